This design comes from an exercise in tuning for small area, a short achievable clock period and few clock cycles on the open sky130 flow, not from production work.
In this exercise RTL edits were held to simulation tests only and were not proved equivalent to the original.
Runs are listed by start time; runs that overlapped did not see each other's results, and the first one shown may already differ from the original design.
The series may have gaps, and a smaller design here may also do less where the tests do not look.

==> design/flow/design.v <==
package dram_responder_pkg;
    localparam logic [7:0] HOST_CMD_LOAD = 8'h01;
    localparam logic [7:0] HOST_CMD_DUMP = 8'h02;
    typedef enum logic [2:0] {
        S_CMD,
        S_ADDR,
        S_LEN,
        S_LOAD,
        S_DUMP_RD,
        S_DUMP_TX
    } host_state_e;
    function automatic logic [8:0] len_to_cnt(input logic [7:0] len);
        len_to_cnt = (len == 8'd0) ? 9'd256 : {1'b0, len};
    endfunction
endpackage
module dram_responder_sp_sram #(
    parameter int W_DATA = 8,
    parameter int W_ADDR = 8
) (
    input  logic              clk,
    input  logic              rst,
    input  logic              we_i,
    input  logic [W_ADDR-1:0] addr_i,
    input  logic [W_DATA-1:0] wdata_i,
    output logic [W_DATA-1:0] rdata_o
);
    logic [W_DATA-1:0] mem_q [2**W_ADDR];
    logic [W_DATA-1:0] rdata_q;
    always_ff @(posedge clk) begin
        if (we_i) begin
            mem_q[addr_i] <= wdata_i;
        end
    end
    always_ff @(posedge clk or posedge rst) begin
        if (rst) begin
            rdata_q <= '0;
        end else begin
            rdata_q <= mem_q[addr_i];
        end
    end
    assign rdata_o = rdata_q;
endmodule
module dram_responder #(
    parameter int W_DATA = 8,
    parameter int W_ADDR = 8
) (
    input  logic              clk,
    input  logic              rst,
    input  logic [W_ADDR-1:0] dram_addr,
    input  logic [W_DATA-1:0] dram_din,
    input  logic              dram_write,
    output logic [W_DATA-1:0] dram_dout,
    input  logic              cpu_idle,
    output logic              host_busy,
    input  logic [7:0]        host_in_data,
    input  logic              host_in_valid,
    output logic              host_in_ready,
    output logic [7:0]        host_out_data,
    output logic              host_out_valid,
    input  logic              host_out_ready,
    output logic              cmd_err
);
    dram_responder_pkg::host_state_e       state_q, state_d;
    logic [W_ADDR-1:0] hptr_q, hptr_d;
    logic [8:0]        cnt_q, cnt_d;
    logic              dump_q, dump_d;
    logic              stall_q, err_q, err_d;
    logic              in_fire, out_fire, stall, bad_op, cmd_ok;
    logic              in_ready, out_valid, busy;
    logic              mem_we;
    logic [W_ADDR-1:0] mem_addr;
    logic [W_DATA-1:0] mem_wdata, mem_rdata;
    assign in_fire  = host_in_valid && in_ready;
    assign out_fire = out_valid && host_out_ready;
    assign cmd_ok   = (host_in_data == dram_responder_pkg::HOST_CMD_LOAD) || (host_in_data == dram_responder_pkg::HOST_CMD_DUMP);
    assign stall    = (state_q == dram_responder_pkg::S_CMD) && host_in_valid && !cpu_idle;
    assign bad_op   = (state_q == dram_responder_pkg::S_CMD) && in_fire && !cmd_ok;
    assign err_d    = bad_op || (stall && !stall_q) || (busy && dram_write);
    always_ff @(posedge clk or posedge rst) begin
        if (rst) begin
            state_q <= dram_responder_pkg::S_CMD;
            hptr_q  <= '0;
            cnt_q   <= '0;
            dump_q  <= 1'b0;
            stall_q <= 1'b0;
            err_q   <= 1'b0;
        end else begin
            state_q <= state_d;
            hptr_q  <= hptr_d;
            cnt_q   <= cnt_d;
            dump_q  <= dump_d;
            stall_q <= stall;
            err_q   <= err_d;
        end
    end
    always_comb begin
        state_d = state_q;
        case (state_q)
            dram_responder_pkg::S_CMD:     if (in_fire && cmd_ok) state_d = dram_responder_pkg::S_ADDR;
            dram_responder_pkg::S_ADDR:    if (in_fire) state_d = dram_responder_pkg::S_LEN;
            dram_responder_pkg::S_LEN:     if (in_fire) state_d = dump_q ? dram_responder_pkg::S_DUMP_RD : dram_responder_pkg::S_LOAD;
            dram_responder_pkg::S_LOAD:    if (in_fire && cnt_q == 9'd1) state_d = dram_responder_pkg::S_CMD;
            dram_responder_pkg::S_DUMP_RD: state_d = dram_responder_pkg::S_DUMP_TX;
            dram_responder_pkg::S_DUMP_TX: if (out_fire) state_d = (cnt_q == 9'd1) ? dram_responder_pkg::S_CMD : dram_responder_pkg::S_DUMP_RD;
            default:   state_d = dram_responder_pkg::S_CMD;
        endcase
    end
    always_comb begin
        hptr_d = hptr_q;
        cnt_d  = cnt_q;
        dump_d = dump_q;
        case (state_q)
            dram_responder_pkg::S_CMD:  if (in_fire) dump_d = (host_in_data == dram_responder_pkg::HOST_CMD_DUMP);
            dram_responder_pkg::S_ADDR: if (in_fire) hptr_d = W_ADDR'(host_in_data);
            dram_responder_pkg::S_LEN:  if (in_fire) cnt_d = dram_responder_pkg::len_to_cnt(host_in_data);
            dram_responder_pkg::S_LOAD: begin
                if (in_fire) begin
                    hptr_d = hptr_q + 1'b1;
                    cnt_d  = cnt_q - 9'd1;
                end
            end
            dram_responder_pkg::S_DUMP_TX: begin
                if (out_fire) begin
                    hptr_d = hptr_q + 1'b1;
                    cnt_d  = cnt_q - 9'd1;
                end
            end
            default: ;
        endcase
    end
    always_comb begin
        in_ready  = 1'b0;
        out_valid = 1'b0;
        busy      = (state_q != dram_responder_pkg::S_CMD);
        case (state_q)
            dram_responder_pkg::S_CMD:                 in_ready = cpu_idle;
            dram_responder_pkg::S_ADDR, dram_responder_pkg::S_LEN, dram_responder_pkg::S_LOAD: in_ready = 1'b1;
            dram_responder_pkg::S_DUMP_TX:             out_valid = 1'b1;
            default: ;
        endcase
        mem_addr  = busy ? hptr_q : dram_addr;
        mem_we    = busy ? ((state_q == dram_responder_pkg::S_LOAD) && host_in_valid) : dram_write;
        mem_wdata = busy ? W_DATA'(host_in_data) : dram_din;
    end
    dram_responder_sp_sram #(
        .W_DATA(W_DATA),
        .W_ADDR(W_ADDR)
    ) u_ram (
        .clk    (clk),
        .rst    (rst),
        .we_i   (mem_we),
        .addr_i (mem_addr),
        .wdata_i(mem_wdata),
        .rdata_o(mem_rdata)
    );
    assign dram_dout      = mem_rdata;
    assign host_out_data  = 8'(mem_rdata);
    assign host_out_valid = out_valid;
    assign host_in_ready  = in_ready;
    assign host_busy      = busy;
    assign cmd_err        = err_q;
endmodule
==> design/flow/run.sh <==
#!/bin/bash
# synth_recipe.tcl (not shown) runs the flow's synth.tcl, then flattens the netlist and writes it again
# the make line also repeats each setting of config.mk as NAME=value (left out here)
make -C /OpenROAD-flow-scripts/flow DESIGN_CONFIG=/design/flow/config.mk WORK_HOME=/design/flow/orfs CLKGATE_MAP_FILE= SYNTH_SCRIPT=/design/flow/synth_recipe.tcl finish
==> design/flow/config.mk <==
export PLATFORM = sky130hd
export DESIGN_NAME = dram_responder
export DESIGN_NICKNAME = dram_responder
export VERILOG_FILES = /design/flow/design.v
export SDC_FILE = /design/flow/constraint.sdc
export NUM_CORES = 4
export LEC_CHECK = 0
export CAP_MARGIN = 20
export CORE_MARGIN = 2
export CORE_UTILIZATION = 45
export PLACE_DENSITY = 0.6
export SLEW_MARGIN = 20
==> design/flow/constraint.sdc <==
create_clock -name core_clock -period 5.5 [get_ports {clk}]
set_input_delay 1.1000 -clock core_clock [delete_from_list [all_inputs] [get_ports {clk}]]
set_output_delay 1.1000 -clock core_clock [all_outputs]
set_load 0.01 [all_outputs]
==> results_dict.tcl, run 1 <==
set metrics [dict create \
    status "finished clean" \
    cts_buffers 208 \
    min_period_ns 4.83 \
    die_w_um 433 \
    hold_violations 0 \
    drcViolationCount 0 \
    die-area_mm2 0.187 \
    io_buffers 49 \
    grt_pass1_wl_mm 343 \
    synth_seq_cells 2079 \
    fin_setup_tns_ns 0 \
    worst-setup-path-type "reg -> reg" \
    crit_arrival_ns 5.53 \
    ys.flop_type "edfxtp_1" \
    synth_cell_type_count 68 \
    r2r_cells 12 \
    routedWlPerCell_um 26.1 \
    rsz0062_at_grt "false" \
    fp.dieH_um 433 \
    netlist_instances 6120 \
    synth-edff-count 2048 \
    worst_setup_path_end_kind "flop" \
    final_net_count 6380 \
    cts_max_level 4 \
    gr-total-overflow 0 \
    tightestPinTransition_ns 1.20 \
    slew_viol_final 0 \
    crit_fanout 49 \
    slew_headroom 0.200 \
    yosysSeqAreaShare 0.752 \
    grt_max_degree 107 \
    hold_path.class "reg -> reg" \
    synthesis.area_mm2 0.0828 \
    seq_area_mm2 0.0623 \
    worst_slack_ns 0.668 \
    cp-start-kind "flop" \
    yosysMostFrequentCell "edfxtp_1" \
    clk_latency_ns 0.85 \
    finalSetupViolations 0 \
    period_share 0.878 \
    clockBufferDepth 3 \
    multi_input_area_mm2 0.0186 \
    final_layout_size_suffix_gt1_frac 0.115 \
    initial_core_util 0.453 \
    grt_pass1_vias 50538 \
    track_usage 0.248 \
    hold_path_depth 2 \
    fmax_mhz 207 \
    yosys-top-cells-count "2048 x edfxtp_1, 1431 x nand2_1, 481 x a21oi_1, 421 x nand3_1, 307 x nor2_1" \
    fin_worst_skew_ns 0.0505 \
    first_pass_iters 6 \
    holdWs_ns 0.525 \
    ys_warn_count 2 \
    num_rows 157 \
    wirelength_mm 234 \
    drv_cap 0 \
    cts-resized-gates 0 \
    synth_top_cells_by_area "edfxtp_1 74%, nand2_1 6.5%, a21oi_1 2.9%" \
    root_buffer "clkbuf_16" \
    core-area_mm2 0.183 \
    cts_tree "built" \
    syn_area_per_cell_um2 13.5 \
    post-route-util 0.520 \
    hpwlAfterDp_mm 142 \
    hold_buffers 0 \
    yosys.area.top_type "edfxtp_1" \
    critPathRequiredTime_ns 6.20 \
    clock-sinks 2079 \
    via_count 52844 \
    postRouteAntennaNets 0 \
    synth_top_area_frac 0.743 \
    ys_async_sr_fraction 0.0149 \
    dp_slack_ns 0.138 \
    via_per_inst 5.88 \
    fillCellCount 15191 \
    postCtsSetupBuffers 0 \
    antenna_found_initial 4 \
    place_congestion 0.924 \
    drt_iter0_drc 6432 \
    path_clk_slew_ns 0.06 \
    io_pins 50 \
    area_delta_synth_final_pct 14.8 \
]
==> logic make-up after synthesis <==
group / synth area share
muxes: 0.0136
xor gates and xnor gates: 0.000106
AOI/OAI and AO/OA: 0.0884
buffers and inverters: 0.0254
DFF: 0.752
adders and majority gates: 0.000453
and+or+nand+nor: 0.120
==> flip-flops by register name, indices dropped and copies added, names as in the netlist <==
register and count:
u_ram.mem_q 2048, cnt_q 9, hptr_q 8, u_ram.rdata_q 8, state_q 3, dump_q 1, err_q 1, stall_q 1
==> critical path, cell delays in order (launching register included) <==
cell and delay, ns:
dfrtp_1 0.73, or4b_2 0.84, buf_12 0.21, nand2_8 0.20
buf_12 0.25, buf_12 0.32, a22oi_1 0.15, a22oi_1 0.32
a21oi_1 0.18, buf_4 0.16, nor3_1 0.83, nand4_1 0.17
buf_4 0.20
==> cell usage in the layout, fill, tap and decap left out, types with 9 or more instances in the layout <==
master	synthesis	layout
edfxtp_1	2048	2048
nand2_1	1431	1420
a21oi_1	481	481
nand3_1	421	421
buf_4	32	345
nor2_1	307	301
clkbuf_16	0	209
a22oi_1	133	133
a32oi_1	108	108
a31oi_1	87	87
mux2i_1	90	86
o21ai_0	78	78
buf_12	0	63
nand4_1	62	62
a221oi_1	58	58
clkinv_1	1	53
and3_1	52	52
clkdlybuf4s50_1	0	49
clkbuf_1	174	42
a211oi_1	33	33
clkinv_2	0	32
dfrtp_1	31	31
o2111ai_1	23	23
a311oi_1	23	23
bufinv_16	0	19
inv_1	17	17
a41oi_1	17	17
a32o_1	15	15
or4_1	14	14
nor3_1	14	12
nor4_1	12	12
or3_1	10	10
nand2_4	0	9
==> metrics by stage <==
step,cells,cell area [um2]
after floorplan,6120,82800
after CTS,8981,95100
after global routing,8981,95100
after global placement,8601,88400
after detailed placement,8601,88400
final,8982,95100
==> path summary, 6_finish.rpt <==
path                                         end       start  slack [ns]
max in group asynchronous       u_ram.rdata_q[6]         rst        4.42
worst max-delay path            u_ram.rdata_q[6]  state_q[1]        0.67
worst max register to register  u_ram.rdata_q[6]  state_q[1]        0.67
min in group asynchronous               cnt_q[6]         rst        0.68
worst min register to register          cnt_q[8]    cnt_q[8]        0.53
worst min-delay path                    cnt_q[8]    cnt_q[8]        0.53
==> layer usage <==
layer  global-route usage  share of wire  wire, um  vias to the layer above
met2                0.390           0.47    110000                     2255
li1                     -              -         -                    23485
met4               0.0986          0.040      9440                        2
met3               0.0423          0.076     17900                      440
met5                    0       0.000034         8                        -
met1                0.343           0.41     96300                    26662
==> area by class of cell <==
cell class / count / area share
clock buffer: 254 / 0.0571
multi-input combinational: 3583 / 0.196
antenna: 1 / 0.0000263
tap: 2464 / 0.0324
timing repair buffer: 457 / 0.0457
clock inverter: 126 / 0.0131
sequential: 2079 / 0.655
inverter: 18 / 0.000711
Testbench counts, summed over its fixed seeds: cycles 32,791.
Power of run 1 is not shown: the default activity estimate is doubtful for this run.
==> run 2: changes to the inputs <==
==> design/flow/design.v (replaced) <==
package dram_responder_pkg;
    localparam logic [7:0] HOST_CMD_LOAD = 8'h01;
    localparam logic [7:0] HOST_CMD_DUMP = 8'h02;
    typedef enum logic [2:0] {
        S_CMD,
        S_ADDR,
        S_LEN,
        S_LOAD,
        S_DUMP_RD,
        S_DUMP_TX
    } host_state_e;
    function automatic logic [8:0] len_to_cnt(input logic [7:0] len);
        len_to_cnt = (len == 8'd0) ? 9'd256 : {1'b0, len};
    endfunction
endpackage
module dram_responder_sp_sram (
    input  logic       clk,
    input  logic       rst,
    input  logic       we_i,
    input  logic [7:0] waddr_i,
    input  logic [7:0] wdata_i,
    input  logic [7:0] raddr_i,
    output logic [7:0] rdata_o
);
    logic [2047:0] mem_q;
    logic [255:0]  wen;
    logic [15:0] dec_lo, dec_hi;
    always_comb begin
        dec_lo = '0;
        dec_hi = '0;
        dec_lo[waddr_i[3:0]] = 1'b1;
        dec_hi[waddr_i[7:4]] = we_i;
    end
    for (genvar i = 0; i < 256; i++) begin : g_word
        assign wen[i] = dec_hi[i / 16] & dec_lo[i % 16];
        always_ff @(posedge clk) begin
            if (wen[i]) mem_q[i*8 +: 8] <= wdata_i;
        end
    end
    function automatic logic [7:0] mux4(input logic [31:0] d, input logic [1:0] s);
        case (s)
            2'd0: mux4 = d[7:0];
            2'd1: mux4 = d[15:8];
            2'd2: mux4 = d[23:16];
            default: mux4 = d[31:24];
        endcase
    endfunction
    function automatic logic [7:0] mux16(input logic [127:0] d, input logic [3:0] s);
        mux16 = mux4({mux4(d[127:96], s[1:0]), mux4(d[95:64], s[1:0]),
                      mux4(d[63:32], s[1:0]), mux4(d[31:0], s[1:0])}, s[3:2]);
    endfunction
    logic [127:0] cand_d, cand_q;
    logic [3:0]   sel_q;
    for (genvar j = 0; j < 16; j++) begin : g_blk
        assign cand_d[j*8 +: 8] = mux16(mem_q[j*128 +: 128], raddr_i[3:0]);
    end
    always_ff @(posedge clk or posedge rst) begin
        if (rst) begin
            cand_q[7:0] <= '0;
            sel_q       <= '0;
        end else begin
            cand_q[7:0] <= cand_d[7:0];
            sel_q       <= raddr_i[7:4];
        end
    end
    always_ff @(posedge clk) begin
        cand_q[127:8] <= cand_d[127:8];
    end
    assign rdata_o = mux16(cand_q, sel_q);
endmodule
module dram_responder (
    input  logic       clk,
    input  logic       rst,
    input  logic [7:0] dram_addr,
    input  logic [7:0] dram_din,
    input  logic       dram_write,
    output logic [7:0] dram_dout,
    input  logic       cpu_idle,
    output logic       host_busy,
    input  logic [7:0] host_in_data,
    input  logic       host_in_valid,
    output logic       host_in_ready,
    output logic [7:0] host_out_data,
    output logic       host_out_valid,
    input  logic       host_out_ready,
    output logic       cmd_err
);
    logic       busy_q, s_addr_q, s_len_q, s_load_q, s_dump_q;
    logic       rdy_q;       
    logic       dump_q;      
    logic       last_q;      
    logic [7:0] ptr_q;       
    logic [7:0] cnt_q;       
    logic       stall_q, err_q;
    logic in_ready, in_fire, out_fire, cmd_ok, is_dump, stall, fin;
    logic [7:0] cnt_dec;
    assign in_ready = busy_q ? rdy_q : cpu_idle;
    assign in_fire  = host_in_valid && in_ready;
    assign out_fire = s_dump_q && host_out_ready;
    assign is_dump  = (host_in_data == dram_responder_pkg::HOST_CMD_DUMP);
    assign cmd_ok   = (host_in_data == dram_responder_pkg::HOST_CMD_LOAD) || is_dump;
    assign stall    = !busy_q && host_in_valid && !cpu_idle;
    assign cnt_dec  = cnt_q - 8'd1;
    assign fin      = last_q && ((s_load_q && host_in_valid) || out_fire);
    always_ff @(posedge clk or posedge rst) begin
        if (rst) begin
            busy_q   <= 1'b0;
            s_addr_q <= 1'b0;
            s_len_q  <= 1'b0;
            s_load_q <= 1'b0;
            s_dump_q <= 1'b0;
            rdy_q    <= 1'b0;
            stall_q  <= 1'b0;
            err_q    <= 1'b0;
        end else begin
            stall_q <= stall;
            err_q   <= (!busy_q && in_fire && !cmd_ok) || (stall && !stall_q) || (busy_q && dram_write);
            if (!busy_q) begin
                if (in_fire && cmd_ok) begin
                    busy_q   <= 1'b1;
                    s_addr_q <= 1'b1;
                    rdy_q    <= 1'b1;
                end
            end else if (s_addr_q) begin
                if (host_in_valid) begin
                    s_addr_q <= 1'b0;
                    s_len_q  <= 1'b1;
                end
            end else if (s_len_q) begin
                if (host_in_valid) begin
                    s_len_q  <= 1'b0;
                    s_load_q <= !dump_q;
                    s_dump_q <= dump_q;
                    rdy_q    <= !dump_q;
                end
            end else if (fin) begin
                busy_q   <= 1'b0;
                s_load_q <= 1'b0;
                s_dump_q <= 1'b0;
                rdy_q    <= 1'b0;
            end
        end
    end
    always_ff @(posedge clk) begin
        if (!busy_q) begin
            dump_q <= is_dump;
        end
        if (s_addr_q && host_in_valid) begin
            ptr_q <= host_in_data;
        end else if ((s_load_q && host_in_valid) || out_fire) begin
            ptr_q <= ptr_q + 8'd1;
        end
        if (s_len_q && host_in_valid) begin
            cnt_q  <= host_in_data;
            last_q <= (host_in_data == 8'd1);
        end else if ((s_load_q && host_in_valid) || out_fire) begin
            cnt_q  <= cnt_dec;
            last_q <= (cnt_dec == 8'd1);
        end
    end
    logic       mem_we;
    logic [7:0] mem_waddr, mem_wdata, mem_raddr, mem_rdata;
    assign mem_we    = busy_q ? (s_load_q && host_in_valid) : dram_write;
    assign mem_waddr = busy_q ? ptr_q : dram_addr;
    assign mem_wdata = busy_q ? host_in_data : dram_din;
    assign mem_raddr = busy_q ? (out_fire ? ptr_q + 8'd1 : ptr_q) : dram_addr;
    dram_responder_sp_sram u_ram (
        .clk    (clk),
        .rst    (rst),
        .we_i   (mem_we),
        .waddr_i(mem_waddr),
        .wdata_i(mem_wdata),
        .raddr_i(mem_raddr),
        .rdata_o(mem_rdata)
    );
    assign dram_dout      = mem_rdata;
    assign host_out_data  = mem_rdata;
    assign host_out_valid = s_dump_q;
    assign host_in_ready  = in_ready;
    assign host_busy      = busy_q;
    assign cmd_err        = err_q;
endmodule
==> results_dict.tcl, run 2 <==
set metrics [dict create \
    place_congestion 0.809 \
    synth-edff-count 2066 \
    hold_buffers 0 \
    r2r_cells 6 \
    synth_top_cells_by_area "edfxtp_1 73%, mux4_2 14%, nand3_1 3.1%" \
    root_buffer "clkbuf_16" \
    final_net_count 4511 \
    yosysMostFrequentCell "edfxtp_1" \
    cts_tree "built" \
    routedWlPerCell_um 30.1 \
    grt_max_degree 131 \
    fin_setup_tns_ns 0 \
    crit_fanout 39 \
    via_count 43087 \
    yosys-top-cells-count "2066 x edfxtp_1, 544 x mux4_2, 529 x nand3_1, 171 x nor2_1, 140 x clkbuf_1" \
    status "finished clean" \
    drv_cap 0 \
    drcViolationCount 0 \
    final_layout_size_suffix_gt1_frac 0.257 \
    largest_reg_flops 2048 \
    met2_usage 0.360 \
    die_w_um 439 \
    slew_viol_final 0 \
    crit_arrival_ns 3.59 \
    clock-sinks 2206 \
    fmax_mhz 213 \
    grt_use_met1 0.316 \
    die-area_mm2 0.193 \
    ys_warn_count 2 \
    first_pass_iters 5 \
    fp.dieH_um 439 \
    dp_slack_ns 0.578 \
    syn_area_per_cell_um2 20.2 \
    yosysSeqAreaShare 0.763 \
    post-route-util 0.517 \
    min_period_ns 4.69 \
    synth_cell_type_count 59 \
    ys_async_sr_fraction 0.00907 \
    instances_no_fill 7160 \
    postCtsSetupBuffers 0 \
    worst_slack_ns 0.810 \
    yosys.area.top_type "edfxtp_1" \
    critPathRequiredTime_ns 4.40 \
    finalSetupViolations 0 \
    ys.flop_type "edfxtp_1" \
    cts_max_level 4 \
    path_clk_slew_ns 0.06 \
    hpwlAfterDp_mm 128 \
    gr-usage-met3 0.0389 \
    track_usage 0.224 \
    clk_latency_ns 0.85 \
    final_common_cell "edfxtp_1" \
    antenna_found_initial 8 \
    cts-resized-gates 0 \
    worst-setup-path-type "reg -> out" \
    drt_iter0_drc 4915 \
    post-place-cells 6750 \
    area_delta_synth_final_pct 14.1 \
    top_register "u_ram.mem_q" \
    hold_path.class "reg -> reg" \
    cp-start-kind "flop" \
    fin_worst_skew_ns 0.0408 \
    io_buffers 49 \
    fillCellCount 14774 \
    tightestPinTransition_ns 1.08 \
    synth_seq_cells 2206 \
    top_regs "u_ram.mem_q (2048), u_ram.cand_q (128)" \
    rsz0062_at_grt "false" \
    grt_pass1_vias 43513 \
    via_per_inst 6.02 \
    hold_violations 0 \
    busiest_layer "met2" \
    num_rows 159 \
    synth_top_area_frac 0.729 \
    io_pins 50 \
    core-area_mm2 0.188 \
    final_cell_mix "2066 x edfxtp_1, 544 x mux4_2, 524 x nand3_1" \
    grt_pass1_wl_mm 314 \
    clockBufferDepth 3 \
    hold_path_depth 1 \
    wirelength_mm 215 \
    synthesis.area_mm2 0.0851 \
    postRouteAntennaNets 0 \
    initial_core_util 0.453 \
    cts_buffers 218 \
    worst_setup_path_end_kind "output pin" \
    gr-total-overflow 0 \
    slew_headroom 0.277 \
    netlist_instances 4221 \
    period_share 0.853 \
]
run 2: changes by cell type in the layout (fill, tap and decap cells not counted), sizes merged, moves of 115 or more:
cell,previous run,this run
nor2,308,171
a21oi,488,28
dfxtp,0,120
nor3,15,130
mux4,7,544
buf,408,293
nand2,1432,32
a22oi,133,0
run 2: layout make-up:
cell class                      count  area (um2)  share of cell area
Timing Repair Buffer              342        3270              0.0337
Clock buffer                      279        5860              0.0603
Clock inverter                    127        1210              0.0125
Tap cell                         2495        3120              0.0321
Multi-Input combinational cell   1700       18700               0.192
Antenna cell                        3        7.51           0.0000773
Sequential cell                  2206       64900               0.669
Inverter                            8        30.0            0.000309
run 2: worst paths after layout:
kind                                start                to  slack (ns)
max in group asynchronous             rst    u_ram.sel_q[0]        4.02
setup / recovery           u_ram.sel_q[0]      dram_dout[7]        0.81
hold reg to reg                     rdy_q             rdy_q        0.51
min in group asynchronous             rst    u_ram.sel_q[3]        0.80
setup reg to reg                   busy_q  u_ram.mem_q[793]        1.20
hold / removal                      rdy_q             rdy_q        0.51
run 2: logic make-up after synthesis:
group                      Yosys count  share of synthesized area
AOI/OAI and AO/OA                   63                    0.00475
xor gates and xnor gates            24                    0.00287
adders and majority gates            5                   0.000735
buffers and inverters              315                     0.0199
DFF                               2206                      0.763
muxes                              571                      0.148
and+or+nand+nor                   1037                     0.0610
run 2: layer usage:
metal / part of all wire / wire length, um / up-vias
li1: - / - / 17959
met1: 0.41 / 88700 / 23008
met2: 0.49 / 105000 / 1800
met3: 0.072 / 15500 / 316
met4: 0.029 / 6250 / 4
met5: 0.00013 / 27 / -
run 2: per-stage QoR:
stage          area [um2]  hold slack, ns
2_1_floorplan       85100           0.453
3_3_place_gp        90000           0.496
3_5_place_dp        90000           0.498
4_1_cts             97100           0.510
5_1_grt             97100           0.540
6_report            97100           0.506
run 2: worst max-delay path, cell delays in order, from the launching register on:
cell,delay (ns)
dfrtp_2,0.41
buf_12,0.21
nor2b_1,0.61
nand2_1,0.11
o211ai_1,0.25
a21oi_1,0.12
o21ai_0,0.27
buf_4,0.22
clkdlybuf4s50_1,0.55
Testbench counts for the RTL of run 2, summed over its fixed seeds: cycles 22,524.
Power of run 2 is not shown: the default activity estimate is doubtful for this run.
==> run 3: changes to the inputs <==
--- a/design/flow/config.mk
+++ b/design/flow/config.mk
@@ -6,7 +6,9 @@
 export NUM_CORES = 4
 export LEC_CHECK = 0
+export ABC_CLOCK_PERIOD_IN_PS = 3000
 export CAP_MARGIN = 20
 export CORE_MARGIN = 2
 export CORE_UTILIZATION = 45
 export PLACE_DENSITY = 0.6
+export SETUP_SLACK_MARGIN = 2.5
 export SLEW_MARGIN = 20
==> results_dict.tcl, run 3 <==
set metrics [dict create \
    status "finished clean" \
    crit_chain "buf_12, buf_12, mux4_2, mux4_2, buf_6" \
    synth-edff-count 2066 \
    die-area_mm2 0.193 \
    final_layout_size_suffix_gt1_frac 0.349 \
    fmax_mhz 240 \
    syn_area_per_cell_um2 20.2 \
    io_pins 50 \
    fp.dieH_um 439 \
    via_per_inst 6.07 \
    area_delta_synth_final_pct 21.7 \
    gr-total-overflow 0 \
    yosys.area.top_type "edfxtp_1" \
    synth_seq_cells 2206 \
    die_w_um 439 \
    track_usage 0.235 \
    routedWlPerCell_um 31.2 \
    clockBufferDepth 3 \
    slowest_stage "mux4_2" \
    worst_setup_path_end_kind "output pin" \
    hold_path.class "reg -> reg" \
    io_buffers 49 \
    worstHoldEndpoint "rdy_q" \
    netlist_instances 4221 \
    yosysMostFrequentCell "edfxtp_1" \
    postRouteAntennaNets 0 \
    final_cell_mix "2066 x edfxtp_1, 544 x mux4_2, 519 x nand3_1" \
    wl_met3_mm 16.0 \
    slew_headroom 0.245 \
    cts_tree "built" \
    r2r_cells 10 \
    period_share 0.757 \
    crit_arrival_ns 3.07 \
    wirelength_mm 229 \
    synth_cell_type_count 59 \
    fin_worst_skew_ns 0.0348 \
    crit_fanout 6 \
    clock-sinks 2206 \
    via_count 44489 \
    synth_top_cells_by_area "edfxtp_1 73%, mux4_2 14%, nand3_1 3.1%" \
    route.met2.wl_mm 111 \
    top_register "u_ram.mem_q" \
    synth_top_area_frac 0.729 \
    worst-setup-path-type "reg -> out" \
    grt_pass1_vias 44374 \
    ys_async_sr_fraction 0.00907 \
    highest_layer "met5" \
    root_buffer "clkbuf_16" \
    path_clk_slew_ns 0.06 \
    num_rows 159 \
    tightestPinTransition_ns 1.13 \
    rr_endpoint "u_ram.cand_q[113]" \
    critPathRequiredTime_ns 4.40 \
    cts_max_level 4 \
    hpwlAfterDp_mm 124 \
    fin_setup_tns_ns 0 \
    hold_buffers 0 \
    yosysSeqAreaShare 0.763 \
    largest_reg_flops 2048 \
    top_regs "u_ram.mem_q (2048), u_ram.cand_q (128)" \
    crit_family "multiplexers" \
    drt_iter0_drc 5227 \
    r2r_slack_ns 2.49 \
    place_congestion 0.810 \
    ys.flop_type "edfxtp_1" \
    first_pass_iters 7 \
    ys_warn_count 2 \
    cp-start-kind "flop" \
    grt_pass1_wl_mm 324 \
    min_period_ns 4.17 \
    core-area_mm2 0.188 \
    slew_viol_final 0 \
    clk_latency_ns 0.85 \
    hold_path_depth 1 \
    crit_buf_inv 3 \
    rr_startpoint "busy_q" \
    yosys-top-cells-count "2066 x edfxtp_1, 544 x mux4_2, 529 x nand3_1, 171 x nor2_1, 140 x clkbuf_1" \
    cts_buffers 219 \
    drcViolationCount 0 \
    antenna_found_initial 6 \
    drv_cap 0 \
    grt_max_degree 129 \
    crit_path_max_incr_delay_ns 0.64 \
    final_common_cell "edfxtp_1" \
    synthesis.area_mm2 0.0851 \
    hold_violations 0 \
    wirelength_met1_mm 93.1 \
    rsz0062_at_grt "true" \
    final_net_count 4680 \
    worstHoldStart "rdy_q" \
    finalSetupViolations 0 \
    initial_core_util 0.453 \
]
## run 3: cell counts after synthesis
Identical to the previous run, type by type.
## run 3: worst max-delay path by stage
| stage | slack (ns) | to | cells after the start | startpoint |
|---|---|---|---|---|
| after global routing | 1.32 | host_out_data[4] | 5 | u_ram.sel_q[0] |
| after floorplan | 1.76 | u_ram.mem_q[0] | 6 | busy_q |
| final | 1.33 | host_out_data[5] | 5 | u_ram.sel_q[0] |
| after detailed placement | 0.87 | u_ram.mem_q[1622] | 6 | dram_addr[0] |
| after global placement | 0.79 | u_ram.mem_q[1618] | 6 | dram_addr[0] |
| after CTS | 1.27 | dram_dout[3] | 5 | u_ram.sel_q[0] |
## run 3: logic make-up after synthesis
logic type / count (synthesis) / synth area share
buffers and inverters: 315 / 0.0199
AND/OR/NAND/NOR: 1037 / 0.0610
XOR/XNOR: 24 / 0.00287
AO/OA/AOI/OAI: 63 / 0.00475
flip-flops: 2206 / 0.763
adder cells (fa/ha/maj): 5 / 0.000735
multiplexers: 571 / 0.148
## run 3: timing repair
action | CTS | global route
gates cloned | 23 | 9
resized for setup | 268 | 48
endpoints found under the setup margin | 2391 | 1360
pin swaps | 137 | 37
setup buffers | 240 | 71
## run 3: layout make-up
type	count	area, um2
antenna	1	2.50
inverter	8	30.0
timing repair buffer	508	6740
multi-input combinational	1702	21600
fill	14173	84200
tap	2495	3120
clock inverter	92	905
sequential	2206	65000
clock buffer	322	6190
## run 3: per-stage QoR
stage                     area, um2  cells  hold WS [ns]  worst slack (ns)   util
final                        104000   7334         0.499              1.33  0.552
after global routing         104000   7334         0.520              1.32  0.552
after CTS                    102000   7253         0.501              1.27  0.545
after detailed placement      90900   6576         0.487             0.868  0.484
after global placement        90900   6576         0.489             0.795  0.484
after floorplan               87700   4221         0.453              1.76      -
## run 3: metal layers
metal  track usage  up-vias
met5             0        -
met2         0.375     1771
met1         0.330    23910
li1              -    18437
met3        0.0400      369
met4        0.0826        2
Power of run 3 is not shown: the default activity estimate is doubtful for this run.
==> run 4: changes to the inputs <==
--- a/design/flow/config.mk
+++ b/design/flow/config.mk
@@ -9,6 +9,6 @@
 export CAP_MARGIN = 20
 export CORE_MARGIN = 2
-export CORE_UTILIZATION = 45
-export PLACE_DENSITY = 0.6
+export CORE_UTILIZATION = 65
+export PLACE_DENSITY = 0.72
 export SETUP_SLACK_MARGIN = 2.5
 export SLEW_MARGIN = 20
==> results_dict.tcl, run 4 <==
set metrics [dict create \
    status "finished clean" \
    slew_headroom 0.223 \
    yosysSeqAreaShare 0.763 \
    final_common_cell "edfxtp_1" \
    area_delta_synth_final_pct 20.6 \
    fmax_mhz 241 \
    synth-edff-count 2066 \
    cts_buffers 207 \
    crit_path_max_incr_delay_ns 0.47 \
    top_register "u_ram.mem_q" \
    cts_max_level 4 \
    drcViolationCount 0 \
    wirelength_mm 225 \
    io_pins 50 \
    cp-start-kind "flop" \
    antenna_found_initial 14 \
    tightestPinTransition_ns 1.17 \
    synthesis.area_mm2 0.0851 \
    largest_reg_flops 2048 \
    synth_cell_type_count 59 \
    ys_warn_count 2 \
    postRouteAntennaNets 0 \
    finalSetupViolations 0 \
    hpwlAfterDp_mm 117 \
    hold_buffers 0 \
    hold_path_depth 1 \
    track_usage 0.331 \
    cts_tree "built" \
    place_congestion 0.838 \
    multi_input_area_mm2 0.0217 \
    gr-total-overflow 0 \
    ys_async_sr_fraction 0.00907 \
    ys.flop_type "edfxtp_1" \
    r2r_cells 11 \
    yosys-top-cells-count "2066 x edfxtp_1, 544 x mux4_2, 529 x nand3_1, 171 x nor2_1, 140 x clkbuf_1" \
    hold_violations 0 \
    first_pass_iters 8 \
    holdWs_ns 0.496 \
    io_buffers 49 \
    fin_setup_tns_ns 0 \
    path_clk_slew_ns 0.07 \
    worst-setup-path-type "reg -> out" \
    die_w_um 366 \
    routedWlPerCell_um 34.2 \
    via_count 46114 \
    grt_pass1_vias 44683 \
    cp.depth 9 \
    period_share 0.754 \
    initial_core_util 0.656 \
    slew_viol_final 0 \
    fp.dieH_um 366 \
    synth_top_cells_by_area "edfxtp_1 73%, mux4_2 14%, nand3_1 3.1%" \
    final_net_count 4694 \
    crit_arrival_ns 3.05 \
    via_per_inst 7.00 \
    fin_worst_skew_ns 0.0296 \
    clock-sinks 2206 \
    critPathRequiredTime_ns 4.40 \
    worst_setup_path_end_kind "output pin" \
    die-area_mm2 0.134 \
    top_regs "u_ram.mem_q (2048), u_ram.cand_q (128)" \
    min_period_ns 4.15 \
    core-area_mm2 0.130 \
    drv_cap 0 \
    clockBufferDepth 3 \
    fillCellCount 6295 \
    grt_pass1_wl_mm 317 \
    num_rows 132 \
    drt_iter0_drc 7090 \
    synth_top_area_frac 0.729 \
    hold_path.class "reg -> reg" \
    crit_chain "buf_12, buf_12, buf_4, mux2i_2, o211ai_1, a21oi_2, o21ai_1, buf_4, buf_6" \
    final_layout_size_suffix_gt1_frac 0.354 \
    slowest_stage "o211ai_1" \
    yosys.area.top_type "edfxtp_1" \
    final_cell_mix "2066 x edfxtp_1, 544 x mux4_2, 520 x nand3_1" \
    netlist_instances 4221 \
    crit_family "compound AO/OA/AOI/OAI gates" \
    clk_latency_ns 0.83 \
    crit_fanout 7 \
    crit_buf_inv 5 \
    syn_area_per_cell_um2 20.2 \
    yosysMostFrequentCell "edfxtp_1" \
    rsz0062_at_grt "true" \
    grt_max_degree 144 \
    synth_seq_cells 2206 \
    root_buffer "clkbuf_16" \
    seq_area_mm2 0.0650 \
]
## run 4: changes by cell type in the layout (fill, tap and decap cells not counted), sizes merged
cell | before | now
bufinv | 13 | 21
clkbuf | 331 | 302
clkdlybuf4s15 | 2 | 0
buf | 450 | 485
inv | 17 | 12
nand3 | 531 | 532
diode | 1 | 5
clkinvlp | 2 | 6
bufbuf | 16 | 5
mux2 | 12 | 13
## run 4: kinds of logic after synthesis
| logic type | Yosys count | share of synthesized area |
|---|---|---|
| xor gates and xnor gates | 24 | 0.00287 |
| AOI/OAI and AO/OA | 63 | 0.00475 |
| muxes | 571 | 0.148 |
| adders and majority gates | 5 | 0.000735 |
| buffers and inverters | 315 | 0.0199 |
| and+or+nand+nor | 1037 | 0.0610 |
| DFF | 2206 | 0.763 |
## run 4: area by class of cell
class | instances | share of cell area
diodes | 5 | 0.000122
clock buffers | 291 | 0.0569
clock inverters | 99 | 0.0102
inverters | 8 | 0.000293
multi-input cells | 1704 | 0.211
flip-flops and latches | 2206 | 0.633
well taps | 1742 | 0.0212
repair buffers | 532 | 0.0669
## run 4: through the flow
stage          std cells  instance area, um2  utilization  setup WS (ns)
4_1_cts             6454              101000        0.777           1.42
6_report            6587              103000        0.792           1.35
2_1_floorplan       4221               87700            -           1.76
5_1_grt             6582              103000        0.792           1.42
3_3_place_gp        5820               90000        0.694          0.807
3_5_place_dp        5820               90000        0.694          0.764
## run 4: worst reg2reg max path, cell delays in order, from the launching register on
cell      delay [ns]
edfxtp_1        0.46
ha_1            0.34
nand4b_1        0.26
o211ai_1        0.20
buf_6           0.20
buf_4           0.14
buf_16          0.18
buf_12          0.14
buf_16          0.16
mux4_2          0.55
nand3_1         0.15
nand4_1         0.19
## run 4: repair_timing
| item | CTS | global route |
|---|---|---|
| setup buffers | 229 | 114 |
| gates resized for setup | 257 | 61 |
| pin swaps | 124 | 65 |
| endpoints found under the setup margin | 2524 | 1629 |
| gates cloned | 15 | 13 |
## run 4: final timing paths
path                                     start          endpoint  slack (ns)
worst max-delay path            u_ram.sel_q[0]  host_out_data[7]        1.35
worst min-delay path                     rdy_q             rdy_q        0.50
worst max register to register        ptr_q[0]  u_ram.cand_q[40]        2.36
worst min register to register           rdy_q             rdy_q        0.50
max in group asynchronous                  rst            busy_q        4.23
min in group asynchronous                  rst    u_ram.sel_q[1]        0.71
## run 4: routing by layer
| metal | wire, um | GRT usage |
|---|---|---|
| met5 | 54 | 0 |
| met3 | 24300 | 0.0638 |
| met4 | 8340 | 0.116 |
| met2 | 110000 | 0.514 |
| met1 | 83000 | 0.483 |
Power of run 4 is not shown: the default activity estimate is doubtful for this run.
==> run 5: changes to the inputs <==
--- a/design/flow/design.v
+++ b/design/flow/design.v
@@ -18,54 +18,86 @@
     input  logic       rst,
     input  logic       we_i,
-    input  logic [7:0] waddr_i,
+    input  logic [7:0] addr_i,
     input  logic [7:0] wdata_i,
-    input  logic [7:0] raddr_i,
+    input  logic       re_i,
     output logic [7:0] rdata_o
 );
-    logic [2047:0] mem_q;
-    logic [255:0]  wen;
-    logic [15:0] dec_lo, dec_hi;
-    always_comb begin
-        dec_lo = '0;
-        dec_hi = '0;
-        dec_lo[waddr_i[3:0]] = 1'b1;
-        dec_hi[waddr_i[7:4]] = we_i;
-    end
+    logic [15:0] lo_n, hi_n, hiw_n;
+    dram_responder_dec4 u_dec_lo (.a_i(addr_i[3:0]), .en_i(1'b1), .y_no(lo_n));
+    dram_responder_dec4 u_dec_hi (.a_i(addr_i[7:4]), .en_i(1'b1), .y_no(hi_n));
+    dram_responder_dec4 u_dec_hw (.a_i(addr_i[7:4]), .en_i(we_i), .y_no(hiw_n));
+    logic [255:0] rsel, wen;
+    logic [7:0]   mem_q [256];
     for (genvar i = 0; i < 256; i++) begin : g_word
-        assign wen[i] = dec_hi[i / 16] & dec_lo[i % 16];
+        dram_responder_nor2 u_rsel (.a(lo_n[i % 16]), .b(hi_n[i / 16]), .y(rsel[i]));
+        dram_responder_nor2 u_wen  (.a(lo_n[i % 16]), .b(hiw_n[i / 16]), .y(wen[i]));
         always_ff @(posedge clk) begin
-            if (wen[i]) mem_q[i*8 +: 8] <= wdata_i;
-        end
-    end
-    function automatic logic [7:0] mux4(input logic [31:0] d, input logic [1:0] s);
-        case (s)
-            2'd0: mux4 = d[7:0];
-            2'd1: mux4 = d[15:8];
-            2'd2: mux4 = d[23:16];
-            default: mux4 = d[31:24];
-        endcase
-    endfunction
-    function automatic logic [7:0] mux16(input logic [127:0] d, input logic [3:0] s);
-        mux16 = mux4({mux4(d[127:96], s[1:0]), mux4(d[95:64], s[1:0]),
-                      mux4(d[63:32], s[1:0]), mux4(d[31:0], s[1:0])}, s[3:2]);
-    endfunction
-    logic [127:0] cand_d, cand_q;
-    logic [3:0]   sel_q;
-    for (genvar j = 0; j < 16; j++) begin : g_blk
-        assign cand_d[j*8 +: 8] = mux16(mem_q[j*128 +: 128], raddr_i[3:0]);
-    end
+            if (wen[i]) mem_q[i] <= wdata_i;
+        end
+    end
+    logic [7:0] rd_n;
+    for (genvar b = 0; b < 8; b++) begin : g_bit
+        logic [31:0]  t1;
+        logic [7:0]   t2_n;
+        logic [1:0]   t3;
+        for (genvar i = 0; i < 32; i++) begin : g_t1
+            dram_responder_ao8 u (
+                .w({mem_q[8*i+7][b], mem_q[8*i+6][b], mem_q[8*i+5][b], mem_q[8*i+4][b],
+                    mem_q[8*i+3][b], mem_q[8*i+2][b], mem_q[8*i+1][b], mem_q[8*i][b]}),
+                .s(rsel[8*i +: 8]), .y(t1[i]));
+        end
+        for (genvar i = 0; i < 8; i++) begin : g_t2
+            dram_responder_nor4 u (.a(t1[4*i]), .b(t1[4*i+1]), .c(t1[4*i+2]),
+                                   .d(t1[4*i+3]), .y(t2_n[i]));
+        end
+        for (genvar i = 0; i < 2; i++) begin : g_t3
+            dram_responder_nand4 u (.a(t2_n[4*i]), .b(t2_n[4*i+1]), .c(t2_n[4*i+2]),
+                                    .d(t2_n[4*i+3]), .y(t3[i]));
+        end
+        dram_responder_nor2 u_t4 (.a(t3[0]), .b(t3[1]), .y(rd_n[b]));
+    end
+    logic [7:0] rdata_q;
     always_ff @(posedge clk or posedge rst) begin
         if (rst) begin
-            cand_q[7:0] <= '0;
-            sel_q       <= '0;
-        end else begin
-            cand_q[7:0] <= cand_d[7:0];
-            sel_q       <= raddr_i[7:4];
-        end
-    end
-    always_ff @(posedge clk) begin
-        cand_q[127:8] <= cand_d[127:8];
-    end
-    assign rdata_o = mux16(cand_q, sel_q);
+            rdata_q <= '0;
+        end else if (re_i) begin
+            rdata_q <= ~rd_n;
+        end
+    end
+    assign rdata_o = rdata_q;
+endmodule
+module dram_responder_dec4 (
+    input  logic [3:0]  a_i,
+    input  logic        en_i,
+    output logic [15:0] y_no
+);
+    always_comb begin
+        for (int k = 0; k < 16; k++) y_no[k] = !(en_i && (a_i == 4'(k)));
+    end
+endmodule
+module dram_responder_nor2 (
+    input  logic a, b,
+    output logic y
+);
+    assign y = !(a || b);
+endmodule
+module dram_responder_ao8 (
+    input  logic [7:0] w,
+    input  logic [7:0] s,
+    output logic       y
+);
+    assign y = |(w & s);
+endmodule
+module dram_responder_nand4 (
+    input  logic a, b, c, d,
+    output logic y
+);
+    assign y = !(a && b && c && d);
+endmodule
+module dram_responder_nor4 (
+    input  logic a, b, c, d,
+    output logic y
+);
+    assign y = !(a || b || c || d);
 endmodule
 module dram_responder (
@@ -93,7 +125,8 @@
     logic [7:0] cnt_q;       
     logic       stall_q, err_q;
-    logic in_ready, in_fire, out_fire, cmd_ok, is_dump, stall, fin;
+    logic       busy_a_q, idle_w_q;
+    logic in_ready, in_fire, out_fire, cmd_ok, is_dump, stall, step, fin;
     logic [7:0] cnt_dec;
-    assign in_ready = busy_q ? rdy_q : cpu_idle;
+    assign in_ready = (cpu_idle && !busy_q) || rdy_q;
     assign in_fire  = host_in_valid && in_ready;
     assign out_fire = s_dump_q && host_out_ready;
@@ -102,5 +135,6 @@
     assign stall    = !busy_q && host_in_valid && !cpu_idle;
     assign cnt_dec  = cnt_q - 8'd1;
-    assign fin      = last_q && ((s_load_q && host_in_valid) || out_fire);
+    assign step     = (s_load_q && host_in_valid) || out_fire;
+    assign fin      = last_q && step;
     always_ff @(posedge clk or posedge rst) begin
         if (rst) begin
@@ -142,5 +176,13 @@
         end
     end
+    logic busy_d;
+    always_comb begin
+        busy_d = busy_q;
+        if (!busy_q) busy_d = in_fire && cmd_ok;
+        else if (!s_addr_q && !s_len_q && fin) busy_d = 1'b0;
+    end
     always_ff @(posedge clk) begin
+        busy_a_q <= busy_d;
+        idle_w_q <= !busy_d;
         if (!busy_q) begin
             dump_q <= is_dump;
@@ -148,5 +190,5 @@
         if (s_addr_q && host_in_valid) begin
             ptr_q <= host_in_data;
-        end else if ((s_load_q && host_in_valid) || out_fire) begin
+        end else if (step || (s_len_q && host_in_valid && dump_q)) begin
             ptr_q <= ptr_q + 8'd1;
         end
@@ -154,22 +196,22 @@
             cnt_q  <= host_in_data;
             last_q <= (host_in_data == 8'd1);
-        end else if ((s_load_q && host_in_valid) || out_fire) begin
+        end else if (step) begin
             cnt_q  <= cnt_dec;
             last_q <= (cnt_dec == 8'd1);
         end
     end
-    logic       mem_we;
-    logic [7:0] mem_waddr, mem_wdata, mem_raddr, mem_rdata;
-    assign mem_we    = busy_q ? (s_load_q && host_in_valid) : dram_write;
-    assign mem_waddr = busy_q ? ptr_q : dram_addr;
-    assign mem_wdata = busy_q ? host_in_data : dram_din;
-    assign mem_raddr = busy_q ? (out_fire ? ptr_q + 8'd1 : ptr_q) : dram_addr;
+    logic       mem_we, mem_re;
+    logic [7:0] mem_addr, mem_wdata, mem_rdata;
+    assign mem_we    = idle_w_q ? dram_write : (s_load_q && host_in_valid);
+    assign mem_wdata = idle_w_q ? dram_din : host_in_data;
+    assign mem_addr  = busy_a_q ? ptr_q : dram_addr;
+    assign mem_re    = !s_dump_q || host_out_ready;
     dram_responder_sp_sram u_ram (
         .clk    (clk),
         .rst    (rst),
         .we_i   (mem_we),
-        .waddr_i(mem_waddr),
+        .addr_i (mem_addr),
         .wdata_i(mem_wdata),
-        .raddr_i(mem_raddr),
+        .re_i   (mem_re),
         .rdata_o(mem_rdata)
     );
--- a/design/flow/config.mk
+++ b/design/flow/config.mk
@@ -6,9 +6,11 @@
 export NUM_CORES = 4
 export LEC_CHECK = 0
-export ABC_CLOCK_PERIOD_IN_PS = 3000
 export CAP_MARGIN = 20
 export CORE_MARGIN = 2
-export CORE_UTILIZATION = 65
-export PLACE_DENSITY = 0.72
+export CORE_UTILIZATION = 60
+export PLACE_DENSITY = 0.7
 export SETUP_SLACK_MARGIN = 2.5
 export SLEW_MARGIN = 20
+export SYNTH_HIERARCHICAL = 1
+export SYNTH_MINIMUM_KEEP_SIZE = 0
+export TNS_END_PERCENT = 5
==> results_dict.tcl, run 5 <==
set metrics [dict create \
    status "finished clean" \
    crit_path_max_incr_delay_ns 0.46 \
    rsz0062_at_grt "true" \
    fin_setup_tns_ns 0 \
    cp-start-kind "input port" \
    io_pins 50 \
    yosys.area.top_type "edfxtp_1" \
    crit_arrival_ns 4.17 \
    yosys-top-cells-count "2066 x edfxtp_1, 1025 x a22oi_1, 548 x nor2_1, 272 x nand4_1, 64 x nor4_2" \
    ys_async_sr_fraction 0.00768 \
    crit_buf_inv 4 \
    min_period_ns 3.51 \
    die-area_mm2 0.130 \
    final_layout_size_suffix_gt1_frac 0.249 \
    cts_tree "built" \
    via_per_inst 6.92 \
    multi_input_area_mm2 0.0163 \
    worst-setup-path-type "in -> reg" \
    slowest_stage "nor4_4" \
    crit_fanout 8 \
    hpwlAfterDp_mm 121 \
    via_count 45208 \
    syn_area_per_cell_um2 18.2 \
    ys_warn_count 10 \
    io_buffers 49 \
    largest_reg_flops 2048 \
    core-area_mm2 0.126 \
    clk_latency_ns 0.83 \
    hold_path_depth 1 \
    die_w_um 360 \
    area_delta_synth_final_pct 19.6 \
    drt_iter0_drc 7364 \
    yosysSeqAreaShare 0.822 \
    cts_max_level 4 \
    drv_cap 0 \
    synth_cell_type_count 46 \
    final_net_count 4761 \
    fp.dieH_um 360 \
    fin_worst_skew_ns 0.0222 \
    synth_top_area_frac 0.816 \
    cp.depth 14 \
    synth_top_cells_by_area "edfxtp_1 82%, a22oi_1 10%, nor2_1 2.7%" \
    root_buffer "clkbuf_16" \
    fmax_mhz 285 \
    r2r_cells 13 \
    crit_family "simple AND/OR/NAND/NOR gates" \
    synth-edff-count 2066 \
    clockBufferDepth 3 \
    tightestPinTransition_ns 1.11 \
    holdWs_ns 0.533 \
    slew_headroom 0.262 \
    ys.flop_type "edfxtp_1" \
    worst_setup_path_end_kind "flop" \
    clock-sinks 2084 \
    top_register "u_ram.mem_q" \
    antenna_found_initial 3 \
    wirelength_mm 205 \
    slew_viol_final 0 \
    postRouteAntennaNets 0 \
    initial_core_util 0.605 \
    num_rows 130 \
    final_cell_mix "2066 x edfxtp_1, 911 x a22oi_1, 328 x nor2_2" \
    routedWlPerCell_um 31.4 \
    crit_chain "clkdlybuf4s15_1, mux2_4, and3b_4, buf_12, nand2_8, buf_12, buf_4, nor2_2, a22oi_2, nand4_1, nor4_4, nand4_1, nor2_1, mux2i_1" \
    seq_area_mm2 0.0625 \
    track_usage 0.314 \
    final_common_cell "edfxtp_1" \
    critPathRequiredTime_ns 6.17 \
    synthesis.area_mm2 0.0760 \
    grt_max_degree 135 \
    hold_violations 0 \
    gr-total-overflow 0 \
    synth_seq_cells 2084 \
    cts_buffers 196 \
    first_pass_iters 7 \
    place_congestion 0.883 \
    grt_pass1_wl_mm 296 \
    drcViolationCount 0 \
    hold_path.class "reg -> reg" \
    netlist_instances 4187 \
    period_share 0.638 \
    yosysMostFrequentCell "edfxtp_1" \
    fillCellCount 7329 \
    grt_pass1_vias 43333 \
    finalSetupViolations 0 \
    path_clk_slew_ns 0.06 \
]
-- run 5: area by class of cell --
cell class / instances / area share
Tap cell: 1650 / 0.0227
Clock inverter: 107 / 0.00914
Timing Repair Buffer: 348 / 0.0442
Antenna cell: 1 / 0.0000275
Multi-Input combinational cell: 2090 / 0.179
Clock buffer: 249 / 0.0573
Sequential cell: 2084 / 0.687
Inverter: 8 / 0.000330
-- run 5: per-module statistics from Yosys (local to each module, per instance) --
module / copies in the design / cells / cell area [um2] / flip-flops and latches
dram_responder_sp_sram: 1 / 2075 / 61800 / 2056
dram_responder: 1 / 163 / 1710 / 28
dram_responder_dec4: 3 / 23 / 123 / 0
dram_responder_ao8: 256 / 5 / 36.3 / 0
dram_responder_nor4: 64 / 1 / 12.5 / 0
dram_responder_nand4: 16 / 1 / 6.26 / 0
dram_responder_nor2: 520 / 1 / 3.75 / 0
-- run 5: logic make-up after synthesis --
logic type,synth area share
other cells,0.0000493
xor+xnor,0.00150
fa+ha+maj,0.000494
compound gates,0.104
flops,0.822
buf+inv,0.00160
simple gates,0.0678
mux,0.00321
-- run 5: stage by stage --
stage | std cells | worst slack [ns] | utilization | area [um2]
2_1_floorplan | 4194 | 2.09 | - | 76100
3_3_place_gp | 6033 | 0.200 | 0.637 | 80100
3_5_place_dp | 6033 | 0.224 | 0.637 | 80100
4_1_cts | 6495 | 1.95 | 0.716 | 90000
5_1_grt | 6537 | 1.96 | 0.723 | 90900
6_report | 6537 | 1.99 | 0.723 | 90900
-- run 5: path summary, 6_finish.rpt --
kind | slack [ns] | endpoint | startpoint
max | 1.99 | u_ram.rdata_q[1] | dram_addr[0]
min | 0.53 | s_load_q | s_load_q
max reg2reg | 2.00 | u_ram.rdata_q[1] | busy_a_q
min reg2reg | 0.53 | s_load_q | s_load_q
max in group asynchronous | 4.28 | u_ram.rdata_q[2] | rst
min in group asynchronous | 0.58 | s_len_q | rst
-- run 5: timing repair --
action	CTS	global route
hold endpoints to repair	0	0
pin swaps	153	42
resized for setup	655	151
hold buffers	0	0
cloned	13	1
setup buffers	93	40
setup endpoints to repair	2028	2073
-- run 5: layer usage --
metal / vias up / wire (um) / GRT usage
met5: - / 9 / 0
met4: 2 / 9200 / 0.136
met3: 406 / 20200 / 0.0627
met2: 2831 / 98500 / 0.493
met1: 23114 / 77600 / 0.434
li1: 18855 / - / -
Testbench counts for the RTL of run 5, summed over its fixed seeds: cycles 22,524.
Power of run 5 is not shown: the default activity estimate is doubtful for this run.
==> run 6: changes to the inputs <==
==> design/flow/flow/run.sh (new file) <==
#!/bin/bash
# The standard layout (standard.sh, with the standard synthesis), except
# that the input and output port buffers are plain buffers
# (sky130_fd_sc_hd__buf_4) instead of the delay cell buffer_ports picks by
# default. Every port still gets its own buffer.
set -euo pipefail
bash standard.sh "BUFFER_PORTS_ARGS=-buffer_cell sky130_fd_sc_hd__buf_4" finish > standard.log 2>&1
==> design/flow/standard.sh (new file) <==
#!/bin/bash
# synth_recipe.tcl (not shown) runs the flow's synth.tcl, then flattens the netlist and writes it again
# the make line also repeats each setting of config.mk as NAME=value (left out here)
make -C /OpenROAD-flow-scripts/flow DESIGN_CONFIG=/design/flow/config.mk WORK_HOME=/design/flow/orfs CLKGATE_MAP_FILE= SYNTH_SCRIPT=/design/flow/synth_recipe.tcl "${@:-finish}"
removed: design/flow/run.sh
==> results_dict.tcl, run 6 <==
set metrics [dict create \
    fin_worst_skew_ns 0.0370 \
    yosysMostFrequentCell "edfxtp_1" \
    rr_endpoint "u_ram.rdata_q[7]" \
    die_w_um 360 \
    routedWlPerCell_um 31.4 \
    synth_top_cells_by_area "edfxtp_1 82%, a22oi_1 10%, nor2_1 2.7%" \
    top_register "u_ram.mem_q" \
    critPathRequiredTime_ns 6.18 \
    hpwlAfterDp_mm 119 \
    yosysSeqAreaShare 0.822 \
    crit_arrival_ns 4.37 \
    rsz0062_at_grt "true" \
    hold_path.class "in -> async" \
    first_pass_iters 6 \
    drv_cap 0 \
    synthesis.area_mm2 0.0760 \
    yosys.area.top_type "edfxtp_1" \
    clockBufferDepth 3 \
    r2r_cells 12 \
    fp.dieH_um 360 \
    track_usage 0.310 \
    final_cell_mix "2066 x edfxtp_1, 951 x a22oi_1, 304 x nor2_1" \
    io_buffers 49 \
    grt_pass1_vias 43186 \
    ys_async_sr_fraction 0.00768 \
    drt_iter0_drc 6920 \
    path_clk_slew_ns 0.07 \
    largest_reg_flops 2048 \
    synth_seq_cells 2084 \
    min_period_ns 3.69 \
    synth_top_area_frac 0.816 \
    synth-edff-count 2066 \
    netlist_instances 4187 \
    die-area_mm2 0.130 \
    hold_buffers 0 \
    via_count 44793 \
    r2r_slack_ns 1.81 \
    worst-setup-path-type "reg -> reg" \
    initial_core_util 0.605 \
    final_common_cell "edfxtp_1" \
    cp-start-kind "flop" \
    place_congestion 0.909 \
    clk_latency_ns 0.83 \
    cts_tree "built" \
    via_per_inst 6.92 \
    cts_buffers 195 \
    final_net_count 4686 \
    fin_setup_tns_ns 0 \
    num_rows 130 \
    slew_headroom 0.242 \
    core-area_mm2 0.126 \
    tightestPinTransition_ns 1.14 \
    fmax_mhz 271 \
    gr-total-overflow 0 \
    ys_warn_count 10 \
    wirelength_mm 203 \
    synth_cell_type_count 46 \
    area_delta_synth_final_pct 17.3 \
    period_share 0.671 \
    ys.flop_type "edfxtp_1" \
    root_buffer "clkbuf_16" \
    grt_pass1_wl_mm 292 \
    final_layout_size_suffix_gt1_frac 0.214 \
    clock-sinks 2084 \
    cts_max_level 4 \
    drcViolationCount 0 \
    yosys-top-cells-count "2066 x edfxtp_1, 1025 x a22oi_1, 548 x nor2_1, 272 x nand4_1, 64 x nor4_2" \
    rr_startpoint "ptr_q[4]" \
    slew_viol_final 0 \
    io_pins 50 \
    finalSetupViolations 0 \
    worst_setup_path_end_kind "flop" \
    status "finished clean" \
    antenna_found_initial 4 \
    syn_area_per_cell_um2 18.2 \
    grt_max_degree 145 \
    crit_fanout 8 \
    hold_violations 0 \
    postRouteAntennaNets 0 \
]
[run 6: cell counts after synthesis]
Identical to the previous run, type by type.
[run 6: per-module statistics from Yosys (local to each module, per instance), a selection]
module | cell area, um2 | copies in the design | flops+latches
dram_responder_dec4 | 123 | 3 | 0
dram_responder_nor4 | 12.5 | 64 | 0
dram_responder_sp_sram | 61800 | 1 | 2056
dram_responder | 1710 | 1 | 28
dram_responder_nand4 | 6.26 | 16 | 0
dram_responder_ao8 | 36.3 | 256 | 0
[run 6: logic make-up after synthesis]
| logic type | share of synthesized area |
|---|---|
| fa+ha+maj | 0.000494 |
| compound gates | 0.104 |
| xor+xnor | 0.00150 |
| flops | 0.822 |
| other cells | 0.0000493 |
| simple gates | 0.0678 |
| buf+inv | 0.00160 |
| mux | 0.00321 |
[run 6: final cells by class]
| cell class | count | area (um2) |
|---|---|---|
| inverters | 8 | 30.0 |
| well taps | 1650 | 2060 |
| clock buffers | 246 | 5230 |
| diodes | 1 | 2.50 |
| repair buffers | 273 | 2780 |
| flip-flops and latches | 2084 | 62500 |
| clock inverters | 116 | 1190 |
| fillers | 7490 | 36500 |
| multi-input cells | 2091 | 15400 |
[run 6: how the worst max path moves through the flow]
stage,start,endpoint,slack [ns],cells past startpoint
3_3_place_gp,dram_addr[1],u_ram.rdata_q[4],0.32,12
4_1_cts,busy_a_q,u_ram.rdata_q[4],2.09,12
2_1_floorplan,dram_addr[0],u_ram.rdata_q[2],2.09,10
6_report,ptr_q[4],u_ram.rdata_q[7],1.81,12
5_1_grt,busy_a_q,u_ram.rdata_q[0],1.84,12
3_5_place_dp,dram_addr[4],u_ram.rdata_q[4],0.36,11
[run 6: through the flow]
| step | instances | util | setup WS, ns | hold WS [ns] | instance area, um2 |
|---|---|---|---|---|---|
| after detailed placement | 5972 | 0.632 | 0.363 | 0.511 | 79500 |
| final | 6469 | 0.710 | 1.81 | 0.267 | 89200 |
| after global routing | 6468 | 0.710 | 1.84 | 0.264 | 89200 |
| after global placement | 5972 | 0.632 | 0.324 | 0.502 | 79500 |
| after CTS | 6448 | 0.705 | 2.09 | 0.237 | 88700 |
| after floorplan | 4194 | - | 2.09 | 0.472 | 76100 |
[run 6: routing by layer]
metal,track usage,vias to the layer above,part of all wire
li1,-,18734,-
met2,0.488,2911,0.48
met3,0.0565,453,0.098
met1,0.429,22689,0.38
met4,0.138,6,0.045
met5,0,-,0.00017
[run 6: timing repair]
item | 4_1_cts | 5_1_grt
gates cloned | 7 | 0
gates resized for setup | 424 | 100
pin swaps | 99 | 58
setup buffers | 107 | 19
endpoints found under the setup margin | 2016 | 1642
[run 6: worst max-delay path, stage by stage, from the launching register on]
cell and delay [ns]:
edfxtp_1 0.44, mux2_4 0.35, and3b_2 0.32, nand3_4 0.14, buf_12 0.17, nor2_4 0.06, buf_4 0.14, a22oi_2 0.18
nand4_1 0.26, nor4_4 0.52, nand4_1 0.51, nor2_1 0.28, mux2i_1 0.11
Power of run 6 is not shown: the default activity estimate is doubtful for this run.
==> run 7: changes to the inputs <==
--- a/design/flow/design.v
+++ b/design/flow/design.v
@@ -23,13 +23,14 @@
     output logic [7:0] rdata_o
 );
-    logic [15:0] lo_n, hi_n, hiw_n;
-    dram_responder_dec4 u_dec_lo (.a_i(addr_i[3:0]), .en_i(1'b1), .y_no(lo_n));
-    dram_responder_dec4 u_dec_hi (.a_i(addr_i[7:4]), .en_i(1'b1), .y_no(hi_n));
-    dram_responder_dec4 u_dec_hw (.a_i(addr_i[7:4]), .en_i(we_i), .y_no(hiw_n));
+    logic [15:0] lo_n, hi_n, wlo_n, whi_n;
+    dram_responder_dec4e u_dec_lo  (.a_i(addr_i[3:0]), .en_i(1'b1), .y_no(lo_n));
+    dram_responder_dec4e u_dec_hi  (.a_i(addr_i[7:4]), .en_i(1'b1), .y_no(hi_n));
+    dram_responder_dec4e u_dec_wlo (.a_i(addr_i[3:0]), .en_i(we_i), .y_no(wlo_n));
+    dram_responder_dec4e u_dec_whi (.a_i(addr_i[7:4]), .en_i(we_i), .y_no(whi_n));
     logic [255:0] rsel, wen;
     logic [7:0]   mem_q [256];
     for (genvar i = 0; i < 256; i++) begin : g_word
         dram_responder_nor2 u_rsel (.a(lo_n[i % 16]), .b(hi_n[i / 16]), .y(rsel[i]));
-        dram_responder_nor2 u_wen  (.a(lo_n[i % 16]), .b(hiw_n[i / 16]), .y(wen[i]));
+        dram_responder_nor2 u_wen  (.a(wlo_n[i % 16]), .b(whi_n[i / 16]), .y(wen[i]));
         always_ff @(posedge clk) begin
             if (wen[i]) mem_q[i] <= wdata_i;
@@ -38,7 +39,9 @@
     logic [7:0] rd_n;
     for (genvar b = 0; b < 8; b++) begin : g_bit
-        logic [31:0]  t1;
-        logic [7:0]   t2_n;
-        logic [1:0]   t3;
+        logic [31:0] t1;
+        logic [15:0] t2_n;
+        logic [7:0]  t3;
+        logic [3:0]  t4_n;
+        logic [1:0]  t5;
         for (genvar i = 0; i < 32; i++) begin : g_t1
             dram_responder_ao8 u (
@@ -47,13 +50,17 @@
                 .s(rsel[8*i +: 8]), .y(t1[i]));
         end
-        for (genvar i = 0; i < 8; i++) begin : g_t2
-            dram_responder_nor4 u (.a(t1[4*i]), .b(t1[4*i+1]), .c(t1[4*i+2]),
-                                   .d(t1[4*i+3]), .y(t2_n[i]));
-        end
-        for (genvar i = 0; i < 2; i++) begin : g_t3
-            dram_responder_nand4 u (.a(t2_n[4*i]), .b(t2_n[4*i+1]), .c(t2_n[4*i+2]),
-                                    .d(t2_n[4*i+3]), .y(t3[i]));
-        end
-        dram_responder_nor2 u_t4 (.a(t3[0]), .b(t3[1]), .y(rd_n[b]));
+        for (genvar i = 0; i < 16; i++) begin : g_t2
+            dram_responder_nor2 u (.a(t1[2*i]), .b(t1[2*i+1]), .y(t2_n[i]));
+        end
+        for (genvar i = 0; i < 8; i++) begin : g_t3
+            dram_responder_nand2 u (.a(t2_n[2*i]), .b(t2_n[2*i+1]), .y(t3[i]));
+        end
+        for (genvar i = 0; i < 4; i++) begin : g_t4
+            dram_responder_nor2 u (.a(t3[2*i]), .b(t3[2*i+1]), .y(t4_n[i]));
+        end
+        for (genvar i = 0; i < 2; i++) begin : g_t5
+            dram_responder_nand2 u (.a(t4_n[2*i]), .b(t4_n[2*i+1]), .y(t5[i]));
+        end
+        dram_responder_nor2 u_t6 (.a(t5[0]), .b(t5[1]), .y(rd_n[b]));
     end
     logic [7:0] rdata_q;
@@ -67,5 +74,5 @@
     assign rdata_o = rdata_q;
 endmodule
-module dram_responder_dec4 (
+module dram_responder_dec4e (
     input  logic [3:0]  a_i,
     input  logic        en_i,
@@ -89,15 +96,9 @@
     assign y = |(w & s);
 endmodule
-module dram_responder_nand4 (
-    input  logic a, b, c, d,
+module dram_responder_nand2 (
+    input  logic a, b,
     output logic y
 );
-    assign y = !(a && b && c && d);
-endmodule
-module dram_responder_nor4 (
-    input  logic a, b, c, d,
-    output logic y
-);
-    assign y = !(a || b || c || d);
+    assign y = !(a && b);
 endmodule
 module dram_responder (
==> results_dict.tcl, run 7 <==
set metrics [dict create \
    ys.flop_type "edfxtp_1" \
    fp.dieH_um 360 \
    crit_buf_inv 1 \
    root_buffer "clkbuf_16" \
    status "finished clean" \
    crit_fanout 16 \
    dp_slack_ns 0.431 \
    post-route-util 0.727 \
    clockBufferDepth 3 \
    grt_pass1_vias 43362 \
    yosysSeqAreaShare 0.820 \
    yosys.area.top_type "edfxtp_1" \
    slew_headroom 0.217 \
    tightestPinTransition_ns 1.17 \
    critPathRequiredTime_ns 5.96 \
    synth_top_area_frac 0.815 \
    worst_setup_path_end_kind "flop" \
    drcViolationCount 0 \
    drv_cap 0 \
    hold_path.class "in -> async" \
    die_w_um 360 \
    gr-total-overflow 0 \
    diodes 0 \
    synth_comb_area_leader "compound AO/OA/AOI/OAI gates" \
    grt_pass1_wl_mm 298 \
    finalSetupViolations 0 \
    path_clk_slew_ns 0.06 \
    final_cell_mix "2066 x edfxtp_1, 903 x a22oi_1, 398 x nor2_2" \
    ys_warn_count 10 \
    min_period_ns 3.38 \
    placed_area_mm2 0.0793 \
    fin_worst_skew_ns 0.0310 \
    cp-start-kind "flop" \
    ys_async_sr_fraction 0.00768 \
    fin_setup_tns_ns 0 \
    fmax_mhz 296 \
    hpwlAfterDp_mm 124 \
    synthMuxAreaShare 0.00320 \
    num_rows 130 \
    grt_max_degree 151 \
    largest_reg_flops 2048 \
    rr_startpoint "busy_a_q" \
    track_usage 0.319 \
    final_net_count 4898 \
    yosys-top-cells-count "2066 x edfxtp_1, 1025 x a22oi_1, 709 x nor2_1, 256 x nand4_1, 137 x nand2_1" \
    slew_viol_final 0 \
    wirelength_mm 220 \
    synth_simple_gate_area_frac 0.0693 \
    cts_tree "built" \
    first_pass_iters 8 \
    final_layout_size_suffix_gt1_frac 0.279 \
    crit_arrival_ns 3.84 \
    worst-setup-path-type "reg -> reg" \
    period_share 0.614 \
    antenna_found_initial 2 \
    crit_family "simple AND/OR/NAND/NOR gates" \
    synth-edff-count 2066 \
    synth_xor_area_frac 0.00149 \
    slowest_stage "nor2_1" \
    synth_compound_area_frac 0.104 \
    netlist_instances 4370 \
    rr_endpoint "u_ram.mem_q[30][1]" \
    via_count 46792 \
    syn_area_per_cell_um2 17.4 \
    clock-sinks 2084 \
    drt_iter0_drc 8285 \
    area_delta_synth_final_pct 20.1 \
    place_congestion 0.894 \
    crit_path_max_incr_delay_ns 0.68 \
    core-area_mm2 0.126 \
    crit_top_cell "nor2_1" \
    die-area_mm2 0.130 \
    synthesis.area_mm2 0.0762 \
    rsz0062_at_grt "true" \
    yosys.area_share.adder 0.000493 \
    worst_slack_ns 2.12 \
    cts_max_level 4 \
    routedWlPerCell_um 32.9 \
    synth_seq_cells 2084 \
    cts_buffers 198 \
    r2r_cells 5 \
    via_per_inst 7.00 \
    top_register "u_ram.mem_q" \
    yosysMostFrequentCell "edfxtp_1" \
    hold_violations 0 \
    initial_core_util 0.606 \
    synth_cell_type_count 45 \
    io_buffers 49 \
    finalInstanceArea_mm2 0.0914 \
    final_common_cell "edfxtp_1" \
    clk_latency_ns 0.83 \
    r2r_slack_ns 2.12 \
    synth_top_cells_by_area "edfxtp_1 81%, a22oi_1 10%, nor2_1 3.5%" \
    crit_chain "mux2_4, buf_4, nor2_1, nand2_2, nor2_1" \
    postRouteAntennaNets 0 \
    io_pins 50 \
]
-- run 7: changes by cell type after synthesis, sizes merged --
cell,change
and3b,+2
and2b,+2
nor4,-64
and3,+1
nand4,-16
nand2,+92
nand3,+4
nor3b,+1
nor2,+161
-- run 7: worst reg2reg max path, stage by stage, from the launching register on --
cell and delay, ns:
dfxtp_4 0.44, mux2_4 0.40, buf_4 0.21, nor2_1 0.65, nand2_2 0.60, nor2_1 0.71
-- run 7: worst max-delay path by stage --
stage,slack [ns],to,cells past startpoint,startpoint
floorplan,2.35,u_ram.mem_q[170][0],6,host_in_valid
global placement,0.43,u_ram.rdata_q[3],14,dram_addr[3]
detailed placement,0.43,u_ram.rdata_q[3],14,dram_addr[3]
CTS,2.25,u_ram.mem_q[5][7],4,ptr_q[1]
global route,2.12,u_ram.mem_q[218][2],6,idle_w_q
finish,2.12,u_ram.mem_q[30][1],5,busy_a_q
-- run 7: what timing repair did --
item	in CTS	in global routing
resized for setup	550	506
cloned	1	15
hold buffers	0	0
setup buffers	41	131
pin swaps	18	134
endpoints found under the setup margin	2056	2048
-- run 7: layout make-up --
cell class	instances	area, um2
flip-flops and latches	2084	62500
fillers	7265	34300
multi-input cells	2282	17500
clock buffers	247	5270
repair buffers	291	2980
well taps	1650	2060
clock inverters	123	1130
inverters	8	30.0
-- run 7: per-module statistics from Yosys (local to each module, per instance) --
module / cell area, um2 / cells inside
dram_responder_sp_sram: 61800 / 2075
dram_responder: 1710 / 163
dram_responder_dec4e: 123 / 23
dram_responder_ao8: 36.3 / 5
dram_responder_nand2: 3.75 / 1
dram_responder_nor2: 3.75 / 1
-- run 7: cell families (layout without fill, tap and decap cells) --
logic type	count (synthesis)	in the layout
DFF	2084	2084
and+or+nand+nor	1171	1182
AOI/OAI and AO/OA	1054	1054
muxes	22	22
buffers and inverters	22	669
xor gates and xnor gates	13	13
adders and majority gates	3	3
other	1	8
-- run 7: layer usage --
layer	GRT usage	wire length, um	vias to the layer above	share of wire
li1	-	-	19196	-
met1	0.443	78900	23428	0.36
met2	0.504	103000	3588	0.47
met3	0.0672	25900	576	0.12
met4	0.121	11300	4	0.052
met5	0	26	-	0.00012
-- run 7: per-stage QoR --
stage                     hold slack (ns)  std cells
after global routing                0.225       6685
after floorplan                     0.472       4377
final                               0.246       6685
after CTS                           0.201       6537
after detailed placement            0.508       6125
after global placement              0.493       6125
Testbench counts for the RTL of run 7, summed over its fixed seeds: cycles 22,524.
Power of run 7 is not shown: the default activity estimate is doubtful for this run.
==> run 8: changes to the inputs <==
--- a/design/flow/design.v
+++ b/design/flow/design.v
@@ -17,15 +17,21 @@
     input  logic       clk,
     input  logic       rst,
-    input  logic       we_i,
-    input  logic [7:0] addr_i,
-    input  logic [7:0] wdata_i,
+    input  logic        we_i,
+    input  logic        rsel_i,
+    input  logic        wsel_i,
+    input  logic [7:0]  caddr_i,
+    input  logic [15:0] plo_i,
+    input  logic [15:0] phi_i,
+    input  logic [7:0]  wdata_i,
     input  logic       re_i,
     output logic [7:0] rdata_o
 );
     logic [15:0] lo_n, hi_n, wlo_n, whi_n;
-    dram_responder_dec4e u_dec_lo  (.a_i(addr_i[3:0]), .en_i(1'b1), .y_no(lo_n));
-    dram_responder_dec4e u_dec_hi  (.a_i(addr_i[7:4]), .en_i(1'b1), .y_no(hi_n));
-    dram_responder_dec4e u_dec_wlo (.a_i(addr_i[3:0]), .en_i(we_i), .y_no(wlo_n));
-    dram_responder_dec4e u_dec_whi (.a_i(addr_i[7:4]), .en_i(we_i), .y_no(whi_n));
+    dram_responder_pdec  u_dec_lo  (.a_i(caddr_i[3:0]), .p_i(plo_i), .sel_i(rsel_i), .y_no(lo_n));
+    dram_responder_pdec  u_dec_hi  (.a_i(caddr_i[7:4]), .p_i(phi_i), .sel_i(rsel_i), .y_no(hi_n));
+    dram_responder_pdece u_dec_wlo (.a_i(caddr_i[3:0]), .p_i(plo_i), .sel_i(wsel_i), .en_i(we_i),
+                                    .y_no(wlo_n));
+    dram_responder_pdece u_dec_whi (.a_i(caddr_i[7:4]), .p_i(phi_i), .sel_i(wsel_i), .en_i(we_i),
+                                    .y_no(whi_n));
     logic [255:0] rsel, wen;
     logic [7:0]   mem_q [256];
@@ -74,11 +80,23 @@
     assign rdata_o = rdata_q;
 endmodule
-module dram_responder_dec4e (
+module dram_responder_pdec (
     input  logic [3:0]  a_i,
+    input  logic [15:0] p_i,
+    input  logic        sel_i,
+    output logic [15:0] y_no
+);
+    always_comb begin
+        for (int k = 0; k < 16; k++) y_no[k] = !(sel_i ? p_i[k] : (a_i == 4'(k)));
+    end
+endmodule
+module dram_responder_pdece (
+    input  logic [3:0]  a_i,
+    input  logic [15:0] p_i,
+    input  logic        sel_i,
     input  logic        en_i,
     output logic [15:0] y_no
 );
     always_comb begin
-        for (int k = 0; k < 16; k++) y_no[k] = !(en_i && (a_i == 4'(k)));
+        for (int k = 0; k < 16; k++) y_no[k] = !(en_i && (sel_i ? p_i[k] : (a_i == 4'(k))));
     end
 endmodule
@@ -124,4 +142,5 @@
     logic       last_q;      
     logic [7:0] ptr_q;       
+    logic [15:0] plo_q, phi_q;   
     logic [7:0] cnt_q;       
     logic       stall_q, err_q;
@@ -177,4 +196,13 @@
         end
     end
+    logic [7:0] ptr_d;
+    always_comb begin
+        ptr_d = ptr_q;
+        if (s_addr_q && host_in_valid) begin
+            ptr_d = host_in_data;
+        end else if (step || (s_len_q && host_in_valid && dump_q)) begin
+            ptr_d = ptr_q + 8'd1;
+        end
+    end
     logic busy_d;
     always_comb begin
@@ -189,9 +217,7 @@
             dump_q <= is_dump;
         end
-        if (s_addr_q && host_in_valid) begin
-            ptr_q <= host_in_data;
-        end else if (step || (s_len_q && host_in_valid && dump_q)) begin
-            ptr_q <= ptr_q + 8'd1;
-        end
+        ptr_q <= ptr_d;
+        plo_q <= 16'b1 << ptr_d[3:0];
+        phi_q <= 16'b1 << ptr_d[7:4];
         if (s_len_q && host_in_valid) begin
             cnt_q  <= host_in_data;
@@ -203,8 +229,7 @@
     end
     logic       mem_we, mem_re;
-    logic [7:0] mem_addr, mem_wdata, mem_rdata;
+    logic [7:0] mem_wdata, mem_rdata;
     assign mem_we    = idle_w_q ? dram_write : (s_load_q && host_in_valid);
     assign mem_wdata = idle_w_q ? dram_din : host_in_data;
-    assign mem_addr  = busy_a_q ? ptr_q : dram_addr;
     assign mem_re    = !s_dump_q || host_out_ready;
     dram_responder_sp_sram u_ram (
@@ -212,5 +237,9 @@
         .rst    (rst),
         .we_i   (mem_we),
-        .addr_i (mem_addr),
+        .rsel_i (busy_a_q),
+        .wsel_i (!idle_w_q),
+        .caddr_i(dram_addr),
+        .plo_i  (plo_q),
+        .phi_i  (phi_q),
         .wdata_i(mem_wdata),
         .re_i   (mem_re),
==> results_dict.tcl, run 8 <==
set metrics [dict create \
    status "finished clean" \
    slowest_stage "nor2_1" \
    drcViolationCount 0 \
    ys_async_sr_fraction 0.00756 \
    synthesis.area_mm2 0.0777 \
    die-area_mm2 0.132 \
    fp.dieH_um 364 \
    ys_warn_count 11 \
    fillCellCount 8350 \
    period_share 0.586 \
    rsz0062_at_grt "true" \
    io_pins 50 \
    final_layout_size_suffix_gt1_frac 0.130 \
    routedWlPerCell_um 31.3 \
    die_w_um 364 \
    cts_tree "built" \
    clockBufferDepth 3 \
    hold_violations 0 \
    yosysSeqAreaShare 0.811 \
    via_per_inst 6.89 \
    crit_buf_inv 3 \
    r2r_slack_ns 2.35 \
    postRouteAntennaNets 0 \
    yosysMostFrequentCell "edfxtp_1" \
    top_regs "u_ram.mem_q (2048), phi_q (16), plo_q (16)" \
    worst_setup_path_end_kind "flop" \
    rr_endpoint "u_ram.rdata_q[5]" \
    place_congestion 0.950 \
    fmax_mhz 310 \
    worst-setup-path-type "in -> reg" \
    crit_path_max_incr_delay_ns 0.41 \
    ys.flop_type "edfxtp_1" \
    synth_seq_cells 2116 \
    hpwlAfterDp_mm 131 \
    synth-edff-count 2058 \
    grt_pass1_vias 44318 \
    yosys.area.top_type "edfxtp_1" \
    tightestPinTransition_ns 1.10 \
    fin_setup_tns_ns 0 \
    crit_arrival_ns 3.95 \
    syn_area_per_cell_um2 17.2 \
    synth_cell_type_count 66 \
    hold_path.class "in -> async" \
    first_pass_iters 7 \
    core-area_mm2 0.129 \
    final_cell_mix "2058 x edfxtp_1, 1034 x a22oi_1, 625 x nor2_1" \
    crit_fanout 8 \
    finalSetupViolations 0 \
    area_delta_synth_final_pct 13.7 \
    gr-total-overflow 0 \
    yosys-top-cells-count "2058 x edfxtp_1, 1045 x a22oi_1, 715 x nor2_1, 257 x nand4_1, 139 x nand2_1" \
    path_clk_slew_ns 0.07 \
    final_net_count 4920 \
    track_usage 0.320 \
    netlist_instances 4529 \
    via_count 46800 \
    crit_family "simple AND/OR/NAND/NOR gates" \
    critPathRequiredTime_ns 6.23 \
    drv_cap 0 \
    antenna_found_initial 7 \
    top_register "u_ram.mem_q" \
    cts_max_level 4 \
    io_buffers 49 \
    drt_iter0_drc 7727 \
    crit_chain "buf_4, or2_4, o31a_4, buf_4, buf_4, nor2_1, a22oi_1, nand4_1, nor2_1, nand2_1, nor2_1, nand2_1, nor2_1, mux2i_1" \
    clock-sinks 2116 \
    fin_worst_skew_ns 0.0291 \
    num_rows 132 \
    cts_buffers 201 \
    largest_reg_flops 2048 \
    grt_pass1_wl_mm 303 \
    synth_top_cells_by_area "edfxtp_1 80%, a22oi_1 10%, nor2_1 3.5%" \
    crit_top_cell "nor2_1" \
    final_common_cell "edfxtp_1" \
    min_period_ns 3.22 \
    root_buffer "clkbuf_16" \
    critPathLaunch "dram_addr[2]" \
    slew_headroom 0.265 \
    wirelength_mm 213 \
    rr_startpoint "busy_a_q" \
    synth_top_area_frac 0.795 \
    initial_core_util 0.603 \
    cp-start-kind "input port" \
    r2r_cells 14 \
    clk_latency_ns 0.82 \
    grt_max_degree 136 \
    slew_viol_final 0 \
]
==> run 8: worst max path at each step <==
stage	end	cells past startpoint	slack [ns]
4_1_cts	u_ram.mem_q[112][6]	6	2.28
6_report	u_ram.rdata_q[0]	14	2.28
3_5_place_dp	u_ram.rdata_q[0]	12	0.61
3_3_place_gp	u_ram.rdata_q[0]	12	0.52
5_1_grt	u_ram.rdata_q[5]	14	2.24
2_1_floorplan	u_ram.mem_q[0][0]	6	2.12
==> run 8: cell families (layout without fill, tap and decap cells) <==
logic type               count (synthesis)  in the layout  synth area share
AO/OA/AOI/OAI                         1145           1145             0.111
flip-flops                            2116           2116             0.811
multiplexers                            15             15           0.00229
buffers and inverters                   47            569           0.00373
adder cells (fa/ha/maj)                  3              3          0.000483
AND/OR/NAND/NOR                       1194           1194            0.0699
other                                    0              1                 0
XOR/XNOR                                 9              9           0.00101
==> run 8: cell type report <==
class	count	area, um2	area share
tap	1742	2180	0.0247
multi-input combinational	2366	15200	0.172
clock inverter	120	948	0.0107
clock buffer	247	5320	0.0602
inverter	18	71.3	0.000807
timing repair buffer	184	1610	0.0182
antenna	1	2.50	0.0000283
sequential	2116	63000	0.713
==> run 8: through the flow <==
stage | hold WS (ns) | std cells | utilization | area (um2) | worst slack (ns)
floorplan | 0.505 | 4529 | - | 77700 | 2.12
global placement | 0.532 | 6381 | 0.629 | 81100 | 0.520
detailed placement | 0.540 | 6383 | 0.629 | 81100 | 0.608
CTS | 0.323 | 6791 | 0.684 | 88200 | 2.28
global route | 0.350 | 6793 | 0.685 | 88400 | 2.24
finish | 0.334 | 6794 | 0.685 | 88400 | 2.28
==> run 8: what timing repair did <==
action                     in CTS  in global routing
gates resized for setup       121                 42
pin swaps                       8                  1
setup buffers                  41                  2
setup endpoints to repair    2056               1979
hold buffers                    0                  0
==> run 8: per-layer routing <==
layer / wire length (um) / share of wire / track usage / vias up
met1: 80200 / 0.38 / 0.449 / 23546
met5: 75 / 0.00035 / 0 / -
met3: 24300 / 0.11 / 0.0687 / 513
li1: - / - / - / 19515
met2: 98800 / 0.46 / 0.490 / 3216
met4: 9600 / 0.045 / 0.145 / 10
==> run 8: modules after synthesis, one instance, submodules excluded <==
module,cells inside,area (um2)
dram_responder_nand2,1,3.75
dram_responder_pdece,29,245
dram_responder,271,2740
dram_responder_sp_sram,2074,61800
dram_responder_pdec,43,265
dram_responder_ao8,5,36.3
dram_responder_nor2,1,3.75
Testbench counts for the RTL of run 8, summed over its fixed seeds: cycles 22,524.
Power of run 8 is not shown: the default activity estimate is doubtful for this run.
==> run 9: changes to the inputs <==
--- a/design/flow/config.mk
+++ b/design/flow/config.mk
@@ -8,6 +8,6 @@
 export CAP_MARGIN = 20
 export CORE_MARGIN = 2
-export CORE_UTILIZATION = 60
-export PLACE_DENSITY = 0.7
+export CORE_UTILIZATION = 72
+export PLACE_DENSITY = 0.82
 export SETUP_SLACK_MARGIN = 2.5
 export SLEW_MARGIN = 20
==> results_dict.tcl, run 9 <==
set metrics [dict create \
    ys_async_sr_fraction 0.00756 \
    synth_top_area_frac 0.795 \
    cts_tree "built" \
    root_buffer "clkbuf_16" \
    yosysMostFrequentCell "edfxtp_1" \
    via_count 49527 \
    clockBufferDepth 3 \
    ys_warn_count 11 \
    critPathRequiredTime_ns 6.21 \
    synth-edff-count 2058 \
    clk_latency_ns 0.81 \
    wirelength_mm 222 \
    hold_path.class "in -> async" \
    cts_max_level 4 \
    first_pass_iters 10 \
    die-area_mm2 0.111 \
    hold_violations 0 \
    via_per_inst 7.68 \
    initial_core_util 0.726 \
    r2r_slack_ns 2.34 \
    fp.dieH_um 333 \
    drt_iter0_drc 10050 \
    path_clk_slew_ns 0.06 \
    track_usage 0.399 \
    rr_endpoint "u_ram.rdata_q[5]" \
    r2r_cells 11 \
    drv_cap 0 \
    grt_max_degree 135 \
    crit_fanout 11 \
    grt_pass1_wl_mm 316 \
    final_common_cell "edfxtp_1" \
    fin_setup_tns_ns 0 \
    yosysSeqAreaShare 0.811 \
    core-area_mm2 0.107 \
    crit_arrival_ns 3.90 \
    final_cell_mix "2058 x edfxtp_1, 1031 x a22oi_1, 506 x nor2_1" \
    min_period_ns 3.19 \
    grt_pass1_vias 46789 \
    slew_headroom 0.288 \
    finalSetupViolations 0 \
    cp-start-kind "input port" \
    io_pins 50 \
    die_w_um 333 \
    tightestPinTransition_ns 1.07 \
    status "finished clean" \
    ys.flop_type "edfxtp_1" \
    hpwlAfterDp_mm 131 \
    antenna_found_initial 9 \
    clock-sinks 2116 \
    num_rows 120 \
    yosys.area.top_type "edfxtp_1" \
    worst_setup_path_end_kind "flop" \
    top_register "u_ram.mem_q" \
    synth_cell_type_count 66 \
    rsz0062_at_grt "true" \
    io_buffers 49 \
    drcViolationCount 0 \
    slew_viol_final 0 \
    syn_area_per_cell_um2 17.2 \
    place_congestion 1.03 \
    gr-total-overflow 0 \
    cts_buffers 192 \
    area_delta_synth_final_pct 13.7 \
    synth_seq_cells 2116 \
    routedWlPerCell_um 34.5 \
    largest_reg_flops 2048 \
    postRouteAntennaNets 0 \
    final_net_count 4914 \
    yosys-top-cells-count "2058 x edfxtp_1, 1045 x a22oi_1, 715 x nor2_1, 257 x nand4_1, 139 x nand2_1" \
    top_regs "u_ram.mem_q (2048), phi_q (16), plo_q (16)" \
    fillCellCount 4720 \
    rr_startpoint "busy_a_q" \
    synthesis.area_mm2 0.0777 \
    worst-setup-path-type "in -> reg" \
    synth_top_cells_by_area "edfxtp_1 80%, a22oi_1 10%, nor2_1 3.5%" \
    fmax_mhz 314 \
    netlist_instances 4529 \
    final_layout_size_suffix_gt1_frac 0.155 \
    fin_worst_skew_ns 0.0364 \
    period_share 0.580 \
]
==> run 9: per-stage QoR <==
stage	utilization	hold slack (ns)	area, um2	instances	setup WS [ns]
finish	0.826	0.298	88400	6449	2.31
detailed placement	0.753	0.540	80600	6037	0.878
CTS	0.821	0.279	87900	6437	2.30
global placement	0.753	0.534	80600	6034	0.918
global route	0.826	0.306	88400	6446	2.35
floorplan	-	0.505	77700	4529	2.12
==> run 9: kinds of logic after synthesis <==
kind of cell,after synthesis,share of synthesized area
AO/OA/AOI/OAI,1145,0.111
XOR/XNOR,9,0.00101
adder cells (fa/ha/maj),3,0.000483
buffers and inverters,47,0.00373
flip-flops,2116,0.811
multiplexers,15,0.00229
AND/OR/NAND/NOR,1194,0.0699
==> run 9: worst max-delay path by stage <==
stage / startpoint / endpoint / slack (ns) / cells after the start
floorplan: host_in_valid / u_ram.mem_q[0][0] / 2.12 / 6
global placement: dram_addr[2] / u_ram.rdata_q[2] / 0.92 / 13
detailed placement: dram_addr[2] / u_ram.rdata_q[2] / 0.88 / 13
CTS: busy_q / host_in_ready / 2.30 / 3
global route: busy_a_q / u_ram.rdata_q[5] / 2.35 / 11
finish: dram_addr[0] / u_ram.rdata_q[0] / 2.31 / 14
==> run 9: repair_timing <==
item,CTS,global route
setup endpoints to repair,2057,1938
setup buffers,44,8
hold buffers,0,0
pin swaps,10,6
resized for setup,171,138
gates cloned,0,1
==> run 9: area by class of cell <==
class                   count  area (um2)  share of cell area
well taps                1403        1760              0.0199
inverters                  18        75.1            0.000849
diodes                      3        7.51           0.0000849
repair buffers            186        1660              0.0188
clock buffers             243        5250              0.0594
multi-input cells        2367       15600               0.176
clock inverters           113        1010              0.0115
flip-flops and latches   2116       63000               0.713
==> run 9: critical path, cell delays in order <==
cell and delay (ns):
buf_4 0.17, nand2b_2 0.25, o31a_4 0.39, buf_4 0.22, buf_4 0.21, nor2_1 0.53
a22oi_1 0.24, nand4_1 0.13, nor2_1 0.05, nand2_1 0.18, nor2_1 0.07, nand2_1 0.09
nor2_1 0.05, mux2i_1 0.19
==> run 9: Yosys stat by module, one instance, submodules excluded <==
| module | cells | flip-flops and latches | cell area (um2) | copies in the design |
|---|---|---|---|---|
| dram_responder_sp_sram | 2074 | 2056 | 61800 | 1 |
| dram_responder | 271 | 60 | 2740 | 1 |
| dram_responder_pdec | 43 | 0 | 265 | 2 |
| dram_responder_pdece | 29 | 0 | 245 | 2 |
| dram_responder_ao8 | 5 | 0 | 36.3 | 256 |
| dram_responder_nand2 | 1 | 0 | 3.75 | 80 |
| dram_responder_nor2 | 1 | 0 | 3.75 | 680 |
==> run 9: per-layer routing <==
| layer | share of wire | vias up | track usage |
|---|---|---|---|
| li1 | - | 19499 | - |
| met1 | 0.33 | 23987 | 0.530 |
| met2 | 0.45 | 5129 | 0.597 |
| met3 | 0.15 | 900 | 0.121 |
| met4 | 0.069 | 12 | 0.232 |
| met5 | 0.0011 | - | 0 |
Power of run 9 is not shown: the default activity estimate is doubtful for this run.
==> run 10: changes to the inputs <==
--- a/design/flow/design.v
+++ b/design/flow/design.v
@@ -32,15 +32,23 @@
     dram_responder_pdece u_dec_wlo (.a_i(caddr_i[3:0]), .p_i(plo_i), .sel_i(wsel_i), .en_i(we_i),
                                     .y_no(wlo_n));
-    dram_responder_pdece u_dec_whi (.a_i(caddr_i[7:4]), .p_i(phi_i), .sel_i(wsel_i), .en_i(we_i),
-                                    .y_no(whi_n));
+    dram_responder_pdec  u_dec_whi (.a_i(caddr_i[7:4]), .p_i(phi_i), .sel_i(wsel_i), .y_no(whi_n));
+    logic [15:0] wlo_nq, whi_nq;
+    logic [7:0]  wd_q;
+    always_ff @(posedge clk) begin
+        wlo_nq <= wlo_n;
+        whi_nq <= whi_n;
+        wd_q   <= wdata_i;
+    end
     logic [255:0] rsel, wen;
     logic [7:0]   mem_q [256];
     for (genvar i = 0; i < 256; i++) begin : g_word
+        dram_responder_nor2 u_wen  (.a(wlo_nq[i % 16]), .b(whi_nq[i / 16]), .y(wen[i]));
         dram_responder_nor2 u_rsel (.a(lo_n[i % 16]), .b(hi_n[i / 16]), .y(rsel[i]));
-        dram_responder_nor2 u_wen  (.a(wlo_n[i % 16]), .b(whi_n[i / 16]), .y(wen[i]));
         always_ff @(posedge clk) begin
-            if (wen[i]) mem_q[i] <= wdata_i;
-        end
-    end
+            if (wen[i]) mem_q[i] <= wd_q;
+        end
+    end
+    logic hit;
+    dram_responder_hit u_hit (.lo_ni(lo_n), .hi_ni(hi_n), .wlo_ni(wlo_nq), .whi_ni(whi_nq), .hit_o(hit));
     logic [7:0] rd_n;
     for (genvar b = 0; b < 8; b++) begin : g_bit
@@ -66,7 +74,9 @@
         end
         for (genvar i = 0; i < 2; i++) begin : g_t5
-            dram_responder_nand2 u (.a(t4_n[2*i]), .b(t4_n[2*i+1]), .y(t5[i]));
-        end
-        dram_responder_nor2 u_t6 (.a(t5[0]), .b(t5[1]), .y(rd_n[b]));
+            dram_responder_a21oi u (.a(t4_n[2*i]), .b(t4_n[2*i+1]), .c(hit), .y(t5[i]));
+        end
+        logic byp;
+        assign byp = hit & wd_q[b];
+        dram_responder_nor3 u_t6 (.a(t5[0]), .b(t5[1]), .c(byp), .y(rd_n[b]));
     end
     logic [7:0] rdata_q;
@@ -113,4 +123,25 @@
 );
     assign y = |(w & s);
+endmodule
+module dram_responder_nor3 (
+    input  logic a, b, c,
+    output logic y
+);
+    assign y = !(a || b || c);
+endmodule
+module dram_responder_hit (
+    input  logic [15:0] lo_ni,
+    input  logic [15:0] hi_ni,
+    input  logic [15:0] wlo_ni,
+    input  logic [15:0] whi_ni,
+    output logic        hit_o
+);
+    assign hit_o = |(~lo_ni & ~wlo_ni) && |(~hi_ni & ~whi_ni);
+endmodule
+module dram_responder_a21oi (
+    input  logic a, b, c,
+    output logic y
+);
+    assign y = !((a && b) || c);
 endmodule
 module dram_responder_nand2 (
--- a/design/flow/config.mk
+++ b/design/flow/config.mk
@@ -8,6 +8,6 @@
 export CAP_MARGIN = 20
 export CORE_MARGIN = 2
-export CORE_UTILIZATION = 72
-export PLACE_DENSITY = 0.82
+export CORE_UTILIZATION = 60
+export PLACE_DENSITY = 0.7
 export SETUP_SLACK_MARGIN = 2.5
 export SLEW_MARGIN = 20
==> results_dict.tcl, run 10 <==
set metrics [dict create \
    fin_worst_skew_ns 0.0220 \
    hold_violations 0 \
    io_pins 50 \
    ys.flop_type "edfxtp_1" \
    netlist_instances 4612 \
    worst_setup_path_end_kind "flop" \
    crit_arrival_ns 3.87 \
    drv_cap 0 \
    tightestPinTransition_ns 1.27 \
    synth_top_area_frac 0.783 \
    track_usage 0.317 \
    instances_no_fill 6871 \
    rsz0062_at_grt "true" \
    routedWlPerCell_um 31.7 \
    status "finished clean" \
    yosysMostFrequentCell "edfxtp_1" \
    seq_area_mm2 0.0639 \
    crit_fanout 8 \
    synth_top_cells_by_area "edfxtp_1 78%, a22oi_1 9.9%, nor2_1 3.4%" \
    crit_family "simple AND/OR/NAND/NOR gates" \
    fp.dieH_um 367 \
    fmax_mhz 322 \
    slew_viol_final 0 \
    clockBufferDepth 3 \
    multi_input_area_mm2 0.0158 \
    slew_headroom 0.153 \
    num_rows 133 \
    clock-sinks 2156 \
    final_common_cell "edfxtp_1" \
    fillCellCount 8438 \
    top_register "u_ram.mem_q" \
    crit_path_max_incr_delay_ns 0.52 \
    syn_area_per_cell_um2 17.1 \
    first_pass_iters 7 \
    gr-total-overflow 0 \
    via_per_inst 6.93 \
    slowest_stage "o31a_4" \
    critPathRequiredTime_ns 6.26 \
    period_share 0.565 \
    largest_reg_flops 2048 \
    diodes 0 \
    crit_chain "buf_4, nand2b_1, o31a_4, buf_12, nor2_2, a22oi_1, nand4_1, nor2_1, nand2_1, nor2_1, a21oi_2, nor3_2, a21oi_2" \
    initial_core_util 0.602 \
    hold_path.class "in -> async" \
    synth_cell_type_count 70 \
    place_congestion 0.949 \
    wirelength_mm 217 \
    io_buffers 49 \
    grt_max_degree 174 \
    cp-start-kind "input port" \
    grt_pass1_vias 44977 \
    synth_seq_cells 2156 \
    yosysSeqAreaShare 0.809 \
    final_layout_size_suffix_gt1_frac 0.148 \
    drt_iter0_drc 8019 \
    post-place-cells 6454 \
    postRouteAntennaNets 0 \
    yosys-top-cells-count "2058 x edfxtp_1, 1036 x a22oi_1, 707 x nor2_1, 257 x nand4_1, 141 x nand2_1" \
    root_buffer "clkbuf_16" \
    ys_async_sr_fraction 0.00742 \
    grt_pass1_wl_mm 308 \
    drcViolationCount 0 \
    final_cell_mix "2058 x edfxtp_1, 1017 x a22oi_1, 550 x nor2_1" \
    path_clk_slew_ns 0.06 \
    post-route-util 0.686 \
    hpwlAfterDp_mm 129 \
    ys_warn_count 11 \
    die_w_um 367 \
    synth-edff-count 2058 \
    via_count 47598 \
    cts_max_level 4 \
    die-area_mm2 0.134 \
    core-area_mm2 0.131 \
    cts_tree "built" \
    worst-setup-path-type "in -> reg" \
    fin_setup_tns_ns 0 \
    finalSetupViolations 0 \
    antenna_found_initial 9 \
    min_period_ns 3.11 \
    clk_latency_ns 0.84 \
    crit_buf_inv 2 \
    area_delta_synth_final_pct 13.9 \
    synthesis.area_mm2 0.0789 \
    final_net_count 4987 \
    yosys.area.top_type "edfxtp_1" \
    cts_buffers 201 \
]
## run 10: cell count changes in the layout (fill, tap and decap cells not counted), sizes merged, moves of 11 or more
cell,before,now
buf,186,165
nor3,23,34
a22oi,1050,1039
a21oi,18,34
dfxtp,42,82
o31a,33,51
## run 10: final timing paths
kind / startpoint / end / slack (ns) / depth (start not counted)
setup / recovery: dram_addr[3] / u_ram.rdata_q[6] / 2.39 / 13
hold reg to reg: plo_q[9] / u_ram.wlo_nq[9] / 0.47 / 1
hold / removal: rst / stall_q / 0.23 / 2
max in group asynchronous: rst / u_ram.rdata_q[1] / 4.76 / 2
min in group core_clock: cpu_idle / stall_q / 0.46 / 2
setup reg to reg: busy_a_q / u_ram.rdata_q[4] / 2.42 / 13
## run 10: kinds of logic (layout without fill, tap and decap cells)
kind of cell               after synthesis  in the layout  synth area share
DFF                                   2156           2156             0.809
muxes                                   15             15           0.00225
AOI/OAI and AO/OA                     1178           1181             0.113
and+or+nand+nor                       1205           1205            0.0701
xor gates and xnor gates                 9              9          0.000999
adders and majority gates                3              3          0.000476
buffers and inverters                   46            547           0.00344
## run 10: layer usage
layer  vias up  wire (um)  part of all wire  global-route usage
met4        10       9160             0.042               0.126
met5         -         63           0.00029                   0
met1     23907      82300              0.38               0.454
met2      3344      99600              0.46               0.481
met3       538      26400              0.12              0.0702
li1      19799          -                 -                   -
## run 10: what timing repair did
action	in CTS	in global routing
setup buffers	35	13
resized for setup	179	130
gates cloned	1	3
endpoints found under the setup margin	8	11
hold buffers	0	0
pin swaps	8	5
## run 10: through the flow
step                      cell area (um2)  worst slack [ns]  hold slack, ns
final                               89900              2.39           0.226
after global routing                89900              2.36           0.214
after CTS                           89200              2.49           0.203
after detailed placement            81900             0.997           0.446
after global placement              81900             0.878           0.450
after floorplan                     78900              1.25           0.405
## run 10: per-module statistics from Yosys, one instance, submodules excluded
module | copies in the design | area, um2 | flip-flops and latches | cells inside
dram_responder | 1 | 2740 | 60 | 271
dram_responder_a21oi | 16 | 8.76 | 0 | 1
dram_responder_ao8 | 256 | 36.3 | 0 | 5
dram_responder_hit | 1 | 159 | 0 | 21
dram_responder_nand2 | 64 | 3.75 | 0 | 1
dram_responder_nor2 | 672 | 3.75 | 0 | 1
dram_responder_nor3 | 8 | 10.0 | 0 | 1
dram_responder_pdec | 3 | 265 | 0 | 43
dram_responder_pdece | 1 | 245 | 0 | 29
dram_responder_sp_sram | 1 | 62700 | 2096 | 2122
## run 10: worst register-to-register path: stages (launching register included)
cell	delay, ns
dfxtp_4	0.42
buf_8	0.19
nand2_1	0.14
o31a_4	0.21
buf_8	0.29
nor2_1	0.23
a22oi_1	0.36
nand4_1	0.21
nor2_1	0.23
nand2_1	0.09
nor2_2	0.20
a21oi_2	0.08
nor3_2	0.21
a21oi_2	0.08
## run 10: area by class of cell
class / count / share of cell area
multi-input combinational: 2413 / 0.176
timing repair buffer: 166 / 0.0183
clock inverter: 114 / 0.00996
sequential: 2156 / 0.711
clock buffer: 251 / 0.0595
inverter: 16 / 0.000710
tap: 1755 / 0.0244
Testbench counts for the RTL of run 10, summed over its fixed seeds: cycles 22,524.
Power of run 10 is not shown: the default activity estimate is doubtful for this run.
==> run 11: changes to the inputs <==
--- a/design/flow/config.mk
+++ b/design/flow/config.mk
@@ -14,3 +14,3 @@
 export SYNTH_HIERARCHICAL = 1
 export SYNTH_MINIMUM_KEEP_SIZE = 0
-export TNS_END_PERCENT = 5
+export TNS_END_PERCENT = 100
==> results_dict.tcl, run 11 <==
set metrics [dict create \
    crit_fanout 25 \
    initial_core_util 0.602 \
    die_w_um 367 \
    fp.dieH_um 367 \
    synth_seq_cells 2156 \
    grt_pass1_vias 44877 \
    io_buffers 49 \
    core-area_mm2 0.131 \
    track_usage 0.315 \
    ys_warn_count 11 \
    first_pass_iters 6 \
    clock-sinks 2156 \
    ys.flop_type "edfxtp_1" \
    min_period_ns 3.05 \
    yosysMostFrequentCell "edfxtp_1" \
    hold_buffers 0 \
    die-area_mm2 0.134 \
    gr-total-overflow 0 \
    root_buffer "clkbuf_16" \
    path_clk_slew_ns 0.06 \
    worst_setup_path_end_kind "flop" \
    tightestPinTransition_ns 1.24 \
    final_net_count 4979 \
    area_delta_synth_final_pct 14.0 \
    slew_headroom 0.171 \
    final_layout_size_suffix_gt1_frac 0.148 \
    largest_reg_flops 2048 \
    synth_top_area_frac 0.783 \
    wirelength_mm 215 \
    postRouteAntennaNets 0 \
    drv_cap 0 \
    fmax_mhz 328 \
    yosys-top-cells-count "2058 x edfxtp_1, 1036 x a22oi_1, 707 x nor2_1, 257 x nand4_1, 141 x nand2_1" \
    fillCellCount 8518 \
    cts_tree "built" \
    grt_pass1_wl_mm 306 \
    top_register "u_ram.mem_q" \
    hold_violations 0 \
    final_cell_mix "2058 x edfxtp_1, 1028 x a22oi_1, 537 x nor2_1" \
    hpwlAfterDp_mm 127 \
    cp-start-kind "flop" \
    synth_cell_type_count 70 \
    clockBufferDepth 3 \
    period_share 0.555 \
    critPathRequiredTime_ns 6.19 \
    hold_path.class "in -> async" \
    cts_buffers 203 \
    netlist_instances 4612 \
    cts_max_level 4 \
    crit_arrival_ns 3.74 \
    yosysSeqAreaShare 0.809 \
    via_count 47181 \
    num_rows 133 \
    drt_iter0_drc 7630 \
    fin_setup_tns_ns 0 \
    synthesis.area_mm2 0.0789 \
    antenna_found_initial 6 \
    synth_top_cells_by_area "edfxtp_1 78%, a22oi_1 9.9%, nor2_1 3.4%" \
    slew_viol_final 0 \
    grt_max_degree 129 \
    drcViolationCount 0 \
    yosys.area.top_type "edfxtp_1" \
    status "finished clean" \
    via_per_inst 6.86 \
    rsz0062_at_grt "true" \
    synth-edff-count 2058 \
    syn_area_per_cell_um2 17.1 \
    io_pins 50 \
    clk_latency_ns 0.84 \
    worst-setup-path-type "reg -> reg" \
    place_congestion 0.915 \
    routedWlPerCell_um 31.2 \
    fin_worst_skew_ns 0.0346 \
    final_common_cell "edfxtp_1" \
    finalSetupViolations 0 \
    ys_async_sr_fraction 0.00742 \
]
-- run 11: cell types whose count changed in the layout (fill, tap and decap cells not counted), sizes merged --
| cell | delta |
|---|---|
| buf | -9 |
| bufinv | +7 |
| clkbuf | +10 |
| diode | +4 |
| clkinvlp | -5 |
| inv | -2 |
| clkinv | +1 |
-- run 11: kinds of logic (layout without fill, tap and decap cells) --
group / after synthesis / in the layout / share of synthesized area
AO/OA/AOI/OAI: 1178 / 1181 / 0.113
buffers and inverters: 46 / 549 / 0.00344
multiplexers: 15 / 15 / 0.00225
AND/OR/NAND/NOR: 1205 / 1205 / 0.0701
XOR/XNOR: 9 / 9 / 0.000999
adder cells (fa/ha/maj): 3 / 3 / 0.000476
flip-flops: 2156 / 2156 / 0.809
other: 0 / 4 / 0
-- run 11: metrics by stage --
stage,setup WS (ns),hold WS [ns],std cells,util,instance area (um2)
finish,2.45,0.280,6877,0.686,89900
global route,2.47,0.282,6873,0.686,89900
CTS,2.50,0.228,6860,0.681,89200
detailed placement,0.810,0.444,6442,0.626,81900
global placement,0.841,0.449,6442,0.626,81900
floorplan,2.17,0.405,4612,-,79000
-- run 11: Yosys stat by module (local to each module, per instance) --
module | cells inside | flops+latches | cell area (um2) | times used
dram_responder | 271 | 60 | 2740 | 1
dram_responder_a21oi | 1 | 0 | 8.76 | 16
dram_responder_ao8 | 5 | 0 | 36.3 | 256
dram_responder_hit | 21 | 0 | 159 | 1
dram_responder_nand2 | 1 | 0 | 3.75 | 64
dram_responder_nor2 | 1 | 0 | 3.75 | 672
dram_responder_nor3 | 1 | 0 | 10.0 | 8
dram_responder_pdec | 43 | 0 | 265 | 3
dram_responder_pdece | 29 | 0 | 245 | 1
dram_responder_sp_sram | 2122 | 2096 | 62700 | 1
-- run 11: path summary, 6_finish.rpt --
kind / from / end / slack [ns] / depth (start not counted)
min reg2reg: plo_q[13] / u_ram.wlo_nq[13] / 0.45 / 1
min: rst / stall_q / 0.28 / 2
max in group asynchronous: rst / u_ram.rdata_q[0] / 4.77 / 2
max reg2reg: busy_a_q / u_ram.rdata_q[3] / 2.45 / 13
max: busy_a_q / u_ram.rdata_q[3] / 2.45 / 13
min in group core_clock: plo_q[13] / u_ram.wlo_nq[13] / 0.45 / 1
-- run 11: what timing repair did --
action                     in CTS  in global routing
setup endpoints to repair       8                  8
hold endpoints to repair        0                  0
gates resized for setup        87                166
pin swaps                       6                  8
cloned                          0                  3
setup buffers                  41                 10
-- run 11: worst max-delay path, cell delays in order (launching register included) --
cell	delay, ns
dfxtp_4	0.39
buf_16	0.18
nand2_1	0.10
o31a_4	0.30
buf_6	0.30
nor2_1	0.19
a22oi_1	0.27
nand4_1	0.22
nor2_1	0.14
nand2_1	0.07
nor2_2	0.29
a21oi_2	0.15
nor3_2	0.21
a21oi_2	0.06
-- run 11: final cells by class --
cell class / instances / area (um2) / area share
clock inverter: 115 / 1190 / 0.0132
sequential: 2156 / 63900 / 0.711
clock buffer: 262 / 5330 / 0.0593
antenna: 4 / 10.0 / 0.000111
inverter: 16 / 63.8 / 0.000710
multi-input combinational: 2413 / 15700 / 0.174
tap: 1755 / 2200 / 0.0244
timing repair buffer: 156 / 1540 / 0.0172
-- run 11: metal layers --
metal  wire (um)  share of wire  track usage
met2      100000           0.47        0.483
met4       10400          0.049        0.145
met3       23100           0.11       0.0648
met5          23        0.00011            0
met1       80900           0.38        0.439
Power of run 11 is not shown: the default activity estimate is doubtful for this run.
==> run 12: changes to the inputs <==
--- a/design/flow/design.v
+++ b/design/flow/design.v
@@ -51,11 +51,8 @@
     logic hit;
     dram_responder_hit u_hit (.lo_ni(lo_n), .hi_ni(hi_n), .wlo_ni(wlo_nq), .whi_ni(whi_nq), .hit_o(hit));
-    logic [7:0] rd_n;
+    logic [7:0] t3 [8];
     for (genvar b = 0; b < 8; b++) begin : g_bit
         logic [31:0] t1;
         logic [15:0] t2_n;
-        logic [7:0]  t3;
-        logic [3:0]  t4_n;
-        logic [1:0]  t5;
         for (genvar i = 0; i < 32; i++) begin : g_t1
             dram_responder_ao8 u (
@@ -68,25 +65,27 @@
         end
         for (genvar i = 0; i < 8; i++) begin : g_t3
-            dram_responder_nand2 u (.a(t2_n[2*i]), .b(t2_n[2*i+1]), .y(t3[i]));
-        end
-        for (genvar i = 0; i < 4; i++) begin : g_t4
-            dram_responder_nor2 u (.a(t3[2*i]), .b(t3[2*i+1]), .y(t4_n[i]));
-        end
-        for (genvar i = 0; i < 2; i++) begin : g_t5
-            dram_responder_a21oi u (.a(t4_n[2*i]), .b(t4_n[2*i+1]), .c(hit), .y(t5[i]));
-        end
-        logic byp;
-        assign byp = hit & wd_q[b];
-        dram_responder_nor3 u_t6 (.a(t5[0]), .b(t5[1]), .c(byp), .y(rd_n[b]));
-    end
-    logic [7:0] rdata_q;
-    always_ff @(posedge clk or posedge rst) begin
-        if (rst) begin
-            rdata_q <= '0;
-        end else if (re_i) begin
-            rdata_q <= ~rd_n;
-        end
-    end
-    assign rdata_o = rdata_q;
+            dram_responder_nand2 u (.a(t2_n[2*i]), .b(t2_n[2*i+1]), .y(t3[b][i]));
+        end
+    end
+    logic [7:0] byp;
+    assign byp = {8{hit}} & wd_q;
+    logic [3:0] part_d [8];
+    logic [3:0] part_q [8];
+    for (genvar b = 0; b < 8; b++) begin : g_part
+        dram_responder_o21aib u_p0 (.a(t3[b][0]), .b(t3[b][1]), .c_n(hit), .d(byp[b]),
+                                    .y(part_d[b][0]));
+        for (genvar i = 1; i < 4; i++) begin : g_p
+            dram_responder_o21ai u (.a(t3[b][2*i]), .b(t3[b][2*i+1]), .c_n(hit),
+                                   .y(part_d[b][i]));
+        end
+        always_ff @(posedge clk or posedge rst) begin
+            if (rst) begin
+                part_q[b] <= '1;
+            end else if (re_i) begin
+                part_q[b] <= part_d[b];
+            end
+        end
+        assign rdata_o[b] = !(&part_q[b]);
+    end
 endmodule
 module dram_responder_pdec (
@@ -139,9 +138,15 @@
     assign hit_o = |(~lo_ni & ~wlo_ni) && |(~hi_ni & ~whi_ni);
 endmodule
-module dram_responder_a21oi (
-    input  logic a, b, c,
-    output logic y
-);
-    assign y = !((a && b) || c);
+module dram_responder_o21ai (
+    input  logic a, b, c_n,
+    output logic y
+);
+    assign y = !((a || b) && !c_n);
+endmodule
+module dram_responder_o21aib (
+    input  logic a, b, c_n, d,
+    output logic y
+);
+    assign y = !(((a || b) && !c_n) || d);
 endmodule
 module dram_responder_nand2 (
--- a/design/flow/config.mk
+++ b/design/flow/config.mk
@@ -14,3 +14,3 @@
 export SYNTH_HIERARCHICAL = 1
 export SYNTH_MINIMUM_KEEP_SIZE = 0
-export TNS_END_PERCENT = 100
+export TNS_END_PERCENT = 5
==> results_dict.tcl, run 12 <==
set metrics [dict create \
    clk_latency_ns 0.85 \
    drt_iter0_drc 7482 \
    fin_setup_tns_ns 0 \
    core-area_mm2 0.132 \
    num_rows 133 \
    fp.dieH_um 369 \
    ys.flop_type "edfxtp_1" \
    synth_top_area_frac 0.773 \
    hold_violations 0 \
    synth_top_cells_by_area "edfxtp_1 77%, a22oi_1 9.7%, nor2_1 3.2%" \
    r2r_cells 10 \
    hpwlAfterDp_mm 131 \
    crit_top_cell "nor2_1" \
    drv_cap 0 \
    postRouteAntennaNets 0 \
    final_cell_mix "2058 x edfxtp_1, 1035 x a22oi_1, 623 x nor2_1" \
    crit_path_max_incr_delay_ns 0.52 \
    min_period_ns 3.10 \
    netlist_instances 4647 \
    finalInstanceArea_mm2 0.0902 \
    cts_buffers 203 \
    gr-total-overflow 0 \
    wirelength_mm 216 \
    antenna_found_initial 4 \
    crit_chain "buf_4, or2_4, o31a_4, buf_4, nor2_1, a22oi_1, nand4_1, nor2_1, nand2_1, o21ba_1, nor2_1, mux2_4" \
    hold_path.class "in -> async" \
    final_common_cell "edfxtp_1" \
    synth_cell_type_count 73 \
    slew_headroom 0.214 \
    hold_buffers 0 \
    via_count 47576 \
    syn_area_per_cell_um2 17.2 \
    ys_warn_count 16 \
    drcViolationCount 0 \
    top_register "u_ram.mem_q" \
    period_share 0.563 \
    worst-setup-path-type "in -> reg" \
    place_congestion 0.891 \
    cts_tree "built" \
    instances_no_fill 6881 \
    placed_area_mm2 0.0828 \
    fmax_mhz 323 \
    grt_pass1_wl_mm 309 \
    rsz0062_at_grt "true" \
    synth_seq_cells 2180 \
    final_layout_size_suffix_gt1_frac 0.126 \
    post-place-cells 6473 \
    yosys-top-cells-count "2058 x edfxtp_1, 1036 x a22oi_1, 678 x nor2_1, 265 x nand4_1, 141 x nand2_1" \
    die_w_um 369 \
    synthesis.area_mm2 0.0799 \
    synth-edff-count 2058 \
    worst_slack_ns 2.40 \
    clock-sinks 2180 \
    initial_core_util 0.607 \
    yosysMostFrequentCell "edfxtp_1" \
    grt_max_degree 171 \
    critPathRequiredTime_ns 6.26 \
    crit_fanout 12 \
    routedWlPerCell_um 31.4 \
    tightestPinTransition_ns 1.16 \
    dp_slack_ns 1.01 \
    worst_setup_path_end_kind "flop" \
    cts_max_level 4 \
    path_clk_slew_ns 0.06 \
    slowest_stage "o31a_4" \
    die-area_mm2 0.136 \
    track_usage 0.316 \
    status "finished clean" \
    finalSetupViolations 0 \
    io_buffers 49 \
    slew_viol_final 0 \
    first_pass_iters 6 \
    area_delta_synth_final_pct 12.8 \
    largest_reg_flops 2048 \
    yosysSeqAreaShare 0.807 \
    io_pins 50 \
    final_net_count 4979 \
    root_buffer "clkbuf_16" \
    ys_async_sr_fraction 0.0183 \
    fin_worst_skew_ns 0.0250 \
    via_per_inst 6.91 \
    cp-start-kind "input port" \
    crit_arrival_ns 3.86 \
    clockBufferDepth 3 \
    top_regs "u_ram.mem_q (2048), u_ram.part_q (32)" \
    grt_pass1_vias 44934 \
    yosys.area.top_type "edfxtp_1" \
]
-- run 12: cell count changes in the layout (fill, tap and decap cells not counted), moves of 16 or more --
cell	delta
nor2_1	+86
mux2_4	+30
nor2_4	-20
a21oi_2	-21
dfstp_2	+32
nor2_2	-95
buf_4	-19
buf_12	-16
o21bai_1	+24
-- run 12: logic make-up (layout without fill, tap and decap cells) --
group,after synthesis,after routing,synth area share
buf+inv,46,523,0.00401
fa+ha+maj,3,3,0.000470
xor+xnor,9,9,0.000986
flops,2180,2180,0.807
compound gates,1189,1189,0.113
simple gates,1176,1176,0.0674
other cells,0,2,0
mux,44,44,0.00776
-- run 12: worst paths after layout --
check	start	end	slack, ns
setup / recovery	dram_addr[1]	u_ram.part_q[4][0]	2.40
hold / removal	rst	err_q	0.22
setup reg to reg	busy_a_q	u_ram.part_q[3][2]	2.44
hold reg to reg	plo_q[8]	u_ram.wlo_nq[8]	0.45
max in group asynchronous	rst	u_ram.part_q[1][3]	4.64
min in group core_clock	plo_q[8]	u_ram.wlo_nq[8]	0.45
-- run 12: final cells by class --
class | count | area [um2]
sequential | 2180 | 64500
fill | 8620 | 41600
multi-input combinational | 2421 | 15500
clock buffer | 264 | 5470
tap | 1755 | 2200
clock inverter | 119 | 1310
timing repair buffer | 127 | 1120
inverter | 13 | 52.6
antenna | 2 | 5.00
-- run 12: layer usage --
metal	track usage	share of wire
met1	0.459	0.39
met3	0.0685	0.12
met5	0	0.00012
met2	0.477	0.46
met4	0.113	0.039
-- run 12: Yosys stat by module, one instance, submodules excluded, a selection --
| module | area [um2] | cells inside | flops+latches | copies in the design |
|---|---|---|---|---|
| dram_responder | 2740 | 271 | 60 | 1 |
| dram_responder_pdec | 265 | 43 | 0 | 3 |
| dram_responder_ao8 | 36.3 | 5 | 0 | 256 |
| dram_responder_o21aib | 13.8 | 2 | 0 | 8 |
| dram_responder_o21ai | 7.51 | 1 | 0 | 24 |
| dram_responder_nand2 | 3.75 | 1 | 0 | 64 |
-- run 12: timing repair --
item	CTS	global route
gates resized for setup	38	72
setup buffers	8	15
setup endpoints to repair	48	48
pin swaps	8	7
-- run 12: through the flow --
step	hold slack [ns]	utilization
after global routing	0.228	0.684
after floorplan	0.405	-
after global placement	0.439	0.628
after detailed placement	0.435	0.628
final	0.224	0.684
after CTS	0.183	0.681
-- run 12: critical path: cells and delay by family --
kind            cells  cell delay [ns]
simple gates        6             1.24
mux                 1             0.25
compound gates      3             0.84
buf+inv             2             0.43
Testbench counts for the RTL of run 12, summed over its fixed seeds: cycles 22,524.
Power of run 12 is not shown: the default activity estimate is doubtful for this run.
==> run 13: changes to the inputs <==
--- a/design/flow/design.v
+++ b/design/flow/design.v
@@ -95,8 +95,28 @@
     output logic [15:0] y_no
 );
+    logic [3:0] d01, d23;
+    logic       nsel;
+    assign nsel = !sel_i;
+    dram_responder_dec2 u_d01 (.a_i(a_i[1:0]), .y_o(d01));
+    dram_responder_dec2 u_d23 (.a_i(a_i[3:2]), .y_o(d23));
+    for (genvar k = 0; k < 16; k++) begin : g_line
+        dram_responder_a32oi u (.a1(nsel), .a2(d01[k % 4]), .a3(d23[k / 4]), .b1(sel_i), .b2(p_i[k]),
+                                .y(y_no[k]));
+    end
+endmodule
+module dram_responder_dec2 (
+    input  logic [1:0] a_i,
+    output logic [3:0] y_o
+);
     always_comb begin
-        for (int k = 0; k < 16; k++) y_no[k] = !(sel_i ? p_i[k] : (a_i == 4'(k)));
+        for (int k = 0; k < 4; k++) y_o[k] = (a_i == 2'(k));
     end
 endmodule
+module dram_responder_a32oi (
+    input  logic a1, a2, a3, b1, b2,
+    output logic y
+);
+    assign y = !((a1 && a2 && a3) || (b1 && b2));
+endmodule
 module dram_responder_pdece (
     input  logic [3:0]  a_i,
--- a/design/flow/config.mk
+++ b/design/flow/config.mk
@@ -14,3 +14,3 @@
 export SYNTH_HIERARCHICAL = 1
 export SYNTH_MINIMUM_KEEP_SIZE = 0
-export TNS_END_PERCENT = 5
+export TNS_END_PERCENT = 100
==> results_dict.tcl, run 13 <==
set metrics [dict create \
    status "finished clean" \
    hold_path.class "in -> async" \
    root_buffer "clkbuf_16" \
    crit_path_max_incr_delay_ns 0.66 \
    postRouteAntennaNets 0 \
    slew_headroom 0.143 \
    tightestPinTransition_ns 1.29 \
    synth-edff-count 2058 \
    crit_chain "nand4_1, buf_4" \
    core-area_mm2 0.132 \
    worst-setup-path-type "reg -> out" \
    final_net_count 4983 \
    yosysMostFrequentCell "edfxtp_1" \
    crit_fanout 2 \
    first_pass_iters 8 \
    yosys.area.top_type "edfxtp_1" \
    syn_area_per_cell_um2 17.4 \
    initial_core_util 0.606 \
    clock-sinks 2180 \
    slew_viol_final 0 \
    ys.flop_type "edfxtp_1" \
    yosysSeqAreaShare 0.809 \
    yosys-top-cells-count "2058 x edfxtp_1, 1036 x a22oi_1, 684 x nor2_1, 265 x nand4_1, 87 x nand2_1" \
    hold_buffers 0 \
    track_usage 0.317 \
    num_rows 133 \
    drv_cap 0 \
    hpwlAfterDp_mm 130 \
    antenna_found_initial 11 \
    cts_buffers 204 \
    grt_pass1_vias 45106 \
    clockBufferDepth 3 \
    min_period_ns 3.08 \
    hold_violations 0 \
    die-area_mm2 0.136 \
    grt_pass1_wl_mm 308 \
    synth_top_area_frac 0.775 \
    via_count 47644 \
    largest_reg_flops 2048 \
    critPathRequiredTime_ns 4.40 \
    rsz0062_at_grt "true" \
    final_layout_size_suffix_gt1_frac 0.140 \
    slowest_stage "dfstp_2" \
    synthesis.area_mm2 0.0797 \
    fp.dieH_um 369 \
    fin_setup_tns_ns 0 \
    cp-start-kind "flop" \
    die_w_um 369 \
    top_regs "u_ram.mem_q (2048), u_ram.part_q (32)" \
    cts_tree "built" \
    synth_cell_type_count 74 \
    ys_async_sr_fraction 0.0183 \
    netlist_instances 4593 \
    io_buffers 49 \
    ys_warn_count 16 \
    top_register "u_ram.mem_q" \
    synth_top_cells_by_area "edfxtp_1 77%, a22oi_1 9.8%, nor2_1 3.2%" \
    io_pins 50 \
    via_per_inst 6.92 \
    wirelength_mm 217 \
    place_congestion 0.936 \
    fin_worst_skew_ns 0.0294 \
    synth_seq_cells 2180 \
    cts_max_level 4 \
    period_share 0.561 \
    drcViolationCount 0 \
    clk_latency_ns 0.83 \
    drt_iter0_drc 8284 \
    fmax_mhz 324 \
    final_cell_mix "2058 x edfxtp_1, 1033 x a22oi_1, 621 x nor2_1" \
    gr-total-overflow 0 \
    path_clk_slew_ns 0.06 \
    grt_max_degree 165 \
    worst_setup_path_end_kind "output pin" \
    crit_arrival_ns 1.98 \
    routedWlPerCell_um 31.6 \
    r2r_slack_ns 2.46 \
    finalSetupViolations 0 \
    area_delta_synth_final_pct 14.3 \
    final_common_cell "edfxtp_1" \
]
## run 13: cell types whose count changed after synthesis, sizes merged, moves of 9 or more
| cell | previous run | this run |
|---|---|---|
| nand2 | 142 | 88 |
| a32oi | 4 | 52 |
| o31a | 48 | 0 |
| nand2b | 19 | 7 |
| buf | 28 | 19 |
## run 13: cells by family after synthesis
logic type      share of synthesized area
buf+inv                           0.00359
flops                               0.809
fa+ha+maj                        0.000471
simple gates                       0.0654
xor+xnor                         0.000989
compound gates                      0.113
mux                               0.00778
## run 13: final timing paths
kind                               startpoint            endpoint  depth (start not counted)
max in group asynchronous                 rst  u_ram.part_q[0][3]                          3
min reg2reg                         phi_q[11]    u_ram.whi_nq[11]                          1
min in group core_clock              cpu_idle             stall_q                          2
min                                       rst               err_q                          2
max                        u_ram.part_q[5][0]    host_out_data[5]                          2
max reg2reg                          busy_a_q  u_ram.part_q[7][0]                         12
## run 13: routing by layer
| layer | vias up | routed length [um] | part of all wire | GRT usage |
|---|---|---|---|---|
| li1 | 19880 | - | - | - |
| met1 | 24049 | 82700 | 0.38 | 0.455 |
| met2 | 3278 | 99600 | 0.46 | 0.477 |
| met3 | 431 | 26500 | 0.12 | 0.0716 |
| met4 | 6 | 8290 | 0.038 | 0.126 |
| met5 | - | 43 | 0.00020 | 0 |
## run 13: timing repair
action / 4_1_cts / 5_1_grt
setup buffers: 51 / 9
setup endpoints to repair: 48 / 46
cloned: 0 / 0
gates resized for setup: 60 / 62
pin swaps: 28 / 8
## run 13: layout make-up
type                    count  area [um2]
inverters                  16        71.3
clock inverters           131        1280
multi-input cells        2373       15700
repair buffers            175        1890
diodes                      2        5.00
flip-flops and latches   2180       64500
clock buffers             252        5470
well taps                1755        2200
fillers                  8287       40500
## run 13: critical path: cells and delay by family (launching register included)
kind          cells  cell delay [ns]
flops             1             0.66
buf+inv           1             0.24
simple gates      1             0.27
## run 13: metrics by stage
stage	hold slack (ns)	worst slack [ns]	cells	util	area (um2)
floorplan	0.425	2.22	4593	-	80200
global placement	0.462	1.01	6437	0.632	83200
detailed placement	0.472	1.05	6439	0.633	83300
CTS	0.214	2.36	6873	0.690	90900
global route	0.262	2.39	6882	0.692	91100
finish	0.254	2.42	6884	0.692	91200
## run 13: Yosys stat by module, one instance, submodules excluded, excerpt
module / area, um2 / flops+latches / copies in the design / cells inside
dram_responder_pdece: 245 / 0 / 1 / 29
dram_responder_pdec: 3.75 / 0 / 3 / 1
dram_responder_hit: 159 / 0 / 1 / 21
dram_responder: 2740 / 60 / 1 / 271
dram_responder_nor2: 3.75 / 0 / 640 / 1
dram_responder_o21aib: 13.8 / 0 / 8 / 2
dram_responder_o21ai: 7.51 / 0 / 24 / 1
dram_responder_sp_sram: 63800 / 2120 / 1 / 2173
dram_responder_dec2: 26.3 / 0 / 6 / 4
Testbench counts for the RTL of run 13, summed over its fixed seeds: cycles 22,524.
Power of run 13 is not shown: the default activity estimate is doubtful for this run.
==> run 14: changes to the inputs <==
--- a/design/flow/design.v
+++ b/design/flow/design.v
@@ -72,4 +72,5 @@
     logic [3:0] part_d [8];
     logic [3:0] part_q [8];
+    logic [7:0] rd;
     for (genvar b = 0; b < 8; b++) begin : g_part
         dram_responder_o21aib u_p0 (.a(t3[b][0]), .b(t3[b][1]), .c_n(hit), .d(byp[b]),
@@ -79,13 +80,21 @@
                                    .y(part_d[b][i]));
         end
-        always_ff @(posedge clk or posedge rst) begin
-            if (rst) begin
-                part_q[b] <= '1;
-            end else if (re_i) begin
-                part_q[b] <= part_d[b];
-            end
+        always_ff @(posedge clk) begin
+            part_q[b] <= part_d[b];
         end
-        assign rdata_o[b] = !(&part_q[b]);
+        assign rd[b] = !(&part_q[b]);
     end
+    logic       live_q;
+    logic [7:0] hold_q;
+    always_ff @(posedge clk or posedge rst) begin
+        if (rst) begin
+            live_q <= 1'b0;
+            hold_q <= '0;
+        end else begin
+            live_q <= re_i;
+            hold_q <= rdata_o;
+        end
+    end
+    assign rdata_o = live_q ? rd : hold_q;
 endmodule
 module dram_responder_pdec (
==> results_dict.tcl, run 14 <==
set metrics [dict create \
    status "finished clean" \
    fin_setup_tns_ns 0 \
    hpwlAfterDp_mm 131 \
    grt_max_degree 205 \
    io_pins 50 \
    highest_layer "met5" \
    grt_pass1_wl_mm 316 \
    ys_async_sr_fraction 0.00777 \
    ys_warn_count 16 \
    crit_path_max_incr_delay_ns 0.50 \
    largest_reg_flops 2048 \
    period_share 0.571 \
    place_congestion 0.912 \
    synthesis.area_mm2 0.0794 \
    fillCellCount 8315 \
    antenna_found_initial 13 \
    crit_buf_inv 4 \
    synth_cell_type_count 74 \
    worst-setup-path-type "reg -> out" \
    path_clk_slew_ns 0.06 \
    crit_arrival_ns 2.04 \
    min_period_ns 3.14 \
    critPathRequiredTime_ns 4.40 \
    drv_cap 0 \
    io_buffers 49 \
    slew_headroom 0.174 \
    ys.flop_type "edfxtp_1" \
    placed_area_mm2 0.0830 \
    netlist_instances 4584 \
    top_register "u_ram.mem_q" \
    hold_buffers 0 \
    slowest_stage "dfrtp_4" \
    hold_violations 0 \
    wl_met3_mm 28.0 \
    rsz0062_at_grt "true" \
    drt_iter0_drc 7968 \
    cts_tree "built" \
    worst_setup_path_end_kind "output pin" \
    finalSetupViolations 0 \
    clk_latency_ns 0.84 \
    crit_family "buffers and inverters" \
    crit_chain "buf_12, buf_12, nor2_4, a21oi_4, buf_12, buf_6" \
    synth-edff-count 2058 \
    die_w_um 368 \
    final_net_count 4974 \
    hold_path.class "in -> async" \
    critPathLaunch "u_ram.live_q" \
    wirelength_met1_mm 84.6 \
    first_pass_iters 6 \
    track_usage 0.325 \
    yosysMostFrequentCell "edfxtp_1" \
    area_delta_synth_final_pct 14.1 \
    die-area_mm2 0.135 \
    finalInstanceArea_mm2 0.0906 \
    tightestPinTransition_ns 1.24 \
    yosys.area.top_type "edfxtp_1" \
    fin_worst_skew_ns 0.0344 \
    synth_seq_cells 2189 \
    initial_core_util 0.604 \
    fp.dieH_um 368 \
    syn_area_per_cell_um2 17.3 \
    gr-total-overflow 0 \
    grt_pass1_vias 45471 \
    top_regs "u_ram.mem_q (2048), u_ram.part_q (32)" \
    final_layout_size_suffix_gt1_frac 0.123 \
    final_cell_mix "2058 x edfxtp_1, 1031 x a22oi_1, 668 x nor2_1" \
    fmax_mhz 318 \
    postRouteAntennaNets 0 \
    via_count 47982 \
    final_common_cell "edfxtp_1" \
    cts_max_level 4 \
    routedWlPerCell_um 32.2 \
    cts_buffers 205 \
    clock-sinks 2189 \
    seq_area_mm2 0.0646 \
    post-place-cells 6435 \
    crit_fanout 6 \
    instances_no_fill 6872 \
    root_buffer "clkbuf_16" \
    yosys-top-cells-count "2058 x edfxtp_1, 1036 x a22oi_1, 690 x nor2_1, 257 x nand4_1, 114 x dfxtp_1" \
    clockBufferDepth 3 \
    drcViolationCount 0 \
    yosysSeqAreaShare 0.813 \
    via_per_inst 6.98 \
    multi_input_area_mm2 0.0153 \
    synth_top_area_frac 0.779 \
    crit_top_cell "buf_12" \
    cp-start-kind "flop" \
    route.met2.wl_mm 97.9 \
    synth_top_cells_by_area "edfxtp_1 78%, a22oi_1 9.8%, nor2_1 3.3%" \
    slew_viol_final 0 \
    wirelength_mm 221 \
    num_rows 133 \
    rr_startpoint "busy_a_q" \
    core-area_mm2 0.131 \
    holdWs_ns 0.318 \
]
## run 14: cell count changes after synthesis
cell,change
dfxtp_1,+32
a21oi_1,+6
nor2_2,+2
nor2_1,+6
a21oi_2,+2
dfstp_2,-32
mux2_2,-2
and4_1,+8
buf_12,-2
mux2_4,-30
nand4_1,-8
dfrtp_1,+9
## run 14: final cells by class
cell class,count,area share
repair buffers,172,0.0194
well taps,1755,0.0242
clock inverters,103,0.0104
multi-input cells,2357,0.169
inverters,16,0.000787
diodes,9,0.000249
flip-flops and latches,2189,0.713
clock buffers,271,0.0628
## run 14: final timing paths
kind                                            to  slack [ns]  depth (start not counted)
max in group asynchronous             u_ram.live_q        4.74                          2
worst min-delay path                      s_dump_q        0.32                          2
min in group core_clock                    stall_q        0.46                          2
worst max register to register  u_ram.part_q[1][0]        2.45                         11
worst max-delay path              host_out_data[7]        2.36                          6
worst min register to register    u_ram.whi_nq[14]        0.47                          1
## run 14: cells by family after synthesis
logic type,Yosys count,synth area share
DFF,2189,0.813
xor gates and xnor gates,9,0.000993
muxes,12,0.00186
buffers and inverters,38,0.00311
AOI/OAI and AO/OA,1197,0.114
and+or+nand+nor,1136,0.0664
adders and majority gates,3,0.000473
## run 14: what timing repair did
item / 4_1_cts / 5_1_grt
setup buffers: 44 / 10
setup endpoints to repair: 48 / 46
pin swaps: 22 / 12
gates resized for setup: 58 / 21
## run 14: through the flow
stage | worst slack, ns | utilization
floorplan | 2.43 | -
global placement | 1.15 | 0.632
detailed placement | 1.17 | 0.632
CTS | 2.34 | 0.688
global route | 2.31 | 0.690
finish | 2.36 | 0.690
## run 14: per-module statistics from Yosys (local to each module, per instance), a selection
module / cells inside / area, um2 / times used
dram_responder_ao8: 5 / 36.3 / 256
dram_responder_dec2: 4 / 26.3 / 6
dram_responder_nor2: 1 / 3.75 / 640
dram_responder_o21ai: 1 / 7.51 / 24
dram_responder_o21aib: 2 / 13.8 / 8
dram_responder_nand2: 1 / 3.75 / 64
## run 14: routing by layer
metal  vias up  global-route usage
met4        14               0.146
met5         -                   0
met3       551              0.0872
met2      3470               0.468
met1     24132               0.470
li1      19815                   -
Testbench counts for the RTL of run 14, summed over its fixed seeds: cycles 22,524.
Power of run 14 is not shown: the default activity estimate is doubtful for this run.
==> run 15: changes to the inputs <==
--- a/design/flow/config.mk
+++ b/design/flow/config.mk
@@ -10,5 +10,5 @@
 export CORE_UTILIZATION = 60
 export PLACE_DENSITY = 0.7
-export SETUP_SLACK_MARGIN = 2.5
+export SETUP_SLACK_MARGIN = 2.9
 export SLEW_MARGIN = 20
 export SYNTH_HIERARCHICAL = 1
==> results_dict.tcl, run 15 <==
set metrics [dict create \
    first_pass_iters 6 \
    final_layout_size_suffix_gt1_frac 0.217 \
    rsz0062_at_grt "true" \
    synth-edff-count 2058 \
    wirelength_mm 229 \
    r2r_slack_ns 2.72 \
    synth_comb_area_leader "compound AO/OA/AOI/OAI gates" \
    yosys.area_share.adder 0.000473 \
    via_per_inst 7.06 \
    antenna_found_initial 13 \
    synth_top_area_frac 0.779 \
    fmax_mhz 314 \
    drt_iter0_drc 8397 \
    drcViolationCount 0 \
    postRouteAntennaNets 0 \
    hpwlAfterDp_mm 131 \
    critPathRequiredTime_ns 4.40 \
    via_count 49187 \
    critPathLaunch "u_ram.live_q" \
    worst-setup-path-type "reg -> out" \
    hold_violations 0 \
    finalSetupViolations 0 \
    ys_warn_count 16 \
    core-area_mm2 0.131 \
    netlist_instances 4584 \
    grt_pass1_wl_mm 317 \
    synth_xor_area_frac 0.000993 \
    cp-start-kind "flop" \
    io_pins 50 \
    grt_pass1_vias 45632 \
    final_cell_mix "2058 x edfxtp_1, 838 x a22oi_1, 471 x nor2_1" \
    r2r_cells 12 \
    largest_reg_flops 2048 \
    io_buffers 49 \
    yosysMostFrequentCell "edfxtp_1" \
    tightestPinTransition_ns 1.25 \
    ys_async_sr_fraction 0.00777 \
    cts_max_level 4 \
    clock-sinks 2189 \
    top_regs "u_ram.mem_q (2048), u_ram.part_q (32)" \
    final_common_cell "edfxtp_1" \
    hold_buffers 0 \
    cts_buffers 205 \
    die-area_mm2 0.135 \
    synth_seq_cells 2189 \
    gr-total-overflow 0 \
    rr_endpoint "u_ram.part_q[3][0]" \
    worst_setup_path_end_kind "output pin" \
    syn_area_per_cell_um2 17.3 \
    grt_max_degree 205 \
    crit_fanout 6 \
    synth_top_cells_by_area "edfxtp_1 78%, a22oi_1 9.8%, nor2_1 3.3%" \
    fin_setup_tns_ns 0 \
    slew_viol_final 0 \
    crit_arrival_ns 2.09 \
    initial_core_util 0.604 \
    routedWlPerCell_um 32.9 \
    place_congestion 0.912 \
    hold_path.class "in -> async" \
    ys.flop_type "edfxtp_1" \
    synth_cell_type_count 74 \
    period_share 0.580 \
    synth_compound_area_frac 0.114 \
    status "finished clean" \
    final_net_count 5064 \
    num_rows 133 \
    cts_tree "built" \
    path_clk_slew_ns 0.06 \
    holdWs_ns 0.324 \
    top_register "u_ram.mem_q" \
    clk_latency_ns 0.83 \
    fin_worst_skew_ns 0.0368 \
    min_period_ns 3.19 \
    synth_simple_gate_area_frac 0.0664 \
    synthMuxAreaShare 0.00186 \
    yosys.area.top_type "edfxtp_1" \
    area_delta_synth_final_pct 18.1 \
    rr_startpoint "busy_a_q" \
    root_buffer "clkbuf_16" \
    synthesis.area_mm2 0.0794 \
    yosys-top-cells-count "2058 x edfxtp_1, 1036 x a22oi_1, 690 x nor2_1, 257 x nand4_1, 114 x dfxtp_1" \
    track_usage 0.326 \
    die_w_um 368 \
    yosysSeqAreaShare 0.813 \
    slew_headroom 0.170 \
    drv_cap 0 \
    clockBufferDepth 3 \
    fp.dieH_um 368 \
]
==> run 15: cell types whose count changed in the layout (fill, tap and decap cells not counted), moves of 5 or more <==
cell       change
buf_4         +18
a22oi_2      +193
a22oi_1      -193
clkbuf_16      +7
buf_12        +32
diode_2        +5
nor2_2       +169
nor2_1       -197
buf_6         +28
nor2_4        +28
==> run 15: routing by layer <==
metal	routed length (um)	global-route usage	part of all wire
met1	85700	0.467	0.37
met2	102000	0.474	0.45
met3	30300	0.0908	0.13
met4	10900	0.143	0.047
met5	42	0	0.00018
==> run 15: logic make-up (layout without fill, tap and decap cells) <==
| group | Yosys count | count (layout) |
|---|---|---|
| flops | 2189 | 2189 |
| compound gates | 1197 | 1197 |
| simple gates | 1136 | 1136 |
| buf+inv | 38 | 652 |
| mux | 12 | 12 |
| xor+xnor | 9 | 9 |
| fa+ha+maj | 3 | 3 |
| other cells | 0 | 14 |
==> run 15: repair_timing <==
action / 4_1_cts / 5_1_grt
endpoints found under the setup margin: 51 / 50
pin swaps: 52 / 134
setup buffers: 73 / 62
resized for setup: 199 / 417
gates cloned: 0 / 8
==> run 15: area by class of cell <==
class	count	area [um2]
clock inverter	103	938
tap	1755	2200
fill	7870	37600
sequential	2189	64600
timing repair buffer	262	3130
clock buffer	271	5690
inverter	16	71.3
antenna	14	35.0
multi-input combinational	2357	17100
==> run 15: worst max-delay path, stage by stage, from the launching register on <==
cell,delay [ns]
dfrtp_4,0.51
buf_12,0.16
buf_12,0.13
nor2_4,0.13
a21oi_4,0.06
buf_12,0.15
buf_6,0.12
==> run 15: worst max path at each step <==
stage                                     to  slack [ns]
after floorplan           u_ram.part_q[6][0]        2.43
after global placement    u_ram.part_q[7][0]        1.15
after detailed placement  u_ram.part_q[7][0]        1.17
after CTS                   host_out_data[1]        2.34
after global routing        host_out_data[7]        2.28
final                       host_out_data[7]        2.31
==> run 15: stage by stage <==
step | cells | instance area [um2] | worst slack [ns] | util
CTS | 6882 | 91100 | 2.34 | 0.694
global route | 6953 | 93700 | 2.28 | 0.714
detailed placement | 6435 | 83000 | 1.17 | 0.632
finish | 6967 | 93700 | 2.31 | 0.714
global placement | 6434 | 83000 | 1.15 | 0.632
floorplan | 4584 | 79800 | 2.43 | -
==> run 15: Yosys stat by module, one instance, submodules excluded <==
module	times used	area (um2)	cells
dram_responder_dec2	6	26.3	4
dram_responder	1	2740	271
dram_responder_pdece	1	245	29
dram_responder_o21aib	8	13.8	2
dram_responder_nor2	640	3.75	1
dram_responder_o21ai	24	7.51	1
dram_responder_sp_sram	1	63400	2164
dram_responder_nand2	64	3.75	1
dram_responder_pdec	3	3.75	1
dram_responder_a32oi	48	8.76	1
dram_responder_hit	1	159	21
dram_responder_ao8	256	36.3	5
Power of run 15 is not shown: the default activity estimate is doubtful for this run.
==> run 16: changes to the inputs <==
--- a/design/flow/design.v
+++ b/design/flow/design.v
@@ -68,15 +68,10 @@
         end
     end
-    logic [7:0] byp;
-    assign byp = {8{hit}} & wd_q;
     logic [3:0] part_d [8];
     logic [3:0] part_q [8];
     logic [7:0] rd;
     for (genvar b = 0; b < 8; b++) begin : g_part
-        dram_responder_o21aib u_p0 (.a(t3[b][0]), .b(t3[b][1]), .c_n(hit), .d(byp[b]),
-                                    .y(part_d[b][0]));
-        for (genvar i = 1; i < 4; i++) begin : g_p
-            dram_responder_o21ai u (.a(t3[b][2*i]), .b(t3[b][2*i+1]), .c_n(hit),
-                                   .y(part_d[b][i]));
+        for (genvar i = 0; i < 4; i++) begin : g_p
+            dram_responder_nor2 u (.a(t3[b][2*i]), .b(t3[b][2*i+1]), .y(part_d[b][i]));
         end
         always_ff @(posedge clk) begin
@@ -85,16 +80,16 @@
         assign rd[b] = !(&part_q[b]);
     end
-    logic       live_q;
-    logic [7:0] hold_q;
+    logic       use_q;
+    logic [7:0] alt_q;
     always_ff @(posedge clk or posedge rst) begin
         if (rst) begin
-            live_q <= 1'b0;
-            hold_q <= '0;
+            use_q <= 1'b0;
+            alt_q <= '0;
         end else begin
-            live_q <= re_i;
-            hold_q <= rdata_o;
+            use_q <= re_i && !hit;
+            alt_q <= re_i ? wd_q : rdata_o;
         end
     end
-    assign rdata_o = live_q ? rd : hold_q;
+    assign rdata_o = use_q ? rd : alt_q;
 endmodule
 module dram_responder_pdec (
@@ -167,16 +162,4 @@
     assign hit_o = |(~lo_ni & ~wlo_ni) && |(~hi_ni & ~whi_ni);
 endmodule
-module dram_responder_o21ai (
-    input  logic a, b, c_n,
-    output logic y
-);
-    assign y = !((a || b) && !c_n);
-endmodule
-module dram_responder_o21aib (
-    input  logic a, b, c_n, d,
-    output logic y
-);
-    assign y = !(((a || b) && !c_n) || d);
-endmodule
 module dram_responder_nand2 (
     input  logic a, b,
--- a/design/flow/config.mk
+++ b/design/flow/config.mk
@@ -10,5 +10,5 @@
 export CORE_UTILIZATION = 60
 export PLACE_DENSITY = 0.7
-export SETUP_SLACK_MARGIN = 2.9
+export SETUP_SLACK_MARGIN = 2.5
 export SLEW_MARGIN = 20
 export SYNTH_HIERARCHICAL = 1
==> results_dict.tcl, run 16 <==
set metrics [dict create \
    dp_slack_ns 1.08 \
    cts_tree "built" \
    clk_latency_ns 0.84 \
    antenna_found_initial 12 \
    postRouteAntennaNets 0 \
    worst_setup_path_end_kind "output pin" \
    initial_core_util 0.604 \
    top_register "u_ram.mem_q" \
    final_common_cell "edfxtp_1" \
    io_pins 50 \
    crit_arrival_ns 2.02 \
    slew_headroom 0.159 \
    wirelength_mm 221 \
    ys_warn_count 16 \
    clock-sinks 2189 \
    finalInstanceArea_mm2 0.0903 \
    fin_setup_tns_ns 0 \
    yosys-top-cells-count "2058 x edfxtp_1, 1036 x a22oi_1, 716 x nor2_1, 257 x nand4_1, 114 x dfxtp_1" \
    via_count 47965 \
    synth_top_area_frac 0.779 \
    drcViolationCount 0 \
    top_regs "u_ram.mem_q (2048), u_ram.part_q (32)" \
    r2r_cells 12 \
    crit_family "flip-flops" \
    hold_buffers 0 \
    yosys.area.top_type "edfxtp_1" \
    synth_seq_cells 2189 \
    drv_cap 0 \
    gr-total-overflow 0 \
    period_share 0.568 \
    worst_slack_ns 2.38 \
    syn_area_per_cell_um2 17.3 \
    hold_violations 0 \
    first_pass_iters 6 \
    slew_viol_final 0 \
    crit_chain "buf_8, nor2_1, a21oi_4, buf_4" \
    routedWlPerCell_um 32.0 \
    place_congestion 0.899 \
    instances_no_fill 6889 \
    synthesis.area_mm2 0.0794 \
    tightestPinTransition_ns 1.26 \
    yosysSeqAreaShare 0.813 \
    final_layout_size_suffix_gt1_frac 0.124 \
    fmax_mhz 320 \
    grt_max_degree 182 \
    drt_iter0_drc 8277 \
    area_delta_synth_final_pct 13.8 \
    ys.flop_type "edfxtp_1" \
    fp.dieH_um 368 \
    io_buffers 49 \
    hold_path.class "in -> async" \
    grt_pass1_wl_mm 316 \
    finalSetupViolations 0 \
    netlist_instances 4597 \
    crit_path_max_incr_delay_ns 0.55 \
    rr_startpoint "busy_a_q" \
    critPathRequiredTime_ns 4.40 \
    r2r_slack_ns 2.48 \
    rsz0062_at_grt "true" \
    ys_async_sr_fraction 0.00777 \
    worst-setup-path-type "reg -> out" \
    final_cell_mix "2058 x edfxtp_1, 1035 x a22oi_1, 689 x nor2_1" \
    status "finished clean" \
    die-area_mm2 0.135 \
    cp-start-kind "flop" \
    fin_worst_skew_ns 0.0255 \
    die_w_um 368 \
    yosysMostFrequentCell "edfxtp_1" \
    root_buffer "clkbuf_16" \
    grt_pass1_vias 45434 \
    synth-edff-count 2058 \
    min_period_ns 3.12 \
    path_clk_slew_ns 0.06 \
    synth_cell_type_count 72 \
    rr_endpoint "u_ram.part_q[4][2]" \
    crit_fanout 6 \
    hpwlAfterDp_mm 132 \
    post-place-cells 6447 \
    num_rows 133 \
    crit_buf_inv 2 \
    track_usage 0.324 \
    core-area_mm2 0.131 \
    fillCellCount 8309 \
    placed_area_mm2 0.0827 \
    slowest_stage "dfrtp_4" \
    final_net_count 4974 \
    cts_buffers 207 \
    cts_max_level 4 \
    largest_reg_flops 2048 \
    clockBufferDepth 3 \
    via_per_inst 6.96 \
    synth_top_cells_by_area "edfxtp_1 78%, a22oi_1 9.8%, nor2_1 3.4%" \
]
-- run 16: cell type report --
cell class / count / area (um2) / area share
Clock inverter: 121 / 1010 / 0.0112
Tap cell: 1755 / 2200 / 0.0243
Sequential cell: 2189 / 64600 / 0.715
Inverter: 16 / 71.3 / 0.000790
Timing Repair Buffer: 160 / 1630 / 0.0180
Multi-Input combinational cell: 2367 / 15100 / 0.168
Clock buffer: 268 / 5630 / 0.0623
Antenna cell: 13 / 32.5 / 0.000360
-- run 16: cells by family (layout without fill, tap and decap cells) --
logic type               Yosys count  after routing  share of synthesized area
flip-flops                      2189           2189                      0.813
XOR/XNOR                           9              9                   0.000993
buffers and inverters             41            565                    0.00330
AND/OR/NAND/NOR                 1170           1170                     0.0681
multiplexers                      12             12                    0.00186
other                              0             13                          0
adder cells (fa/ha/maj)            3              3                   0.000473
AO/OA/AOI/OAI                   1173           1173                      0.112
-- run 16: modules after synthesis, one instance, submodules excluded, a selection --
module | copies in the design | cell area (um2) | cells inside
dram_responder | 1 | 2740 | 271
dram_responder_a32oi | 48 | 8.76 | 1
dram_responder_ao8 | 256 | 36.3 | 5
dram_responder_nand2 | 64 | 3.75 | 1
dram_responder_nor2 | 672 | 3.75 | 1
dram_responder_pdec | 3 | 3.75 | 1
dram_responder_pdece | 1 | 245 | 29
dram_responder_sp_sram | 1 | 63600 | 2185
-- run 16: worst max-delay path by stage --
stage	start	endpoint	slack, ns	depth (start not counted)
floorplan	busy_a_q	u_ram.part_q[0][0]	2.52	8
finish	u_ram.use_q	dram_dout[0]	2.38	4
global placement	dram_addr[0]	u_ram.part_q[2][0]	1.13	10
CTS	u_ram.use_q	dram_dout[5]	2.37	3
global route	u_ram.use_q	host_out_data[5]	2.33	4
detailed placement	dram_addr[0]	u_ram.part_q[5][0]	1.08	10
-- run 16: metal layers --
layer	share of wire	track usage	vias up
met5	0.00019	0	-
met4	0.037	0.125	6
met3	0.12	0.0825	480
met2	0.45	0.473	3440
met1	0.39	0.476	24209
li1	-	-	19830
-- run 16: per-stage QoR --
stage,hold slack [ns],util
after floorplan,0.406,-
after global placement,0.420,0.630
after detailed placement,0.430,0.630
after CTS,0.212,0.687
after global routing,0.257,0.688
final,0.255,0.688
-- run 16: repair_timing --
item | CTS | global route
cloned | 2 | 0
setup buffers | 34 | 3
pin swaps | 17 | 11
gates resized for setup | 88 | 39
hold endpoints to repair | 0 | 0
endpoints found under the setup margin | 49 | 40
-- run 16: worst reg2reg max path: stages, from the launching register on --
cell and delay [ns]:
dfxtp_2 0.43, clkinvlp_4 0.20, buf_4 0.24, buf_4 0.16
a32oi_4 0.27, buf_12 0.16, buf_6 0.22, nor2_1 0.18
a22oi_1 0.27, nand4_1 0.27, nor2_2 0.24, nand2_1 0.17
nor2_1 0.13
Testbench counts for the RTL of run 16, summed over its fixed seeds: cycles 22,524.
Power of run 16 is not shown: the default activity estimate is doubtful for this run.
==> run 17: changes to the inputs <==
--- a/design/flow/design.v
+++ b/design/flow/design.v
@@ -70,5 +70,4 @@
     logic [3:0] part_d [8];
     logic [3:0] part_q [8];
-    logic [7:0] rd;
     for (genvar b = 0; b < 8; b++) begin : g_part
         for (genvar i = 0; i < 4; i++) begin : g_p
@@ -78,18 +77,32 @@
             part_q[b] <= part_d[b];
         end
-        assign rd[b] = !(&part_q[b]);
     end
-    logic       use_q;
-    logic [7:0] alt_q;
+    logic use_d;
+    assign use_d = re_i && !hit;
+    for (genvar b = 0; b < 8; b++) begin : g_out
+        dram_responder_obit u (.clk(clk), .rst(rst), .part_i(part_q[b]), .use_i(use_d),
+                               .re_i(re_i), .wd_i(wd_q[b]), .q_o(rdata_o[b]));
+    end
+endmodule
+module dram_responder_obit (
+    input  logic       clk,
+    input  logic       rst,
+    input  logic [3:0] part_i,
+    input  logic       use_i,
+    input  logic       re_i,
+    input  logic       wd_i,
+    output logic       q_o
+);
+    logic use_q, alt_q;
     always_ff @(posedge clk or posedge rst) begin
         if (rst) begin
             use_q <= 1'b0;
-            alt_q <= '0;
+            alt_q <= 1'b0;
         end else begin
-            use_q <= re_i && !hit;
-            alt_q <= re_i ? wd_q : rdata_o;
+            use_q <= use_i;
+            alt_q <= re_i ? wd_i : q_o;
         end
     end
-    assign rdata_o = use_q ? rd : alt_q;
+    assign q_o = use_q ? !(&part_i) : alt_q;
 endmodule
 module dram_responder_pdec (
==> results_dict.tcl, run 17 <==
set metrics [dict create \
    synthesis.area_mm2 0.0796 \
    drt_iter0_drc 8381 \
    critPathRequiredTime_ns 6.25 \
    crit_chain "buf_4, and2b_2, a32oi_4, buf_6, nor2_1, a22oi_1, nand4_1, nor2_1, nand2_1, nor2_1" \
    final_cell_mix "2058 x edfxtp_1, 1033 x a22oi_1, 704 x nor2_1" \
    grt_max_degree 192 \
    routedWlPerCell_um 31.8 \
    postRouteAntennaNets 0 \
    yosys.area_share.adder 0.000472 \
    synth_compound_area_frac 0.112 \
    wirelength_mm 219 \
    die-area_mm2 0.136 \
    min_period_ns 3.00 \
    fin_worst_skew_ns 0.0313 \
    finalSetupViolations 0 \
    fmax_mhz 334 \
    worst-setup-path-type "in -> reg" \
    period_share 0.545 \
    synth-edff-count 2058 \
    crit_arrival_ns 3.75 \
    root_buffer "clkbuf_16" \
    netlist_instances 4613 \
    core-area_mm2 0.132 \
    clock-sinks 2196 \
    synth_seq_cells 2196 \
    multi_input_area_mm2 0.0151 \
    synthMuxAreaShare 0.00186 \
    hold_path.class "in -> async" \
    grt_pass1_wl_mm 312 \
    fin_setup_tns_ns 0 \
    yosys-top-cells-count "2058 x edfxtp_1, 1036 x a22oi_1, 716 x nor2_1, 257 x nand4_1, 114 x dfxtp_1" \
    cts_buffers 209 \
    top_regs "u_ram.mem_q (2048), u_ram.part_q (32)" \
    rsz0062_at_grt "true" \
    crit_top_cell "nor2_1" \
    synth_top_area_frac 0.777 \
    ys_warn_count 17 \
    ys.flop_type "edfxtp_1" \
    final_layout_size_suffix_gt1_frac 0.114 \
    slew_headroom 0.229 \
    clk_latency_ns 0.84 \
    largest_reg_flops 2048 \
    hold_violations 0 \
    synth_comb_area_leader "compound AO/OA/AOI/OAI gates" \
    synth_xor_area_frac 0.000991 \
    seq_area_mm2 0.0648 \
    ys_async_sr_fraction 0.0109 \
    final_net_count 4972 \
    yosysSeqAreaShare 0.813 \
    cp-start-kind "input port" \
    io_buffers 49 \
    yosysMostFrequentCell "edfxtp_1" \
    syn_area_per_cell_um2 17.2 \
    tightestPinTransition_ns 1.16 \
    yosys.area.top_type "edfxtp_1" \
    via_per_inst 6.94 \
    drcViolationCount 0 \
    critPathLaunch "dram_addr[2]" \
    first_pass_iters 6 \
    status "finished clean" \
    io_pins 50 \
    grt_pass1_vias 44917 \
    crit_path_max_incr_delay_ns 0.48 \
    hold_buffers 0 \
    slowest_stage "a32oi_4" \
    area_delta_synth_final_pct 13.1 \
    path_clk_slew_ns 0.06 \
    worst_setup_path_end_kind "flop" \
    die_w_um 368 \
    cts_max_level 4 \
    fp.dieH_um 368 \
    antenna_found_initial 15 \
    synth_cell_type_count 73 \
    place_congestion 0.899 \
    initial_core_util 0.604 \
    slew_viol_final 0 \
    top_register "u_ram.mem_q" \
    rr_startpoint "busy_a_q" \
    gr-total-overflow 0 \
    final_common_cell "edfxtp_1" \
    fillCellCount 8490 \
    track_usage 0.320 \
    clockBufferDepth 3 \
    hpwlAfterDp_mm 132 \
    drv_cap 0 \
    crit_fanout 12 \
    synth_top_cells_by_area "edfxtp_1 78%, a22oi_1 9.8%, nor2_1 3.4%" \
    cts_tree "built" \
    via_count 47704 \
    synth_simple_gate_area_frac 0.0689 \
    num_rows 133 \
]
## run 17: final timing paths
path	slack [ns]	end	cells after the start
hold / removal	0.27	u_ram.g_out[1].u.alt_q	2
max in group asynchronous	4.87	stall_q	2
min in group core_clock	0.43	u_ram.whi_nq[5]	1
setup reg to reg	2.51	u_ram.part_q[1][0]	11
hold reg to reg	0.43	u_ram.whi_nq[5]	1
setup / recovery	2.50	u_ram.part_q[0][1]	10
## run 17: kinds of logic (layout without fill, tap and decap cells)
family / after synthesis / in the layout
multiplexers: 12 / 12
other: 0 / 4
flip-flops: 2196 / 2196
AO/OA/AOI/OAI: 1173 / 1173
XOR/XNOR: 9 / 9
AND/OR/NAND/NOR: 1177 / 1177
buffers and inverters: 43 / 544
adder cells (fa/ha/maj): 3 / 3
## run 17: per-module statistics from Yosys, one instance, submodules excluded, excerpt
module	cells inside	cell area, um2	flops+latches	times used
dram_responder	271	2740	60	1
dram_responder_pdece	29	245	0	1
dram_responder_hit	21	159	0	1
dram_responder_dec2	4	26.3	0	6
dram_responder_pdec	1	3.75	0	3
dram_responder_nor2	1	3.75	0	672
## run 17: critical path, delay by kind of cell
| family | cells | cell delay, ns |
|---|---|---|
| AO/OA/AOI/OAI | 2 | 0.71 |
| buffers and inverters | 2 | 0.49 |
| AND/OR/NAND/NOR | 6 | 1.44 |
## run 17: final cells by class
| class | count | share of cell area |
|---|---|---|
| inverters | 23 | 0.00104 |
| diodes | 4 | 0.000111 |
| multi-input cells | 2374 | 0.168 |
| clock inverters | 106 | 0.00925 |
| clock buffers | 280 | 0.0631 |
| repair buffers | 135 | 0.0142 |
| flip-flops and latches | 2196 | 0.720 |
| well taps | 1755 | 0.0244 |
## run 17: per-stage QoR
step                      cell area (um2)   util  cells  hold WS, ns  setup slack, ns
after CTS                           89900  0.683   6869        0.205             2.52
after global placement              83000  0.631   6469        0.421             1.24
after global routing                90000  0.683   6869        0.237             2.47
after detailed placement            83000  0.631   6469        0.419             1.18
final                               90000  0.684   6873        0.270             2.50
after floorplan                     79700      -   4613        0.406             2.52
## run 17: repair_timing
action	in CTS	in global routing
hold endpoints to repair	0	0
setup endpoints to repair	56	30
setup buffers	14	0
resized for setup	61	32
pin swaps	4	2
## run 17: layer usage
layer	vias up	wire length, um	global-route usage
met5	-	34	0
met4	6	9180	0.128
met3	507	27200	0.0784
met2	3337	99100	0.475
met1	24006	83000	0.461
li1	19848	-	-
Testbench counts for the RTL of run 17, summed over its fixed seeds: cycles 22,524.
Power of run 17 is not shown: the default activity estimate is doubtful for this run.
==> run 18: changes to the inputs <==
--- a/design/flow/config.mk
+++ b/design/flow/config.mk
@@ -9,4 +9,6 @@
 export CORE_MARGIN = 2
 export CORE_UTILIZATION = 60
+export CTS_CLUSTER_DIAMETER = 100
+export CTS_CLUSTER_SIZE = 30
 export PLACE_DENSITY = 0.7
 export SETUP_SLACK_MARGIN = 2.5
==> results_dict.tcl, run 18 <==
set metrics [dict create \
    final_common_cell "edfxtp_1" \
    cts_max_level 3 \
    track_usage 0.313 \
    gr-total-overflow 0 \
    hold_path.class "in -> async" \
    fp.dieH_um 368 \
    postRouteAntennaNets 0 \
    io_pins 50 \
    worst_slack_ns 2.49 \
    slew_viol_final 0 \
    final_cell_mix "2058 x edfxtp_1, 1033 x a22oi_1, 700 x nor2_1" \
    synth_top_area_frac 0.777 \
    num_rows 133 \
    synth-edff-count 2058 \
    drt_iter0_drc 7905 \
    min_period_ns 3.01 \
    drv_cap 0 \
    critPathRequiredTime_ns 6.16 \
    routedWlPerCell_um 32.3 \
    ys_warn_count 17 \
    initial_core_util 0.604 \
    place_congestion 0.899 \
    netlist_instances 4613 \
    ys_async_sr_fraction 0.0109 \
    fillCellCount 8936 \
    cts_tree "built" \
    hold_buffers 0 \
    period_share 0.547 \
    grt_pass1_vias 43444 \
    r2r_slack_ns 2.53 \
    top_regs "u_ram.mem_q (2048), u_ram.part_q (32)" \
    fin_worst_skew_ns 0.0342 \
    antenna_found_initial 14 \
    yosys-top-cells-count "2058 x edfxtp_1, 1036 x a22oi_1, 716 x nor2_1, 257 x nand4_1, 114 x dfxtp_1" \
    largest_reg_flops 2048 \
    status "finished clean" \
    holdWs_ns 0.340 \
    yosys.area.top_type "edfxtp_1" \
    clk_latency_ns 0.75 \
    via_count 46556 \
    core-area_mm2 0.132 \
    cts_buffers 83 \
    path_clk_slew_ns 0.11 \
    slew_headroom 0.208 \
    drcViolationCount 0 \
    via_per_inst 7.02 \
    yosysSeqAreaShare 0.813 \
    hold_violations 0 \
    synth_top_cells_by_area "edfxtp_1 78%, a22oi_1 9.8%, nor2_1 3.4%" \
    root_buffer "clkbuf_16" \
    final_layout_size_suffix_gt1_frac 0.0806 \
    dp_slack_ns 1.18 \
    ys.flop_type "edfxtp_1" \
    hpwlAfterDp_mm 132 \
    syn_area_per_cell_um2 17.2 \
    tightestPinTransition_ns 1.19 \
    die_w_um 368 \
    synth_seq_cells 2196 \
    worst_setup_path_end_kind "flop" \
    cp-start-kind "input port" \
    synthesis.area_mm2 0.0796 \
    crit_fanout 17 \
    yosysMostFrequentCell "edfxtp_1" \
    wirelength_mm 214 \
    grt_max_degree 192 \
    synth_cell_type_count 73 \
    fmax_mhz 332 \
    die-area_mm2 0.136 \
    io_buffers 49 \
    crit_arrival_ns 3.67 \
    clock-sinks 2196 \
    top_register "u_ram.mem_q" \
    finalSetupViolations 0 \
    clockBufferDepth 3 \
    rsz0062_at_grt "true" \
    fin_setup_tns_ns 0 \
    grt_pass1_wl_mm 305 \
    first_pass_iters 6 \
    worst-setup-path-type "in -> reg" \
    area_delta_synth_final_pct 7.93 \
    final_net_count 4848 \
]
==> run 18: cell count changes in the layout (fill, tap and decap cells not counted), moves of 4 or more <==
cell | previous run | this run
clkinv_1 | 48 | 0
clkinv_2 | 32 | 1
nor2_1 | 704 | 700
and4_2 | 0 | 5
bufinv_16 | 12 | 0
clkinvlp_4 | 7 | 1
and4_4 | 8 | 0
clkbuf_16 | 212 | 84
clkbuf_8 | 12 | 0
==> run 18: through the flow <==
step | cell area, um2 | util | std cells
after floorplan | 79700 | - | 4613
after global placement | 83000 | 0.631 | 6469
after detailed placement | 83000 | 0.631 | 6469
after CTS | 85700 | 0.651 | 6628
after global routing | 85900 | 0.652 | 6631
final | 85900 | 0.652 | 6633
==> run 18: cell families (layout without fill, tap and decap cells) <==
family / after synthesis / count (layout) / synth area share
flops: 2196 / 2196 / 0.813
simple gates: 1177 / 1177 / 0.0689
compound gates: 1173 / 1173 / 0.112
buf+inv: 43 / 306 / 0.00303
mux: 12 / 12 / 0.00186
xor+xnor: 9 / 9 / 0.000991
fa+ha+maj: 3 / 3 / 0.000472
other cells: 0 / 2 / 0
==> run 18: critical path, cell delays in order <==
cell and delay, ns:
buf_4 0.13, and2b_2 0.31, a32oi_4 0.26, buf_6 0.40
nor2_1 0.27, a22oi_1 0.31, nand4_1 0.16, nor2_1 0.22
nand2_1 0.30, nor2_1 0.19
==> run 18: Yosys stat by module (local to each module, per instance), a selection <==
module,flops+latches,cells,times used,area [um2]
dram_responder,60,271,1,2740
dram_responder_nand2,0,1,64,3.75
dram_responder_pdece,0,29,1,245
dram_responder_a32oi,0,1,48,8.76
dram_responder_sp_sram,2120,2121,1,63000
dram_responder_dec2,0,4,6,26.3
==> run 18: path summary, 6_finish.rpt <==
check,start,to,cells past startpoint
max in group asynchronous,rst,busy_q,2
min,rst,u_ram.g_out[1].u.alt_q,2
max reg2reg,busy_a_q,u_ram.part_q[7][1],11
min reg2reg,phi_q[5],u_ram.whi_nq[5],1
max,dram_addr[2],u_ram.part_q[7][1],10
min in group core_clock,phi_q[5],u_ram.whi_nq[5],1
==> run 18: repair_timing <==
action,CTS,global route
gates cloned,0,0
setup endpoints to repair,56,33
resized for setup,51,34
pin swaps,5,3
setup buffers,13,3
==> run 18: cell type report <==
| type | count | area (um2) | area share |
|---|---|---|---|
| flip-flops and latches | 2196 | 64800 | 0.754 |
| well taps | 1755 | 2200 | 0.0256 |
| inverters | 23 | 93.8 | 0.00109 |
| repair buffers | 137 | 1310 | 0.0152 |
| clock inverters | 8 | 88.8 | 0.00103 |
| diodes | 2 | 5.00 | 0.0000583 |
| multi-input cells | 2374 | 15100 | 0.176 |
| clock buffers | 138 | 2300 | 0.0268 |
==> run 18: routing by layer <==
metal | up-vias | GRT usage | wire length, um
met5 | - | 0 | 72
met4 | 12 | 0.113 | 8500
met3 | 403 | 0.0705 | 26700
met2 | 3149 | 0.469 | 97700
met1 | 23535 | 0.456 | 81500
li1 | 19457 | - | -
Power of run 18 is not shown: the default activity estimate is doubtful for this run.
==> run 19: changes to the inputs <==
--- a/design/flow/design.v
+++ b/design/flow/design.v
@@ -18,5 +18,5 @@
     input  logic       rst,
     input  logic        we_i,
-    input  logic        rsel_i,
+    input  logic        rsel_d_i,
     input  logic        wsel_i,
     input  logic [7:0]  caddr_i,
@@ -28,6 +28,8 @@
 );
     logic [15:0] lo_n, hi_n, wlo_n, whi_n;
-    dram_responder_pdec  u_dec_lo  (.a_i(caddr_i[3:0]), .p_i(plo_i), .sel_i(rsel_i), .y_no(lo_n));
-    dram_responder_pdec  u_dec_hi  (.a_i(caddr_i[7:4]), .p_i(phi_i), .sel_i(rsel_i), .y_no(hi_n));
+    dram_responder_pdecr u_dec_lo  (.clk(clk), .a_i(caddr_i[3:0]), .p_i(plo_i), .sel_d_i(rsel_d_i),
+                                    .y_no(lo_n));
+    dram_responder_pdecr u_dec_hi  (.clk(clk), .a_i(caddr_i[7:4]), .p_i(phi_i), .sel_d_i(rsel_d_i),
+                                    .y_no(hi_n));
     dram_responder_pdece u_dec_wlo (.a_i(caddr_i[3:0]), .p_i(plo_i), .sel_i(wsel_i), .en_i(we_i),
                                     .y_no(wlo_n));
@@ -122,4 +124,24 @@
     end
 endmodule
+module dram_responder_pdecr (
+    input  logic        clk,
+    input  logic [3:0]  a_i,
+    input  logic [15:0] p_i,
+    input  logic        sel_d_i,
+    output logic [15:0] y_no
+);
+    logic [3:0] d01, d23;
+    logic       sel_q, nsel_q;
+    always_ff @(posedge clk) begin
+        sel_q  <= sel_d_i;
+        nsel_q <= !sel_d_i;
+    end
+    dram_responder_dec2 u_d01 (.a_i(a_i[1:0]), .y_o(d01));
+    dram_responder_dec2 u_d23 (.a_i(a_i[3:2]), .y_o(d23));
+    for (genvar k = 0; k < 16; k++) begin : g_line
+        dram_responder_a32oi u (.a1(nsel_q), .a2(d01[k % 4]), .a3(d23[k / 4]), .b1(sel_q),
+                                .b2(p_i[k]), .y(y_no[k]));
+    end
+endmodule
 module dram_responder_dec2 (
     input  logic [1:0] a_i,
@@ -206,5 +228,5 @@
     logic [7:0] cnt_q;       
     logic       stall_q, err_q;
-    logic       busy_a_q, idle_w_q;
+    logic       idle_w_q;
     logic in_ready, in_fire, out_fire, cmd_ok, is_dump, stall, step, fin;
     logic [7:0] cnt_dec;
@@ -273,5 +295,4 @@
     end
     always_ff @(posedge clk) begin
-        busy_a_q <= busy_d;
         idle_w_q <= !busy_d;
         if (!busy_q) begin
@@ -298,5 +319,5 @@
         .rst    (rst),
         .we_i   (mem_we),
-        .rsel_i (busy_a_q),
+        .rsel_d_i(busy_d),
         .wsel_i (!idle_w_q),
         .caddr_i(dram_addr),
--- a/design/flow/config.mk
+++ b/design/flow/config.mk
@@ -9,6 +9,4 @@
 export CORE_MARGIN = 2
 export CORE_UTILIZATION = 60
-export CTS_CLUSTER_DIAMETER = 100
-export CTS_CLUSTER_SIZE = 30
 export PLACE_DENSITY = 0.7
 export SETUP_SLACK_MARGIN = 2.5
==> results_dict.tcl, run 19 <==
set metrics [dict create \
    fin_setup_tns_ns 0 \
    gr-total-overflow 0 \
    ys_async_sr_fraction 0.0109 \
    slew_headroom 0.177 \
    synth_seq_cells 2199 \
    ys.flop_type "edfxtp_1" \
    critPathRequiredTime_ns 6.26 \
    period_share 0.547 \
    path_clk_slew_ns 0.06 \
    num_rows 133 \
    drv_cap 0 \
    final_cell_mix "2058 x edfxtp_1, 1036 x a22oi_1, 695 x nor2_1" \
    hpwlAfterDp_mm 131 \
    slew_viol_final 0 \
    wirelength_mm 216 \
    routedWlPerCell_um 31.3 \
    drcViolationCount 0 \
    clock-sinks 2199 \
    hold_path.class "in -> async" \
    instances_no_fill 6885 \
    grt_pass1_vias 45143 \
    grt_pass1_wl_mm 309 \
    crit_fanout 17 \
    postRouteAntennaNets 0 \
    finalSetupViolations 0 \
    syn_area_per_cell_um2 17.2 \
    final_layout_size_suffix_gt1_frac 0.116 \
    yosys-top-cells-count "2058 x edfxtp_1, 1036 x a22oi_1, 712 x nor2_1, 257 x nand4_1, 117 x dfxtp_1" \
    crit_top_cell "nor2_1" \
    synth_top_area_frac 0.776 \
    yosysSeqAreaShare 0.813 \
    largest_reg_flops 2048 \
    crit_buf_inv 2 \
    rsz0062_at_grt "true" \
    ys_warn_count 18 \
    crit_family "simple AND/OR/NAND/NOR gates" \
    fin_worst_skew_ns 0.0402 \
    synthesis.area_mm2 0.0796 \
    synth_cell_type_count 69 \
    synth_top_cells_by_area "edfxtp_1 78%, a22oi_1 9.8%, nor2_1 3.4%" \
    fp.dieH_um 368 \
    fmax_mhz 332 \
    area_delta_synth_final_pct 13.2 \
    worst_setup_path_end_kind "flop" \
    via_count 47555 \
    netlist_instances 4617 \
    via_per_inst 6.91 \
    core-area_mm2 0.132 \
    clockBufferDepth 3 \
    cts_tree "built" \
    io_pins 50 \
    yosys.area.top_type "edfxtp_1" \
    clk_latency_ns 0.84 \
    worst-setup-path-type "in -> reg" \
    io_buffers 49 \
    drt_iter0_drc 7156 \
    die-area_mm2 0.136 \
    grt_max_degree 160 \
    antenna_found_initial 12 \
    crit_path_max_incr_delay_ns 0.55 \
    track_usage 0.316 \
    holdWs_ns 0.253 \
    post-route-util 0.685 \
    slowest_stage "buf_4" \
    final_common_cell "edfxtp_1" \
    root_buffer "clkbuf_16" \
    cts_max_level 4 \
    tightestPinTransition_ns 1.23 \
    cts_buffers 206 \
    cp-start-kind "input port" \
    top_regs "u_ram.mem_q (2048), u_ram.part_q (32)" \
    crit_chain "buf_4, and2b_2, a32oi_4, buf_4, nor2_1, a22oi_1, nand4_1, nor2_1, nand2_1, nor2_1" \
    status "finished clean" \
    die_w_um 368 \
    final_net_count 4984 \
    first_pass_iters 6 \
    post-place-cells 6476 \
    yosysMostFrequentCell "edfxtp_1" \
    min_period_ns 3.01 \
    crit_arrival_ns 3.77 \
    synth-edff-count 2058 \
    hold_violations 0 \
    place_congestion 0.891 \
    hold_buffers 0 \
    top_register "u_ram.mem_q" \
    initial_core_util 0.605 \
]
==> run 19: per-module statistics from Yosys (local to each module, per instance) <==
module,flip-flops and latches,times used,area (um2),cells
dram_responder_pdece,0,1,245,29
dram_responder_dec2,0,6,26.3,4
dram_responder_nor2,0,672,3.75,1
dram_responder_ao8,0,256,36.3,5
dram_responder_hit,0,1,159,21
dram_responder_nand2,0,64,3.75,1
dram_responder,59,1,2720,271
dram_responder_a32oi,0,48,8.76,1
dram_responder_obit,2,8,104,10
dram_responder_sp_sram,2120,1,63000,2121
dram_responder_pdec,0,1,3.75,1
dram_responder_pdecr,2,2,43.8,3
==> run 19: layout make-up <==
| cell class | instances | area [um2] |
|---|---|---|
| clock inverters | 97 | 846 |
| inverters | 23 | 90.1 |
| fillers | 8417 | 41500 |
| flip-flops and latches | 2199 | 64800 |
| clock buffers | 286 | 5730 |
| well taps | 1755 | 2200 |
| diodes | 4 | 10.0 |
| repair buffers | 146 | 1320 |
| multi-input cells | 2375 | 15100 |
==> run 19: cell families (layout without fill, tap and decap cells) <==
kind of cell | after synthesis | count (layout) | share of synthesized area
buffers and inverters | 43 | 552 | 0.00300
AND/OR/NAND/NOR | 1178 | 1178 | 0.0688
adder cells (fa/ha/maj) | 3 | 3 | 0.000471
AO/OA/AOI/OAI | 1172 | 1172 | 0.112
flip-flops | 2199 | 2199 | 0.813
XOR/XNOR | 10 | 10 | 0.00110
multiplexers | 12 | 12 | 0.00185
other | 0 | 4 | 0
==> run 19: final timing paths <==
check,startpoint,to,cells after the start,slack (ns)
worst min-delay path,rst,u_ram.g_out[7].u.use_q,2,0.25
worst min register to register,phi_q[6],u_ram.whi_nq[6],1,0.43
worst max register to register,u_ram.u_dec_lo.nsel_q,u_ram.part_q[7][2],9,2.53
max in group asynchronous,rst,busy_q,2,4.91
min in group core_clock,phi_q[6],u_ram.whi_nq[6],1,0.43
worst max-delay path,dram_addr[0],u_ram.part_q[7][2],10,2.49
==> run 19: repair_timing <==
| item | in CTS | in global routing |
|---|---|---|
| endpoints found under the hold margin | 0 | 0 |
| setup buffers | 17 | 4 |
| pin swaps | 13 | 8 |
| endpoints found under the setup margin | 56 | 44 |
| cloned | 0 | 0 |
| resized for setup | 62 | 24 |
==> run 19: stage by stage <==
| step | cell area, um2 | setup slack, ns |
|---|---|---|
| after floorplan | 79700 | 2.50 |
| after global placement | 83100 | 1.18 |
| after detailed placement | 83100 | 1.28 |
| after CTS | 90000 | 2.44 |
| after global routing | 90100 | 2.48 |
| final | 90200 | 2.49 |
==> run 19: routing by layer <==
| metal | wire [um] | vias up | global-route usage |
|---|---|---|---|
| li1 | - | 19851 | - |
| met1 | 84000 | 24121 | 0.460 |
| met2 | 97800 | 3086 | 0.466 |
| met3 | 26000 | 477 | 0.0812 |
| met4 | 7850 | 20 | 0.117 |
| met5 | 140 | - | 0 |
Testbench counts for the RTL of run 19, summed over its fixed seeds: cycles 22,524.
Power of run 19 is not shown: the default activity estimate is doubtful for this run.
==> run 20: changes to the inputs <==
--- a/design/flow/design.v
+++ b/design/flow/design.v
@@ -137,11 +137,25 @@
         nsel_q <= !sel_d_i;
     end
-    dram_responder_dec2 u_d01 (.a_i(a_i[1:0]), .y_o(d01));
-    dram_responder_dec2 u_d23 (.a_i(a_i[3:2]), .y_o(d23));
+    dram_responder_dec2e u_d01 (.a_i(a_i[1:0]), .en_i(nsel_q), .y_o(d01));
+    dram_responder_dec2  u_d23 (.a_i(a_i[3:2]), .y_o(d23));
     for (genvar k = 0; k < 16; k++) begin : g_line
-        dram_responder_a32oi u (.a1(nsel_q), .a2(d01[k % 4]), .a3(d23[k / 4]), .b1(sel_q),
-                                .b2(p_i[k]), .y(y_no[k]));
+        dram_responder_aoi22 u (.a(d01[k % 4]), .b(d23[k / 4]), .c(sel_q), .d(p_i[k]), .y(y_no[k]));
     end
 endmodule
+module dram_responder_dec2e (
+    input  logic [1:0] a_i,
+    input  logic       en_i,
+    output logic [3:0] y_o
+);
+    always_comb begin
+        for (int k = 0; k < 4; k++) y_o[k] = en_i && (a_i == 2'(k));
+    end
+endmodule
+module dram_responder_aoi22 (
+    input  logic a, b, c, d,
+    output logic y
+);
+    assign y = !((a && b) || (c && d));
+endmodule
 module dram_responder_dec2 (
     input  logic [1:0] a_i,
--- a/design/flow/config.mk
+++ b/design/flow/config.mk
@@ -9,4 +9,6 @@
 export CORE_MARGIN = 2
 export CORE_UTILIZATION = 60
+export CTS_CLUSTER_DIAMETER = 90
+export CTS_CLUSTER_SIZE = 25
 export PLACE_DENSITY = 0.7
 export SETUP_SLACK_MARGIN = 2.5
==> results_dict.tcl, run 20 <==
set metrics [dict create \
    status "finished clean" \
    initial_core_util 0.605 \
    crit_fanout 17 \
    final_cell_mix "2058 x edfxtp_1, 1035 x a22oi_1, 705 x nor2_1" \
    cp-start-kind "input port" \
    min_period_ns 3.01 \
    final_net_count 4883 \
    track_usage 0.308 \
    die-area_mm2 0.136 \
    yosysSeqAreaShare 0.812 \
    grt_pass1_vias 43757 \
    root_buffer "clkbuf_16" \
    rsz0062_at_grt "false" \
    synth_cell_type_count 71 \
    ys_async_sr_fraction 0.0109 \
    worst_setup_path_end_kind "flop" \
    die_w_um 369 \
    fin_worst_skew_ns 0.0349 \
    yosys.area.top_type "edfxtp_1" \
    netlist_instances 4617 \
    clockBufferDepth 3 \
    grt_pass1_wl_mm 303 \
    drcViolationCount 0 \
    critPathRequiredTime_ns 6.19 \
    cts_tree "built" \
    drv_cap 0 \
    ys_warn_count 19 \
    gr-total-overflow 0 \
    clk_latency_ns 0.76 \
    first_pass_iters 8 \
    yosys-top-cells-count "2058 x edfxtp_1, 1036 x a22oi_1, 710 x nor2_1, 257 x nand4_1, 117 x dfxtp_1" \
    antenna_found_initial 13 \
    finalSetupViolations 0 \
    num_rows 133 \
    ys.flop_type "edfxtp_1" \
    seq_area_mm2 0.0648 \
    grt_max_degree 161 \
    fin_setup_tns_ns 0 \
    syn_area_per_cell_um2 17.3 \
    post-route-util 0.656 \
    crit_path_max_incr_delay_ns 0.41 \
    crit_arrival_ns 3.69 \
    placed_area_mm2 0.0829 \
    worst-setup-path-type "in -> reg" \
    period_share 0.546 \
    hold_buffers 0 \
    via_per_inst 6.93 \
    cts_buffers 98 \
    crit_buf_inv 2 \
    final_common_cell "edfxtp_1" \
    area_delta_synth_final_pct 8.35 \
    top_regs "u_ram.mem_q (2048), u_ram.part_q (32)" \
    slew_headroom 0.178 \
    synthesis.area_mm2 0.0798 \
    crit_family "simple AND/OR/NAND/NOR gates" \
    io_buffers 49 \
    instances_no_fill 6692 \
    path_clk_slew_ns 0.10 \
    io_pins 50 \
    hpwlAfterDp_mm 131 \
    synth_top_area_frac 0.775 \
    hold_path.class "in -> async" \
    via_count 46394 \
    synth_seq_cells 2199 \
    top_register "u_ram.mem_q" \
    clock-sinks 2199 \
    core-area_mm2 0.132 \
    synth-edff-count 2058 \
    routedWlPerCell_um 31.5 \
    place_congestion 0.933 \
    fillCellCount 8968 \
    drt_iter0_drc 7954 \
    synth_top_cells_by_area "edfxtp_1 77%, a22oi_1 9.7%, nor2_1 3.3%" \
    postRouteAntennaNets 0 \
    largest_reg_flops 2048 \
    cts_max_level 3 \
    fp.dieH_um 369 \
    tightestPinTransition_ns 1.23 \
    fmax_mhz 333 \
    slowest_stage "buf_6" \
    finalInstanceArea_mm2 0.0864 \
    crit_top_cell "nor2_1" \
    hold_violations 0 \
    post-place-cells 6471 \
    final_layout_size_suffix_gt1_frac 0.0838 \
    multi_input_area_mm2 0.0149 \
    slew_viol_final 0 \
    crit_chain "buf_4, and3b_1, a22oi_2, buf_6, nor2_1, a22oi_1, nand4_1, nor2_1, nand2_1, nor2_1" \
    wirelength_mm 211 \
    yosysMostFrequentCell "edfxtp_1" \
]
[run 20: worst paths after layout]
| kind | from | endpoint | slack (ns) | cells after the start |
|---|---|---|---|---|
| worst max-delay path | dram_addr[1] | u_ram.part_q[2][0] | 2.49 | 10 |
| worst min-delay path | rst | u_ram.g_out[2].u.alt_q | 0.32 | 2 |
| worst max register to register | u_ram.u_dec_hi.nsel_q | u_ram.part_q[7][3] | 2.67 | 8 |
| worst min register to register | phi_q[12] | u_ram.whi_nq[12] | 0.46 | 1 |
| max in group asynchronous | rst | s_addr_q | 4.85 | 2 |
| min in group core_clock | phi_q[12] | u_ram.whi_nq[12] | 0.46 | 1 |
[run 20: cell type report]
class,instances,share of cell area
timing repair buffer,153,0.0174
sequential,2199,0.750
antenna,8,0.000232
tap,1755,0.0254
multi-input combinational,2375,0.172
clock inverter,7,0.00130
inverter,23,0.00104
clock buffer,172,0.0323
[run 20: cells by family (layout without fill, tap and decap cells)]
| group | after synthesis | in the layout | synth area share |
|---|---|---|---|
| DFF | 2199 | 2199 | 0.812 |
| and+or+nand+nor | 1178 | 1178 | 0.0690 |
| AOI/OAI and AO/OA | 1172 | 1172 | 0.113 |
| buffers and inverters | 43 | 355 | 0.00300 |
| muxes | 12 | 12 | 0.00185 |
| xor gates and xnor gates | 10 | 10 | 0.00110 |
| adders and majority gates | 3 | 3 | 0.000471 |
| other | 0 | 8 | 0 |
[run 20: timing repair]
item                                    in CTS  in global routing
setup buffers                               22                 12
gates resized for setup                     36                 12
pin swaps                                   12                  9
cloned                                       0                  0
endpoints found under the setup margin      56                 30
[run 20: per-stage QoR]
step                      setup WS [ns]  hold WS (ns)
after global placement             1.01         0.442
after detailed placement           1.32         0.446
final                              2.49         0.318
after global routing               2.50         0.294
after CTS                          2.50         0.267
after floorplan                    2.78         0.424
[run 20: metal layers]
metal / routed length (um) / global-route usage
met1: 82200 / 0.459
met2: 97000 / 0.470
met3: 25000 / 0.0568
met4: 6760 / 0.0954
met5: 51 / 0
[run 20: per-module statistics from Yosys, one instance, submodules excluded, a selection]
module                  copies in the design  area (um2)  cells inside  flip-flops and latches
dram_responder_sp_sram                     1       63000          2121                    2120
dram_responder                             1        2720           271                      59
dram_responder_pdece                       1         245            29                       0
dram_responder_hit                         1         159            21                       0
dram_responder_obit                        8         104            10                       2
dram_responder_pdecr                       2        43.8             3                       2
dram_responder_dec2e                       2        37.5             4                       0
dram_responder_ao8                       256        36.3             5                       0
dram_responder_nand2                      64        3.75             1                       0
dram_responder_nor2                      672        3.75             1                       0
dram_responder_pdec                        1        3.75             1                       0
Testbench counts for the RTL of run 20, summed over its fixed seeds: cycles 22,524.
Power of run 20 is not shown: the default activity estimate is doubtful for this run.
==> run 21: changes to the inputs <==
--- a/design/flow/design.v
+++ b/design/flow/design.v
@@ -70,12 +70,8 @@
         end
     end
-    logic [3:0] part_d [8];
-    logic [3:0] part_q [8];
+    logic [7:0] part_q [8];
     for (genvar b = 0; b < 8; b++) begin : g_part
-        for (genvar i = 0; i < 4; i++) begin : g_p
-            dram_responder_nor2 u (.a(t3[b][2*i]), .b(t3[b][2*i+1]), .y(part_d[b][i]));
-        end
         always_ff @(posedge clk) begin
-            part_q[b] <= part_d[b];
+            part_q[b] <= t3[b];
         end
     end
@@ -90,5 +86,5 @@
     input  logic       clk,
     input  logic       rst,
-    input  logic [3:0] part_i,
+    input  logic [7:0] part_i,
     input  logic       use_i,
     input  logic       re_i,
@@ -106,5 +102,5 @@
         end
     end
-    assign q_o = use_q ? !(&part_i) : alt_q;
+    assign q_o = use_q ? (|part_i) : alt_q;
 endmodule
 module dram_responder_pdec (
==> results_dict.tcl, run 21 <==
set metrics [dict create \
    cp-start-kind "flop" \
    synth_seq_cells 2231 \
    grt_pass1_vias 43530 \
    finalInstanceArea_mm2 0.0867 \
    grt_max_degree 180 \
    crit_path_max_incr_delay_ns 0.40 \
    synth_cell_type_count 69 \
    first_pass_iters 7 \
    final_cell_mix "2058 x edfxtp_1, 1036 x a22oi_1, 686 x nor2_1" \
    crit_fanout 3 \
    fin_setup_tns_ns 0 \
    hold_violations 0 \
    path_clk_slew_ns 0.09 \
    drcViolationCount 0 \
    place_congestion 0.918 \
    final_common_cell "edfxtp_1" \
    period_share 0.567 \
    worst_setup_path_end_kind "output pin" \
    placed_area_mm2 0.0833 \
    clockBufferDepth 3 \
    critPathRequiredTime_ns 4.40 \
    die_w_um 370 \
    largest_reg_flops 2048 \
    critPathLaunch "u_ram.part_q[3][1]" \
    die-area_mm2 0.137 \
    crit_arrival_ns 2.02 \
    ys_warn_count 18 \
    clk_latency_ns 0.77 \
    initial_core_util 0.603 \
    top_regs "u_ram.mem_q (2048), u_ram.part_q (64)" \
    fin_worst_skew_ns 0.0334 \
    via_count 46320 \
    area_delta_synth_final_pct 8.03 \
    synthesis.area_mm2 0.0803 \
    top_register "u_ram.mem_q" \
    ys.flop_type "edfxtp_1" \
    slew_viol_final 0 \
    synth_top_cells_by_area "edfxtp_1 77%, a22oi_1 9.7%, dfxtp_1 3.7%" \
    netlist_instances 4609 \
    worst-setup-path-type "reg -> out" \
    slew_headroom 0.136 \
    io_pins 50 \
    min_period_ns 3.12 \
    routedWlPerCell_um 32.2 \
    cts_buffers 99 \
    tightestPinTransition_ns 1.30 \
    core-area_mm2 0.133 \
    yosysSeqAreaShare 0.815 \
    cts_max_level 3 \
    synth-edff-count 2058 \
    diodes 0 \
    hpwlAfterDp_mm 129 \
    ys_async_sr_fraction 0.0108 \
    crit_chain "nor3_4, a31oi_4, buf_4" \
    rsz0062_at_grt "true" \
    track_usage 0.311 \
    synth_top_area_frac 0.770 \
    slowest_stage "dfxtp_4" \
    cts_tree "built" \
    status "finished clean" \
    yosysMostFrequentCell "edfxtp_1" \
    grt_pass1_wl_mm 306 \
    fp.dieH_um 370 \
    finalSetupViolations 0 \
    final_layout_size_suffix_gt1_frac 0.0817 \
    rr_startpoint "u_ram.u_dec_lo.sel_q" \
    fmax_mhz 321 \
    num_rows 134 \
    syn_area_per_cell_um2 17.4 \
    via_per_inst 6.95 \
    final_net_count 4847 \
    gr-total-overflow 0 \
    antenna_found_initial 3 \
    drv_cap 0 \
    io_buffers 49 \
    yosys.area.top_type "edfxtp_1" \
    wirelength_mm 214 \
    yosys-top-cells-count "2058 x edfxtp_1, 1036 x a22oi_1, 686 x nor2_1, 257 x nand4_1, 149 x dfxtp_1" \
    root_buffer "clkbuf_16" \
    postRouteAntennaNets 0 \
    hold_path.class "in -> async" \
    clock-sinks 2231 \
    drt_iter0_drc 7832 \
]
-- run 21: cell type report --
class                   count  area [um2]
clock buffers             176        2810
clock inverters             7        80.1
fillers                  9092       46400
inverters                  23        90.1
multi-input cells        2335       14900
flip-flops and latches   2231       65500
well taps                1768        2210
repair buffers            124        1110
-- run 21: what timing repair did --
action | 4_1_cts | 5_1_grt
gates cloned | 0 | 0
hold buffers | 0 | 0
resized for setup | 75 | 8
setup buffers | 7 | 5
endpoints found under the setup margin | 62 | 19
pin swaps | 19 | 7
-- run 21: logic make-up (layout without fill, tap and decap cells) --
family          Yosys count  count (layout)  synth area share
buf+inv                  43             330           0.00298
compound gates         1164            1164             0.111
simple gates           1138            1138            0.0666
fa+ha+maj                 3               3          0.000468
mux                      20              20           0.00296
xor+xnor                 10              10           0.00109
flops                  2231            2231             0.815
-- run 21: metal layers --
metal  vias to the layer above  share of wire  GRT usage
met2                      3032           0.46      0.477
met5                         -        0.00013          0
met1                     23402           0.38      0.446
met3                       463           0.11     0.0623
met4                         4          0.047      0.123
li1                      19419              -          -
-- run 21: path summary, 6_finish.rpt --
check	depth (start not counted)	slack, ns	to
max	3	2.38	host_out_data[3]
min	2	0.27	u_ram.g_out[2].u.alt_q
max reg2reg	7	2.66	u_ram.part_q[2][4]
min reg2reg	1	0.46	u_ram.whi_nq[8]
max in group asynchronous	2	4.73	stall_q
min in group core_clock	1	0.46	u_ram.whi_nq[8]
-- run 21: through the flow --
step	utilization	cells	worst slack, ns	hold slack (ns)
after CTS	0.651	6659	2.39	0.236
after global routing	0.651	6664	2.36	0.246
final	0.651	6664	2.38	0.269
after detailed placement	0.626	6469	1.45	0.445
after global placement	0.626	6469	1.49	0.451
after floorplan	-	4609	2.78	0.424
-- run 21: modules after synthesis (local to each module, per instance) --
module / cells inside / area (um2) / times used
dram_responder_a32oi: 1 / 8.76 / 16
dram_responder_aoi22: 1 / 12.5 / 32
dram_responder_sp_sram: 2153 / 63600 / 1
dram_responder_nor2: 1 / 3.75 / 640
dram_responder_ao8: 5 / 36.3 / 256
dram_responder_obit: 9 / 98.8 / 8
dram_responder: 271 / 2720 / 1
dram_responder_dec2e: 4 / 37.5 / 2
dram_responder_pdecr: 3 / 43.8 / 2
dram_responder_nand2: 1 / 3.75 / 64
dram_responder_pdec: 1 / 3.75 / 1
dram_responder_dec2: 4 / 26.3 / 4
dram_responder_pdece: 29 / 245 / 1
dram_responder_hit: 21 / 159 / 1
-- run 21: critical path: cells and delay by family (launching register included) --
kind            cells  cell delay (ns)
flops               1             0.40
simple gates        1             0.37
buf+inv             1             0.21
compound gates      1             0.24
Testbench counts for the RTL of run 21, summed over its fixed seeds: cycles 22,524.
Power of run 21 is not shown: the default activity estimate is doubtful for this run.
==> run 22: changes to the inputs <==
--- a/design/flow/design.v
+++ b/design/flow/design.v
@@ -28,6 +28,9 @@
 );
     logic [15:0] lo_n, hi_n, wlo_n, whi_n;
+    logic [15:0] lo1_n;
     dram_responder_pdecr u_dec_lo  (.clk(clk), .a_i(caddr_i[3:0]), .p_i(plo_i), .sel_d_i(rsel_d_i),
                                     .y_no(lo_n));
+    dram_responder_pdecr u_dec_lo1 (.clk(clk), .a_i(caddr_i[3:0]), .p_i(plo_i), .sel_d_i(rsel_d_i),
+                                    .y_no(lo1_n));
     dram_responder_pdecr u_dec_hi  (.clk(clk), .a_i(caddr_i[7:4]), .p_i(phi_i), .sel_d_i(rsel_d_i),
                                     .y_no(hi_n));
@@ -46,5 +49,6 @@
     for (genvar i = 0; i < 256; i++) begin : g_word
         dram_responder_nor2 u_wen  (.a(wlo_nq[i % 16]), .b(whi_nq[i / 16]), .y(wen[i]));
-        dram_responder_nor2 u_rsel (.a(lo_n[i % 16]), .b(hi_n[i / 16]), .y(rsel[i]));
+        dram_responder_nor2 u_rsel (.a(i < 128 ? lo_n[i % 16] : lo1_n[i % 16]), .b(hi_n[i / 16]),
+                                    .y(rsel[i]));
         always_ff @(posedge clk) begin
             if (wen[i]) mem_q[i] <= wd_q;
==> results_dict.tcl, run 22 <==
set metrics [dict create \
    cp-start-kind "flop" \
    cts_max_level 3 \
    first_pass_iters 6 \
    yosys-top-cells-count "2058 x edfxtp_1, 1036 x a22oi_1, 687 x nor2_1, 257 x nand4_1, 151 x dfxtp_1" \
    ys_async_sr_fraction 0.0107 \
    hold_path.class "in -> async" \
    final_common_cell "edfxtp_1" \
    final_net_count 4917 \
    yosysSeqAreaShare 0.812 \
    finalSetupViolations 0 \
    die-area_mm2 0.137 \
    hpwlAfterDp_mm 137 \
    place_congestion 0.916 \
    cts_tree "built" \
    crit_path_max_incr_delay_ns 0.43 \
    fin_setup_tns_ns 0 \
    final_cell_mix "2058 x edfxtp_1, 1036 x a22oi_1, 679 x nor2_1" \
    netlist_instances 4636 \
    tightestPinTransition_ns 1.21 \
    synth_top_area_frac 0.767 \
    synth_seq_cells 2233 \
    syn_area_per_cell_um2 17.4 \
    crit_chain "nor3_4, a31oi_4, buf_6" \
    crit_arrival_ns 1.98 \
    track_usage 0.317 \
    path_clk_slew_ns 0.10 \
    status "finished clean" \
    hold_violations 0 \
    drt_iter0_drc 7671 \
    cts_buffers 99 \
    largest_reg_flops 2048 \
    clk_latency_ns 0.78 \
    synth-edff-count 2058 \
    critPathRequiredTime_ns 4.40 \
    slew_viol_final 0 \
    area_delta_synth_final_pct 8.64 \
    num_rows 134 \
    worst-setup-path-type "reg -> out" \
    die_w_um 370 \
    ys.flop_type "edfxtp_1" \
    grt_max_degree 168 \
    wirelength_mm 218 \
    antenna_found_initial 10 \
    slowest_stage "nor3_4" \
    routedWlPerCell_um 32.3 \
    period_share 0.560 \
    crit_fanout 3 \
    slew_headroom 0.190 \
    top_register "u_ram.mem_q" \
    drcViolationCount 0 \
    fp.dieH_um 370 \
    ys_warn_count 18 \
    synth_cell_type_count 69 \
    top_regs "u_ram.mem_q (2048), u_ram.part_q (64)" \
    fmax_mhz 325 \
    clock-sinks 2233 \
    yosysMostFrequentCell "edfxtp_1" \
    grt_pass1_wl_mm 312 \
    worst_setup_path_end_kind "output pin" \
    rsz0062_at_grt "true" \
    min_period_ns 3.08 \
    io_buffers 49 \
    root_buffer "clkbuf_16" \
    via_per_inst 6.97 \
    initial_core_util 0.604 \
    gr-total-overflow 0 \
    io_pins 50 \
    postRouteAntennaNets 0 \
    grt_pass1_vias 44280 \
    synth_top_cells_by_area "edfxtp_1 77%, a22oi_1 9.7%, dfxtp_1 3.8%" \
    core-area_mm2 0.133 \
    final_layout_size_suffix_gt1_frac 0.0938 \
    yosys.area.top_type "edfxtp_1" \
    synthesis.area_mm2 0.0806 \
    clockBufferDepth 3 \
    drv_cap 0 \
    via_count 46941 \
    fin_worst_skew_ns 0.0367 \
]
run 22: area by class of cell:
type	instances	area (um2)
Multi-Input combinational cell	2359	15200
Timing Repair Buffer	167	1640
Clock inverter	8	85.1
Inverter	24	93.8
Antenna cell	2	5.00
Clock buffer	178	2800
Fill cell	9135	45800
Tap cell	1768	2210
Sequential cell	2233	65500
run 22: routing by layer:
| layer | vias to the layer above | wire length, um | track usage | part of all wire |
|---|---|---|---|---|
| met2 | 2879 | 101000 | 0.484 | 0.46 |
| met3 | 434 | 23700 | 0.0633 | 0.11 |
| met5 | - | 77 | 0 | 0.00035 |
| met4 | 14 | 8940 | 0.112 | 0.041 |
| li1 | 19641 | - | - | - |
| met1 | 23973 | 84600 | 0.460 | 0.39 |
run 22: logic make-up (layout without fill, tap and decap cells):
group,Yosys count,in the layout,share of synthesized area
multiplexers,20,20,0.00295
XOR/XNOR,10,10,0.00109
flip-flops,2233,2233,0.812
AND/OR/NAND/NOR,1146,1146,0.0671
AO/OA/AOI/OAI,1180,1180,0.113
other,0,2,0
adder cells (fa/ha/maj),3,3,0.000466
buffers and inverters,44,377,0.00301
run 22: Yosys stat by module (local to each module, per instance), a selection:
module,cells,cell area [um2],times used,flops+latches
dram_responder_pdec,1,3.75,1,0
dram_responder_hit,21,159,1,0
dram_responder,271,2720,1,59
dram_responder_obit,9,98.8,8,2
dram_responder_nor2,1,3.75,640,0
dram_responder_dec2e,4,37.5,3,0
dram_responder_sp_sram,2153,63600,1,2152
dram_responder_dec2,4,26.3,5,0
dram_responder_aoi22,1,12.5,48,0
dram_responder_ao8,5,36.3,256,0
dram_responder_pdecr,3,43.8,3,2
dram_responder_nand2,1,3.75,64,0
dram_responder_a32oi,1,8.76,16,0
run 22: critical path, delay by kind of cell, from the launching register on:
| kind | cells | cell delay, ns |
|---|---|---|
| AO/OA/AOI/OAI | 1 | 0.21 |
| buffers and inverters | 1 | 0.18 |
| flip-flops | 1 | 0.38 |
| AND/OR/NAND/NOR | 1 | 0.43 |
run 22: final timing paths:
check	from	end	slack [ns]	cells after the start
max in group asynchronous	rst	busy_q	4.76	2
worst min-delay path	rst	u_ram.g_out[4].u.use_q	0.28	2
min in group core_clock	phi_q[7]	u_ram.whi_nq[7]	0.44	1
worst min register to register	phi_q[7]	u_ram.whi_nq[7]	0.44	1
worst max-delay path	u_ram.part_q[3][1]	dram_dout[3]	2.42	3
worst max register to register	u_ram.u_dec_lo.sel_q	u_ram.part_q[4][2]	2.49	7
run 22: through the flow:
| step | setup WS (ns) | hold WS [ns] | instance area (um2) | cells | util |
|---|---|---|---|---|---|
| 2_1_floorplan | 2.80 | 0.424 | 80600 | 4636 | - |
| 3_3_place_gp | 1.04 | 0.429 | 83600 | 6492 | 0.627 |
| 3_5_place_dp | 1.36 | 0.437 | 83700 | 6499 | 0.628 |
| 4_1_cts | 2.42 | 0.225 | 87200 | 6712 | 0.654 |
| 5_1_grt | 2.42 | 0.250 | 87500 | 6737 | 0.657 |
| 6_report | 2.42 | 0.281 | 87500 | 6739 | 0.657 |
run 22: timing repair:
action | in CTS | in global routing
setup buffers | 27 | 25
hold buffers | 0 | 0
endpoints found under the setup margin | 41 | 53
gates resized for setup | 74 | 16
pin swaps | 24 | 24
Testbench counts for the RTL of run 22, summed over its fixed seeds: cycles 22,524.
Power of run 22 is not shown: the default activity estimate is doubtful for this run.
==> run 23: changes to the inputs <==
--- a/design/flow/design.v
+++ b/design/flow/design.v
@@ -23,4 +23,5 @@
     input  logic [15:0] plo_i,
     input  logic [15:0] phi_i,
+    input  logic [7:0]  paddr_i,
     input  logic [7:0]  wdata_i,
     input  logic       re_i,
@@ -55,6 +56,12 @@
         end
     end
-    logic hit;
-    dram_responder_hit u_hit (.lo_ni(lo_n), .hi_ni(hi_n), .wlo_ni(wlo_nq), .whi_ni(whi_nq), .hit_o(hit));
+    logic [7:0] pa_q;
+    logic       pwe_q, crd_q, hit;
+    always_ff @(posedge clk) begin
+        pa_q  <= wsel_i ? paddr_i : caddr_i;
+        pwe_q <= we_i;
+        crd_q <= !rsel_d_i;
+    end
+    assign hit = crd_q && pwe_q && (caddr_i == pa_q);
     logic [7:0] t3 [8];
     for (genvar b = 0; b < 8; b++) begin : g_bit
@@ -74,8 +81,12 @@
         end
     end
-    logic [7:0] part_q [8];
+    logic [3:0] part_d [8];
+    logic [3:0] part_q [8];
     for (genvar b = 0; b < 8; b++) begin : g_part
+        for (genvar i = 0; i < 4; i++) begin : g_p
+            dram_responder_nor2 u (.a(t3[b][2*i]), .b(t3[b][2*i+1]), .y(part_d[b][i]));
+        end
         always_ff @(posedge clk) begin
-            part_q[b] <= t3[b];
+            part_q[b] <= part_d[b];
         end
     end
@@ -90,5 +101,5 @@
     input  logic       clk,
     input  logic       rst,
-    input  logic [7:0] part_i,
+    input  logic [3:0] part_i,
     input  logic       use_i,
     input  logic       re_i,
@@ -106,5 +117,5 @@
         end
     end
-    assign q_o = use_q ? (|part_i) : alt_q;
+    assign q_o = use_q ? !(&part_i) : alt_q;
 endmodule
 module dram_responder_pdec (
@@ -202,13 +213,4 @@
     assign y = !(a || b || c);
 endmodule
-module dram_responder_hit (
-    input  logic [15:0] lo_ni,
-    input  logic [15:0] hi_ni,
-    input  logic [15:0] wlo_ni,
-    input  logic [15:0] whi_ni,
-    output logic        hit_o
-);
-    assign hit_o = |(~lo_ni & ~wlo_ni) && |(~hi_ni & ~whi_ni);
-endmodule
 module dram_responder_nand2 (
     input  logic a, b,
@@ -338,4 +340,5 @@
         .plo_i  (plo_q),
         .phi_i  (phi_q),
+        .paddr_i(ptr_q),
         .wdata_i(mem_wdata),
         .re_i   (mem_re),
==> results_dict.tcl, run 23 <==
set metrics [dict create \
    final_layout_size_suffix_gt1_frac 0.0926 \
    final_cell_mix "2058 x edfxtp_1, 1035 x a22oi_1, 702 x nor2_1" \
    synthesis.area_mm2 0.0803 \
    worst_setup_path_end_kind "flop" \
    hold_violations 0 \
    antenna_found_initial 7 \
    synth-edff-count 2058 \
    root_buffer "clkbuf_16" \
    fmax_mhz 320 \
    ys_warn_count 19 \
    fp.dieH_um 370 \
    synth_cell_type_count 68 \
    wl_met3_mm 26.0 \
    io_buffers 49 \
    first_pass_iters 6 \
    r2r_cells 8 \
    r2r_slack_ns 2.65 \
    cp-start-kind "input port" \
    slew_viol_final 0 \
    highest_layer "met5" \
    netlist_instances 4654 \
    via_count 46761 \
    top_regs "u_ram.mem_q (2048), u_ram.part_q (32)" \
    drt_iter0_drc 7853 \
    fin_setup_tns_ns 0 \
    synth_seq_cells 2211 \
    path_clk_slew_ns 0.10 \
    wirelength_mm 212 \
    routedWlPerCell_um 31.2 \
    num_rows 134 \
    critPathRequiredTime_ns 6.18 \
    cts_buffers 98 \
    min_period_ns 3.13 \
    via_per_inst 6.90 \
    slew_headroom 0.182 \
    worst-setup-path-type "in -> reg" \
    hold_path.class "in -> async" \
    ys_async_sr_fraction 0.0109 \
    core-area_mm2 0.133 \
    slowest_stage "a22oi_2" \
    critPathLaunch "dram_addr[3]" \
    drcViolationCount 0 \
    grt_max_degree 190 \
    hpwlAfterDp_mm 131 \
    final_common_cell "edfxtp_1" \
    drv_cap 0 \
    postRouteAntennaNets 0 \
    rsz0062_at_grt "true" \
    status "finished clean" \
    wirelength_met1_mm 84.2 \
    rr_startpoint "u_ram.u_dec_lo1.nsel_q" \
    crit_fanout 14 \
    tightestPinTransition_ns 1.23 \
    area_delta_synth_final_pct 8.61 \
    top_register "u_ram.mem_q" \
    syn_area_per_cell_um2 17.3 \
    synth_top_cells_by_area "edfxtp_1 77%, a22oi_1 9.7%, nor2_1 3.3%" \
    route.met2.wl_mm 94.3 \
    rr_endpoint "u_ram.part_q[2][2]" \
    gr-total-overflow 0 \
    clockBufferDepth 3 \
    grt_pass1_vias 43577 \
    finalSetupViolations 0 \
    largest_reg_flops 2048 \
    yosysSeqAreaShare 0.809 \
    yosysMostFrequentCell "edfxtp_1" \
    fin_worst_skew_ns 0.0299 \
    hold_buffers 0 \
    crit_top_cell "nor2_1" \
    period_share 0.568 \
    track_usage 0.308 \
    grt_pass1_wl_mm 302 \
    cts_max_level 3 \
    initial_core_util 0.603 \
    crit_path_max_incr_delay_ns 0.70 \
    yosys-top-cells-count "2058 x edfxtp_1, 1035 x a22oi_1, 711 x nor2_1, 258 x nand4_1, 129 x dfxtp_1" \
    die-area_mm2 0.137 \
    yosys.area.top_type "edfxtp_1" \
    final_net_count 4951 \
    ys.flop_type "edfxtp_1" \
    crit_chain "buf_4, and2_2, a22oi_2, nor2_1, a22oi_1, nand4_1, nor2_1, nand2_1, nor2_1" \
    place_congestion 0.936 \
    crit_arrival_ns 3.80 \
    clock-sinks 2211 \
    cts_tree "built" \
    io_pins 50 \
    synth_top_area_frac 0.770 \
    clk_latency_ns 0.76 \
    die_w_um 370 \
]
==> run 23: critical path: cells and delay by family <==
kind,cells,cell delay [ns]
AND/OR/NAND/NOR,6,1.49
AO/OA/AOI/OAI,2,1.01
buffers and inverters,1,0.17
==> run 23: per-layer routing <==
layer	global-route usage	up-vias
met5	0.00524	-
met4	0.0959	8
met3	0.0689	371
met2	0.448	3035
met1	0.468	23654
li1	-	19693
==> run 23: how the worst max path moves through the flow <==
stage | end | cells after the start | slack, ns
final | u_ram.part_q[2][2] | 9 | 2.37
after CTS | dram_dout[0] | 3 | 2.50
after detailed placement | u_ram.part_q[4][3] | 10 | 1.39
after global placement | u_ram.part_q[1][3] | 10 | 1.40
after floorplan | u_ram.part_q[0][0] | 8 | 2.89
after global routing | u_ram.part_q[6][3] | 10 | 2.46
==> run 23: logic make-up after synthesis <==
logic type / synth area share
AOI/OAI and AO/OA: 0.113
muxes: 0.00296
DFF: 0.809
and+or+nand+nor: 0.0691
adders and majority gates: 0.000467
xor gates and xnor gates: 0.00196
buffers and inverters: 0.00313
==> run 23: final cells by class <==
class,count,area [um2]
Inverter,25,97.6
Multi-Input combinational cell,2397,15200
Fill cell,9114,45900
Clock inverter,5,62.6
Clock buffer,178,2820
Timing Repair Buffer,185,1780
Sequential cell,2211,65000
Antenna cell,6,15.0
Tap cell,1768,2210
==> run 23: what timing repair did <==
action                     CTS  global route
pin swaps                   37             4
setup endpoints to repair   49            28
setup buffers               61             4
gates cloned                 0             0
resized for setup           28            15
==> run 23: through the flow <==
| step | hold WS [ns] | worst slack [ns] | instances | instance area (um2) | util |
|---|---|---|---|---|---|
| finish | 0.295 | 2.37 | 6775 | 87200 | 0.655 |
| detailed placement | 0.436 | 1.39 | 6521 | 83400 | 0.627 |
| CTS | 0.250 | 2.50 | 6765 | 87100 | 0.654 |
| global route | 0.276 | 2.46 | 6769 | 87200 | 0.655 |
| global placement | 0.439 | 1.40 | 6520 | 83400 | 0.626 |
| floorplan | 0.424 | 2.89 | 4654 | 80300 | - |
==> run 23: modules after synthesis (local to each module, per instance) <==
| module | flip-flops and latches | cell area (um2) | cells inside |
|---|---|---|---|
| dram_responder | 59 | 2720 | 271 |
| dram_responder_a32oi | 0 | 8.76 | 1 |
| dram_responder_ao8 | 0 | 36.3 | 5 |
| dram_responder_aoi22 | 0 | 12.5 | 1 |
| dram_responder_dec2 | 0 | 26.3 | 4 |
| dram_responder_dec2e | 0 | 37.5 | 4 |
| dram_responder_nand2 | 0 | 3.75 | 1 |
| dram_responder_nor2 | 0 | 3.75 | 1 |
| dram_responder_obit | 2 | 104 | 10 |
| dram_responder_pdec | 0 | 3.75 | 1 |
| dram_responder_pdece | 0 | 245 | 29 |
| dram_responder_pdecr | 2 | 43.8 | 3 |
| dram_responder_sp_sram | 2130 | 63300 | 2152 |
Testbench counts for the RTL of run 23, summed over its fixed seeds: cycles 22,524.
Power of run 23 is not shown: the default activity estimate is doubtful for this run.
==> run 24: changes to the inputs <==
--- a/design/flow/design.v
+++ b/design/flow/design.v
@@ -23,5 +23,4 @@
     input  logic [15:0] plo_i,
     input  logic [15:0] phi_i,
-    input  logic [7:0]  paddr_i,
     input  logic [7:0]  wdata_i,
     input  logic       re_i,
@@ -29,9 +28,6 @@
 );
     logic [15:0] lo_n, hi_n, wlo_n, whi_n;
-    logic [15:0] lo1_n;
     dram_responder_pdecr u_dec_lo  (.clk(clk), .a_i(caddr_i[3:0]), .p_i(plo_i), .sel_d_i(rsel_d_i),
                                     .y_no(lo_n));
-    dram_responder_pdecr u_dec_lo1 (.clk(clk), .a_i(caddr_i[3:0]), .p_i(plo_i), .sel_d_i(rsel_d_i),
-                                    .y_no(lo1_n));
     dram_responder_pdecr u_dec_hi  (.clk(clk), .a_i(caddr_i[7:4]), .p_i(phi_i), .sel_d_i(rsel_d_i),
                                     .y_no(hi_n));
@@ -50,18 +46,11 @@
     for (genvar i = 0; i < 256; i++) begin : g_word
         dram_responder_nor2 u_wen  (.a(wlo_nq[i % 16]), .b(whi_nq[i / 16]), .y(wen[i]));
-        dram_responder_nor2 u_rsel (.a(i < 128 ? lo_n[i % 16] : lo1_n[i % 16]), .b(hi_n[i / 16]),
-                                    .y(rsel[i]));
+        dram_responder_nor2 u_rsel (.a(lo_n[i % 16]), .b(hi_n[i / 16]), .y(rsel[i]));
         always_ff @(posedge clk) begin
             if (wen[i]) mem_q[i] <= wd_q;
         end
     end
-    logic [7:0] pa_q;
-    logic       pwe_q, crd_q, hit;
-    always_ff @(posedge clk) begin
-        pa_q  <= wsel_i ? paddr_i : caddr_i;
-        pwe_q <= we_i;
-        crd_q <= !rsel_d_i;
-    end
-    assign hit = crd_q && pwe_q && (caddr_i == pa_q);
+    logic hit;
+    dram_responder_hit u_hit (.lo_ni(lo_n), .hi_ni(hi_n), .wlo_ni(wlo_nq), .whi_ni(whi_nq), .hit_o(hit));
     logic [7:0] t3 [8];
     for (genvar b = 0; b < 8; b++) begin : g_bit
@@ -213,4 +202,13 @@
     assign y = !(a || b || c);
 endmodule
+module dram_responder_hit (
+    input  logic [15:0] lo_ni,
+    input  logic [15:0] hi_ni,
+    input  logic [15:0] wlo_ni,
+    input  logic [15:0] whi_ni,
+    output logic        hit_o
+);
+    assign hit_o = |(~lo_ni & ~wlo_ni) && |(~hi_ni & ~whi_ni);
+endmodule
 module dram_responder_nand2 (
     input  logic a, b,
@@ -340,5 +338,4 @@
         .plo_i  (plo_q),
         .phi_i  (phi_q),
-        .paddr_i(ptr_q),
         .wdata_i(mem_wdata),
         .re_i   (mem_re),
--- a/design/flow/config.mk
+++ b/design/flow/config.mk
@@ -9,6 +9,6 @@
 export CORE_MARGIN = 2
 export CORE_UTILIZATION = 60
-export CTS_CLUSTER_DIAMETER = 90
-export CTS_CLUSTER_SIZE = 25
+export CTS_CLUSTER_DIAMETER = 100
+export CTS_CLUSTER_SIZE = 30
 export PLACE_DENSITY = 0.7
 export SETUP_SLACK_MARGIN = 2.5
==> results_dict.tcl, run 24 <==
set metrics [dict create \
    holdWs_ns 0.330 \
    worst-setup-path-type "in -> reg" \
    grt_pass1_vias 43495 \
    synth_top_area_frac 0.775 \
    hold_violations 0 \
    cts_max_level 3 \
    io_pins 50 \
    final_net_count 4866 \
    rsz0062_at_grt "true" \
    yosysSeqAreaShare 0.812 \
    ys_warn_count 19 \
    top_regs "u_ram.mem_q (2048), u_ram.part_q (32)" \
    via_count 46536 \
    fp.dieH_um 369 \
    gr-usage-met3 0.0600 \
    clock-sinks 2199 \
    fin_setup_tns_ns 0 \
    busiest_layer "met2" \
    drv_cap 0 \
    hpwlAfterDp_mm 131 \
    postRouteAntennaNets 0 \
    slew_headroom 0.154 \
    synth-edff-count 2058 \
    yosysMostFrequentCell "edfxtp_1" \
    synth_cell_type_count 71 \
    clk_latency_ns 0.75 \
    r2r_cells 8 \
    hold_path.class "in -> async" \
    routedWlPerCell_um 31.7 \
    worst_setup_path_end_kind "flop" \
    worst_slack_ns 2.47 \
    netlist_instances 4617 \
    met2_usage 0.469 \
    fin_worst_skew_ns 0.0458 \
    fmax_mhz 330 \
    die-area_mm2 0.136 \
    crit_fanout 17 \
    status "finished clean" \
    area_delta_synth_final_pct 7.69 \
    initial_core_util 0.605 \
    num_rows 133 \
    wirelength_mm 211 \
    cts_tree "built" \
    final_common_cell "edfxtp_1" \
    period_share 0.551 \
    track_usage 0.308 \
    yosys.area.top_type "edfxtp_1" \
    via_per_inst 6.98 \
    top_register "u_ram.mem_q" \
    antenna_found_initial 13 \
    hold_buffers 0 \
    final_cell_mix "2058 x edfxtp_1, 1036 x a22oi_1, 707 x nor2_1" \
    ys.flop_type "edfxtp_1" \
    largest_reg_flops 2048 \
    min_period_ns 3.03 \
    finalSetupViolations 0 \
    instances_no_fill 6663 \
    tightestPinTransition_ns 1.27 \
    syn_area_per_cell_um2 17.3 \
    synth_top_cells_by_area "edfxtp_1 77%, a22oi_1 9.7%, nor2_1 3.3%" \
    synth_seq_cells 2199 \
    critPathRequiredTime_ns 6.16 \
    grt_max_degree 161 \
    final_layout_size_suffix_gt1_frac 0.0792 \
    io_buffers 49 \
    drcViolationCount 0 \
    yosys-top-cells-count "2058 x edfxtp_1, 1036 x a22oi_1, 710 x nor2_1, 257 x nand4_1, 117 x dfxtp_1" \
    dp_slack_ns 1.32 \
    crit_arrival_ns 3.69 \
    root_buffer "clkbuf_16" \
    cp-start-kind "input port" \
    gr-total-overflow 0 \
    post-place-cells 6471 \
    synthesis.area_mm2 0.0798 \
    grt_pass1_wl_mm 303 \
    cts_buffers 83 \
    path_clk_slew_ns 0.11 \
    die_w_um 369 \
    slew_viol_final 0 \
    ys_async_sr_fraction 0.0109 \
    first_pass_iters 8 \
    drt_iter0_drc 8036 \
    core-area_mm2 0.132 \
    place_congestion 0.933 \
    grt_use_met1 0.458 \
    clockBufferDepth 3 \
]
==> run 24: cell families (layout without fill, tap and decap cells) <==
| kind of cell | Yosys count | count (layout) | synth area share |
|---|---|---|---|
| DFF | 2199 | 2199 | 0.812 |
| and+or+nand+nor | 1178 | 1178 | 0.0690 |
| AOI/OAI and AO/OA | 1172 | 1172 | 0.113 |
| buffers and inverters | 43 | 325 | 0.00300 |
| muxes | 12 | 12 | 0.00185 |
| xor gates and xnor gates | 10 | 10 | 0.00110 |
| adders and majority gates | 3 | 3 | 0.000471 |
| other | 0 | 9 | 0 |
==> run 24: area by class of cell <==
| cell class | instances | area, um2 |
|---|---|---|
| clock buffer | 147 | 2380 |
| multi-input combinational | 2375 | 14900 |
| sequential | 2199 | 64800 |
| fill | 8985 | 45900 |
| timing repair buffer | 151 | 1450 |
| tap | 1755 | 2200 |
| clock inverter | 4 | 58.8 |
| inverter | 23 | 90.1 |
| antenna | 9 | 22.5 |
==> run 24: worst paths after layout <==
kind / startpoint / endpoint / slack, ns
hold reg to reg: phi_q[12] / u_ram.whi_nq[12] / 0.47
setup reg to reg: u_ram.u_dec_hi.nsel_q / u_ram.part_q[7][3] / 2.65
setup / recovery: dram_addr[0] / u_ram.part_q[2][0] / 2.47
max in group asynchronous: rst / stall_q / 4.85
min in group core_clock: phi_q[12] / u_ram.whi_nq[12] / 0.47
hold / removal: rst / u_ram.g_out[2].u.use_q / 0.33
==> run 24: per-stage QoR <==
| step | cell area (um2) | utilization |
|---|---|---|
| after global placement | 82800 | 0.629 |
| final | 85900 | 0.652 |
| after detailed placement | 82900 | 0.629 |
| after global routing | 85900 | 0.652 |
| after CTS | 85700 | 0.650 |
| after floorplan | 79800 | - |
==> run 24: modules after synthesis (local to each module, per instance), excerpt <==
| module | flops+latches | area, um2 | cells inside | times used |
|---|---|---|---|---|
| dram_responder_pdec | 0 | 3.75 | 1 | 1 |
| dram_responder_ao8 | 0 | 36.3 | 5 | 256 |
| dram_responder_pdecr | 2 | 43.8 | 3 | 2 |
| dram_responder_obit | 2 | 104 | 10 | 8 |
| dram_responder_nor2 | 0 | 3.75 | 1 | 672 |
| dram_responder_pdece | 0 | 245 | 29 | 1 |
| dram_responder_a32oi | 0 | 8.76 | 1 | 16 |
==> run 24: layer usage <==
metal | part of all wire | wire (um)
met5 | 0.00047 | 99
met4 | 0.036 | 7700
met3 | 0.12 | 25000
met2 | 0.46 | 96300
met1 | 0.39 | 82200
==> run 24: timing repair <==
action | 4_1_cts | 5_1_grt
gates cloned | 0 | 0
gates resized for setup | 34 | 9
endpoints found under the setup margin | 56 | 31
pin swaps | 13 | 8
setup buffers | 22 | 10
==> run 24: worst max-delay path: stages <==
cell     delay [ns]
buf_4          0.17
and3b_1        0.26
a22oi_2        0.22
buf_6          0.46
nor2_1         0.30
a22oi_1        0.20
nand4_1        0.27
nor2_1         0.39
nand2_1        0.18
nor2_1         0.11
Testbench counts for the RTL of run 24, summed over its fixed seeds: cycles 22,524.
Power of run 24 is not shown: the default activity estimate is doubtful for this run.
==> run 25: changes to the inputs <==
--- a/design/flow/config.mk
+++ b/design/flow/config.mk
@@ -9,8 +9,8 @@
 export CORE_MARGIN = 2
 export CORE_UTILIZATION = 60
-export CTS_CLUSTER_DIAMETER = 100
-export CTS_CLUSTER_SIZE = 30
+export CTS_CLUSTER_DIAMETER = 90
+export CTS_CLUSTER_SIZE = 25
 export PLACE_DENSITY = 0.7
-export SETUP_SLACK_MARGIN = 2.5
+export SETUP_SLACK_MARGIN = 2.65
 export SLEW_MARGIN = 20
 export SYNTH_HIERARCHICAL = 1
==> results_dict.tcl, run 25 <==
set metrics [dict create \
    synth_seq_cells 2199 \
    routedWlPerCell_um 31.6 \
    rr_startpoint "u_ram.u_dec_lo.nsel_q" \
    root_buffer "clkbuf_16" \
    final_net_count 4892 \
    antenna_found_initial 14 \
    worst-setup-path-type "reg -> out" \
    yosys-top-cells-count "2058 x edfxtp_1, 1036 x a22oi_1, 710 x nor2_1, 257 x nand4_1, 117 x dfxtp_1" \
    critPathRequiredTime_ns 4.40 \
    place_congestion 0.933 \
    final_layout_size_suffix_gt1_frac 0.0913 \
    worst_slack_ns 2.59 \
    crit_arrival_ns 1.81 \
    ys_async_sr_fraction 0.0109 \
    hpwlAfterDp_mm 131 \
    final_common_cell "edfxtp_1" \
    min_period_ns 2.91 \
    ys.flop_type "edfxtp_1" \
    area_delta_synth_final_pct 8.62 \
    fmax_mhz 344 \
    synth_top_cells_by_area "edfxtp_1 77%, a22oi_1 9.7%, nor2_1 3.3%" \
    yosysSeqAreaShare 0.812 \
    worst_setup_path_end_kind "output pin" \
    hold_path.class "in -> async" \
    final_cell_mix "2058 x edfxtp_1, 1036 x a22oi_1, 685 x nor2_1" \
    hold_violations 0 \
    crit_path_max_incr_delay_ns 0.37 \
    num_rows 133 \
    drt_iter0_drc 7821 \
    clock-sinks 2199 \
    via_count 46625 \
    synth_top_area_frac 0.775 \
    drcViolationCount 0 \
    met2_usage 0.471 \
    r2r_slack_ns 2.74 \
    cts_max_level 3 \
    slowest_stage "dfxtp_1" \
    synth_cell_type_count 71 \
    synthesis.area_mm2 0.0798 \
    finalSetupViolations 0 \
    tightestPinTransition_ns 1.29 \
    top_regs "u_ram.mem_q (2048), u_ram.part_q (32)" \
    track_usage 0.309 \
    slew_viol_final 0 \
    crit_chain "and4_4, a21oi_4, buf_6" \
    largest_reg_flops 2048 \
    instances_no_fill 6699 \
    gr-total-overflow 0 \
    rsz0062_at_grt "true" \
    cp-start-kind "flop" \
    crit_fanout 2 \
    die_w_um 369 \
    die-area_mm2 0.136 \
    yosysMostFrequentCell "edfxtp_1" \
    io_pins 50 \
    ys_warn_count 19 \
    via_per_inst 6.96 \
    clk_latency_ns 0.77 \
    period_share 0.528 \
    r2r_cells 9 \
    grt_use_met1 0.458 \
    drv_cap 0 \
    hold_buffers 0 \
    netlist_instances 4617 \
    synth-edff-count 2058 \
    core-area_mm2 0.132 \
    slew_headroom 0.142 \
    fin_setup_tns_ns 0 \
    wirelength_mm 212 \
    dp_slack_ns 1.32 \
    cts_tree "built" \
    cts_buffers 98 \
    syn_area_per_cell_um2 17.3 \
    clockBufferDepth 3 \
    rr_endpoint "u_ram.part_q[2][1]" \
    initial_core_util 0.605 \
    top_register "u_ram.mem_q" \
    grt_pass1_wl_mm 304 \
    fp.dieH_um 369 \
    status "finished clean" \
    path_clk_slew_ns 0.10 \
    grt_pass1_vias 43937 \
    fin_worst_skew_ns 0.0389 \
    post-place-cells 6471 \
    gr-usage-met3 0.0570 \
    postRouteAntennaNets 0 \
    io_buffers 49 \
    busiest_layer "met2" \
    first_pass_iters 6 \
    yosys.area.top_type "edfxtp_1" \
    grt_max_degree 161 \
]
[run 25: changes by cell type in the layout (fill, tap and decap cells not counted), sizes merged]
cell,change
clkinv,-2
buf,+9
diode,-3
inv,+5
clkbuf,+27
[run 25: worst max-delay path, delay by kind of cell (launching register included)]
kind	cells	cell delay [ns]
flops	1	0.37
simple gates	1	0.23
compound gates	1	0.27
buf+inv	1	0.15
[run 25: worst max-delay path by stage]
stage	start	to	slack (ns)	cells after the start
floorplan	dram_addr[0]	u_ram.g_out[0].u.use_q	2.78	7
global placement	dram_addr[1]	u_ram.part_q[0][3]	1.01	10
detailed placement	dram_addr[1]	u_ram.part_q[2][0]	1.32	10
CTS	u_ram.part_q[6][3]	dram_dout[6]	2.60	3
global route	u_ram.part_q[2][3]	dram_dout[2]	2.59	3
finish	u_ram.part_q[0][2]	dram_dout[0]	2.59	3
[run 25: cells by family (layout without fill, tap and decap cells)]
group | count (synthesis) | in the layout | share of synthesized area
adders and majority gates | 3 | 3 | 0.000471
DFF | 2199 | 2199 | 0.812
muxes | 12 | 12 | 0.00185
xor gates and xnor gates | 10 | 10 | 0.00110
buffers and inverters | 43 | 364 | 0.00300
and+or+nand+nor | 1178 | 1178 | 0.0690
other | 0 | 6 | 0
AOI/OAI and AO/OA | 1172 | 1172 | 0.113
[run 25: routing by layer]
metal  routed length [um]  vias to the layer above
li1                     -                    19525
met1                82100                    23654
met2                97300                     3076
met3                25200                      360
met4                 7030                       10
met5                   58                        -
[run 25: area by class of cell]
type,instances,area (um2)
Clock buffer,172,2790
Fill cell,8952,45100
Timing Repair Buffer,162,1640
Inverter,23,90.1
Clock inverter,7,113
Tap cell,1755,2200
Multi-Input combinational cell,2375,15000
Sequential cell,2199,64800
Antenna cell,6,15.0
[run 25: modules after synthesis, one instance, submodules excluded, excerpt]
module	copies in the design	cells	flops+latches	area, um2
dram_responder	1	271	59	2720
dram_responder_ao8	256	5	0	36.3
dram_responder_aoi22	32	1	0	12.5
dram_responder_dec2	4	4	0	26.3
dram_responder_dec2e	2	4	0	37.5
dram_responder_hit	1	21	0	159
dram_responder_nand2	64	1	0	3.75
dram_responder_nor2	672	1	0	3.75
dram_responder_obit	8	10	2	104
dram_responder_pdec	1	1	0	3.75
dram_responder_pdece	1	29	0	245
dram_responder_pdecr	2	3	2	43.8
dram_responder_sp_sram	1	2121	2120	63000
[run 25: per-stage QoR]
step / area [um2] / hold WS, ns / util
floorplan: 79800 / 0.424 / -
global placement: 82800 / 0.442 / 0.629
detailed placement: 82900 / 0.446 / 0.629
CTS: 86600 / 0.267 / 0.657
global route: 86600 / 0.294 / 0.657
finish: 86700 / 0.307 / 0.657
[run 25: what timing repair did]
action | in CTS | in global routing
gates resized for setup | 85 | 31
setup endpoints to repair | 57 | 42
pin swaps | 27 | 0
setup buffers | 43 | 0
Power of run 25 is not shown: the default activity estimate is doubtful for this run.
==> run 26: changes to the inputs <==
--- a/design/flow/config.mk
+++ b/design/flow/config.mk
@@ -12,5 +12,5 @@
 export CTS_CLUSTER_SIZE = 25
 export PLACE_DENSITY = 0.7
-export SETUP_SLACK_MARGIN = 2.65
+export SETUP_SLACK_MARGIN = 2.8
 export SLEW_MARGIN = 20
 export SYNTH_HIERARCHICAL = 1
==> results_dict.tcl, run 26 <==
set metrics [dict create \
    num_rows 133 \
    fmax_mhz 352 \
    rsz0062_at_grt "true" \
    gr-total-overflow 0 \
    finalInstanceArea_mm2 0.0872 \
    drt_iter0_drc 8267 \
    worst-setup-path-type "reg -> out" \
    via_count 47111 \
    drcViolationCount 0 \
    status "finished clean" \
    crit_path_max_incr_delay_ns 0.39 \
    track_usage 0.311 \
    top_register "u_ram.mem_q" \
    grt_max_degree 190 \
    netlist_instances 4617 \
    synthesis.area_mm2 0.0798 \
    synth_top_cells_by_area "edfxtp_1 77%, a22oi_1 9.7%, nor2_1 3.3%" \
    synth_cell_type_count 71 \
    crit_family "flip-flops" \
    final_cell_mix "2058 x edfxtp_1, 1022 x a22oi_1, 580 x nor2_1" \
    crit_buf_inv 1 \
    synth_seq_cells 2199 \
    yosys.area.top_type "edfxtp_1" \
    area_delta_synth_final_pct 9.31 \
    clockBufferDepth 3 \
    ys_async_sr_fraction 0.0109 \
    grt_pass1_vias 44116 \
    fin_setup_tns_ns 0 \
    die-area_mm2 0.136 \
    finalSetupViolations 0 \
    drv_cap 0 \
    final_layout_size_suffix_gt1_frac 0.120 \
    fp.dieH_um 369 \
    slew_headroom 0.188 \
    path_clk_slew_ns 0.10 \
    clk_latency_ns 0.76 \
    min_period_ns 2.84 \
    yosysSeqAreaShare 0.812 \
    cts_buffers 98 \
    io_buffers 49 \
    grt_pass1_wl_mm 305 \
    slowest_stage "dfxtp_4" \
    via_per_inst 7.04 \
    root_buffer "clkbuf_16" \
    core-area_mm2 0.132 \
    top_regs "u_ram.mem_q (2048), u_ram.part_q (32)" \
    slew_viol_final 0 \
    first_pass_iters 6 \
    cts_tree "built" \
    final_net_count 4900 \
    synth-edff-count 2058 \
    hold_violations 0 \
    dp_slack_ns 1.17 \
    die_w_um 369 \
    postRouteAntennaNets 0 \
    tightestPinTransition_ns 1.22 \
    synth_top_area_frac 0.775 \
    holdWs_ns 0.329 \
    crit_chain "and4_4, a21oi_4, buf_6" \
    place_congestion 0.902 \
    fillCellCount 8908 \
    hpwlAfterDp_mm 132 \
    crit_fanout 2 \
    initial_core_util 0.605 \
    clock-sinks 2199 \
    worst_slack_ns 2.66 \
    largest_reg_flops 2048 \
    yosysMostFrequentCell "edfxtp_1" \
    fin_worst_skew_ns 0.0362 \
    worst_setup_path_end_kind "output pin" \
    ys.flop_type "edfxtp_1" \
    placed_area_mm2 0.0829 \
    critPathRequiredTime_ns 4.40 \
    io_pins 50 \
    hold_path.class "in -> async" \
    syn_area_per_cell_um2 17.3 \
    antenna_found_initial 13 \
    yosys-top-cells-count "2058 x edfxtp_1, 1036 x a22oi_1, 710 x nor2_1, 257 x nand4_1, 117 x dfxtp_1" \
    cts_max_level 3 \
    final_common_cell "edfxtp_1" \
    routedWlPerCell_um 32.0 \
    period_share 0.517 \
    crit_arrival_ns 1.74 \
    wirelength_mm 214 \
    cp-start-kind "flop" \
    ys_warn_count 19 \
]
run 26: cell counts after synthesis:
Identical to the previous run, type by type.
run 26: timing repair:
action                                 4_1_cts  5_1_grt
setup buffers                               43       14
setup endpoints to repair                   57       56
hold buffers                                 0        0
endpoints found under the hold margin        0        0
resized for setup                          133      150
pin swaps                                   33       25
run 26: area by class of cell:
type	count	area [um2]	share of cell area
Antenna cell	5	12.5	0.000143
Clock buffer	164	2790	0.0319
Clock inverter	4	51.3	0.000588
Inverter	23	90.1	0.00103
Multi-Input combinational cell	2375	15400	0.176
Sequential cell	2199	64800	0.744
Tap cell	1755	2200	0.0252
Timing Repair Buffer	170	1840	0.0211
run 26: final timing paths:
check | start | end | slack (ns) | depth (start not counted)
max in group asynchronous | rst | busy_q | 4.81 | 2
setup / recovery | u_ram.part_q[7][0] | host_out_data[7] | 2.66 | 3
min in group core_clock | phi_q[5] | u_ram.whi_nq[5] | 0.48 | 1
setup reg to reg | u_ram.u_dec_lo.nsel_q | u_ram.part_q[2][3] | 2.85 | 10
hold reg to reg | phi_q[5] | u_ram.whi_nq[5] | 0.48 | 1
hold / removal | rst | u_ram.g_out[6].u.alt_q | 0.33 | 2
run 26: through the flow:
stage,cells,utilization
floorplan,4617,-
global placement,6464,0.629
detailed placement,6465,0.629
CTS,6676,0.657
global route,6693,0.662
finish,6695,0.662
run 26: logic make-up after synthesis:
group / Yosys count / share of synthesized area
AND/OR/NAND/NOR: 1178 / 0.0690
flip-flops: 2199 / 0.812
multiplexers: 12 / 0.00185
adder cells (fa/ha/maj): 3 / 0.000471
AO/OA/AOI/OAI: 1172 / 0.113
XOR/XNOR: 10 / 0.00110
buffers and inverters: 43 / 0.00300
run 26: per-layer routing:
metal	track usage	share of wire	up-vias
met5	0	0.00017	-
met4	0.109	0.031	6
met3	0.0602	0.12	356
met2	0.467	0.46	3217
met1	0.463	0.39	23994
li1	-	-	19538
run 26: modules after synthesis, one instance, submodules excluded, excerpt:
module / times used / flip-flops and latches / cell area [um2] / cells
dram_responder_dec2e: 2 / 0 / 37.5 / 4
dram_responder_pdece: 1 / 0 / 245 / 29
dram_responder_nor2: 672 / 0 / 3.75 / 1
dram_responder_hit: 1 / 0 / 159 / 21
dram_responder_nand2: 64 / 0 / 3.75 / 1
dram_responder_aoi22: 32 / 0 / 12.5 / 1
dram_responder_obit: 8 / 2 / 104 / 10
Power of run 26 is not shown: the default activity estimate is doubtful for this run.
==> run 27: changes to the inputs <==
==> design/flow/design.v: back to that of run 17 <==
--- a/design/flow/config.mk
+++ b/design/flow/config.mk
@@ -12,5 +12,5 @@
 export CTS_CLUSTER_SIZE = 25
 export PLACE_DENSITY = 0.7
-export SETUP_SLACK_MARGIN = 2.8
+export SETUP_SLACK_MARGIN = 2.65
 export SLEW_MARGIN = 20
 export SYNTH_HIERARCHICAL = 1
==> results_dict.tcl, run 27 <==
set metrics [dict create \
    worst_setup_path_end_kind "flop" \
    period_share 0.529 \
    multi_input_area_mm2 0.0153 \
    io_buffers 49 \
    clock-sinks 2196 \
    grt_pass1_wl_mm 306 \
    tightestPinTransition_ns 1.17 \
    crit_top_cell "nor2_1" \
    antenna_found_initial 17 \
    top_regs "u_ram.mem_q (2048), u_ram.part_q (32)" \
    io_pins 50 \
    final_net_count 4879 \
    final_common_cell "edfxtp_1" \
    rsz0062_at_grt "true" \
    drt_iter0_drc 8247 \
    wirelength_mm 216 \
    netlist_instances 4613 \
    rr_startpoint "busy_a_q" \
    via_count 46845 \
    via_per_inst 7.01 \
    crit_fanout 8 \
    ys_async_sr_fraction 0.0109 \
    yosysMostFrequentCell "edfxtp_1" \
    synth_top_cells_by_area "edfxtp_1 78%, a22oi_1 9.8%, nor2_1 3.4%" \
    die-area_mm2 0.136 \
    slew_headroom 0.223 \
    status "finished clean" \
    slowest_stage "nor2_1" \
    ys_warn_count 17 \
    clk_latency_ns 0.77 \
    fillCellCount 8843 \
    initial_core_util 0.604 \
    hold_violations 0 \
    grt_pass1_vias 43689 \
    yosys.area.top_type "edfxtp_1" \
    crit_arrival_ns 3.55 \
    r2r_slack_ns 2.65 \
    synth-edff-count 2058 \
    met2_usage 0.470 \
    busiest_layer "met2" \
    track_usage 0.313 \
    cts_max_level 3 \
    dp_slack_ns 1.18 \
    fin_setup_tns_ns 0 \
    root_buffer "clkbuf_16" \
    crit_end "u_ram.part_q[2][0]" \
    gr-total-overflow 0 \
    synth_cell_type_count 73 \
    critPathRequiredTime_ns 6.14 \
    synth_top_area_frac 0.777 \
    core-area_mm2 0.132 \
    post-place-cells 6469 \
    crit_path_max_incr_delay_ns 0.58 \
    drcViolationCount 0 \
    fmax_mhz 344 \
    crit_chain "buf_4, nor2b_2, a32oi_4, buf_12, buf_4, nor2_1, a22oi_1, nand4_1, nor2_1, nand2_1, nor2_1" \
    ys.flop_type "edfxtp_1" \
    final_cell_mix "2058 x edfxtp_1, 1025 x a22oi_1, 675 x nor2_1" \
    worst-setup-path-type "in -> reg" \
    first_pass_iters 9 \
    slew_viol_final 0 \
    cts_tree "built" \
    cts_buffers 98 \
    rr_endpoint "u_ram.part_q[7][1]" \
    seq_area_mm2 0.0648 \
    instances_no_fill 6683 \
    worst_slack_ns 2.59 \
    hpwlAfterDp_mm 132 \
    min_period_ns 2.91 \
    postRouteAntennaNets 0 \
    grt_max_degree 192 \
    hold_path.class "in -> async" \
    largest_reg_flops 2048 \
    top_register "u_ram.mem_q" \
    final_layout_size_suffix_gt1_frac 0.0945 \
    clockBufferDepth 3 \
    syn_area_per_cell_um2 17.2 \
    gr-usage-met3 0.0684 \
    yosys-top-cells-count "2058 x edfxtp_1, 1036 x a22oi_1, 716 x nor2_1, 257 x nand4_1, 114 x dfxtp_1" \
    fp.dieH_um 368 \
    die_w_um 368 \
    cp-start-kind "input port" \
    area_delta_synth_final_pct 9.08 \
    post-route-util 0.659 \
    fin_worst_skew_ns 0.0362 \
    synth_seq_cells 2196 \
    finalSetupViolations 0 \
    yosysSeqAreaShare 0.813 \
    r2r_cells 10 \
    grt_use_met1 0.456 \
    path_clk_slew_ns 0.10 \
    num_rows 133 \
    critPathLaunch "dram_addr[2]" \
    synthesis.area_mm2 0.0796 \
    routedWlPerCell_um 32.2 \
    place_congestion 0.899 \
    drv_cap 0 \
]
## run 27: worst min path at each step
| stage | cells past startpoint | endpoint | slack [ns] | start |
|---|---|---|---|---|
| 4_1_cts | 2 | u_ram.g_out[6].u.alt_q | 0.28 | rst |
| 3_5_place_dp | 1 | u_ram.whi_nq[5] | 0.42 | phi_q[5] |
| 2_1_floorplan | 1 | u_ram.whi_nq[0] | 0.41 | phi_q[0] |
| 5_1_grt | 2 | u_ram.g_out[6].u.alt_q | 0.31 | rst |
| 6_report | 2 | u_ram.g_out[6].u.alt_q | 0.34 | rst |
| 3_3_place_gp | 1 | u_ram.whi_nq[13] | 0.42 | phi_q[13] |
## run 27: per-module statistics from Yosys (local to each module, per instance), a selection
| module | copies in the design | flip-flops and latches |
|---|---|---|
| dram_responder_sp_sram | 1 | 2120 |
| dram_responder | 1 | 60 |
| dram_responder_pdece | 1 | 0 |
| dram_responder_hit | 1 | 0 |
| dram_responder_obit | 8 | 2 |
| dram_responder_ao8 | 256 | 0 |
| dram_responder_dec2 | 6 | 0 |
| dram_responder_a32oi | 48 | 0 |
| dram_responder_nand2 | 64 | 0 |
| dram_responder_pdec | 3 | 0 |
## run 27: critical path, delay by kind of cell
kind                   cells  cell delay [ns]
AO/OA/AOI/OAI              2             0.49
buffers and inverters      3             0.53
AND/OR/NAND/NOR            6             1.42
## run 27: kinds of logic (layout without fill, tap and decap cells)
logic type,count (synthesis),in the layout,share of synthesized area
DFF,2196,2196,0.813
adders and majority gates,3,3,0.000472
xor gates and xnor gates,9,9,0.000991
AOI/OAI and AO/OA,1173,1173,0.112
muxes,12,12,0.00186
other,0,7,0
and+or+nand+nor,1177,1177,0.0689
buffers and inverters,43,351,0.00303
## run 27: layer usage
| layer | wire length (um) | part of all wire | vias up |
|---|---|---|---|
| li1 | - | - | 19563 |
| met1 | 81200 | 0.38 | 23560 |
| met2 | 98700 | 0.46 | 3263 |
| met3 | 27200 | 0.13 | 447 |
| met4 | 8380 | 0.039 | 12 |
| met5 | 78 | 0.00036 | - |
## run 27: layout make-up
class	count	share of cell area
multi-input combinational	2374	0.176
clock inverter	7	0.00121
tap	1755	0.0253
sequential	2196	0.746
clock buffer	168	0.0318
antenna	7	0.000202
inverter	23	0.00108
timing repair buffer	153	0.0179
## run 27: repair_timing
| action | in CTS | in global routing |
|---|---|---|
| setup buffers | 21 | 9 |
| hold buffers | 0 | 0 |
| gates cloned | 0 | 2 |
| pin swaps | 18 | 10 |
| endpoints found under the hold margin | 0 | 0 |
| setup endpoints to repair | 57 | 47 |
| resized for setup | 107 | 69 |
## run 27: stage by stage
| stage | hold slack (ns) | cell area [um2] |
|---|---|---|
| detailed placement | 0.419 | 83000 |
| floorplan | 0.406 | 79700 |
| global placement | 0.421 | 83000 |
| CTS | 0.280 | 86400 |
| global route | 0.314 | 86800 |
| finish | 0.339 | 86800 |
Testbench counts for the RTL of run 27, summed over its fixed seeds: cycles 22,524.
Power of run 27 is not shown: the default activity estimate is doubtful for this run.
==> run 28: changes to the inputs <==
==> design/flow/design.v: back to that of run 20 <==
--- a/design/flow/config.mk
+++ b/design/flow/config.mk
@@ -12,5 +12,5 @@
 export CTS_CLUSTER_SIZE = 25
 export PLACE_DENSITY = 0.7
-export SETUP_SLACK_MARGIN = 2.65
+export SETUP_SLACK_MARGIN = 3.0
 export SLEW_MARGIN = 20
 export SYNTH_HIERARCHICAL = 1
==> results_dict.tcl, run 28 <==
set metrics [dict create \
    status "finished clean" \
    crit_buf_inv 1 \
    grt_pass1_wl_mm 303 \
    top_regs "u_ram.mem_q (2048), u_ram.part_q (32)" \
    cp-start-kind "flop" \
    fillCellCount 8634 \
    drv_cap 0 \
    crit_arrival_ns 1.75 \
    cts_tree "built" \
    clockBufferDepth 3 \
    tightestPinTransition_ns 1.25 \
    netlist_instances 4617 \
    worst_setup_path_end_kind "output pin" \
    postRouteAntennaNets 0 \
    yosysSeqAreaShare 0.812 \
    yosysMostFrequentCell "edfxtp_1" \
    synth_seq_cells 2199 \
    synth_top_cells_by_area "edfxtp_1 77%, a22oi_1 9.7%, nor2_1 3.3%" \
    r2r_cells 10 \
    gr-total-overflow 0 \
    rr_startpoint "u_ram.u_dec_lo.nsel_q" \
    fp.dieH_um 369 \
    clk_latency_ns 0.75 \
    critPathRequiredTime_ns 4.40 \
    area_delta_synth_final_pct 11.1 \
    routedWlPerCell_um 31.8 \
    fin_worst_skew_ns 0.0414 \
    path_clk_slew_ns 0.10 \
    die_w_um 369 \
    final_common_cell "edfxtp_1" \
    initial_core_util 0.605 \
    ys_async_sr_fraction 0.0109 \
    r2r_slack_ns 2.96 \
    yosys-top-cells-count "2058 x edfxtp_1, 1036 x a22oi_1, 710 x nor2_1, 257 x nand4_1, 117 x dfxtp_1" \
    finalSetupViolations 0 \
    grt_pass1_vias 43665 \
    crit_fanout 2 \
    grt_max_degree 186 \
    synthesis.area_mm2 0.0798 \
    die-area_mm2 0.136 \
    synth-edff-count 2058 \
    track_usage 0.308 \
    core-area_mm2 0.132 \
    crit_family "flip-flops" \
    min_period_ns 2.85 \
    antenna_found_initial 10 \
    via_per_inst 6.97 \
    hpwlAfterDp_mm 130 \
    crit_path_max_incr_delay_ns 0.42 \
    wirelength_mm 215 \
    root_buffer "clkbuf_16" \
    top_register "u_ram.mem_q" \
    final_layout_size_suffix_gt1_frac 0.165 \
    rsz0062_at_grt "true" \
    place_congestion 0.926 \
    period_share 0.518 \
    syn_area_per_cell_um2 17.3 \
    final_net_count 4962 \
    largest_reg_flops 2048 \
    ys.flop_type "edfxtp_1" \
    slew_viol_final 0 \
    hold_violations 0 \
    final_cell_mix "2058 x edfxtp_1, 950 x a22oi_1, 472 x nor2_1" \
    fin_setup_tns_ns 0 \
    multi_input_area_mm2 0.0160 \
    synth_top_area_frac 0.775 \
    worst-setup-path-type "reg -> out" \
    hold_path.class "in -> async" \
    slowest_stage "dfxtp_4" \
    io_buffers 49 \
    first_pass_iters 7 \
    slew_headroom 0.169 \
    seq_area_mm2 0.0649 \
    clock-sinks 2199 \
    ys_warn_count 19 \
    cts_buffers 98 \
    yosys.area.top_type "edfxtp_1" \
    drcViolationCount 0 \
    fmax_mhz 351 \
    crit_chain "and4_4, a21oi_4, buf_6" \
    via_count 47071 \
    io_pins 50 \
    synth_cell_type_count 71 \
    num_rows 133 \
    rr_endpoint "u_ram.part_q[4][3]" \
    drt_iter0_drc 7670 \
    cts_max_level 3 \
]
[run 28: cell types whose count changed after synthesis, moves of 6 or more]
cell	previous run	this run
nor2_1	716	710
a22oi_2	3	35
nand2_1	95	102
a21oi_1	21	15
a32oi_1	52	20
[run 28: how the worst max path moves through the flow]
stage | startpoint | endpoint | slack [ns] | cells past startpoint
floorplan | dram_addr[0] | u_ram.g_out[0].u.use_q | 2.83 | 7
global placement | dram_addr[5] | u_ram.part_q[2][0] | 1.37 | 9
finish | u_ram.part_q[7][1] | host_out_data[7] | 2.65 | 3
CTS | u_ram.part_q[5][3] | host_out_data[5] | 2.62 | 3
global route | u_ram.part_q[5][3] | dram_dout[5] | 2.63 | 3
detailed placement | dram_addr[0] | u_ram.part_q[2][0] | 1.54 | 10
[run 28: final cells by class]
class,instances,share of cell area
repair buffers,232,0.0303
clock inverters,4,0.000508
flip-flops and latches,2199,0.731
well taps,1755,0.0248
diodes,2,0.0000564
inverters,23,0.00102
multi-input cells,2375,0.181
clock buffers,162,0.0311
[run 28: kinds of logic (layout without fill, tap and decap cells)]
group,Yosys count,count (layout),synth area share
compound gates,1172,1172,0.113
xor+xnor,10,10,0.00110
fa+ha+maj,3,3,0.000471
buf+inv,43,421,0.00300
flops,2199,2199,0.812
mux,12,12,0.00185
other cells,0,2,0
simple gates,1178,1178,0.0690
[run 28: per-stage QoR]
step / util / std cells / instance area, um2 / setup slack (ns) / hold WS, ns
4_1_cts: 0.660 / 6687 / 87000 / 2.62 / 0.275
2_1_floorplan: - / 4617 / 79800 / 2.83 / 0.424
6_report: 0.673 / 6752 / 88700 / 2.65 / 0.310
3_5_place_dp: 0.629 / 6460 / 82900 / 1.54 / 0.444
3_3_place_gp: 0.628 / 6454 / 82800 / 1.37 / 0.437
5_1_grt: 0.673 / 6750 / 88700 / 2.63 / 0.297
[run 28: repair_timing]
action                     CTS  global route
gates resized for setup    215           292
cloned                       0             4
setup endpoints to repair   58            64
pin swaps                   41            57
setup buffers               61            59
hold buffers                 0             0
[run 28: metal layers]
metal / global-route usage / part of all wire
met3: 0.0578 / 0.12
met4: 0.113 / 0.041
met5: 0 / 0.00031
met2: 0.470 / 0.46
met1: 0.451 / 0.38
[run 28: Yosys stat by module, one instance, submodules excluded, a selection]
| module | times used | area, um2 | cells inside | flops+latches |
|---|---|---|---|---|
| dram_responder | 1 | 2720 | 271 | 59 |
| dram_responder_nand2 | 64 | 3.75 | 1 | 0 |
| dram_responder_pdece | 1 | 245 | 29 | 0 |
| dram_responder_pdecr | 2 | 43.8 | 3 | 2 |
| dram_responder_nor2 | 672 | 3.75 | 1 | 0 |
| dram_responder_aoi22 | 32 | 12.5 | 1 | 0 |
[run 28: worst reg2reg max path, cell delays in order (launching register included)]
cell and delay (ns):
dfxtp_1 0.45, and3_4 0.27, a22oi_2 0.10, buf_4 0.16, clkbuf_16 0.20, nor2_1 0.51
a22oi_1 0.18, nand4_1 0.26, nor2_2 0.09, nand2_1 0.15, nor2_1 0.07
Testbench counts for the RTL of run 28, summed over its fixed seeds: cycles 22,524.
Power of run 28 is not shown: the default activity estimate is doubtful for this run.
==> run 29: changes to the inputs <==
--- a/design/flow/config.mk
+++ b/design/flow/config.mk
@@ -12,5 +12,5 @@
 export CTS_CLUSTER_SIZE = 25
 export PLACE_DENSITY = 0.7
-export SETUP_SLACK_MARGIN = 3.0
+export SETUP_SLACK_MARGIN = 3.2
 export SLEW_MARGIN = 20
 export SYNTH_HIERARCHICAL = 1
==> results_dict.tcl, run 29 <==
set metrics [dict create \
    status "finished clean" \
    gr-total-overflow 0 \
    drcViolationCount 0 \
    ys_async_sr_fraction 0.0109 \
    place_congestion 0.925 \
    slowest_stage "dfxtp_4" \
    root_buffer "clkbuf_16" \
    synth_top_cells_by_area "edfxtp_1 77%, a22oi_1 9.7%, nor2_1 3.3%" \
    hpwlAfterDp_mm 129 \
    clk_latency_ns 0.77 \
    wirelength_mm 218 \
    rr_endpoint "u_ram.part_q[1][0]" \
    ys.flop_type "edfxtp_1" \
    r2r_slack_ns 3.09 \
    period_share 0.514 \
    synth_cell_type_count 71 \
    slew_headroom 0.179 \
    tightestPinTransition_ns 1.23 \
    first_pass_iters 6 \
    r2r_cells 12 \
    fillCellCount 8309 \
    synth_seq_cells 2199 \
    critPathRequiredTime_ns 4.40 \
    yosys.area.top_type "edfxtp_1" \
    worst-setup-path-type "reg -> out" \
    slew_viol_final 0 \
    fin_setup_tns_ns 0 \
    final_common_cell "edfxtp_1" \
    cts_tree "built" \
    io_buffers 49 \
    seq_area_mm2 0.0649 \
    cp-start-kind "flop" \
    ys_warn_count 19 \
    final_net_count 5016 \
    rsz0062_at_grt "true" \
    yosysMostFrequentCell "edfxtp_1" \
    die_w_um 369 \
    largest_reg_flops 2048 \
    area_delta_synth_final_pct 14.5 \
    cts_max_level 3 \
    clockBufferDepth 3 \
    final_layout_size_suffix_gt1_frac 0.232 \
    crit_chain "and4_4, a21oi_4, buf_6" \
    multi_input_area_mm2 0.0178 \
    netlist_instances 4617 \
    initial_core_util 0.605 \
    grt_max_degree 191 \
    worst_slack_ns 2.67 \
    critPathLaunch "u_ram.part_q[2][3]" \
    top_regs "u_ram.mem_q (2048), u_ram.part_q (32)" \
    finalInstanceArea_mm2 0.0913 \
    crit_arrival_ns 1.73 \
    synthesis.area_mm2 0.0798 \
    hold_violations 0 \
    min_period_ns 2.83 \
    track_usage 0.316 \
    final_cell_mix "2058 x edfxtp_1, 759 x a22oi_1, 396 x nor2_1" \
    yosys-top-cells-count "2058 x edfxtp_1, 1036 x a22oi_1, 710 x nor2_1, 257 x nand4_1, 117 x dfxtp_1" \
    fmax_mhz 353 \
    crit_fanout 2 \
    finalSetupViolations 0 \
    core-area_mm2 0.132 \
    drv_cap 0 \
    top_register "u_ram.mem_q" \
    fin_worst_skew_ns 0.0478 \
    io_pins 50 \
    cts_buffers 97 \
    crit_end "host_out_data[2]" \
    fp.dieH_um 369 \
    via_per_inst 6.99 \
    dp_slack_ns 1.70 \
    synth-edff-count 2058 \
    worst_setup_path_end_kind "output pin" \
    path_clk_slew_ns 0.10 \
    antenna_found_initial 7 \
    routedWlPerCell_um 32.0 \
    die-area_mm2 0.136 \
    placed_area_mm2 0.0829 \
    synth_top_area_frac 0.775 \
    via_count 47687 \
    postRouteAntennaNets 0 \
    rr_startpoint "u_ram.u_dec_lo.nsel_q" \
    yosysSeqAreaShare 0.812 \
    grt_pass1_vias 44690 \
    hold_path.class "in -> async" \
    drt_iter0_drc 7963 \
    grt_pass1_wl_mm 309 \
    syn_area_per_cell_um2 17.3 \
    crit_path_max_incr_delay_ns 0.41 \
    clock-sinks 2199 \
    num_rows 133 \
    holdWs_ns 0.336 \
]
## run 29: cell counts after synthesis
No cell type changed its count.
## run 29: worst min path at each step
stage / slack [ns] / cells past startpoint / from / end
5_1_grt: 0.32 / 2 / rst / u_ram.g_out[6].u.alt_q
2_1_floorplan: 0.42 / 1 / plo_q[0] / u_ram.wlo_nq[0]
3_3_place_gp: 0.45 / 1 / phi_q[4] / u_ram.whi_nq[4]
6_report: 0.34 / 2 / rst / u_ram.g_out[6].u.alt_q
3_5_place_dp: 0.45 / 1 / phi_q[4] / u_ram.whi_nq[4]
4_1_cts: 0.28 / 2 / rst / u_ram.g_out[6].u.alt_q
## run 29: routing by layer
layer	GRT usage	routed length, um	vias to the layer above
li1	-	-	19828
met1	0.452	82400	24134
met2	0.479	99800	3260
met3	0.0704	26700	459
met4	0.123	9450	6
met5	0.00214	44	-
## run 29: what timing repair did
action / in CTS / in global routing
hold buffers: 0 / 0
cloned: 9 / 1
gates resized for setup: 741 / 274
pin swaps: 184 / 172
setup endpoints to repair: 60 / 190
setup buffers: 125 / 37
## run 29: per-module statistics from Yosys (local to each module, per instance), a selection
module	cell area [um2]	flip-flops and latches	cells	times used
dram_responder_pdece	245	0	29	1
dram_responder_dec2	26.3	0	4	4
dram_responder_a32oi	8.76	0	1	16
dram_responder_ao8	36.3	0	5	256
dram_responder_pdec	3.75	0	1	1
dram_responder_dec2e	37.5	0	4	2
dram_responder_nor2	3.75	0	1	672
dram_responder_hit	159	0	21	1
## run 29: layout make-up
cell class              instances  area share
diodes                          1   0.0000274
clock buffers                 178      0.0304
clock inverters                 5    0.000808
inverters                      23     0.00107
multi-input cells            2375       0.195
flip-flops and latches       2199       0.710
well taps                    1755      0.0240
repair buffers                286      0.0381
repair inverters                1   0.0000548
## run 29: cell families (layout without fill, tap and decap cells)
logic type / count (synthesis) / count (layout) / share of synthesized area
DFF: 2199 / 2199 / 0.812
xor gates and xnor gates: 10 / 10 / 0.00110
other: 0 / 1 / 0
AOI/OAI and AO/OA: 1172 / 1172 / 0.113
muxes: 12 / 12 / 0.00185
and+or+nand+nor: 1178 / 1178 / 0.0690
adders and majority gates: 3 / 3 / 0.000471
buffers and inverters: 43 / 493 / 0.00300
## run 29: worst max-delay path: cells and delay by family (launching register included)
kind	cells	cell delay [ns]
buffers and inverters	1	0.14
AND/OR/NAND/NOR	1	0.21
flip-flops	1	0.41
AO/OA/AOI/OAI	1	0.23
## run 29: through the flow
| stage | util | instances |
|---|---|---|
| after floorplan | - | 4617 |
| after global placement | 0.629 | 6467 |
| after detailed placement | 0.629 | 6467 |
| after CTS | 0.681 | 6784 |
| after global routing | 0.693 | 6822 |
| final | 0.693 | 6823 |
Power of run 29 is not shown: the default activity estimate is doubtful for this run.

==> what the ideal ports hide <==
How much do the figures lean on ideal ports? The routed layouts below were timed once more, with nothing changed but the port constraints.
Step 1, drivers: a clkbuf_16 drives clk and a buf_2 each remaining input, both assumed.
Step 2 adds t to the input delays and takes it off the output delays; t is the mean of the earliest and latest rising clock arrival at the registers after step 1. Input paths then give back, and output paths get back, about the clock's delay inside the block.
a / b / c = ideal / step 1 / step 2; a / b = the first two.
run | t (ns) | setup WS [ns] | clock arrival spread, ns
run 1 | 0.918 | 0.668 / 0.668 / -0.044 | 0.058 / 0.058
run 2 | 0.929 | 0.810 / 0.713 / 0.513 | 0.051 / 0.051
run 3 | 0.923 | 1.334 / 1.250 / 1.666 | 0.044 / 0.044
run 4 | 0.905 | 1.352 / 1.266 / 1.601 | 0.032 / 0.031
run 5 | 0.891 | 1.991 / 1.998 / 1.129 | 0.026 / 0.027
run 6 | 0.891 | 1.808 / 1.808 / 1.045 | 0.041 / 0.041
run 7 | 0.901 | 2.122 / 2.122 / 1.359 | 0.034 / 0.033
run 8 | 0.885 | 2.277 / 2.260 / 1.376 | 0.039 / 0.039
run 9 | 0.873 | 2.310 / 2.219 / 1.347 | 0.047 / 0.047
run 10 | 0.915 | 2.391 / 2.409 / 1.494 | 0.027 / 0.027
run 11 | 0.911 | 2.449 / 2.449 / 1.587 | 0.050 / 0.051
run 12 | 0.911 | 2.405 / 2.370 / 1.525 | 0.034 / 0.035
run 13 | 0.905 | 2.415 / 2.330 / 1.559 | 0.036 / 0.035
run 14 | 0.907 | 2.358 / 2.273 / 1.631 | 0.037 / 0.036
run 15 | 0.899 | 2.312 / 2.224 / 1.784 | 0.038 / 0.039
run 16 | 0.908 | 2.378 / 2.298 / 1.657 | 0.036 / 0.036
run 17 | 0.911 | 2.504 / 2.462 / 1.629 | 0.034 / 0.034
run 18 | 0.820 | 2.492 / 2.443 / 1.709 | 0.037 / 0.038
run 19 | 0.903 | 2.492 / 2.425 / 1.646 | 0.047 / 0.047
run 20 | 0.829 | 2.495 / 2.432 / 1.655 | 0.043 / 0.043
run 21 | 0.837 | 2.381 / 2.299 / 1.740 | 0.044 / 0.045
run 22 | 0.845 | 2.419 / 2.338 / 1.597 | 0.042 / 0.042
run 23 | 0.823 | 2.375 / 2.425 / 1.604 | 0.033 / 0.033
run 24 | 0.810 | 2.472 / 2.429 / 1.662 | 0.050 / 0.049
run 25 | 0.832 | 2.593 / 2.508 / 1.821 | 0.046 / 0.046
run 26 | 0.820 | 2.655 / 2.576 / 1.851 | 0.039 / 0.039
run 27 | 0.831 | 2.591 / 2.583 / 1.796 | 0.039 / 0.039
run 28 | 0.814 | 2.649 / 2.572 / 2.082 | 0.048 / 0.048
run 29 | 0.830 | 2.671 / 2.593 / 2.076 | 0.059 / 0.058
With both steps, setup timing fails in run 1, where it was met with ideal ports. The setup slack of run 9, which loses most, moves by -0.091 ns with the drivers and by -0.963 ns with both steps.
